Background: an optimization exercise with open tools, aiming at small area, a short achievable clock period and few clock cycles per item. Do not read the settings as production practice.
At most, simulation tests tie the RTL to the original design; equivalence was not proved.
Runs are listed by start time; runs that overlapped did not see each other's results, and the first one shown may already differ from the original design.
Not every run is shown, and edits may drop behaviour that the tests do not exercise.
For runs 2 to 7, 10 to 12, 15, 17 and 19, only the layout was checked, not whether the RTL still works.
Power figures rest on the tool's default switching activity, not on a simulated workload.

File: flow/config.mk
export PLATFORM = sky130hd
export DESIGN_NAME = cave_automaton_5x5_step_top
export DESIGN_NICKNAME = cave_automaton_5x5_step_top
export VERILOG_FILES = /design/flow/design.v
export SDC_FILE = /design/flow/constraint.sdc
export NUM_CORES = 4
export LEC_CHECK = 0
export CAP_MARGIN = 20
export CORE_MARGIN = 2
export CORE_UTILIZATION = 40
export SLEW_MARGIN = 20
File: flow/constraint.sdc
create_clock -name core_clock -period 8.0 [get_ports {clk}]
set_input_delay 1.6000 -clock core_clock [delete_from_list [all_inputs] [get_ports {clk}]]
set_output_delay 1.6000 -clock core_clock [all_outputs]
set_load 0.01 [all_outputs]
File: flow/design.v
`default_nettype none
package cave5_pkg;
  localparam int WidthW  = 7;
  localparam int HeightW = 12;
  localparam int NearW   = 4;
  localparam int FarW    = 5;
  localparam int AddrW   = 4;
  localparam int DataW   = 32;
  localparam logic [WidthW-1:0]  MinWidth  = 7'd3;
  localparam logic [HeightW-1:0] MinHeight = 12'd3;
  localparam logic [WidthW-1:0]  RstWidth  = 7'd44;
  localparam logic [HeightW-1:0] RstHeight = 12'd74;
  localparam logic [NearW-1:0]   RstNear   = 4'd5;
  localparam logic [FarW-1:0]    RstFar    = 5'd2;
  typedef enum logic [1:0] {
    RegMapWidth  = 2'd0,
    RegMapHeight = 2'd1,
    RegNearThr   = 2'd2,
    RegFarLim    = 2'd3
  } reg_idx_t;
  typedef enum logic [2:0] {
    PhLower = 3'b001,
    PhUpper = 3'b010,
    PhLast  = 3'b100
  } phase_t;
  typedef struct packed {
    logic [WidthW-1:0]  width;
    logic [HeightW-1:0] height;
    logic [NearW-1:0]   near_thr;
    logic [FarW-1:0]    far_lim;
  } cave5_cfg_t;
  function automatic logic [1:0] cnt3(input logic [2:0] v);
    cnt3 = {1'b0, v[0]} + {1'b0, v[1]} + {1'b0, v[2]};
  endfunction
endpackage
`default_nettype wire
`default_nettype none
module cave5_cfg #(
  parameter int MAX_WIDTH = 64
) (
  input  wire logic                          clk,
  input  wire logic                          rst_n,
  input  wire logic                          psel,
  input  wire logic                          penable,
  input  wire logic                          pwrite,
  input  wire logic [cave5_pkg::AddrW-1:0]   paddr,
  input  wire logic [cave5_pkg::DataW-1:0]   pwdata,
  output logic      [cave5_pkg::DataW-1:0]   prdata,
  output logic                               pready,
  output cave5_pkg::cave5_cfg_t              cfg
);
  logic [cave5_pkg::WidthW-1:0]  width_r;
  logic [cave5_pkg::HeightW-1:0] height_r;
  logic [cave5_pkg::NearW-1:0]   near_r;
  logic [cave5_pkg::FarW-1:0]    far_r;
  cave5_pkg::reg_idx_t           idx;
  logic                          wr_en;
  localparam logic [cave5_pkg::WidthW-1:0] MaxW = cave5_pkg::WidthW'(MAX_WIDTH);
  assign idx    = cave5_pkg::reg_idx_t'(paddr[3:2]);
  assign pready = 1'b1;
  assign wr_en  = psel && penable && pwrite && pready;
  always_ff @(posedge clk) begin
    if (!rst_n) begin
      width_r  <= cave5_pkg::RstWidth;
      height_r <= cave5_pkg::RstHeight;
      near_r   <= cave5_pkg::RstNear;
      far_r    <= cave5_pkg::RstFar;
    end else if (wr_en) begin
      case (idx)
        cave5_pkg::RegMapWidth:  width_r  <= pwdata[cave5_pkg::WidthW-1:0];
        cave5_pkg::RegMapHeight: height_r <= pwdata[cave5_pkg::HeightW-1:0];
        cave5_pkg::RegNearThr:   near_r   <= pwdata[cave5_pkg::NearW-1:0];
        cave5_pkg::RegFarLim:    far_r    <= pwdata[cave5_pkg::FarW-1:0];
        default: ;
      endcase
    end
  end
  always_comb begin
    case (idx)
      cave5_pkg::RegMapWidth:  prdata = cave5_pkg::DataW'(width_r);
      cave5_pkg::RegMapHeight: prdata = cave5_pkg::DataW'(height_r);
      cave5_pkg::RegNearThr:   prdata = cave5_pkg::DataW'(near_r);
      cave5_pkg::RegFarLim:    prdata = cave5_pkg::DataW'(far_r);
      default:                 prdata = '0;
    endcase
  end
  always_comb begin
    if (width_r < cave5_pkg::MinWidth) begin
      cfg.width = cave5_pkg::MinWidth;
    end else if (width_r > MaxW) begin
      cfg.width = MaxW;
    end else begin
      cfg.width = width_r;
    end
    cfg.height   = (height_r < cave5_pkg::MinHeight) ? cave5_pkg::MinHeight : height_r;
    cfg.near_thr = near_r;
    cfg.far_lim  = far_r;
  end
endmodule
`default_nettype wire
`default_nettype none
module cave5_line #(
  parameter int MAX_WIDTH = 64
) (
  input  wire logic [4:0][MAX_WIDTH-1:0]       rows,
  input  wire logic [MAX_WIDTH-1:0]            wmask,
  input  wire logic [cave5_pkg::WidthW-1:0]    width,
  input  wire logic [cave5_pkg::NearW-1:0]     near_thr,
  input  wire logic [cave5_pkg::FarW-1:0]      far_lim,
  output logic      [MAX_WIDTH-1:0]            res
);
  logic [4:0][MAX_WIDTH+3:0] pad;
  for (genvar r = 0; r < 5; r++) begin : g_pad
    assign pad[r] = {2'b00, rows[r], 2'b00};
  end
  for (genvar x = 0; x < MAX_WIDTH; x++) begin : g_cell
    localparam logic [cave5_pkg::WidthW-1:0] XP2 = cave5_pkg::WidthW'(x + 2);
    localparam bit NotFirst = (x != 0);
    logic [3:0] near_cnt;
    logic [3:0] ring_cnt;
    logic [4:0] far_cnt;
    logic       wall;
    logic       interior;
    assign near_cnt = {2'b00, cave5_pkg::cnt3(pad[1][x+3:x+1])}
                    + {2'b00, cave5_pkg::cnt3(pad[2][x+3:x+1])}
                    + {2'b00, cave5_pkg::cnt3(pad[3][x+3:x+1])};
    assign ring_cnt = {2'b00, cave5_pkg::cnt3(pad[0][x+3:x+1])}
                    + {2'b00, cave5_pkg::cnt3(pad[4][x+3:x+1])}
                    + {2'b00, cave5_pkg::cnt3({pad[1][x], pad[2][x], pad[3][x]})}
                    + {2'b00, cave5_pkg::cnt3({pad[1][x+4], pad[2][x+4], pad[3][x+4]})};
    assign far_cnt  = {1'b0, near_cnt} + {1'b0, ring_cnt};
    assign wall     = (near_cnt >= near_thr) || (far_cnt <= far_lim);
    assign interior = NotFirst && (XP2 <= width);
    assign res[x]   = wmask[x] & (interior ? wall : rows[2][x]);
  end
endmodule
`default_nettype wire
`default_nettype none
module cave_automaton_5x5_step_top #(
  parameter int MAX_WIDTH = 64
) (
  input  wire logic                          clk,
  input  wire logic                          rst_n,
  input  wire logic                          in_valid,
  output logic                               in_stall,
  input  wire logic [MAX_WIDTH-1:0]          in_source_cells,
  output logic                               out_valid,
  input  wire logic                          out_stall,
  output logic      [MAX_WIDTH-1:0]          out_result_cells,
  output logic      [cave5_pkg::HeightW-1:0] out_line_index,
  output logic                               out_last_line,
  input  wire logic                          psel,
  input  wire logic                          penable,
  input  wire logic                          pwrite,
  input  wire logic [cave5_pkg::AddrW-1:0]   paddr,
  input  wire logic [cave5_pkg::DataW-1:0]   pwdata,
  output logic      [cave5_pkg::DataW-1:0]   prdata,
  output logic                               pready
);
  cave5_pkg::cave5_cfg_t cfg;
  logic [3:0][MAX_WIDTH-1:0]        store_r;
  logic [cave5_pkg::HeightW-1:0]    cnt_r;
  logic                             job_valid_r;
  logic                             job_last_r;
  cave5_pkg::phase_t                job_phase_r;
  logic [cave5_pkg::HeightW-1:0]    job_idx_r;
  logic [4:0][MAX_WIDTH-1:0]        job_win_r;
  logic                             out_valid_r;
  logic [MAX_WIDTH-1:0]             out_cells_r;
  logic [cave5_pkg::HeightW-1:0]    out_idx_r;
  logic                             out_last_r;
  logic [MAX_WIDTH-1:0]             wmask;
  logic [MAX_WIDTH-1:0]             cur;
  logic                             last_in;
  logic                             in_acc;
  logic                             out_load;
  logic                             job_emit;
  logic                             job_final;
  logic                             job_free;
  logic [4:0][MAX_WIDTH-1:0]        line_rows;
  logic [MAX_WIDTH-1:0]             line_res;
  logic [MAX_WIDTH-1:0]             res_cells;
  logic [cave5_pkg::HeightW-1:0]    res_idx;
  logic                             res_last;
  cave5_cfg #(
    .MAX_WIDTH (MAX_WIDTH)
  ) u_cfg (
    .clk     (clk),
    .rst_n   (rst_n),
    .psel    (psel),
    .penable (penable),
    .pwrite  (pwrite),
    .paddr   (paddr),
    .pwdata  (pwdata),
    .prdata  (prdata),
    .pready  (pready),
    .cfg     (cfg)
  );
  for (genvar x = 0; x < MAX_WIDTH; x++) begin : g_mask
    assign wmask[x] = cave5_pkg::WidthW'(x) < cfg.width;
  end
  assign cur       = in_source_cells & wmask;
  assign last_in   = cnt_r >= (cfg.height - 12'd1);
  assign out_load  = !out_valid_r || !out_stall;
  assign job_emit  = job_valid_r && out_load;
  assign job_final = !job_last_r || (job_phase_r == cave5_pkg::PhLast);
  assign job_free  = !job_valid_r || (out_load && job_final);
  assign in_stall  = !job_free;
  assign in_acc    = in_valid && job_free;
  always_ff @(posedge clk) begin
    if (!rst_n) begin
      store_r <= '0;
      cnt_r   <= '0;
    end else if (in_acc) begin
      if (last_in) begin
        store_r <= '0;
        cnt_r   <= '0;
      end else begin
        store_r <= {cur, store_r[3], store_r[2], store_r[1]};
        cnt_r   <= cnt_r + 12'd1;
      end
    end
  end
  always_ff @(posedge clk) begin
    if (!rst_n) begin
      job_valid_r <= 1'b0;
      job_last_r  <= 1'b0;
      job_phase_r <= cave5_pkg::PhLower;
    end else if (in_acc) begin
      job_valid_r <= cnt_r >= 12'd2;
      job_last_r  <= last_in;
      job_phase_r <= cave5_pkg::PhLower;
    end else if (job_emit) begin
      if (job_final) begin
        job_valid_r <= 1'b0;
      end else if (job_phase_r == cave5_pkg::PhLower) begin
        job_phase_r <= cave5_pkg::PhUpper;
      end else begin
        job_phase_r <= cave5_pkg::PhLast;
      end
    end
  end
  always_ff @(posedge clk) begin
    if (in_acc) begin
      job_idx_r <= cnt_r;
      job_win_r <= {cur, store_r[3], store_r[2], store_r[1], store_r[0]};
    end
  end
  always_comb begin
    if (job_phase_r == cave5_pkg::PhUpper) begin
      line_rows = {{MAX_WIDTH{1'b0}}, job_win_r[4], job_win_r[3], job_win_r[2], job_win_r[1]};
    end else begin
      line_rows = job_win_r;
    end
  end
  cave5_line #(
    .MAX_WIDTH (MAX_WIDTH)
  ) u_line (
    .rows     (line_rows),
    .wmask    (wmask),
    .width    (cfg.width),
    .near_thr (cfg.near_thr),
    .far_lim  (cfg.far_lim),
    .res      (line_res)
  );
  always_comb begin
    case (job_phase_r)
      cave5_pkg::PhLower: begin
        res_cells = (job_idx_r == 12'd2) ? (job_win_r[2] & wmask) : line_res;
        res_idx   = job_idx_r - 12'd2;
        res_last  = 1'b0;
      end
      cave5_pkg::PhUpper: begin
        res_cells = line_res;
        res_idx   = job_idx_r - 12'd1;
        res_last  = 1'b0;
      end
      cave5_pkg::PhLast: begin
        res_cells = job_win_r[4];
        res_idx   = job_idx_r;
        res_last  = 1'b1;
      end
      default: begin
        res_cells = '0;
        res_idx   = '0;
        res_last  = 1'b0;
      end
    endcase
  end
  always_ff @(posedge clk) begin
    if (!rst_n) begin
      out_valid_r <= 1'b0;
    end else if (out_load) begin
      out_valid_r <= job_valid_r;
    end
  end
  always_ff @(posedge clk) begin
    if (job_emit) begin
      out_cells_r <= res_cells;
      out_idx_r   <= res_idx;
      out_last_r  <= res_last;
    end
  end
  assign out_valid        = out_valid_r;
  assign out_result_cells = out_cells_r;
  assign out_line_index   = out_idx_r;
  assign out_last_line    = out_last_r;
endmodule
`default_nettype wire
File: flow/run.sh
#!/bin/bash
# synth_recipe.tcl (not shown) runs the flow's synth.tcl, then flattens the netlist and writes it again
# the make line also repeats each setting of config.mk as NAME=value (left out here)
make -C /OpenROAD-flow-scripts/flow DESIGN_CONFIG=/design/flow/config.mk WORK_HOME=/design/flow/orfs CLKGATE_MAP_FILE= SYNTH_SCRIPT=/design/flow/synth_recipe.tcl finish
==> results of run 1 <==
## worst min path at each step
stage                                  start                 endpoint  slack (ps)  depth (start not counted)
floorplan            store_r[0]$_SDFFE_PN0P_   job_win_r[0]$_DFFE_PP_         410                          0
global placement    store_r[30]$_SDFFE_PN0P_  job_win_r[30]$_DFFE_PP_         410                          0
detailed placement  store_r[45]$_SDFFE_PN0P_  job_win_r[45]$_DFFE_PP_         410                          0
CTS                 store_r[53]$_SDFFE_PN0P_  job_win_r[53]$_DFFE_PP_         420                          0
global route        store_r[53]$_SDFFE_PN0P_  job_win_r[53]$_DFFE_PP_         410                          0
finish              store_r[53]$_SDFFE_PN0P_  job_win_r[53]$_DFFE_PP_         420                          0
## sequential cells by signal (all words and copies together) (netlist names), 4 cells and up
signal / cells
job_win_r: 320
store_r: 256
out_cells_r: 64
cnt_r: 12
job_idx_r: 12
out_idx_r: 12
u_cfg.height_r: 12
u_cfg.width_r: 7
u_cfg.far_r: 5
u_cfg.near_r: 4
## cell usage in the layout (no fill, tap or decap), drive strengths merged, types with 58 or more instances in the layout
| cell type | count |
|---|---|
| a21o | 262 |
| a21oi | 321 |
| a22o | 259 |
| and2 | 58 |
| and3 | 68 |
| buf | 97 |
| clkbuf | 105 |
| clkdlybuf4s50 | 174 |
| dfxtp | 302 |
| edfxtp | 409 |
| fa | 798 |
| ha | 1149 |
| inv | 1282 |
| mux2i | 75 |
| nand2 | 825 |
| nand2b | 78 |
| nor2 | 138 |
| nor2b | 111 |
| o21ai | 189 |
| xnor2 | 90 |
| xor2 | 130 |
## layer usage
layer | wire length (um) | vias up | track usage [%]
met4 | 7980 | 8 | 8.31
met2 | 96900 | 1262 | 37.2
met5 | 60 | - | 0
met3 | 11400 | 304 | 3.03
met1 | 89900 | 25700 | 30.0
li1 | - | 24300 | -
## power groups by stage
stage / clock network [mW] / logic, mW / registers, mW
floorplan: 0 / 11.0 / 4.35
global placement: 0 / 13.9 / 4.35
detailed placement: 0 / 14.5 / 4.35
CTS: 4.20 / 14.6 / 4.28
global route: 4.33 / 16.8 / 4.29
finish: 4.09 / 14.6 / 4.28
## cell type report
type                    instances  area share, %
well taps                    2370           3.70
clock buffers                 105           2.86
multi-input cells            4963           60.6
diodes                          2        0.00624
clock inverters                52          0.799
flip-flops and latches        711           22.9
repair buffers                271           3.20
inverters                    1278           6.01
## logic make-up (layout without fill, tap and decap cells)
kind of cell    count (synthesis)  count (layout)
fa+ha+maj                    1947            1947
buf+inv                      1475            1706
simple gates                 1409            1409
compound gates               1285            1285
flops                         711             711
xor+xnor                      220             220
mux                            81              81
other cells                     2              23
## critical path, delay by kind of cell (launching register included)
kind,cells,cell delay [ps]
fa+ha+maj,8,3180
buf+inv,7,1170
compound gates,4,960
simple gates,3,770
mux,1,590
flops,1,460
## stage by stage
step	power, mW	instance area [um^2]	worst slack [ps]	cells
6_report	22.9	80200	501	9752
5_1_grt	25.4	80200	110	9750
4_1_cts	23.1	80200	346	9750
3_5_place_dp	18.8	77300	381	9593
3_3_place_gp	18.3	77300	404	9593
2_1_floorplan	15.3	73000	134	7149
==> run notes, run 1 <==
status timing/DRC/antenna clean; slew at the pin closest to its max-slew limit 1050 ps; Setup crit end kind flop; multi-input logic area 48600 um^2; Iteration-0 DRC Markers 3481; launching element type of the critical path flop; Post-synth EDFFs 409; Leakage Power 39.3 nW; critical path class reg -> reg; Die W 431 um; crit path launch job_phase_r[1]$_SDFFE_PP0P_; Mapped Area 72900 um^2; simple-gate area share of the yosys netlist 8.78%; area occupied by registers 18300 um^2; minimum hold slack 420 ps; post-synthesis mux area share 1.18%; RR Endpoint out_cells_r[22]$_DFFE_PP_; critical path's largest stage delay 590 ps; post-CTS sizing 0; Mean Syn Cell Area 10.2 um^2; worst path cell trace nor3b_4 > buf_4 > buf_12 > mux2i_1 > inv_1 > fa_1 > inv_1 > fa_1 > inv_1 > ha_1 > fa_1 > ha_1 > inv_1 > fa_1 > inv_1 > fa_1 > a21o_1 > a21o_1 > ha_1 > and3_1 > a311oi_1 > nand3_1 > a221o_1; Seq/Total Area, Yosys 25.1%; Yosys Warn Count 3; post-route antenna net violation count 0; max cap viols 0; first drt pass iteration count 5; # rows 156; Hold Buf Count CTS 0; Initial Util 40.3%; ys async rst share 0%; compound-gate portion of the synthesized area 12.2%; flops & latches, synth 711; CORE AREA 181000 um^2; largest net degree at the start of global routing 118; Adder-Cell Fraction of Synth Area 41.6%; Synth cell types 77; GRT Util Overall 22.5%; Sw Ratio 41.6%; top cell type by total area after synthesis fa_1; crit path DAT 7950 ps; max-slew violation count 0; critical path endpoint out_cells_r[22]$_DFFE_PP_; die area 186000 um^2; gpl congestion 0.914; top cells by area, synth fa_1 (22%), ha_1 (20%), edfxtp_1 (17%); Hold WC Path Type reg -> reg; worst relative slew slack 29.3%; unrepaired setup endpoints after global routing no; worst-case reg-to-reg path depth 23; pwr dens 286 nW/um^2; share of the synthesized area in the top cell type 21.9%; clk latency of the worst-skew pair 730 ps; height of the die 431 um; Num CTS Buffers 84; H-tree depth 3; Root Driver clkbuf_16; Highest Clock Rate 0.133 GHz; share of cells above drive strength 1 3.89%; final setup fails 0; Critical Path Fanout Max 59; antenna violations before repair 8; Most used DFF post-synth edfxtp_1; vias post-DR 51600; Post-synth top cells inv_1 (1276), ha_1 (1149), nand2_1 (825); maximum root-to-sink buffer count 3; area grow syn2layout 10.0%; drt total wl 206000 um; xor-xnor portion of the synthesized cell area 2.64%; Mapped Cells 7130; nets@finish 9363; fin crit period 7500 ps; Setup TNS 0 ps; Clock Pin Slew Worst Setup and Hold Paths 60 ps; Comb pwr share 63.5%; drt wl/cell 21.2 um; period utilization 93.7%; final hold violation count 0; Flop pwr share 18.7%; largest family of logic cells by synthesized area adder cells; flop-to-flop setup slack 500 ps; first-pass GRT wire length 319000 um; Via density 5.29; fillers 17000; count leader, synth inv_1; PortBufs 175; Internal Pwr Total 13.4 mW; clock share of power 17.9%; vias in the first global route 53700; fin util 44.3%; Residual DRC 0; Congestion Overflow GR 0; HPWL after DPL 157000 um; Clock Sinks 711; FF-to-FF Start job_phase_r[1]$_SDFFE_PP0P_; NetSw 9.54 mW; Worst path slowest cell mux2i_1; Top Ports 219; setup bufs post-CTS 0; Required @ worst endpoint 8450 ps; peak supply drop 0.156 mV; clk_skew 31.1 ps; CTS tree built
Testbench counts, summed over its fixed seeds: cycles 5,214, lines 4,820.
==> inputs of run 2 (changes only) <==
==> flow/design.v (replaced) <==
`default_nettype none
package cave5_pkg;
  localparam int WidthW  = 7;
  localparam int HeightW = 12;
  localparam int NearW   = 4;
  localparam int FarW    = 5;
  localparam int AddrW   = 4;
  localparam int DataW   = 32;
  localparam logic [WidthW-1:0]  MinWidth  = 7'd3;
  localparam logic [HeightW-1:0] MinHeight = 12'd3;
  localparam logic [WidthW-1:0]  RstWidth  = 7'd44;
  localparam logic [HeightW-1:0] RstHeight = 12'd74;
  localparam logic [NearW-1:0]   RstNear   = 4'd5;
  localparam logic [FarW-1:0]    RstFar    = 5'd2;
  typedef enum logic [1:0] {
    RegMapWidth  = 2'd0,
    RegMapHeight = 2'd1,
    RegNearThr   = 2'd2,
    RegFarLim    = 2'd3
  } reg_idx_t;
  typedef enum logic [2:0] {
    PhLower = 3'b001,
    PhUpper = 3'b010,
    PhLast  = 3'b100
  } phase_t;
  typedef struct packed {
    logic [WidthW-1:0]  width;
    logic [HeightW-1:0] height;
    logic [NearW-1:0]   near_thr;
    logic [FarW-1:0]    far_lim;
  } cave5_cfg_t;
  function automatic logic [1:0] fa(input logic a, input logic b, input logic c);
    fa = {(a & b) | (a & c) | (b & c), a ^ b ^ c};
  endfunction
  function automatic logic [1:0] ha(input logic a, input logic b);
    ha = {a & b, a ^ b};
  endfunction
  function automatic logic uge(input logic [4:0] a, input logic [4:0] b);
    logic gt, eq;
    gt = 1'b0;
    eq = 1'b1;
    for (int i = 4; i >= 0; i--) begin
      gt = gt | (eq & a[i] & ~b[i]);
      eq = eq & ~(a[i] ^ b[i]);
    end
    uge = gt | eq;
  endfunction
  function automatic logic [1:0] cnt3(input logic [2:0] v);
    cnt3 = {1'b0, v[0]} + {1'b0, v[1]} + {1'b0, v[2]};
  endfunction
endpackage
`default_nettype wire
`default_nettype none
module cave5_cfg (
  input  wire logic                          clk,
  input  wire logic                          rst_n,
  input  wire logic                          psel,
  input  wire logic                          penable,
  input  wire logic                          pwrite,
  input  wire logic [cave5_pkg::AddrW-1:0]   paddr,
  input  wire logic [cave5_pkg::DataW-1:0]   pwdata,
  output logic      [cave5_pkg::DataW-1:0]   prdata,
  output logic                               pready,
  output logic      [cave5_pkg::HeightW-1:0] height,
  output logic      [cave5_pkg::NearW-1:0]   near_thr,
  output logic      [cave5_pkg::FarW-1:0]    far_lim,
  output logic      [63:0]                   wmask,
  output logic      [63:0]                   inner
);
  logic [cave5_pkg::WidthW-1:0]  width_r;
  logic [cave5_pkg::HeightW-1:0] height_r;
  logic [cave5_pkg::NearW-1:0]   near_r;
  logic [cave5_pkg::FarW-1:0]    far_r;
  logic [1:0]                    idx;
  logic                          wr_en;
  assign idx    = paddr[3:2];
  assign pready = 1'b1;
  assign wr_en  = psel && penable && pwrite;
  always_ff @(posedge clk) begin
    if (!rst_n) begin
      width_r  <= cave5_pkg::RstWidth;
      height_r <= cave5_pkg::RstHeight;
      near_r   <= cave5_pkg::RstNear;
      far_r    <= cave5_pkg::RstFar;
    end else if (wr_en) begin
      case (idx)
        2'd0: width_r  <= pwdata[cave5_pkg::WidthW-1:0];
        2'd1: height_r <= pwdata[cave5_pkg::HeightW-1:0];
        2'd2: near_r   <= pwdata[cave5_pkg::NearW-1:0];
        default: far_r <= pwdata[cave5_pkg::FarW-1:0];
      endcase
    end
  end
  always_comb begin
    case (idx)
      2'd0:    prdata = cave5_pkg::DataW'(width_r);
      2'd1:    prdata = cave5_pkg::DataW'(height_r);
      2'd2:    prdata = cave5_pkg::DataW'(near_r);
      default: prdata = cave5_pkg::DataW'(far_r);
    endcase
  end
  for (genvar x = 0; x < 64; x++) begin : g_mask
    assign wmask[x] = (x < 3) || (width_r > 7'(x));
  end
  assign inner = {1'b0, wmask[63:2], 1'b0};
  assign height   = (height_r < cave5_pkg::MinHeight) ? cave5_pkg::MinHeight : height_r;
  assign near_thr = near_r;
  assign far_lim  = far_r;
endmodule
`default_nettype wire
`default_nettype none
module cave5_line (
  input  wire logic [4:0][63:0]              rows,
  input  wire logic [63:0]                   wmask,
  input  wire logic [63:0]                   inner,
  input  wire logic [cave5_pkg::NearW-1:0]   near_thr,
  input  wire logic [cave5_pkg::FarW-1:0]    far_lim,
  output logic      [63:0]                   res
);
  logic [67:0] l, m, u, v;
  assign {l[1:0], m[1:0], u[1:0], v[1:0]}     = '0;
  assign {l[67:66], m[67:66], u[67:66], v[67:66]} = '0;
  for (genvar x = 0; x < 64; x++) begin : g_col
    assign l[x+2] = rows[1][x] ^ rows[2][x] ^ rows[3][x];
    assign m[x+2] = (rows[1][x] & rows[2][x]) | (rows[1][x] & rows[3][x]) | (rows[2][x] & rows[3][x]);
    assign u[x+2] = rows[0][x] ^ rows[4][x];
    assign v[x+2] = rows[0][x] & rows[4][x];
  end
  for (genvar x = 0; x < 64; x++) begin : g_cell
    logic n0, n1, n2, n3, a, b, c, d;
    logic s1, s2, p1, p2, p3, f0;
    logic t1, t2, t3, q1, q2, q3, q4, f1;
    logic w1, r1, r2, f2, f3, f4;
    logic [3:0] near_cnt;
    logic [4:0] far_cnt;
    assign {a, n0} = cave5_pkg::fa(l[x+1], l[x+2], l[x+3]);
    assign {c, b}  = cave5_pkg::fa(m[x+1], m[x+2], m[x+3]);
    assign {d, n1} = cave5_pkg::ha(a, b);
    assign {n3, n2} = cave5_pkg::ha(c, d);
    assign {p1, s1} = cave5_pkg::fa(l[x], l[x+4], u[x+2]);
    assign {p2, s2} = cave5_pkg::fa(u[x+1], u[x+3], n0);
    assign {p3, f0} = cave5_pkg::ha(s1, s2);
    assign {q1, t1} = cave5_pkg::fa(m[x], m[x+4], v[x+2]);
    assign {q2, t2} = cave5_pkg::fa(v[x+1], v[x+3], p1);
    assign {q3, t3} = cave5_pkg::fa(n1, p2, p3);
    assign {q4, f1} = cave5_pkg::fa(t1, t2, t3);
    assign {r1, w1} = cave5_pkg::fa(q1, q2, q3);
    assign {r2, f2} = cave5_pkg::fa(q4, n2, w1);
    assign {f4, f3} = cave5_pkg::fa(n3, r1, r2);
    assign near_cnt = {n3, n2, n1, n0};
    assign far_cnt  = {f4, f3, f2, f1, f0};
    assign res[x] = inner[x] ? (cave5_pkg::uge({1'b0, near_cnt}, {1'b0, near_thr}) || cave5_pkg::uge(far_lim, far_cnt))
                             : (rows[2][x] && wmask[x]);
  end
endmodule
`default_nettype wire
`default_nettype none
module cave_automaton_5x5_step_top #(
  parameter int MAX_WIDTH = 64
) (
  input  wire logic                          clk,
  input  wire logic                          rst_n,
  input  wire logic                          in_valid,
  output logic                               in_stall,
  input  wire logic [MAX_WIDTH-1:0]          in_source_cells,
  output logic                               out_valid,
  input  wire logic                          out_stall,
  output logic      [MAX_WIDTH-1:0]          out_result_cells,
  output logic      [cave5_pkg::HeightW-1:0] out_line_index,
  output logic                               out_last_line,
  input  wire logic                          psel,
  input  wire logic                          penable,
  input  wire logic                          pwrite,
  input  wire logic [cave5_pkg::AddrW-1:0]   paddr,
  input  wire logic [cave5_pkg::DataW-1:0]   pwdata,
  output logic      [cave5_pkg::DataW-1:0]   prdata,
  output logic                               pready
);
  logic [cave5_pkg::HeightW-1:0] height;
  logic [cave5_pkg::NearW-1:0]   near_thr;
  logic [cave5_pkg::FarW-1:0]    far_lim;
  logic [63:0]                   wmask;
  logic [63:0]                   inner;
  cave5_cfg u_cfg (
    .clk      (clk),
    .rst_n    (rst_n),
    .psel     (psel),
    .penable  (penable),
    .pwrite   (pwrite),
    .paddr    (paddr),
    .pwdata   (pwdata),
    .prdata   (prdata),
    .pready   (pready),
    .height   (height),
    .near_thr (near_thr),
    .far_lim  (far_lim),
    .wmask    (wmask),
    .inner    (inner)
  );
  logic [63:0]                   r_cells;
  logic                          r_v;
  logic                          r_emit;    
  logic                          r_top0;    
  logic                          r_top1;    
  logic                          r_last;    
  logic [cave5_pkg::HeightW-1:0] cnt_r;     
  logic                          t1_r;      
  logic                          t1_top_r;  
  logic                          t2_r;      
  logic [3:0][63:0]              s_r;
  logic                          o_v;
  logic [63:0]                   o_cells;
  logic [cave5_pkg::HeightW-1:0] o_idx;
  logic                          o_last;
  logic                          q_v;
  logic [63:0]                   q_cells;
  logic [cave5_pkg::HeightW-1:0] q_idx;
  logic                          q_last;
  logic                          go;
  logic                          tail;
  logic                          consume;
  logic                          t1_emit;
  logic                          t2_emit;
  logic                          emit;
  logic                          shift;
  logic                          acc;
  logic                          o_free;
  logic [63:0]                   r_m;
  logic [4:0][63:0]              rows;
  logic [63:0]                   res;
  logic [63:0]                   e_cells;
  logic [cave5_pkg::HeightW-1:0] e_idx;
  logic                          e_last;
  assign go      = !q_v;
  assign tail    = t1_r || t2_r;
  assign consume = r_v && go && !(r_emit && tail);
  assign t1_emit = t1_r && go;
  assign t2_emit = t2_r && go;
  assign emit    = t1_emit || t2_emit || (consume && r_emit);
  assign shift   = consume || t1_emit;
  assign in_stall = r_v && !consume;
  assign acc      = in_valid && !in_stall;
  always_ff @(posedge clk) begin
    if (!in_stall) begin
      r_cells <= in_source_cells;
    end
  end
  always_ff @(posedge clk) begin
    if (!rst_n) begin
      r_v    <= 1'b0;
      r_emit <= 1'b0;
      r_top0 <= 1'b0;
      r_top1 <= 1'b0;
      r_last <= 1'b0;
      cnt_r  <= '0;
    end else if (!in_stall) begin
      r_v <= in_valid;
      if (in_valid) begin
        r_emit <= cnt_r >= 12'd2;
        r_top0 <= cnt_r == 12'd2;
        r_top1 <= cnt_r == 12'd3;
        r_last <= cnt_r >= height - 12'd1;
        cnt_r  <= (cnt_r >= height - 12'd1) ? '0 : cnt_r + 12'd1;
      end
    end
  end
  always_ff @(posedge clk) begin
    if (!rst_n) begin
      t1_r     <= 1'b0;
      t1_top_r <= 1'b0;
      t2_r     <= 1'b0;
    end else if (go) begin
      if (t1_r) begin
        t1_r <= 1'b0;
        t2_r <= 1'b1;
      end else if (t2_r) begin
        t2_r <= 1'b0;
      end else if (r_v && r_last) begin
        t1_r     <= 1'b1;
        t1_top_r <= r_top0;
      end
    end
  end
  assign r_m = r_cells & wmask;
  always_ff @(posedge clk) begin
    if (shift) begin
      s_r <= {r_m, s_r[3], s_r[2], s_r[1]};
    end
  end
  assign rows[0] = (r_top1 && !t1_r) || (t1_r && t1_top_r) ? '0 : s_r[0];
  assign rows[1] = s_r[1];
  assign rows[2] = s_r[2];
  assign rows[3] = s_r[3];
  assign rows[4] = t1_r ? '0 : r_m;
  cave5_line u_line (
    .rows     (rows),
    .wmask    (wmask),
    .inner    (inner & {64{!(t2_r || (!t1_r && r_top0))}}),
    .near_thr (near_thr),
    .far_lim  (far_lim),
    .res      (res)
  );
  assign e_cells = res;
  assign e_idx   = o_last ? '0 : o_idx + 12'd1;
  assign e_last  = t2_r;
  assign o_free = !o_v || !out_stall;
  always_ff @(posedge clk) begin
    if (!rst_n) begin
      o_v <= 1'b0;
      q_v <= 1'b0;
    end else begin
      if (o_free) begin
        o_v <= q_v || emit;
        q_v <= 1'b0;
      end else if (emit) begin
        q_v <= 1'b1;
      end
    end
  end
  always_ff @(posedge clk) begin
    if (!rst_n) begin
      o_last <= 1'b1;
    end else if (o_free && q_v) begin
      o_last <= q_last;
    end else if (o_free && emit) begin
      o_last <= e_last;
    end
  end
  always_ff @(posedge clk) begin
    if (o_free && q_v) begin
      o_cells <= q_cells;
      o_idx   <= q_idx;
    end else if (o_free && emit) begin
      o_cells <= e_cells;
      o_idx   <= e_idx;
    end
  end
  always_ff @(posedge clk) begin
    if (!o_free && emit) begin
      q_cells <= e_cells;
      q_idx   <= e_idx;
      q_last  <= e_last;
    end
  end
  assign out_valid        = o_v;
  assign out_result_cells = o_cells;
  assign out_line_index   = o_idx;
  assign out_last_line    = o_last;
endmodule
`default_nettype wire
==> run 2 against run 1 <==
Against the previous run:
- sequential share of layout area increased by 3.6 points
- utilization is 0.67 points higher
- clock power is 23% lower
- global-route usage rose by 0.76 points
- synthesized area is 29% lower
- maximum frequency is 11% higher
- critical path depth shrank 3
- power down 32%
- die area decreased by 29%
- sequential cell count down 187
- worst setup slack better by 730 ps
- register-to-register slack improved by 730 ps
- critical endpoint is now o_cells[47]$_DFFE_PP_
- highest routed layer unchanged
==> run notes, run 2 <==
first-pass GRT wire length 229000 um (-28%); clk_skew 38.5 ps (+7.43 ps); fin crit period 6770 ps (-731 ps); Mapped Area 51700 um^2 (-29%); ant diodes 0 (-2); Iteration-0 DRC Markers 2474 (-29%); flops & latches, synth 524 (-26%); GRT Util Overall 23.3% (+0.76 points); slew at the pin closest to its max-slew limit 1110 ps (+55.5 ps); final hold violation count 0 (unchanged); fillers 12100 (-29%); post-route antenna net violation count 0 (unchanged); Setup crit end kind flop; peak supply drop 0.161 mV (+3.1%); Hold Buf Count CTS 0 (unchanged); Initial Util 40.4% (+0.14 points); die area 132000 um^2 (-29%); Via density 5.26 (-0.44%); launching element type of the critical path flop; Congestion Overflow GR 0 (unchanged); Synth cell types 80 (+3.9%); Seq/Total Area, Yosys 29.5% (+4.3 points); final setup fails 0 (unchanged); Clock Pin Slew Worst Setup and Hold Paths 60 ps (about the same); PortBufs 175 (unchanged); top cells by area, synth edfxtp_1 (27%), fa_1 (25%), ha_1 (12%); Post-synth top cells inv_1 (1074), fa_1 (646), ha_1 (476); most frequent cells in the layout inv_1 (1071), fa_1 (646), ha_1 (476), edfxtp_1 (473), nand2_1 (356); CORE AREA 128000 um^2 (-29%); maximum root-to-sink buffer count 3 (unchanged); Post-synth EDFFs 473 (+16%); Hold WC Path Type reg -> reg; flop-to-flop setup slack 1230 ps (+730 ps); crit path DAT 7180 ps (-770 ps); status timing/DRC/antenna clean; Top Ports 219 (unchanged); Most used DFF post-synth edfxtp_1; max-slew violation count 0 (unchanged); minimum hold slack 454 ps (+33.9 ps); CTS tree built; max cap viols 0 (unchanged); max reg flops 256 (-20%); top cell type by total area after synthesis edfxtp_1; unrepaired setup endpoints after global routing no; post-CTS sizing 0 (unchanged); ys async rst share 0% (unchanged); largest net degree at the start of global routing 175 (+48%); # rows 131 (-16%); nets@finish 6261 (-33%); commonest non-fill, non-tap cell in the layout inv_1; clk latency of the worst-skew pair 700 ps (-30 ps); share of cells above drive strength 1 5.14% (+1.2 points); first drt pass iteration count 5 (unchanged); area grow syn2layout 11.3%; Highest Clock Rate 0.148 GHz (+11%); Setup TNS 0 ps (unchanged); Mapped Cells 4884 (-32%); setup bufs post-CTS 0 (unchanged); Leakage Power 25.7 nW (-35%); Residual DRC 0 (unchanged); most flop-heavy register s_r; Die W 363 um (-16%); drt total wl 150000 um (-27%); vias post-DR 35500 (-31%); Root Driver clkbuf_16; vias in the first global route 36700 (-32%); Required @ worst endpoint 8410 ps (-40 ps); Mean Syn Cell Area 10.6 um^2 (+3.5%); HPWL after DPL 111000 um (-30%); Critical Path Fanout Max 15 (-75%); height of the die 363 um (-16%); Clock Sinks 524 (-26%); fin util 45.0% (+0.67 points); worst relative slew slack 26.3% (-3.0 points); share of the synthesized area in the top cell type 27.5% (+5.6 points); antenna violations before repair 5 (-3); count leader, synth inv_1; H-tree depth 3 (unchanged); Yosys Warn Count 3 (unchanged); critical path class reg -> reg; drt wl/cell 22.3 um (+5.3%); gpl congestion 0.898 (-1.7%); period utilization 84.6% (-9.1 points); Num CTS Buffers 67 (-20%); pwr dens 269 nW/um^2 (-5.8%)
-- run 2: cells by family after synthesis --
logic type      Yosys count  synth area share [%]
simple gates            980                  9.18
flops                   524                  29.5
fa+ha+maj              1264                  39.3
other cells               2                0.0145
buf+inv                1249                  9.43
mux                      76                  1.67
compound gates          617                  8.00
xor+xnor                172                  2.91
-- run 2: final timing paths --
check / startpoint / cells after the start / to
hold / removal: r_cells[1]$_DFFE_PN_ / 0 / s_r[193]$_DFFE_PP_
hold reg to reg: r_cells[1]$_DFFE_PN_ / 0 / s_r[193]$_DFFE_PP_
setup reg to reg: u_cfg.width_r[4]$_SDFFE_PN0P_ / 20 / o_cells[47]$_DFFE_PP_
setup / recovery: u_cfg.width_r[4]$_SDFFE_PN0P_ / 20 / o_cells[47]$_DFFE_PP_
-- run 2: critical path: stages (launching register included) --
cell and delay [ps]:
dfxtp_1 550, buf_4 340, a21oi_1 760, o21ai_0 670, and2_1 370, nor2b_1 170, ha_1 420, xnor2_1 210
ha_1 180, inv_1 50, fa_1 440, fa_1 410, fa_1 390, inv_1 70, fa_1 150, inv_1 50
ha_1 300, o221ai_1 120, a31oi_1 200, nor3_1 90, o31ai_1 520
-- run 2: routing by layer --
metal / vias to the layer above / part of all wire, % / GRT usage (%)
li1: 16200 / - / -
met1: 18000 / 45 / 32.5
met2: 1074 / 47 / 37.7
met3: 217 / 5.9 / 2.99
met4: 2 / 2.7 / 7.05
met5: - / 0.0047 / 0
-- run 2: layout make-up --
| cell class | instances | area (um^2) | share of cell area [%] |
|---|---|---|---|
| multi-input combinational | 3130 | 31700 | 55.1 |
| timing repair buffer | 233 | 2240 | 3.89 |
| clock buffer | 78 | 1790 | 3.11 |
| inverter | 1076 | 4040 | 7.02 |
| clock inverter | 39 | 409 | 0.711 |
| sequential | 524 | 15200 | 26.5 |
| tap | 1662 | 2080 | 3.61 |
-- run 2: stage by stage --
| stage | cell area [um^2] | cells | total power [mW] | setup WS (ps) |
|---|---|---|---|---|
| detailed placement | 55300 | 6625 | 12.3 | 1440 |
| finish | 57500 | 6742 | 15.5 | 1230 |
| floorplan | 51800 | 4903 | 10.3 | 37.0 |
| global placement | 55300 | 6624 | 12.0 | 1550 |
| global route | 57500 | 6742 | 17.1 | 1100 |
| CTS | 57500 | 6742 | 15.6 | 1400 |
-- run 2: report_power, final --
part / switching, mW / leakage, nW / internal [mW]
clock network: 1.31 / 1.08 / 1.83
registers: 0.0856 / 4.89 / 3.27
logic: 4.92 / 19.8 / 4.09
total: 6.31 / 25.7 / 9.19
==> inputs of run 3 (changes only) <==
--- a/flow/config.mk
+++ b/flow/config.mk
@@ -6,6 +6,8 @@
 export NUM_CORES = 4
 export LEC_CHECK = 0
+export ABC_CLOCK_PERIOD_IN_PS = 3000
 export CAP_MARGIN = 20
 export CORE_MARGIN = 2
 export CORE_UTILIZATION = 40
+export SETUP_SLACK_MARGIN = 4.5
 export SLEW_MARGIN = 20
==> run 3 against run 2 <==
Against the previous run:
- combinational power grew 26%
- cell count grew 7.5%
- synthesized cell count is the same
- clock skew shrank 4.8 ps
- clock power grew 4%
- synthesized area is the same
- sequential power is essentially flat
- critical endpoint is now o_cells[4]$_DFFE_PP_
- largest cell class unchanged
- highest routed layer unchanged
==> run notes, run 3 <==
status timing/DRC/antenna clean; FF-to-FF Start u_cfg.width_r[3]$_SDFFE_PN1P_; gpl congestion 0.910 (+1.3%); fin crit period 5690 ps (-1080 ps); Post-synth top cells inv_1 (1074), fa_1 (646), ha_1 (476); Highest Clock Rate 0.176 GHz (+19%); max cap viols 0 (unchanged); # rows 131 (unchanged); Critical Path Fanout Max 2 (-13); Hold WC Path Type reg -> reg; Most used DFF post-synth edfxtp_1; Mean Syn Cell Area 10.6 um^2 (unchanged); Power Total 17.9 mW (+15%); PortBufs 175 (unchanged); top cells by area, synth edfxtp_1 (27%), fa_1 (25%), ha_1 (12%); post-route antenna net violation count 0 (unchanged); launching element type of the critical path flop; vias in the first global route 40100 (+9.2%); clk_skew 33.7 ps (-4.80 ps); Clock Pin Slew Worst Setup and Hold Paths 60 ps (about the same); Mapped Area 51700 um^2 (unchanged); Crit path top cell by count buf_4; H-tree depth 3 (unchanged); maximum root-to-sink buffer count 3 (unchanged); fin util 52.8% (+7.8 points); area grow syn2layout 30.5%; final hold violation count 0 (unchanged); Via density 5.39 (+2.4%); drt total wl 171000 um (+14%); max-slew violation count 0 (unchanged); flop-to-flop setup slack 2310 ps (+1080 ps); max reg flops 256 (unchanged); period utilization 71.1% (-14 points); Die W 363 um (unchanged); critical path's largest stage delay 360 ps (-400 ps); share of cells above drive strength 1 33.2% (+28 points); Iteration-0 DRC Markers 3052 (+23%); worst-case reg-to-reg path depth 40 (+100%); first-pass GRT wire length 250000 um (+8.8%); vias post-DR 39100 (+10%); peak supply drop 0.141 mV (-12%); unrepaired setup endpoints after global routing yes; area occupied by registers 15300 um^2 (+0.18%); Required @ worst endpoint 8420 ps (about the same); pwr dens 265 nW/um^2 (-1.5%); critical path endpoint o_cells[4]$_DFFE_PP_; Post-synth EDFFs 473 (unchanged); commonest non-fill, non-tap cell in the layout inv_1; ys async rst share 0% (unchanged); Congestion Overflow GR 0 (unchanged); first drt pass iteration count 6 (+1); clk latency of the worst-skew pair 680 ps (-20 ps); Leakage Power 29.1 nW (+13%); critical path class reg -> reg; antenna violations before repair 7 (+2); Num CTS Buffers 68 (+1.5%); Synth cell types 80 (unchanged); Mapped Cells 4884 (unchanged); top cell type by total area after synthesis edfxtp_1; Setup crit end kind flop; slew at the pin closest to its max-slew limit 1270 ps (+163 ps); most frequent cells in the layout inv_1 (804), edfxtp_1 (473), fa_1 (400), buf_4 (349), nand2_1 (320); Setup TNS 0 ps (unchanged); fillers 10800 (-11%); Root Driver clkbuf_16; multi-input logic area 36400 um^2 (+15%); CTS tree built; Worst path slowest cell dfxtp_4; minimum hold slack 468 ps (+14.5 ps); share of the synthesized area in the top cell type 27.5% (unchanged); Seq/Total Area, Yosys 29.5% (unchanged); height of the die 363 um (unchanged); most flop-heavy register s_r; RR Endpoint o_cells[4]$_DFFE_PP_; nets@finish 6764 (+8.0%); crit path DAT 6110 ps (-1070 ps); CORE AREA 128000 um^2 (unchanged); flops & latches, synth 524 (unchanged); Initial Util 40.4% (unchanged); count leader, synth inv_1; Top Ports 219 (unchanged); final setup fails 0 (unchanged); largest net degree at the start of global routing 191 (+9.1%); HPWL after DPL 110000 um (-0.16%); Clock Sinks 524 (unchanged); Yosys Warn Count 3 (unchanged); worst relative slew slack 15.4% (-11 points); Residual DRC 0 (unchanged); die area 132000 um^2 (unchanged); GRT Util Overall 25.4% (+2.1 points); hold path depth 0 (unchanged); crit path launch u_cfg.width_r[3]$_SDFFE_PN1P_; drt wl/cell 23.7 um (+6.2%)
==> run 3: changes by cell type in the layout (fill, tap and decap cells not counted), moves of 40 or more <==
cell     previous run  this run
buf_4              54       349
buf_6               0       158
fa_1              646       400
fa_2                0       246
ha_1              476       316
ha_2                0        64
ha_4                0        96
inv_1            1071       804
inv_2               3       255
nor2b_1           115        52
nor2b_4             0        50
o21ai_0           168       128
==> run 3: how the worst min path moves through the flow <==
stage | start | endpoint
floorplan | t2_r$_SDFFE_PN0N_ | q_last$_DFFE_PP_
global placement | s_r[234]$_DFFE_PP_ | s_r[170]$_DFFE_PP_
detailed placement | r_cells[1]$_DFFE_PN_ | s_r[193]$_DFFE_PP_
CTS | r_cells[1]$_DFFE_PN_ | s_r[193]$_DFFE_PP_
global route | r_cells[2]$_DFFE_PN_ | s_r[194]$_DFFE_PP_
finish | r_cells[2]$_DFFE_PN_ | s_r[194]$_DFFE_PP_
==> run 3: repair_timing <==
action	CTS	global route
hold buffers	0	0
endpoints found under the setup margin	153	159
gates resized for setup	950	533
setup buffers	366	132
pin swaps	325	305
cloned	5	1
==> run 3: per-stage QoR <==
stage | setup WS, ps | cell area [um^2] | cells
after floorplan | 2790 | 52300 | 4903
after global placement | 1500 | 55700 | 6622
after detailed placement | 1340 | 55700 | 6622
after CTS | 2460 | 64400 | 7108
after global routing | 2210 | 67400 | 7243
final | 2310 | 67400 | 7245
==> run 3: layer usage <==
layer | part of all wire [%] | vias to the layer above | global-route usage, %
met4 | 5.7 | 2 | 12.7
met5 | 0.0064 | - | 0
met3 | 7.4 | 465 | 4.17
met1 | 40 | 19800 | 32.7
met2 | 47 | 1615 | 41.4
li1 | - | 17200 | -
==> run 3: area by class of cell <==
class | count | share of cell area (%)
tap | 1662 | 3.08
antenna | 3 | 0.0111
inverter | 1076 | 6.06
sequential | 524 | 22.6
timing repair buffer | 734 | 10.8
clock buffer | 84 | 2.80
multi-input combinational | 3131 | 54.0
clock inverter | 31 | 0.560
==> run 3: kinds of logic after synthesis <==
kind of cell	Yosys count	synth area share, %
buffers and inverters	1249	9.43
muxes	76	1.67
other	2	0.0145
xor gates and xnor gates	172	2.91
DFF	524	29.5
and+or+nand+nor	980	9.18
adders and majority gates	1264	39.3
AOI/OAI and AO/OA	617	8.00
==> run 3: report_power, final <==
part / internal, mW / switching (mW)
clock: 1.93 / 1.32
combinational: 5.43 / 5.86
sequential: 3.27 / 0.0830
==> run 3: critical path: cells and delay by family (launching register included) <==
kind | cells | cell delay (ps)
compound gates | 1 | 60
buf+inv | 35 | 4330
flops | 1 | 360
mux | 1 | 260
simple gates | 3 | 420
==> inputs of run 4 (changes only) <==
--- a/flow/design.v
+++ b/flow/design.v
@@ -92,12 +92,14 @@
     end
   end
-  always_comb begin
+  logic [cave5_pkg::HeightW-1:0] rd_r;
+  always_ff @(posedge clk) begin
     case (idx)
-      2'd0:    prdata = cave5_pkg::DataW'(width_r);
-      2'd1:    prdata = cave5_pkg::DataW'(height_r);
-      2'd2:    prdata = cave5_pkg::DataW'(near_r);
-      default: prdata = cave5_pkg::DataW'(far_r);
+      2'd0:    rd_r <= cave5_pkg::HeightW'(width_r);
+      2'd1:    rd_r <= height_r;
+      2'd2:    rd_r <= cave5_pkg::HeightW'(near_r);
+      default: rd_r <= cave5_pkg::HeightW'(far_r);
     endcase
   end
+  assign prdata = cave5_pkg::DataW'(rd_r);
   for (genvar x = 0; x < 64; x++) begin : g_mask
     assign wmask[x] = (x < 3) || (width_r > 7'(x));
@@ -119,39 +121,52 @@
 );
   logic [67:0] l, m, u, v;
-  assign {l[1:0], m[1:0], u[1:0], v[1:0]}     = '0;
+  logic [4:0]  k;
+  assign k = ~far_lim;
+  assign {l[1:0], m[1:0], u[1:0], v[1:0]}         = '0;
   assign {l[67:66], m[67:66], u[67:66], v[67:66]} = '0;
   for (genvar x = 0; x < 64; x++) begin : g_col
-    assign l[x+2] = rows[1][x] ^ rows[2][x] ^ rows[3][x];
-    assign m[x+2] = (rows[1][x] & rows[2][x]) | (rows[1][x] & rows[3][x]) | (rows[2][x] & rows[3][x]);
+    cave5_fa u_c3 (.a(rows[1][x]), .b(rows[2][x]), .c(rows[3][x]), .s(l[x+2]), .co(m[x+2]));
     assign u[x+2] = rows[0][x] ^ rows[4][x];
     assign v[x+2] = rows[0][x] & rows[4][x];
   end
   for (genvar x = 0; x < 64; x++) begin : g_cell
-    logic n0, n1, n2, n3, a, b, c, d;
-    logic s1, s2, p1, p2, p3, f0;
-    logic t1, t2, t3, q1, q2, q3, q4, f1;
-    logic w1, r1, r2, f2, f3, f4;
+    logic n0, a1, b1, c2;
+    logic u0, u1, v1, v2;
+    logic x0, x1, g0, h1;
+    logic y1, y2, z1, z2, w1, w2, g1, h2;
+    logic p2, p3, q2, q3, g2, r3;
+    logic s3, s4;
     logic [3:0] near_cnt;
-    logic [4:0] far_cnt;
-    assign {a, n0} = cave5_pkg::fa(l[x+1], l[x+2], l[x+3]);
-    assign {c, b}  = cave5_pkg::fa(m[x+1], m[x+2], m[x+3]);
-    assign {d, n1} = cave5_pkg::ha(a, b);
-    assign {n3, n2} = cave5_pkg::ha(c, d);
-    assign {p1, s1} = cave5_pkg::fa(l[x], l[x+4], u[x+2]);
-    assign {p2, s2} = cave5_pkg::fa(u[x+1], u[x+3], n0);
-    assign {p3, f0} = cave5_pkg::ha(s1, s2);
-    assign {q1, t1} = cave5_pkg::fa(m[x], m[x+4], v[x+2]);
-    assign {q2, t2} = cave5_pkg::fa(v[x+1], v[x+3], p1);
-    assign {q3, t3} = cave5_pkg::fa(n1, p2, p3);
-    assign {q4, f1} = cave5_pkg::fa(t1, t2, t3);
-    assign {r1, w1} = cave5_pkg::fa(q1, q2, q3);
-    assign {r2, f2} = cave5_pkg::fa(q4, n2, w1);
-    assign {f4, f3} = cave5_pkg::fa(n3, r1, r2);
-    assign near_cnt = {n3, n2, n1, n0};
-    assign far_cnt  = {f4, f3, f2, f1, f0};
-    assign res[x] = inner[x] ? (cave5_pkg::uge({1'b0, near_cnt}, {1'b0, near_thr}) || cave5_pkg::uge(far_lim, far_cnt))
-                             : (rows[2][x] && wmask[x]);
+    logic near_ok, far_over;
+    cave5_fa u_nl (.a(l[x+1]), .b(l[x+2]), .c(l[x+3]), .s(n0), .co(a1));
+    cave5_fa u_nm (.a(m[x+1]), .b(m[x+2]), .c(m[x+3]), .s(b1), .co(c2));
+    assign near_cnt = {c2 & a1 & b1, c2 ^ (a1 & b1), a1 ^ b1, n0};
+    assign near_ok  = cave5_pkg::uge({1'b0, near_cnt}, {1'b0, near_thr});
+    cave5_fa u_u  (.a(u[x+1]), .b(u[x+2]), .c(u[x+3]), .s(u0), .co(u1));
+    cave5_fa u_v  (.a(v[x+1]), .b(v[x+2]), .c(v[x+3]), .s(v1), .co(v2));
+    cave5_fa u_x  (.a(l[x]), .b(l[x+4]), .c(k[0]), .s(x0), .co(x1));
+    cave5_fa u_g0 (.a(n0), .b(u0), .c(x0), .s(g0), .co(h1));
+    cave5_fa u_y  (.a(m[x]), .b(m[x+4]), .c(k[1]), .s(y1), .co(y2));
+    cave5_fa u_z  (.a(a1), .b(b1), .c(u1), .s(z1), .co(z2));
+    cave5_fa u_w  (.a(v1), .b(x1), .c(y1), .s(w1), .co(w2));
+    cave5_fa u_g1 (.a(z1), .b(w1), .c(h1), .s(g1), .co(h2));
+    cave5_fa u_p  (.a(c2), .b(v2), .c(k[2]), .s(p2), .co(p3));
+    cave5_fa u_q  (.a(y2), .b(z2), .c(w2), .s(q2), .co(q3));
+    cave5_fa u_g2 (.a(p2), .b(q2), .c(h2), .s(g2), .co(r3));
+    cave5_fa u_s  (.a(k[3]), .b(p3), .c(q3), .s(s3), .co(s4));
+    assign far_over = (k[4] & s4) | ((k[4] | s4) & s3 & r3);
+    assign res[x] = inner[x] ? (near_ok || !far_over) : (rows[2][x] && wmask[x]);
   end
 endmodule
+module cave5_fa (
+  input  wire logic a,
+  input  wire logic b,
+  input  wire logic c,
+  output logic      s,
+  output logic      co
+);
+  assign s  = a ^ b ^ c;
+  assign co = (a & b) | (a & c) | (b & c);
+endmodule
 `default_nettype wire
 `default_nettype none
@@ -204,4 +219,10 @@
   logic                          r_top1;    
   logic                          r_last;    
+  logic [63:0]                   b_cells;
+  logic                          b_v;
+  logic                          b_emit;
+  logic                          b_top0;
+  logic                          b_top1;
+  logic                          b_last;
   logic [cave5_pkg::HeightW-1:0] cnt_r;     
   logic                          t1_r;      
@@ -213,11 +234,8 @@
   logic [cave5_pkg::HeightW-1:0] o_idx;
   logic                          o_last;
-  logic                          q_v;
-  logic [63:0]                   q_cells;
-  logic [cave5_pkg::HeightW-1:0] q_idx;
-  logic                          q_last;
-  logic                          go;
+  logic                          o_free;
   logic                          tail;
   logic                          consume;
+  logic                          r_load;
   logic                          t1_emit;
   logic                          t2_emit;
@@ -225,23 +243,33 @@
   logic                          shift;
   logic                          acc;
-  logic                          o_free;
-  logic [63:0]                   r_m;
+  logic                          a_last;
+  logic [63:0]                   in_m;
   logic [4:0][63:0]              rows;
   logic [63:0]                   res;
-  logic [63:0]                   e_cells;
-  logic [cave5_pkg::HeightW-1:0] e_idx;
-  logic                          e_last;
-  assign go      = !q_v;
+  assign o_free  = !o_v || !out_stall;
   assign tail    = t1_r || t2_r;
-  assign consume = r_v && go && !(r_emit && tail);
-  assign t1_emit = t1_r && go;
-  assign t2_emit = t2_r && go;
+  assign consume = r_v && (r_emit ? (o_free && !tail) : (o_free || !tail));
+  assign t1_emit = t1_r && o_free;
+  assign t2_emit = t2_r && o_free;
   assign emit    = t1_emit || t2_emit || (consume && r_emit);
   assign shift   = consume || t1_emit;
-  assign in_stall = r_v && !consume;
-  assign acc      = in_valid && !in_stall;
+  assign r_load  = !r_v || consume;
+  assign in_stall = b_v;
+  assign acc      = in_valid && !b_v;
+  assign in_m     = in_source_cells & wmask;
+  assign a_last   = cnt_r >= height - 12'd1;
   always_ff @(posedge clk) begin
-    if (!in_stall) begin
-      r_cells <= in_source_cells;
+    if (!rst_n) begin
+      cnt_r <= '0;
+    end else if (acc) begin
+      cnt_r <= a_last ? '0 : cnt_r + 12'd1;
+    end
+  end
+  always_ff @(posedge clk) begin
+    if (r_load) begin
+      r_cells <= b_v ? b_cells : in_m;
+    end
+    if (!r_load && acc) begin
+      b_cells <= in_m;
     end
   end
@@ -253,14 +281,30 @@
       r_top1 <= 1'b0;
       r_last <= 1'b0;
-      cnt_r  <= '0;
-    end else if (!in_stall) begin
-      r_v <= in_valid;
-      if (in_valid) begin
+      b_v    <= 1'b0;
+      b_emit <= 1'b0;
+      b_top0 <= 1'b0;
+      b_top1 <= 1'b0;
+      b_last <= 1'b0;
+    end else if (r_load) begin
+      if (b_v) begin
+        r_v    <= 1'b1;
+        r_emit <= b_emit;
+        r_top0 <= b_top0;
+        r_top1 <= b_top1;
+        r_last <= b_last;
+        b_v    <= 1'b0;
+      end else begin
+        r_v    <= acc;
         r_emit <= cnt_r >= 12'd2;
         r_top0 <= cnt_r == 12'd2;
         r_top1 <= cnt_r == 12'd3;
-        r_last <= cnt_r >= height - 12'd1;
-        cnt_r  <= (cnt_r >= height - 12'd1) ? '0 : cnt_r + 12'd1;
+        r_last <= a_last;
       end
+    end else if (acc) begin
+      b_v    <= 1'b1;
+      b_emit <= cnt_r >= 12'd2;
+      b_top0 <= cnt_r == 12'd2;
+      b_top1 <= cnt_r == 12'd3;
+      b_last <= a_last;
     end
   end
@@ -270,27 +314,24 @@
       t1_top_r <= 1'b0;
       t2_r     <= 1'b0;
-    end else if (go) begin
-      if (t1_r) begin
-        t1_r <= 1'b0;
-        t2_r <= 1'b1;
-      end else if (t2_r) begin
-        t2_r <= 1'b0;
-      end else if (r_v && r_last) begin
-        t1_r     <= 1'b1;
-        t1_top_r <= r_top0;
-      end
+    end else if (t1_emit) begin
+      t1_r <= 1'b0;
+      t2_r <= 1'b1;
+    end else if (t2_emit) begin
+      t2_r <= 1'b0;
+    end else if (consume && r_last) begin
+      t1_r     <= 1'b1;
+      t1_top_r <= r_top0;
     end
   end
-  assign r_m = r_cells & wmask;
   always_ff @(posedge clk) begin
     if (shift) begin
-      s_r <= {r_m, s_r[3], s_r[2], s_r[1]};
+      s_r <= {r_cells, s_r[3], s_r[2], s_r[1]};
     end
   end
-  assign rows[0] = (r_top1 && !t1_r) || (t1_r && t1_top_r) ? '0 : s_r[0];
+  assign rows[0] = s_r[0] & {64{!(t1_r ? t1_top_r : r_top1)}};
   assign rows[1] = s_r[1];
   assign rows[2] = s_r[2];
   assign rows[3] = s_r[3];
-  assign rows[4] = t1_r ? '0 : r_m;
+  assign rows[4] = r_cells & {64{!t1_r}};
   cave5_line u_line (
     .rows     (rows),
@@ -301,44 +342,19 @@
     .res      (res)
   );
-  assign e_cells = res;
-  assign e_idx   = o_last ? '0 : o_idx + 12'd1;
-  assign e_last  = t2_r;
-  assign o_free = !o_v || !out_stall;
-  always_ff @(posedge clk) begin
-    if (!rst_n) begin
-      o_v <= 1'b0;
-      q_v <= 1'b0;
-    end else begin
-      if (o_free) begin
-        o_v <= q_v || emit;
-        q_v <= 1'b0;
-      end else if (emit) begin
-        q_v <= 1'b1;
-      end
-    end
-  end
   always_ff @(posedge clk) begin
     if (!rst_n) begin
+      o_v    <= 1'b0;
       o_last <= 1'b1;
-    end else if (o_free && q_v) begin
-      o_last <= q_last;
-    end else if (o_free && emit) begin
-      o_last <= e_last;
-    end
-  end
-  always_ff @(posedge clk) begin
-    if (o_free && q_v) begin
-      o_cells <= q_cells;
-      o_idx   <= q_idx;
-    end else if (o_free && emit) begin
-      o_cells <= e_cells;
-      o_idx   <= e_idx;
+    end else if (o_free) begin
+      o_v <= emit;
+      if (emit) begin
+        o_last <= t2_r;
+      end
     end
   end
   always_ff @(posedge clk) begin
-    if (!o_free && emit) begin
-      q_cells <= e_cells;
-      q_idx   <= e_idx;
-      q_last  <= e_last;
+    if (emit) begin
+      o_cells <= res;
+      o_idx   <= o_last ? '0 : o_idx + 12'd1;
     end
   end
--- a/flow/config.mk
+++ b/flow/config.mk
@@ -12,2 +12,4 @@
 export SETUP_SLACK_MARGIN = 4.5
 export SLEW_MARGIN = 20
+export SYNTH_HIERARCHICAL = 1
+export SYNTH_MINIMUM_KEEP_SIZE = 0
==> run 4 against run 3 <==
Against the previous run:
- still clean on timing, DRC and antenna
- combinational power down 62%
- synthesized cell count shrank 29%
- sequential share of layout area increased by 4.2 points
- sequential cell count grew 3
- global-route usage shrank 3.5 points
- clock skew about the same
- synthesized area decreased by 6.3%
- non-clock buffer count fell by 484
- first-iteration DRC count fell by 17%
- worst hold slack got worse by 33 ps
- utilization shrank 5.7 points
- critical path type unchanged
- largest power group unchanged
==> run notes, run 4 <==
share of the synthesized area in the top cell type 39.7% (+12 points); Mean Syn Cell Area 14.0 um^2 (+32%); Critical Path Fanout Max 9 (+7); Mapped Cells 3455 (-29%); Seq/Total Area, Yosys 31.3% (+1.8 points); clk latency of the worst-skew pair 640 ps (-40 ps); flops & latches, synth 527 (+0.57%); Hold Buf Count CTS 0 (unchanged); ys async rst share 0% (unchanged); setup slack after layout 4010 ps (+1700 ps); GRT Util Overall 21.9% (-3.5 points); GRT met3 Usage 4.37% (+0.20 points); Post-DP Area 51600 um^2 (-7.4%); Setup TNS 0 ps (unchanged); Leakage Power 20.3 nW (-30%); busiest grt layer met2; Highest Clock Rate 0.251 GHz (+43%); max cap viols 0 (unchanged); Num CTS Buffers 68 (unchanged); Most used DFF post-synth edfxtp_1; PortBufs 175 (unchanged); Setup crit end kind flop; H-tree depth 3 (unchanged); post-route antenna net violation count 0 (unchanged); design area 56400 um^2 (-16%); Initial Util 40.4% (-0.048 points); Residual DRC 0 (unchanged); unrepaired setup endpoints after global routing yes; final hold violation count 0 (unchanged); commonest non-fill, non-tap cell in the layout fa_1; Root Driver clkbuf_16; pwr dens 189 nW/um^2 (-29%); drt total wl 136000 um (-21%); largest net degree at the start of global routing 73 (-62%); Top Ports 219 (unchanged); fin crit period 3990 ps (-1700 ps); critical path class reg -> reg; gpl congestion 0.859 (-5.6%); status timing/DRC/antenna clean; top cells by area, synth fa_1 (40%), edfxtp_1 (29%), ha_1 (5.4%); HPWL after DPL 92500 um (-16%); most flop-heavy register s_r; CORE AREA 120000 um^2 (-6.2%); top cell type by total area after synthesis fa_1; Mapped Area 48400 um^2 (-6.3%); Via density 5.40 (about the same); crit path DAT 4370 ps (-1740 ps); worst relative slew slack 23.5% (+8.0 points); share of cells above drive strength 1 23.1% (-10 points); max reg flops 256 (unchanged); first-pass GRT wire length 202000 um (-19%); maximum root-to-sink buffer count 3 (unchanged); fillers 10400 (-4.0%); Post-synth EDFFs 460 (-2.7%); Clock Pin Slew Worst Setup and Hold Paths 50 ps (about the same); Die W 352 um (-3.2%); Yosys Warn Count 9 (+6); Clock Sinks 527 (+0.57%); GRT met1 Usage 31.0% (-1.7 points); hold path depth 0 (unchanged); die area 124000 um^2 (-6.2%); met2 GRT Util 34.8% (-6.6 points); clk_skew 34.1 ps (+0.368 ps); worst-case reg-to-reg path depth 13 (-68%); Setup WS pre-CTS 3130 ps (+1790 ps); max-slew violation count 0 (unchanged); drt wl/cell 25.6 um (+8.3%); HP Start r_cells[37]$_DFFE_PP_; CTS tree built; slew at the pin closest to its max-slew limit 1140 ps (-132 ps); Hold WC Path Type reg -> reg; period utilization 49.9% (-21 points); Post-synth top cells fa_1 (960), edfxtp_1 (460), ha_1 (208); height of the die 352 um (-3.2%); FF-to-FF Start t1_r$_SDFFE_PP0P_; Iteration-0 DRC Markers 2524 (-17%); Synth cell types 68 (-15%); RR Endpoint o_cells[25]$_DFFE_PP_; area grow syn2layout 16.5%; non-filler cells, final 5296 (-27%); flop-to-flop setup slack 4010 ps (+1700 ps); crit path launch t1_r$_SDFFE_PP0P_; nets@finish 4906 (-27%); Required @ worst endpoint 8380 ps (-40 ps); launching element type of the critical path flop; final setup fails 0 (unchanged); most frequent cells in the layout fa_1 (662), edfxtp_1 (460), fa_2 (298), clkdlybuf4s50_1 (174), ha_1 (144); Congestion Overflow GR 0 (unchanged); count leader, synth fa_1; first drt pass iteration count 5 (-1); vias in the first global route 31000 (-23%); antenna violations before repair 8 (+1); # rows 127 (-3.1%); peak supply drop 0.137 mV (-2.9%); vias post-DR 28600 (-27%); Worst Hold Path EP s_r[229]$_DFFE_PP_; DP Cell Count 5128 (-23%)
[run 4: cell count changes after synthesis, moves of 52 or more]
| cell | previous run | this run |
|---|---|---|
| o21ai_0 | 169 | 117 |
| nand3_1 | 31 | 87 |
| ha_1 | 476 | 208 |
| fa_1 | 646 | 960 |
| buf_4 | 30 | 92 |
| and2_1 | 121 | 199 |
| inv_1 | 1074 | 90 |
| nand2_1 | 357 | 89 |
| maj3_2 | 14 | 98 |
| maj3_1 | 128 | 19 |
| nor2_1 | 189 | 47 |
| a21oi_1 | 102 | 155 |
[run 4: final cells by class]
type,count,area [um^2],share of cell area (%)
clock buffers,91,1940,3.43
flip-flops and latches,527,15200,26.9
multi-input cells,2691,33900,60.1
repair buffers,250,2670,4.73
inverters,93,380,0.674
well taps,1612,2020,3.57
diodes,2,5.00,0.00887
clock inverters,30,367,0.650
[run 4: Yosys stat by module, one instance, submodules excluded]
| module | area, um^2 | cells inside | copies in the design |
|---|---|---|---|
| cave5_fa | 20.0 | 1 | 960 |
| cave_automaton_5x5_step_top | 18200 | 1060 | 1 |
| cave5_line | 8080 | 1059 | 1 |
| cave5_cfg | 2900 | 376 | 1 |
[run 4: layer usage]
metal / part of all wire [%] / wire (um) / vias to the layer above
li1: - / - / 12100
met1: 43 / 58500 / 15300
met2: 47 / 63700 / 1017
met3: 7.0 / 9560 / 208
met4: 2.9 / 3910 / 6
met5: 0.027 / 36 / -
[run 4: cells by family (layout without fill, tap and decap cells)]
kind of cell	Yosys count	count (layout)	share of synthesized area, %
flip-flops	527	527	31.3
AO/OA/AOI/OAI	434	434	5.25
other	3	45	0.0232
AND/OR/NAND/NOR	738	741	8.73
XOR/XNOR	90	90	1.63
multiplexers	98	98	2.30
buffers and inverters	280	464	3.07
adder cells (fa/ha/maj)	1285	1285	47.7
[run 4: worst max-delay path by stage]
stage / slack [ps] / to / cells past startpoint
6_report: 4010 / o_cells[25]$_DFFE_PP_ / 13
5_1_grt: 3910 / o_cells[26]$_DFFE_PP_ / 13
3_3_place_gp: 3130 / o_cells[10]$_DFFE_PP_ / 11
4_1_cts: 3920 / o_cells[14]$_DFFE_PP_ / 13
3_5_place_dp: 3130 / o_cells[10]$_DFFE_PP_ / 11
2_1_floorplan: 3730 / o_cells[12]$_DFFE_PP_ / 9
[run 4: what timing repair did]
action / 4_1_cts / 5_1_grt
gates cloned: 9 / 4
pin swaps: 72 / 202
endpoints found under the setup margin: 338 / 101
resized for setup: 284 / 329
setup buffers: 17 / 14
[run 4: power by group]
part | internal, mW | leakage [nW] | switching (mW) | total, mW
sequential | 3.11 | 4.97 | 0.0631 | 3.17
combinational | 2.04 | 14.2 | 2.22 | 4.26
clock | 1.93 | 1.13 | 1.30 | 3.24
[run 4: critical path: stages (launching register included)]
cell     delay [ps]
dfxtp_4         370
mux2i_4         280
buf_12          190
buf_12          170
and2_4          170
ha_4            180
fa_1            460
fa_1            450
fa_1            390
fa_1            550
a21oi_2          80
o21ai_2         160
a31oi_1         120
a21o_1          170
[run 4: metrics by stage]
| stage | power [mW] | hold slack, ps | utilization [%] |
|---|---|---|---|
| final | 10.7 | 436 | 47.0 |
| after global placement | 7.01 | 421 | 43.0 |
| after global routing | 11.4 | 440 | 47.0 |
| after detailed placement | 7.14 | 423 | 43.0 |
| after CTS | 10.5 | 436 | 46.0 |
| after floorplan | 6.30 | 418 | - |
==> inputs of run 5 (changes only) <==
--- a/flow/design.v
+++ b/flow/design.v
@@ -217,5 +217,5 @@
   logic                          r_emit;    
   logic                          r_top0;    
-  logic                          r_top1;    
+  logic                          r_idx1;    
   logic                          r_last;    
   logic [63:0]                   b_cells;
@@ -223,9 +223,8 @@
   logic                          b_emit;
   logic                          b_top0;
-  logic                          b_top1;
+  logic                          b_idx1;
   logic                          b_last;
   logic [cave5_pkg::HeightW-1:0] cnt_r;     
   logic                          t1_r;      
-  logic                          t1_top_r;  
   logic                          t2_r;      
   logic [3:0][63:0]              s_r;
@@ -279,10 +278,10 @@
       r_emit <= 1'b0;
       r_top0 <= 1'b0;
-      r_top1 <= 1'b0;
+      r_idx1 <= 1'b0;
       r_last <= 1'b0;
       b_v    <= 1'b0;
       b_emit <= 1'b0;
       b_top0 <= 1'b0;
-      b_top1 <= 1'b0;
+      b_idx1 <= 1'b0;
       b_last <= 1'b0;
     end else if (r_load) begin
@@ -291,5 +290,5 @@
         r_emit <= b_emit;
         r_top0 <= b_top0;
-        r_top1 <= b_top1;
+        r_idx1 <= b_idx1;
         r_last <= b_last;
         b_v    <= 1'b0;
@@ -298,5 +297,5 @@
         r_emit <= cnt_r >= 12'd2;
         r_top0 <= cnt_r == 12'd2;
-        r_top1 <= cnt_r == 12'd3;
+        r_idx1 <= cnt_r == 12'd1;
         r_last <= a_last;
       end
@@ -305,5 +304,5 @@
       b_emit <= cnt_r >= 12'd2;
       b_top0 <= cnt_r == 12'd2;
-      b_top1 <= cnt_r == 12'd3;
+      b_idx1 <= cnt_r == 12'd1;
       b_last <= a_last;
     end
@@ -311,7 +310,6 @@
   always_ff @(posedge clk) begin
     if (!rst_n) begin
-      t1_r     <= 1'b0;
-      t1_top_r <= 1'b0;
-      t2_r     <= 1'b0;
+      t1_r <= 1'b0;
+      t2_r <= 1'b0;
     end else if (t1_emit) begin
       t1_r <= 1'b0;
@@ -320,14 +318,13 @@
       t2_r <= 1'b0;
     end else if (consume && r_last) begin
-      t1_r     <= 1'b1;
-      t1_top_r <= r_top0;
+      t1_r <= 1'b1;
     end
   end
   always_ff @(posedge clk) begin
     if (shift) begin
-      s_r <= {r_cells, s_r[3], s_r[2], s_r[1]};
+      s_r <= {r_cells, s_r[3], s_r[2] & {64{!(r_v && r_idx1)}}, s_r[1]};
     end
   end
-  assign rows[0] = s_r[0] & {64{!(t1_r ? t1_top_r : r_top1)}};
+  assign rows[0] = s_r[0];
   assign rows[1] = s_r[1];
   assign rows[2] = s_r[2];
==> run 5 against run 4 <==
Against the previous run:
- global-route usage grew 1.1 points
- sequential cell count down 1
- synthesized cell count is 0.26% lower
- synthesized area down 0.16%
- via count increased by 4.3%
- cell count is 5.9% higher
- register-to-register slack improved by 220 ps
- combinational power up 15%
- clock power is 2% lower
- critical endpoint is now o_cells[60]$_DFFE_PP_
==> run notes, run 5 <==
status timing/DRC/antenna clean; maximum root-to-sink buffer count 3 (unchanged); CTS tree built; Setup WS pre-CTS 3050 ps (-86.8 ps); die area 124000 um^2 (-0.16%); slew at the pin closest to its max-slew limit 1100 ps (-31.8 ps); Yosys Warn Count 9 (unchanged); Required @ worst endpoint 8350 ps (-30 ps); most frequent cells in the layout fa_2 (530), edfxtp_1 (460), fa_1 (430), buf_4 (282), and2_1 (200); max cap viols 0 (unchanged); Comb pwr share 43.6% (+3.7 points); Congestion Overflow GR 0 (unchanged); Flop pwr share 28.3% (-1.4 points); Internal Pwr Total 7.43 mW (+4.9%); critical path class reg -> reg; crit path DAT 4120 ps (-250 ps); height of the die 352 um (about the same); ant diodes 0 (-2); max reg flops 256 (unchanged); launching element type of the critical path flop; drt wl/cell 25.1 um (-2.1%); flops & latches, synth 526 (-0.19%); pwr dens 188 nW/um^2 (-0.70%); setup slack after layout 4230 ps (+220 ps); Most used DFF post-synth edfxtp_1; Num CTS Buffers 69 (+1.5%); vias in the first global route 31900 (+2.9%); final hold violation count 0 (unchanged); top cells by area, synth fa_1 (40%), edfxtp_1 (29%), ha_1 (5.4%); vias post-DR 29800 (+4.3%); Hold Buf Count CTS 0 (unchanged); Highest Clock Rate 0.265 GHz (+5.8%); post-route antenna net violation count 0 (unchanged); PortBufs 175 (unchanged); period utilization 47.1% (-2.7 points); Mean Syn Cell Area 14.0 um^2 (+0.10%); non-filler cells, final 5609 (+5.9%); Initial Util 40.3% (-0.065 points); H-tree depth 3 (unchanged); area grow syn2layout 23.9%; clk latency of the worst-skew pair 630 ps (about the same); Hold WC Path Type reg -> reg; Mapped Cells 3446 (-0.26%); antenna violations before repair 7 (-1); gpl congestion 0.847 (-1.4%); count leader, synth fa_1; most flop-heavy register s_r; unrepaired setup endpoints after global routing yes; design area 59900 um^2 (+6.2%); minimum hold slack 438 ps (+2.83 ps); Synth cell types 63 (-7.4%); ys async rst share 0% (unchanged); commonest non-fill, non-tap cell in the layout fa_2; drt total wl 141000 um (+3.7%); max-slew violation count 0 (unchanged); Die W 352 um (about the same); CORE AREA 120000 um^2 (unchanged); Root Driver clkbuf_16; Mapped Area 48400 um^2 (-0.16%); clock share of power 28.1% (-2.2 points); # rows 127 (unchanged); peak supply drop 0.171 mV (+25%); Via density 5.32 (-1.5%); Setup crit end kind flop; NetSw 3.82 mW (+6.6%); first-pass GRT wire length 207000 um (+2.2%); Post-synth top cells fa_1 (960), edfxtp_1 (460), ha_1 (209); HPWL after DPL 92900 um (+0.50%); share of the synthesized area in the top cell type 39.7% (+0.064 points); Sw Ratio 33.9% (+0.37 points); nets@finish 5221 (+6.4%); Residual DRC 0 (unchanged); Seq/Total Area, Yosys 31.3% (about the same); first drt pass iteration count 8 (+3); GRT Util Overall 23.0% (+1.1 points); DP Cell Count 5117 (-0.21%); fin crit period 3770 ps (-220 ps); Post-synth EDFFs 460 (unchanged); largest net degree at the start of global routing 67 (-8.2%); clk_skew 16.0 ps (-18.1 ps); final setup fails 0 (unchanged); top cell type by total area after synthesis fa_1; Iteration-0 DRC Markers 2128 (-16%); worst relative slew slack 26.4% (+2.9 points); Clock Sinks 526 (-0.19%); Top Ports 219 (unchanged); Post-DP Area 51500 um^2 (-0.22%); Clock Pin Slew Worst Setup and Hold Paths 60 ps (about the same); Critical Path Fanout Max 6 (-3); Setup TNS 0 ps (unchanged); share of cells above drive strength 1 35.3% (+12 points); Leakage Power 21.6 nW (+6.4%)
==> run 5: cell count changes in the layout (fill, tap and decap cells not counted), moves of 11 or more <==
cell,before,now
a211oi_1,12,0
a21oi_1,137,121
and2_1,139,200
and2_4,61,1
buf_12,8,32
buf_4,45,282
buf_6,7,71
fa_1,662,430
fa_2,298,530
nor2b_1,123,81
nor2b_2,0,15
nor2b_4,1,35
o21ai_0,56,39
o21bai_1,0,11
==> run 5: final cells by class <==
type,instances,area (um^2)
Fill cell,10100,60000
Clock inverter,41,365
Multi-Input combinational cell,2691,34600
Clock buffer,82,1900
Inverter,88,345
Timing Repair Buffer,569,5530
Tap cell,1612,2020
Sequential cell,526,15200
==> run 5: worst max-delay path: stages, from the launching register on <==
cell     delay (ps)
dfxtp_4         390
buf_12          170
buf_12          130
buf_16          160
nor2b_4         160
ha_4            200
fa_1            450
fa_2            360
fa_2            370
fa_1            550
a21oi_2          80
o21ai_1         110
a31oi_1         100
a21o_1          240
==> run 5: through the flow <==
stage	util (%)	power (mW)
after floorplan	-	6.41
after global placement	42.9	7.17
after detailed placement	42.9	7.30
after CTS	48.4	11.0
after global routing	50.0	12.0
final	50.0	11.3
==> run 5: what timing repair did <==
action	4_1_cts	5_1_grt
setup buffers	224	135
pin swaps	298	229
gates cloned	9	1
resized for setup	712	235
endpoints found under the setup margin	305	276
==> run 5: worst paths after layout <==
kind,to,cells past startpoint,slack (ps),start
min reg2reg,s_r[205]$_DFFE_PP_,0,440,r_cells[13]$_DFFE_PP_
max,o_cells[60]$_DFFE_PP_,13,4230,t1_r$_SDFFE_PP0P_
min,s_r[205]$_DFFE_PP_,0,440,r_cells[13]$_DFFE_PP_
max reg2reg,o_cells[60]$_DFFE_PP_,13,4230,t1_r$_SDFFE_PP0P_
==> run 5: per-layer routing <==
metal	vias to the layer above	wire length [um]	track usage, %
met5	-	0	0
met4	0	6230	10.2
met3	267	9590	5.32
met2	1014	64900	35.4
met1	15900	60000	31.2
li1	12700	-	-
==> run 5: per-module statistics from Yosys (local to each module, per instance) <==
module                       flops+latches  area (um^2)
cave5_line                               0         8080
cave5_fa                                 0         20.0
cave_automaton_5x5_step_top            486        18100
cave5_cfg                               40         2920
==> run 5: kinds of logic (layout without fill, tap and decap cells) <==
group / after synthesis / in the layout / share of synthesized area [%]
flip-flops: 526 / 526 / 31.3
AND/OR/NAND/NOR: 748 / 752 / 8.77
XOR/XNOR: 89 / 89 / 1.61
multiplexers: 99 / 99 / 2.32
other: 3 / 43 / 0.0233
buffers and inverters: 274 / 780 / 3.01
AO/OA/AOI/OAI: 420 / 421 / 5.13
adder cells (fa/ha/maj): 1287 / 1287 / 47.8
==> run 5: power by group through the flow <==
stage,Combinational [mW],Clock (mW),Sequential (mW)
after floorplan,3.19,0,3.22
after global placement,3.94,0,3.23
after detailed placement,4.07,0,3.23
after CTS,4.60,3.25,3.18
after global routing,5.48,3.35,3.19
final,4.91,3.16,3.18
==> inputs of run 6 (changes only) <==
--- a/flow/design.v
+++ b/flow/design.v
@@ -133,8 +133,7 @@
     logic n0, a1, b1, c2;
     logic u0, u1, v1, v2;
-    logic x0, x1, g0, h1;
-    logic y1, y2, z1, z2, w1, w2, g1, h2;
-    logic p2, p3, q2, q3, g2, r3;
-    logic s3, s4;
+    logic x0, x1, h1;
+    logic y1, y2, z1, z2, w1, w2, h2;
+    logic p2, p3, q2, q3, r3;
     logic [3:0] near_cnt;
     logic near_ok, far_over;
@@ -146,14 +145,20 @@
     cave5_fa u_v  (.a(v[x+1]), .b(v[x+2]), .c(v[x+3]), .s(v1), .co(v2));
     cave5_fa u_x  (.a(l[x]), .b(l[x+4]), .c(k[0]), .s(x0), .co(x1));
-    cave5_fa u_g0 (.a(n0), .b(u0), .c(x0), .s(g0), .co(h1));
+    assign h1 = (n0 & u0) | (n0 & x0) | (u0 & x0);
     cave5_fa u_y  (.a(m[x]), .b(m[x+4]), .c(k[1]), .s(y1), .co(y2));
     cave5_fa u_z  (.a(a1), .b(b1), .c(u1), .s(z1), .co(z2));
     cave5_fa u_w  (.a(v1), .b(x1), .c(y1), .s(w1), .co(w2));
-    cave5_fa u_g1 (.a(z1), .b(w1), .c(h1), .s(g1), .co(h2));
-    cave5_fa u_p  (.a(c2), .b(v2), .c(k[2]), .s(p2), .co(p3));
-    cave5_fa u_q  (.a(y2), .b(z2), .c(w2), .s(q2), .co(q3));
-    cave5_fa u_g2 (.a(p2), .b(q2), .c(h2), .s(g2), .co(r3));
-    cave5_fa u_s  (.a(k[3]), .b(p3), .c(q3), .s(s3), .co(s4));
-    assign far_over = (k[4] & s4) | ((k[4] | s4) & s3 & r3);
+    assign h2 = (z1 & w1) | (z1 & h1) | (w1 & h1);
+    cave5_fa u_p  (.a(c2), .b(v2), .c(y2), .s(p2), .co(p3));
+    cave5_fa u_q  (.a(z2), .b(w2), .c(p2), .s(q2), .co(q3));
+    assign r3 = k[2] ? (q2 | h2) : (q2 & h2);
+    always_comb begin
+      case (k[4:3])
+        2'b11:   far_over = p3 | q3 | r3;
+        2'b10:   far_over = (p3 & q3) | (p3 & r3) | (q3 & r3);
+        2'b01:   far_over = p3 & q3 & r3;
+        default: far_over = 1'b0;
+      endcase
+    end
     assign res[x] = inner[x] ? (near_ok || !far_over) : (rows[2][x] && wmask[x]);
   end
==> run 6 against run 5 <==
Against the previous run:
- critical endpoint is now o_cells[15]$_DFFE_PP_
- combinational power fell by 11%
- clock power fell by 3%
- via count rose by 3.8%
- worst hold slack improved by 4.5 ps
- utilization fell by 2.2 points
- cell count fell by 2.6%
- sequential power barely moved
- count of clock-buffer cells in the layout rose by 1
- largest cell class unchanged
- synthesized cell count rose by 6.3%
- first-iteration DRC count rose by 9.5%
- die area fell by 4.0%
==> run notes, run 6 <==
fillers 10100 (+0.18%); top cell type by total area after synthesis fa_1; worst relative slew slack 16.5% (-9.9 points); Clock Sinks 526 (unchanged); Congestion Overflow GR 0 (unchanged); first drt pass iteration count 5 (-3); count leader, synth fa_1; Iteration-0 DRC Markers 2331 (+9.5%); Post-synth EDFFs 460 (unchanged); Mapped Cells 3664 (+6.3%); drt total wl 140000 um (-0.74%); Num CTS Buffers 67 (-2.9%); Highest Clock Rate 0.282 GHz (+6.2%); most frequent cells in the layout fa_1 (477), edfxtp_1 (460), fa_2 (227), a21oi_1 (213), and2_1 (197); max cap viols 0 (unchanged); GRT Util Overall 23.8% (+0.83 points); non-filler cells, final 5464 (-2.6%); antenna violations before repair 0 (-7); xor-xnor portion of the synthesized cell area 1.70% (+0.087 points); commonest non-fill, non-tap cell in the layout fa_1; max-slew violation count 0 (unchanged); Seq/Total Area, Yosys 32.6% (+1.3 points); top cells by area, synth fa_1 (30%), edfxtp_1 (30%), ha_1 (5.6%); maximum root-to-sink buffer count 3 (unchanged); clk latency of the worst-skew pair 660 ps (+30 ps); Initial Util 40.5% (+0.16 points); post-route antenna net violation count 0 (unchanged); minimum hold slack 443 ps (+4.47 ps); Required @ worst endpoint 8470 ps (+120 ps); peak supply drop 0.122 mV (-29%); Hold WC Path Type reg -> reg; Synth cell types 78 (+24%); CORE AREA 115000 um^2 (-4.4%); critical path class reg -> reg; post-synthesis mux area share 2.38% (+0.057 points); Power Total 10.6 mW (-5.6%); clk_skew 36.8 ps (+20.9 ps); share of the synthesized area in the top cell type 30.4% (-9.4 points); Mapped Area 46400 um^2 (-4.0%); Mean Syn Cell Area 12.7 um^2 (-9.8%); H-tree depth 3 (unchanged); Clock Pin Slew Worst Setup and Hold Paths 60 ps (about the same); Leakage Power 19.6 nW (-9.4%); Critical Path Fanout Max 8 (+2); most flop-heavy register s_r; final setup fails 0 (unchanged); CTS tree built; nets@finish 4916 (-5.8%); gpl congestion 0.868 (+2.5%); max reg flops 256 (unchanged); Via density 5.67 (+6.6%); Most used DFF post-synth edfxtp_1; unrepaired setup endpoints after global routing yes; largest net degree at the start of global routing 84 (+25%); launching element type of the critical path flop; vias in the first global route 32500 (+1.7%); Root Driver clkbuf_16; flops & latches, synth 526 (unchanged); area grow syn2layout 17.9%; Yosys Warn Count 9 (unchanged); Setup crit end kind flop; crit path DAT 4020 ps (-100 ps); Die W 345 um (-2.0%); drt wl/cell 25.6 um (+1.9%); PortBufs 175 (unchanged); period utilization 44.4% (-2.7 points); fin crit period 3550 ps (-220 ps); Residual DRC 0 (unchanged); Hold Buf Count CTS 0 (unchanged); ys async rst share 0% (unchanged); status timing/DRC/antenna clean; fin util 47.7% (-2.2 points); first-pass GRT wire length 209000 um (+1.2%); # rows 124 (-2.4%); die area 119000 um^2 (-4.0%); share of cells above drive strength 1 24.7% (-11 points); vias post-DR 31000 (+3.8%); compound-gate portion of the synthesized area 9.21% (+4.1 points); simple-gate area share of the yosys netlist 10.1% (+1.4 points); Setup TNS 0 ps (unchanged); largest family of logic cells by synthesized area adder cells; DP Cell Count 5189 (+1.4%); Post-synth top cells fa_1 (704), edfxtp_1 (460), a21oi_1 (259); height of the die 345 um (-2.0%); Top Ports 219 (unchanged); HPWL after DPL 91800 um (-1.2%); slew at the pin closest to its max-slew limit 1250 ps (+148 ps); pwr dens 194 nW/um^2 (+3.5%); final hold violation count 0 (unchanged); Adder-Cell Fraction of Synth Area 40.6% (-7.2 points)
-- run 6: routing by layer --
metal,global-route usage (%),vias to the layer above,share of wire (%),wire length (um)
met2,38.3,1048,47,66000
met5,0,-,0,0
met4,7.04,0,2.9,4090
met1,32.5,16200,43,59700
li1,-,13500,-,-
met3,5.24,215,7.1,9880
-- run 6: what timing repair did --
action / CTS / global route
endpoints found under the setup margin: 278 / 153
setup buffers: 43 / 98
gates cloned: 9 / 0
gates resized for setup: 226 / 314
pin swaps: 69 / 206
-- run 6: layout make-up --
cell class | count | area, um^2 | share of cell area, %
Tap cell | 1512 | 1890 | 3.46
Sequential cell | 526 | 15200 | 27.7
Antenna cell | 2 | 5.00 | 0.00915
Inverter | 68 | 270 | 0.494
Clock buffer | 83 | 1850 | 3.38
Multi-Input combinational cell | 2884 | 31800 | 58.2
Clock inverter | 40 | 343 | 0.627
Timing Repair inverter | 1 | 7.51 | 0.0137
Timing Repair Buffer | 348 | 3340 | 6.10
-- run 6: Yosys stat by module (local to each module, per instance) --
module,area (um^2),cells inside,flops+latches,times used
cave5_cfg,2980,378,40,1
cave_automaton_5x5_step_top,18200,1053,486,1
cave5_fa,20.0,1,0,704
cave5_line,11200,1529,0,1
-- run 6: path summary, 6_finish.rpt --
| check | start | end | slack [ps] | cells after the start |
|---|---|---|---|---|
| worst max-delay path | t1_r$_SDFFE_PP0P_ | o_cells[15]$_DFFE_PP_ | 4450 | 12 |
| worst max register to register | t1_r$_SDFFE_PP0P_ | o_cells[15]$_DFFE_PP_ | 4450 | 12 |
| worst min register to register | r_cells[59]$_DFFE_PP_ | s_r[251]$_DFFE_PP_ | 440 | 0 |
| worst min-delay path | r_cells[59]$_DFFE_PP_ | s_r[251]$_DFFE_PP_ | 440 | 0 |
-- run 6: worst max-delay path, cell delays in order, from the launching register on --
cell and delay, ps:
dfxtp_4 350, buf_12 160, buf_6 140, buf_16 150, nor2b_1 140, ha_2 250, buf_4 140, fa_1 430
fa_1 470, fa_1 490, a221oi_1 280, o22ai_1 140, a21oi_1 210
-- run 6: logic make-up after synthesis --
family          after synthesis
mux                          97
flops                       526
compound gates              661
other cells                   3
simple gates                873
fa+ha+maj                  1117
xor+xnor                     90
buf+inv                     297
-- run 6: metrics by stage --
| stage | area [um^2] | setup slack, ps |
|---|---|---|
| floorplan | 46600 | 4150 |
| global placement | 49300 | 3430 |
| detailed placement | 49300 | 3380 |
| CTS | 52800 | 4370 |
| global route | 54700 | 4420 |
| finish | 54700 | 4450 |
-- run 6: power by group --
part / internal [mW] / leakage (nW) / total (mW) / switching (mW)
clock: 1.78 / 1.08 / 3.08 / 1.29
combinational: 2.15 / 13.6 / 4.36 / 2.21
sequential: 3.11 / 4.91 / 3.19 / 0.0749
total: 7.05 / 19.6 / 10.6 / 3.58
==> inputs of run 7 (changes only) <==
--- a/flow/design.v
+++ b/flow/design.v
@@ -233,4 +233,5 @@
   logic                          t1_r;      
   logic                          t2_r;      
+  logic                          row4_r;    
   logic [3:0][63:0]              s_r;
   logic                          o_v;
@@ -315,13 +316,16 @@
   always_ff @(posedge clk) begin
     if (!rst_n) begin
-      t1_r <= 1'b0;
-      t2_r <= 1'b0;
+      t1_r   <= 1'b0;
+      t2_r   <= 1'b0;
+      row4_r <= 1'b1;
     end else if (t1_emit) begin
-      t1_r <= 1'b0;
-      t2_r <= 1'b1;
+      t1_r   <= 1'b0;
+      t2_r   <= 1'b1;
+      row4_r <= 1'b1;
     end else if (t2_emit) begin
       t2_r <= 1'b0;
     end else if (consume && r_last) begin
-      t1_r <= 1'b1;
+      t1_r   <= 1'b1;
+      row4_r <= 1'b0;
     end
   end
@@ -335,5 +339,5 @@
   assign rows[2] = s_r[2];
   assign rows[3] = s_r[3];
-  assign rows[4] = r_cells & {64{!t1_r}};
+  assign rows[4] = r_cells & {64{row4_r}};
   cave5_line u_line (
     .rows     (rows),
==> run 7 against run 6 <==
Against the previous run:
- still clean on timing, DRC and antenna
- first-iteration DRC count rose by 3.5%
- clock skew increased by 7.7 ps
- worst setup slack better by 7.5 ps
- wire length down 0.99%
- synthesized cell count hardly changed
- via count is 1.1% higher
- sequential share of layout area about the same
- power is 0.33% lower
- register-to-register slack is essentially flat
- global-route usage is 0.73 points lower
- non-clock buffer count increased by 39
- largest power group unchanged
- highest routed layer is now met5
==> run notes, run 7 <==
status timing/DRC/antenna clean; Seq/Total Area, Yosys 32.6% (about the same); count leader, synth fa_1; post-route antenna net violation count 0 (unchanged); CP top delay family adder cells; Die W 345 um (about the same); Buf/Inv on CP 0 (-4); PortBufs 175 (unchanged); unrepaired setup endpoints after global routing yes; maximum root-to-sink buffer count 3 (unchanged); fillers 10300 (+2.4%); HP Start r_cells[15]$_DFFE_PP_; crit path DAT 3980 ps (-40 ps); Mean Syn Cell Area 12.7 um^2 (about the same); slew at the pin closest to its max-slew limit 1100 ps (-156 ps); clk_skew 44.5 ps (+7.70 ps); max reg flops 256 (unchanged); most flop-heavy register s_r; Leakage Power 19.7 nW (+0.70%); Synth cell types 81 (+3.8%); Initial Util 40.2% (-0.32 points); max-slew violation count 0 (unchanged); Hold WC Path Type reg -> reg; FF-to-FF Start s_r[192]$_DFFE_PP_; period utilization 44.3% (-0.094 points); RR Endpoint o_cells[1]$_DFFE_PP_; fin crit period 3540 ps (-7.49 ps); largest family of logic cells by synthesized area adder cells; Root Driver clkbuf_16; final hold violation count 0 (unchanged); Mapped Cells 3667 (+0.082%); gpl congestion 0.866 (-0.29%); Iteration-0 DRC Markers 2413 (+3.5%); Post-synth EDFFs 460 (unchanged); max cap viols 0 (unchanged); worst-case reg-to-reg path depth 9 (-3); Critical Path Fanout Max 3 (-5); Via density 5.67 (+0.13%); Clock Sinks 527 (+0.19%); Adder-Cell Fraction of Synth Area 40.5% (-0.087 points); share of the synthesized area in the top cell type 30.3% (-0.047 points); worst path cell trace fa_2 > fa_1 > fa_1 > fa_1 > nor2_1 > o21ai_0 > o211ai_1 > o22ai_1 > a41oi_2; Most used DFF post-synth edfxtp_1; top cell type by total area after synthesis fa_1; Worst Hold Path EP s_r[207]$_DFFE_PP_; critical path class reg -> reg; launching element type of the critical path flop; flop-to-flop setup slack 4460 ps (about the same); area grow syn2layout 17.7%; Required @ worst endpoint 8430 ps (-40 ps); xor-xnor portion of the synthesized cell area 1.68% (-0.021 points); crit path launch s_r[192]$_DFFE_PP_; Num CTS Buffers 67 (unchanged); GRT Util Overall 23.1% (-0.73 points); nets@finish 4957 (+0.83%); share of cells above drive strength 1 22.7% (-2.1 points); vias in the first global route 32300 (-0.64%); Yosys Warn Count 9 (unchanged); peak supply drop 0.141 mV (+16%); Congestion Overflow GR 0 (unchanged); post-synthesis mux area share 2.30% (-0.071 points); Crit path top cell by count fa_1; most frequent cells in the layout fa_1 (516), edfxtp_1 (460), and2_1 (253), a21oi_1 (208), buf_4 (190); clk latency of the worst-skew pair 660 ps (about the same); Top Ports 219 (unchanged); simple-gate area share of the yosys netlist 10.0% (-0.10 points); die area 119000 um^2 (+0.15%); H-tree depth 3 (unchanged); Highest Clock Rate 0.282 GHz (+0.21%); Post-synth top cells fa_1 (704), edfxtp_1 (460), and2_1 (264); first drt pass iteration count 5 (unchanged); hold path depth 0 (unchanged); ys async rst share 0% (unchanged); top cells by area, synth fa_1 (30%), edfxtp_1 (30%), ha_1 (5.6%); Worst path slowest cell fa_2; compound-gate portion of the synthesized area 9.52% (+0.31 points); # rows 125 (+0.81%); antenna violations before repair 13 (+13); Clock Pin Slew Worst Setup and Hold Paths 70 ps (about the same); first-pass GRT wire length 203000 um (-3.0%); Residual DRC 0 (unchanged); drt wl/cell 25.1 um (-1.9%); flops & latches, synth 527 (+0.19%); CTS tree built; largest net degree at the start of global routing 133 (+58%); drt total wl 138000 um (-0.99%); CORE AREA 116000 um^2 (+0.94%); Setup TNS 0 ps (unchanged); HPWL after DPL 92700 um (+1.0%); Setup crit end kind flop; height of the die 345 um (about the same); commonest non-fill, non-tap cell in the layout fa_1; final setup fails 0 (unchanged); fin util 47.3% (-0.46 points); pwr dens 194 nW/um^2 (-0.31%); vias post-DR 31300 (+1.1%); worst relative slew slack 26.1% (+9.6 points); Mapped Area 46500 um^2 (+0.15%); critical path's largest stage delay 540 ps (+50 ps)
run 7: cell types whose count changed in the layout (fill, tap and decap cells not counted), sizes merged, moves of 5 or more:
cell	before	now
a211oi	3	11
and2	202	264
o21ai	79	87
a21oi	260	252
buf	174	211
clkinv	31	26
o211ai	43	48
nor2b	81	12
run 7: how the worst max path moves through the flow:
stage / to / slack (ps) / depth (start not counted)
floorplan: o_cells[55]$_DFFE_PP_ / 4150 / 7
global placement: o_cells[15]$_DFFE_PP_ / 3310 / 9
detailed placement: o_cells[15]$_DFFE_PP_ / 3320 / 9
CTS: o_cells[32]$_DFFE_PP_ / 4420 / 13
global route: o_cells[1]$_DFFE_PP_ / 4310 / 9
finish: o_cells[1]$_DFFE_PP_ / 4460 / 9
run 7: power by group:
part / internal [mW] / switching (mW)
combinational: 2.08 / 2.12
clock: 1.92 / 1.28
sequential: 3.12 / 0.0728
total: 7.12 / 3.47
run 7: final cells by class:
type | count | area, um^2 | share of cell area (%)
clock inverters | 37 | 403 | 0.737
flip-flops and latches | 527 | 15200 | 27.8
repair buffers | 387 | 3600 | 6.58
well taps | 1524 | 1910 | 3.49
diodes | 3 | 7.51 | 0.0137
repair inverters | 2 | 15.0 | 0.0275
clock buffers | 83 | 1870 | 3.42
inverters | 67 | 268 | 0.490
multi-input cells | 2885 | 31400 | 57.5
run 7: timing repair:
action,in CTS,in global routing
hold buffers,0,0
hold endpoints to repair,0,0
pin swaps,39,143
gates resized for setup,149,268
gates cloned,2,5
setup buffers,41,135
setup endpoints to repair,305,293
run 7: kinds of logic (layout without fill, tap and decap cells):
logic type / Yosys count / after routing
XOR/XNOR: 89 / 89
adder cells (fa/ha/maj): 1116 / 1116
other: 3 / 46
flip-flops: 527 / 527
AO/OA/AOI/OAI: 678 / 679
multiplexers: 94 / 94
AND/OR/NAND/NOR: 863 / 864
buffers and inverters: 297 / 576
run 7: per-module statistics from Yosys (local to each module, per instance):
module,cell area (um^2),flops+latches,times used
cave5_cfg,2950,40,1
cave_automaton_5x5_step_top,18300,487,1
cave5_fa,20.0,0,704
cave5_line,11200,0,1
run 7: per-stage QoR:
stage / worst slack, ps / hold WS [ps] / cell area (um^2) / cells / total power [mW]
after global placement: 3310 / 423 / 49400 / 5209 / 6.91
after detailed placement: 3320 / 426 / 49400 / 5209 / 6.99
after floorplan: 4150 / 418 / 46700 / 3707 / 6.15
after global routing: 4310 / 443 / 54700 / 5512 / 11.2
final: 4460 / 441 / 54700 / 5515 / 10.6
after CTS: 4420 / 428 / 52500 / 5372 / 10.3
run 7: layer usage:
| metal | global-route usage [%] | vias to the layer above | routed length, um |
|---|---|---|---|
| li1 | - | 13600 | - |
| met1 | 31.4 | 16300 | 58000 |
| met2 | 36.0 | 1218 | 63900 |
| met3 | 5.62 | 238 | 11500 |
| met4 | 8.34 | 6 | 4860 |
| met5 | 0 | - | 35 |
run 7: worst reg2reg max path: stages (launching register included):
cell	delay [ps]
edfxtp_1	420
fa_2	540
fa_1	510
fa_1	480
fa_1	480
nor2_1	150
o21ai_0	90
o211ai_1	140
o22ai_1	140
a41oi_2	380
==> inputs of run 8 (changes only) <==
--- a/flow/design.v
+++ b/flow/design.v
@@ -135,7 +135,7 @@
     logic x0, x1, h1;
     logic y1, y2, z1, z2, w1, w2, h2;
-    logic p2, p3, q2, q3, r3;
+    logic p2, p3, q2, q3;
     logic [3:0] near_cnt;
-    logic near_ok, far_over;
+    logic near_ok;
     cave5_fa u_nl (.a(l[x+1]), .b(l[x+2]), .c(l[x+3]), .s(n0), .co(a1));
     cave5_fa u_nm (.a(m[x+1]), .b(m[x+2]), .c(m[x+3]), .s(b1), .co(c2));
@@ -152,16 +152,32 @@
     cave5_fa u_p  (.a(c2), .b(v2), .c(y2), .s(p2), .co(p3));
     cave5_fa u_q  (.a(z2), .b(w2), .c(p2), .s(q2), .co(q3));
-    assign r3 = k[2] ? (q2 | h2) : (q2 & h2);
-    always_comb begin
-      case (k[4:3])
-        2'b11:   far_over = p3 | q3 | r3;
-        2'b10:   far_over = (p3 & q3) | (p3 & r3) | (q3 & r3);
-        2'b01:   far_over = p3 & q3 & r3;
-        default: far_over = 1'b0;
-      endcase
-    end
-    assign res[x] = inner[x] ? (near_ok || !far_over) : (rows[2][x] && wmask[x]);
+    cave5_fin u_fin (.p3(p3), .q3(q3), .q2(q2), .h2(h2), .k(k[4:2]),
+                     .keep(inner[x] | (rows[2][x] & wmask[x])), .kill(inner[x] & !near_ok),
+                     .res(res[x]));
   end
 endmodule
+module cave5_fin (
+  input  wire logic       p3,
+  input  wire logic       q3,
+  input  wire logic       q2,
+  input  wire logic       h2,
+  input  wire logic [4:2] k,
+  input  wire logic       keep,
+  input  wire logic       kill,
+  output logic            res
+);
+  logic r3;
+  logic over;
+  assign r3 = k[2] ? (q2 | h2) : (q2 & h2);
+  always_comb begin
+    case (k[4:3])
+      2'b11:   over = p3 | q3 | r3;
+      2'b10:   over = (p3 & q3) | (p3 & r3) | (q3 & r3);
+      2'b01:   over = p3 & q3 & r3;
+      default: over = 1'b0;
+    endcase
+  end
+  assign res = keep & !(kill & over);
+endmodule
 module cave5_fa (
   input  wire logic a,
==> run 8 against run 7 <==
Against the previous run:
- still clean
- worst hold slack got worse by 2.5 ps
- final area down 2.2%
- die area increased by 0.73%
- count of clock-buffer cells in the layout up 4
- synthesized cell count about the same
- critical path type is now in -> reg
- critical endpoint is now s_r[21]$_DFFE_PP_
==> run notes, run 8 <==
Mean Syn Cell Area 12.8 um^2 (+0.69%); first drt pass iteration count 7 (+2); status timing/DRC/antenna clean; antenna violations before repair 8 (-5); post-route antenna net violation count 0 (unchanged); launching element type of the critical path input port; flops & latches, synth 527 (unchanged); Iteration-0 DRC Markers 2362 (-2.1%); Setup crit end kind flop; max-slew violation count 0 (unchanged); Die W 346 um (+0.37%); Hold WC Path Type reg -> reg; period utilization 43.3% (-0.96 points); Via density 5.52 (-2.7%); share of the synthesized area in the top cell type 30.1% (-0.22 points); nets@finish 4894 (-1.3%); Power Total 10.1 mW (-4.9%); Buf/Inv on CP 2 (+2); Mapped Cells 3669 (+0.055%); fillers 10400 (+0.95%); unrepaired setup endpoints after global routing yes; share of cells above drive strength 1 16.8% (-5.9 points); fin crit period 3470 ps (-76.7 ps); Mapped Area 46800 um^2 (+0.74%); ys async rst share 0% (unchanged); most flop-heavy register s_r; drt total wl 135000 um (-2.3%); slew at the pin closest to its max-slew limit 1130 ps (+30.7 ps); non-filler cells, final 5451 (-1.2%); H-tree depth 3 (unchanged); fin util 46.0% (-1.2 points); drt wl/cell 24.8 um (-1.2%); minimum hold slack 438 ps (-2.47 ps); Initial Util 40.3% (+0.14 points); Highest Clock Rate 0.289 GHz (+2.2%); worst path cell trace clkdlybuf4s50_1 > nand2_1 > nand2_1 > nand2_8 > buf_6; Congestion Overflow GR 0 (unchanged); # rows 125 (unchanged); height of the die 346 um (+0.37%); vias post-DR 30100 (-3.8%); critical path's largest stage delay 530 ps (about the same); final setup fails 0 (unchanged); top cell type by total area after synthesis fa_1; peak supply drop 0.144 mV (+1.9%); Post-DP Area 50000 um^2 (+1.3%); Top Ports 219 (unchanged); largest net degree at the start of global routing 113 (-15%); clk latency of the worst-skew pair 650 ps (about the same); Residual DRC 0 (unchanged); Seq/Total Area, Yosys 32.4% (-0.24 points); top cells by area, synth fa_1 (30%), edfxtp_1 (29%), ha_1 (5.6%); Yosys Warn Count 10 (+1); count leader, synth fa_1; setup slack after layout 4530 ps (+76.7 ps); Required @ worst endpoint 8280 ps (-150 ps); HPWL after DPL 92600 um (-0.11%); crit path DAT 3750 ps (-230 ps); Post-synth top cells fa_1 (704), edfxtp_1 (460), and2_1 (265); clk_skew 32.2 ps (-12.4 ps); pwr dens 188 nW/um^2 (-2.8%); area grow syn2layout 14.3%; CORE AREA 116000 um^2 (+0.41%); max reg flops 256 (unchanged); GRT Util Overall 22.7% (-0.44 points); Worst path slowest cell nand2_1; most frequent cells in the layout fa_1 (576), edfxtp_1 (460), and2_1 (263), a21oi_1 (214); Root Driver clkbuf_16; Synth cell types 71 (-12%); vias in the first global route 31500 (-2.5%); max cap viols 0 (unchanged); Crit path top cell by count nand2_1; Most used DFF post-synth edfxtp_1; critical path class in -> reg; Critical Path Fanout Max 51 (+48); final hold violation count 0 (unchanged); maximum root-to-sink buffer count 3 (unchanged); Clock Sinks 527 (unchanged); commonest non-fill, non-tap cell in the layout fa_1; die area 120000 um^2 (+0.73%); Leakage Power 20.2 nW (+2.4%); Setup WS pre-CTS 3340 ps (+23.0 ps); design area 53500 um^2 (-2.2%); first-pass GRT wire length 203000 um (about the same); Setup TNS 0 ps (unchanged); Post-synth EDFFs 460 (unchanged); PortBufs 175 (unchanged); Hold Buf Count CTS 0 (unchanged); Num CTS Buffers 68 (+1.5%); Clock Pin Slew Worst Setup and Hold Paths 60 ps (about the same); worst relative slew slack 24.7% (-1.4 points); gpl congestion 0.847 (-2.2%); CP top delay family simple AND/OR/NAND/NOR gates; DP Cell Count 5261 (+1.0%); CTS tree built
==> run 8: changes by cell type after synthesis, sizes merged, moves of 58 or more <==
cell | previous run | this run
nor2 | 170 | 100
o21ai | 87 | 177
nand2 | 173 | 101
o22ai | 107 | 1
maj3 | 203 | 297
a21o | 12 | 72
inv | 66 | 164
nand2b | 68 | 126
o2bb2ai | 0 | 64
==> run 8: kinds of logic (layout without fill, tap and decap cells) <==
family,after synthesis,after routing,share of synthesized area [%]
xor+xnor,90,90,1.68
other cells,3,45,0.0240
simple gates,747,750,9.06
compound gates,649,650,8.41
mux,99,99,2.39
flops,527,527,32.4
fa+ha+maj,1210,1210,42.4
buf+inv,344,556,3.65
==> run 8: worst reg2reg max path: stages, from the launching register on <==
cell and delay, ps:
edfxtp_1 420, fa_2 630, fa_1 530, fa_1 480, fa_1 460, maj3_2 310, o2bb2ai_1 130, a31oi_2 300
==> run 8: per-module statistics from Yosys, one instance, submodules excluded <==
module	cell area (um^2)	copies in the design	cells inside	flip-flops and latches
cave5_cfg	2920	1	370	40
cave5_fa	20.0	704	1	0
cave5_fin	57.6	64	10	0
cave5_line	7870	1	897	0
cave_automaton_5x5_step_top	18300	1	1058	487
==> run 8: path summary, 6_finish.rpt <==
kind / startpoint / endpoint / slack, ps / cells after the start
max: out_stall / s_r[21]$_DFFE_PP_ / 4530 / 5
min: r_cells[7]$_DFFE_PP_ / s_r[199]$_DFFE_PP_ / 440 / 0
max reg2reg: s_r[105]$_DFFE_PP_ / o_cells[42]$_DFFE_PP_ / 4550 / 7
min reg2reg: r_cells[7]$_DFFE_PP_ / s_r[199]$_DFFE_PP_ / 440 / 0
==> run 8: repair_timing <==
action / 4_1_cts / 5_1_grt
setup buffers: 11 / 47
setup endpoints to repair: 305 / 337
cloned: 5 / 3
pin swaps: 14 / 53
resized for setup: 96 / 83
==> run 8: per-layer routing <==
metal / vias up / part of all wire (%) / track usage [%]
met2: 903 / 46 / 35.9
met3: 223 / 7.0 / 4.76
li1: 13300 / - / -
met1: 15600 / 43 / 31.0
met4: 10 / 3.3 / 7.73
met5: - / 0.043 / 0
==> run 8: where the power goes <==
part,switching [mW],total (mW),internal (mW)
Sequential,0.0674,3.18,3.12
Clock,1.29,3.18,1.89
Combinational,1.86,3.71,1.85
Total,3.22,10.1,6.85
==> run 8: cell type report <==
| cell class | instances | area (um^2) | share of cell area (%) |
|---|---|---|---|
| Multi-Input combinational cell | 2842 | 30800 | 57.6 |
| Sequential cell | 527 | 15200 | 28.4 |
| Timing Repair Buffer | 268 | 2640 | 4.94 |
| Tap cell | 1524 | 1910 | 3.56 |
| Clock buffer | 87 | 1860 | 3.48 |
| Inverter | 165 | 651 | 1.22 |
| Clock inverter | 34 | 404 | 0.755 |
| Timing Repair inverter | 2 | 15.0 | 0.0281 |
| Antenna cell | 2 | 5.00 | 0.00935 |
Testbench counts for the RTL of run 8, summed over its fixed seeds: cycles 5,012, lines 4,820.
==> inputs of run 9 (changes only) <==
--- a/flow/config.mk
+++ b/flow/config.mk
@@ -10,6 +10,7 @@
 export CORE_MARGIN = 2
 export CORE_UTILIZATION = 40
-export SETUP_SLACK_MARGIN = 4.5
+export SETUP_SLACK_MARGIN = 5.0
 export SLEW_MARGIN = 20
 export SYNTH_HIERARCHICAL = 1
 export SYNTH_MINIMUM_KEEP_SIZE = 0
+export TNS_END_PERCENT = 30
==> run 9 against run 8 <==
Against the previous run:
- still clean on timing, DRC and antenna
- non-clock buffer count increased by 479
- via count increased by 8.2%
- worst setup slack improved by 110 ps
- first-iteration DRC count decreased by 5.2%
- sequential share of layout area decreased by 3.3 points
- count of clock-buffer cells in the layout increased by 4
- critical path depth increased by 4
- utilization increased by 6.1 points
- clock power decreased by 5%
- final area increased by 13%
- synthesized cell count unchanged
- critical path type is now reg -> reg
==> run notes, run 9 <==
CP top delay family adder cells; die area 120000 um^2 (unchanged); flop-to-flop setup slack 4640 ps (+90 ps); post-route antenna net violation count 0 (unchanged); count leader, synth fa_1; Via density 5.49 (-0.54%); critical path's largest stage delay 580 ps (+50 ps); Sw Ratio 32.7% (+0.75 points); Root Driver clkbuf_16; max cap viols 0 (unchanged); Flop pwr share 29.4% (-2.2 points); first-pass GRT wire length 217000 um (+6.9%); vias in the first global route 33900 (+7.6%); Crit path top cell by count fa_2; Residual DRC 0 (unchanged); Hold Buf Count CTS 0 (unchanged); drt wl/cell 24.7 um (-0.39%); Clock Sinks 527 (unchanged); max reg flops 256 (unchanged); Hold WC Path Type reg -> reg; gpl congestion 0.872 (+3.0%); Yosys Warn Count 10 (unchanged); flops & latches, synth 527 (unchanged); Initial Util 40.3% (unchanged); critical path class reg -> reg; final hold violation count 0 (unchanged); Buf/Inv on CP 2 (unchanged); Most used DFF post-synth edfxtp_1; ys async rst share 0% (unchanged); setup slack after layout 4640 ps (+110 ps); HPWL after DPL 92600 um (about the same); Post-synth top cells fa_1 (704), edfxtp_1 (460), and2_1 (265); Die W 346 um (unchanged); launching element type of the critical path flop; maximum root-to-sink buffer count 3 (unchanged); top cell type by total area after synthesis fa_1; final setup fails 0 (unchanged); area grow syn2layout 29.4%; H-tree depth 3 (unchanged); Post-synth EDFFs 460 (unchanged); status timing/DRC/antenna clean; slew at the pin closest to its max-slew limit 1120 ps (-10.1 ps); worst-case reg-to-reg path depth 9 (+2); height of the die 346 um (unchanged); Congestion Overflow GR 0 (unchanged); Seq/Total Area, Yosys 32.4% (unchanged); share of cells above drive strength 1 39.6% (+23 points); first drt pass iteration count 5 (-2); most flop-heavy register s_r; Required @ worst endpoint 8360 ps (+80 ps); Num CTS Buffers 67 (-1.5%); Mapped Area 46800 um^2 (unchanged); worst path cell trace fa_2 > buf_4 > buf_6 > fa_2 > fa_2 > fa_2 > a21oi_1 > o2bb2ai_2 > a31oi_4; period utilization 41.9% (-1.4 points); antenna violations before repair 6 (-2); Clock Pin Slew Worst Setup and Hold Paths 60 ps (about the same); commonest non-fill, non-tap cell in the layout fa_2; Top Ports 219 (unchanged); Critical Path Fanout Max 4 (-92%); HP Start r_cells[28]$_DFFE_PP_; # rows 125 (unchanged); hold path depth 0 (unchanged); worst relative slew slack 24.8% (+0.14 points); Setup WS pre-CTS 3130 ps (-215 ps); minimum hold slack 440 ps (+2.45 ps); pwr dens 179 nW/um^2 (-5.0%); crit path DAT 3720 ps (-30 ps); GRT Util Overall 24.2% (+1.5 points); Power Total 10.8 mW (+7.5%); NetSw 3.54 mW (+10%); Leakage Power 22.8 nW (+13%); share of the synthesized area in the top cell type 30.1% (unchanged); FF-to-FF Start s_r[106]$_DFFE_PP_; drt total wl 146000 um (+8.3%); Mapped Cells 3669 (unchanged); clk latency of the worst-skew pair 650 ps (about the same); clk_skew 27.7 ps (-4.49 ps); fin crit period 3360 ps (-110 ps); Internal Pwr Total 7.28 mW (+6.3%); most frequent cells in the layout fa_2 (556), edfxtp_1 (460), buf_4 (436), and2_1 (205), a21oi_1 (178); RR Endpoint o_cells[42]$_DFFE_PP_; Highest Clock Rate 0.298 GHz (+3.3%); max-slew violation count 0 (unchanged); Worst Hold Path EP s_r[220]$_DFFE_PP_; Iteration-0 DRC Markers 2240 (-5.2%); clock share of power 27.9% (-3.7 points); peak supply drop 0.130 mV (-9.9%); PortBufs 175 (unchanged); CTS tree built; unrepaired setup endpoints after global routing yes; largest net degree at the start of global routing 107 (-5.3%); Mean Syn Cell Area 12.8 um^2 (unchanged); Setup crit end kind flop; nets@finish 5369 (+9.7%); CORE AREA 116000 um^2 (unchanged); top cells by area, synth fa_1 (30%), edfxtp_1 (29%), ha_1 (5.6%); Comb pwr share 42.7% (+5.9 points); Synth cell types 71 (unchanged); Setup TNS 0 ps (unchanged); vias post-DR 32600 (+8.2%); fillers 9671 (-7.4%); Worst path slowest cell fa_2
[run 9: cell types whose count changed in the layout (fill, tap and decap cells not counted), sizes merged]
cell           before  now
a21oi             218  217
buf                93  568
bufbuf              0    5
bufinv              7    4
clkbuf             88   92
clkdlybuf4s50     174  161
clkinv             17   21
clkinvlp           11    6
dlygate4sd2         0    1
dlymetal6s2s        0   11
inv               166  165
[run 9: power by group through the flow]
| stage | logic, mW | clock network, mW | registers, mW |
|---|---|---|---|
| 3_3_place_gp | 3.50 | 0 | 3.23 |
| 5_1_grt | 5.09 | 3.21 | 3.19 |
| 2_1_floorplan | 2.77 | 0 | 3.22 |
| 3_5_place_dp | 3.56 | 0 | 3.24 |
| 6_report | 4.62 | 3.02 | 3.18 |
| 4_1_cts | 4.22 | 3.11 | 3.19 |
[run 9: area by class of cell]
class	count	area [um^2]	area share, %
multi-input combinational	2841	33400	55.2
sequential	527	15200	25.1
timing repair buffer	747	7230	11.9
tap	1524	1910	3.15
clock buffer	91	1870	3.09
inverter	165	671	1.11
clock inverter	31	279	0.461
antenna	2	5.00	0.00826
[run 9: cell families (layout without fill, tap and decap cells)]
logic type	Yosys count	after routing	synth area share, %
AND/OR/NAND/NOR	747	750	9.06
other	3	45	0.0240
multiplexers	99	99	2.39
adder cells (fa/ha/maj)	1210	1210	42.4
buffers and inverters	344	1034	3.65
XOR/XNOR	90	90	1.68
flip-flops	527	527	32.4
AO/OA/AOI/OAI	649	649	8.41
[run 9: repair_timing]
item	CTS	global route
resized for setup	824	247
cloned	13	0
setup buffers	346	181
pin swaps	429	347
endpoints found under the setup margin	609	424
[run 9: Yosys stat by module, one instance, submodules excluded]
| module | flops+latches | cell area [um^2] |
|---|---|---|
| cave5_cfg | 40 | 2920 |
| cave5_fa | 0 | 20.0 |
| cave5_fin | 0 | 57.6 |
| cave5_line | 0 | 7870 |
| cave_automaton_5x5_step_top | 487 | 18300 |
[run 9: through the flow]
step	instances	cell area [um^2]	utilization (%)
finish	5928	60600	52.1
global route	5926	60600	52.1
CTS	5745	58200	50.1
detailed placement	5264	49900	42.9
global placement	5264	49900	42.9
floorplan	3709	47000	-
[run 9: per-layer routing]
layer | routed length, um | vias up | GRT usage (%)
met1 | 61400 | 17000 | 32.6
met2 | 69400 | 1048 | 39.2
li1 | - | 14300 | -
met3 | 9410 | 285 | 4.25
met5 | 26 | - | 0
met4 | 6070 | 4 | 9.01
[run 9: worst max-delay path by stage]
stage,cells after the start,to,start,slack [ps]
detailed placement,9,o_cells[25]$_DFFE_PP_,row4_r$_SDFFE_PP1P_,3130
CTS,13,cnt_r[5]$_SDFFE_PN0P_,u_cfg.height_r[6]$_SDFFE_PN1P_,4630
global placement,9,o_cells[60]$_DFFE_PP_,row4_r$_SDFFE_PP1P_,3130
floorplan,7,o_cells[10]$_DFFE_PP_,u_cfg.far_r[1]$_SDFFE_PN1P_,4120
finish,9,o_cells[42]$_DFFE_PP_,s_r[106]$_DFFE_PP_,4640
global route,9,o_cells[42]$_DFFE_PP_,s_r[106]$_DFFE_PP_,4580
[run 9: worst register-to-register path: cells and delay by family, from the launching register on]
family                   cells  cell delay, ps
AO/OA/AOI/OAI                3             440
adder cells (fa/ha/maj)      4            1930
buffers and inverters        2             270
flip-flops                   1             430
==> inputs of run 10 (changes only) <==
--- a/flow/design.v
+++ b/flow/design.v
@@ -115,4 +115,5 @@
   input  wire logic [4:0][63:0]              rows,
   input  wire logic [63:0]                   wmask,
+  input  wire logic                          row4_on,
   input  wire logic [63:0]                   inner,
   input  wire logic [cave5_pkg::NearW-1:0]   near_thr,
@@ -127,6 +128,5 @@
   for (genvar x = 0; x < 64; x++) begin : g_col
     cave5_fa u_c3 (.a(rows[1][x]), .b(rows[2][x]), .c(rows[3][x]), .s(l[x+2]), .co(m[x+2]));
-    assign u[x+2] = rows[0][x] ^ rows[4][x];
-    assign v[x+2] = rows[0][x] & rows[4][x];
+    cave5_uv u_uv (.a0(rows[0][x]), .a4(rows[4][x]), .on(row4_on), .u(u[x+2]), .v(v[x+2]));
   end
   for (genvar x = 0; x < 64; x++) begin : g_cell
@@ -180,4 +180,14 @@
   assign res = keep & !(kill & over);
 endmodule
+module cave5_uv (
+  input  wire logic a0,
+  input  wire logic a4,
+  input  wire logic on,
+  output logic      u,
+  output logic      v
+);
+  assign u = on ? (a0 ^ a4) : a0;
+  assign v = on & a0 & a4;
+endmodule
 module cave5_fa (
   input  wire logic a,
@@ -268,11 +278,17 @@
   logic [4:0][63:0]              rows;
   logic [63:0]                   res;
-  assign o_free  = !o_v || !out_stall;
+  logic c_any;     
+  logic c_free;    
+  logic e_free;    
   assign tail    = t1_r || t2_r;
-  assign consume = r_v && (r_emit ? (o_free && !tail) : (o_free || !tail));
+  assign c_any   = r_v && !r_emit && !tail;
+  assign c_free  = r_v && !(r_emit && tail);
+  assign e_free  = t1_r || t2_r || (r_v && r_emit && !tail);
+  assign o_free  = !o_v || !out_stall;
+  assign consume = c_any || (c_free && !o_v) || (c_free && !out_stall);
   assign t1_emit = t1_r && o_free;
   assign t2_emit = t2_r && o_free;
-  assign emit    = t1_emit || t2_emit || (consume && r_emit);
-  assign shift   = consume || t1_emit;
+  assign emit    = (e_free && !o_v) || (e_free && !out_stall);
+  assign shift   = c_any || ((c_free || t1_r) && !o_v) || ((c_free || t1_r) && !out_stall);
   assign r_load  = !r_v || consume;
   assign in_stall = b_v;
@@ -355,8 +371,9 @@
   assign rows[2] = s_r[2];
   assign rows[3] = s_r[3];
-  assign rows[4] = r_cells & {64{row4_r}};
+  assign rows[4] = r_cells;
   cave5_line u_line (
     .rows     (rows),
     .wmask    (wmask),
+    .row4_on  (row4_r),
     .inner    (inner & {64{!(t2_r || (!t1_r && r_top0))}}),
     .near_thr (near_thr),
--- a/flow/config.mk
+++ b/flow/config.mk
@@ -10,7 +10,6 @@
 export CORE_MARGIN = 2
 export CORE_UTILIZATION = 40
-export SETUP_SLACK_MARGIN = 5.0
+export SETUP_SLACK_MARGIN = 4.5
 export SLEW_MARGIN = 20
 export SYNTH_HIERARCHICAL = 1
 export SYNTH_MINIMUM_KEEP_SIZE = 0
-export TNS_END_PERCENT = 30
==> run 10 against run 9 <==
Against the previous run:
- critical endpoint is now o_cells[53]$_DFFE_PP_
- synthesized cell count grew 1.6%
- via count shrank 6.2%
- power shrank 7.8%
- still clean on timing, DRC and antenna
- synthesized area grew 0.61%
- wire length shrank 8.4%
- largest power group unchanged
==> run notes, run 10 <==
first drt pass iteration count 6 (+1); flops & latches, synth 527 (unchanged); maximum root-to-sink buffer count 3 (unchanged); Required @ worst endpoint 8470 ps (+110 ps); area grow syn2layout 14.0%; Sw Ratio 32.0% (-0.73 points); H-tree depth 2 (-1); clk latency of the worst-skew pair 680 ps (+30 ps); Iteration-0 DRC Markers 2419 (+8.0%); HPWL after DPL 93800 um (+1.2%); CP top delay family adder cells; Worst path slowest cell fa_2; Hold Buf Count CTS 0 (unchanged); Leakage Power 20.4 nW (-11%); FF-to-FF Start s_r[183]$_DFFE_PP_; multi-input logic area 31000 um^2 (-7.3%); final setup fails 0 (unchanged); launching element type of the critical path flop; Seq/Total Area, Yosys 32.2% (-0.20 points); commonest non-fill, non-tap cell in the layout fa_1; Comb pwr share 37.2% (-5.5 points); Internal Pwr Total 6.79 mW (-6.8%); clock share of power 30.8% (+2.9 points); crit path DAT 3940 ps (+220 ps); largest net degree at the start of global routing 113 (+5.6%); clk_skew 16.5 ps (-11.2 ps); unrepaired setup endpoints after global routing yes; top cells by area, synth fa_1 (30%), edfxtp_1 (29%), ha_1 (3.9%); Congestion Overflow GR 0 (unchanged); Setup WS pre-CTS 3150 ps (+17.4 ps); flop-to-flop setup slack 4540 ps (-110 ps); post-route antenna net violation count 0 (unchanged); Via density 5.51 (+0.39%); drt wl/cell 24.2 um (-2.0%); Mean Syn Cell Area 12.6 um^2 (-1.0%); Mapped Cells 3729 (+1.6%); most frequent cells in the layout fa_1 (623), edfxtp_1 (460), and2_1 (200), a21oi_1 (183), clkdlybuf4s50_1 (173); area occupied by registers 15200 um^2 (-0.24%); worst relative slew slack 26.2% (+1.3 points); # rows 125 (unchanged); Num CTS Buffers 61 (-9.0%); CORE AREA 117000 um^2 (+0.27%); share of the synthesized area in the top cell type 29.9% (-0.18 points); Highest Clock Rate 0.289 GHz (-3.1%); HP Start s_r[102]$_DFFE_PP_; Die W 347 um (+0.30%); max-slew violation count 0 (unchanged); fin util 46.1% (-6.0 points); slew at the pin closest to its max-slew limit 1100 ps (-22.2 ps); status timing/DRC/antenna clean; most flop-heavy register s_r; Post-synth top cells fa_1 (704), edfxtp_1 (460), and2_1 (200); PortBufs 175 (unchanged); peak supply drop 0.173 mV (+33%); crit path launch s_r[183]$_DFFE_PP_; GRT Util Overall 22.5% (-1.7 points); fillers 10500 (+8.4%); vias in the first global route 31900 (-5.9%); Yosys Warn Count 10 (unchanged); Flop pwr share 31.9% (+2.5 points); NetSw 3.19 mW (-9.9%); Critical Path Fanout Max 5 (+1); Post-synth EDFFs 460 (unchanged); height of the die 347 um (+0.30%); period utilization 43.3% (+1.4 points); Top Ports 219 (unchanged); final hold violation count 0 (unchanged); CTS tree built; Setup TNS 0 ps (unchanged); Crit path top cell by count fa_1; nets@finish 4916 (-8.4%); Root Driver clkbuf_16; Initial Util 40.4% (+0.14 points); first-pass GRT wire length 204000 um (-6.0%); Clock Pin Slew Worst Setup and Hold Paths 60 ps (about the same); Synth cell types 74 (+4.2%); critical path class reg -> reg; antenna violations before repair 8 (+2); gpl congestion 0.875 (+0.26%); Hold WC Path Type reg -> reg; Clock Sinks 527 (unchanged); setup slack after layout 4540 ps (-109 ps); Setup crit end kind flop; fin crit period 3460 ps (+109 ps); drt total wl 134000 um (-8.4%); ys async rst share 0% (unchanged); vias post-DR 30500 (-6.2%); die area 121000 um^2 (+0.61%); count leader, synth fa_1; pwr dens 186 nW/um^2 (+4.0%); share of cells above drive strength 1 17.9% (-22 points); worst path cell trace fa_2 > buf_4 > fa_1 > fa_1 > fa_1 > maj3_2 > o2bb2ai_1 > a31oi_2; critical path's largest stage delay 570 ps (about the same); max cap viols 0 (unchanged); Most used DFF post-synth edfxtp_1; max reg flops 256 (unchanged); Mapped Area 47100 um^2 (+0.61%); Buf/Inv on CP 1 (-1); Residual DRC 0 (unchanged); top cell type by total area after synthesis fa_1
## run 10: cell count changes in the layout (fill, tap and decap cells not counted), moves of 62 or more
| cell | delta |
|---|---|
| and3_2 | +64 |
| buf_4 | -326 |
| buf_6 | -72 |
| fa_1 | +475 |
| fa_2 | -475 |
| ha_4 | -63 |
| nand2_1 | +62 |
## run 10: modules after synthesis, one instance, submodules excluded
module	times used	flops+latches	area [um^2]	cells
cave5_cfg	1	40	2960	376
cave5_fa	704	0	20.0	1
cave5_fin	64	0	57.6	10
cave5_line	1	0	7330	829
cave5_uv	64	0	20.0	3
cave_automaton_5x5_step_top	1	487	17800	988
## run 10: what timing repair did
| item | in CTS | in global routing |
|---|---|---|
| gates cloned | 3 | 0 |
| setup buffers | 12 | 79 |
| endpoints found under the setup margin | 266 | 249 |
| pin swaps | 6 | 57 |
| resized for setup | 86 | 61 |
## run 10: cell type report
type	instances	area share, %
antenna	3	0.0140
clock buffer	71	3.07
clock inverter	43	0.990
inverter	155	1.13
multi-input combinational	2915	57.7
sequential	527	28.2
tap	1524	3.55
timing repair buffer	299	5.31
timing repair inverter	1	0.0140
## run 10: routing by layer
metal | share of wire, % | vias to the layer above | GRT usage (%)
met5 | 0.020 | - | 0
met3 | 6.5 | 184 | 3.95
met1 | 44 | 15900 | 31.6
met4 | 3.0 | 4 | 6.61
li1 | - | 13600 | -
met2 | 47 | 885 | 35.9
## run 10: final timing paths
check	depth (start not counted)	endpoint
worst max-delay path	8	o_cells[53]$_DFFE_PP_
worst min-delay path	0	s_r[38]$_DFFE_PP_
worst max register to register	8	o_cells[53]$_DFFE_PP_
worst min register to register	0	s_r[38]$_DFFE_PP_
## run 10: power groups by stage
stage          clock network, mW  registers (mW)  logic (mW)
5_1_grt                     3.25            3.20        4.20
3_3_place_gp                   0            3.24        3.49
3_5_place_dp                   0            3.24        3.56
2_1_floorplan                  0            3.22        2.80
6_report                    3.08            3.19        3.72
4_1_cts                     3.17            3.19        3.64
## run 10: stage by stage
stage                     hold slack, ps  std cells  area, um^2  total power [mW]
after detailed placement             457       5327       50200              6.80
after floorplan                      439       3769       47300              6.02
final                                473       5538       53700              9.98
after CTS                            473       5456       52900              9.99
after global placement               450       5327       50200              6.73
after global routing                 492       5536       53700              10.6
## run 10: kinds of logic (layout without fill, tap and decap cells)
family	count (synthesis)	in the layout	share of synthesized area, %
other	3	46	0.0239
buffers and inverters	328	569	3.55
adder cells (fa/ha/maj)	1142	1142	40.4
flip-flops	527	527	32.2
AO/OA/AOI/OAI	634	634	8.42
multiplexers	96	96	2.32
XOR/XNOR	154	154	2.86
AND/OR/NAND/NOR	845	846	10.2
==> inputs of run 11 (changes only) <==
--- a/flow/config.mk
+++ b/flow/config.mk
@@ -9,5 +9,5 @@
 export CAP_MARGIN = 20
 export CORE_MARGIN = 2
-export CORE_UTILIZATION = 40
+export CORE_UTILIZATION = 60
 export SETUP_SLACK_MARGIN = 4.5
 export SLEW_MARGIN = 20
==> run 11 against run 10 <==
Against the previous run:
- power down 1.9%
- clock power down 8.8%
- combinational power grew 2%
- maximum frequency is 0.24% lower
- critical path type unchanged
- count of clock-buffer cells in the layout is 1 higher
- non-clock buffer count increased by 2
- die area shrank 33%
- sequential power barely moved
- cell count shrank 8.7%
- largest power group unchanged
- critical path depth shrank 1
- sequential share of layout area grew 0.39 points
- first-iteration DRC count up 10%
==> run notes, run 11 <==
Hold WC Path Type reg -> reg; max-slew violation count 0 (unchanged); Hold Buf Count CTS 0 (unchanged); area grow syn2layout 12.5%; peak supply drop 0.186 mV (+7.8%); share of the synthesized area in the top cell type 29.9% (unchanged); Synth cell types 74 (unchanged); CP top delay family adder cells; Top Ports 219 (unchanged); top cells by area, synth fa_1 (30%), edfxtp_1 (29%), ha_1 (3.9%); CTS tree built; Crit path top cell by count fa_1; drt wl/cell 26.8 um (+11%); unrepaired setup endpoints after global routing yes; worst-case reg-to-reg path depth 7 (-1); Most used DFF post-synth edfxtp_1; launching element type of the critical path flop; critical path endpoint o_cells[10]$_DFFE_PP_; Critical Path Fanout Max 5 (unchanged); gpl congestion 0.900 (+2.9%); most flop-heavy register s_r; hold path depth 0 (unchanged); pwr dens 185 nW/um^2 (-0.59%); flops & latches, synth 527 (unchanged); vias post-DR 31600 (+3.4%); Mean Syn Cell Area 12.6 um^2 (unchanged); crit path DAT 3910 ps (-30 ps); Initial Util 60.7% (+20 points); Residual DRC 0 (unchanged); multi-input logic area 31000 um^2 (-0.11%); Required @ worst endpoint 8430 ps (-40 ps); Setup crit end kind flop; Setup WS pre-CTS 2930 ps (-216 ps); area occupied by registers 15200 um^2 (about the same); slew at the pin closest to its max-slew limit 1150 ps (+53.0 ps); antenna violations before repair 6 (-2); fin crit period 3470 ps (+8.43 ps); Leakage Power 20.3 nW (-0.27%); post-route antenna net violation count 0 (unchanged); critical path class reg -> reg; Yosys Warn Count 10 (unchanged); fillers 5720 (-45%); Worst path slowest cell fa_2; largest net degree at the start of global routing 77 (-32%); flop-to-flop setup slack 4530 ps (about the same); first drt pass iteration count 7 (+1); count leader, synth fa_1; maximum root-to-sink buffer count 3 (unchanged); Power Total 9.79 mW (-1.9%); FF-to-FF Start s_r[73]$_DFFE_PP_; final setup fails 0 (unchanged); period utilization 43.4% (+0.11 points); top cell type by total area after synthesis fa_1; Num CTS Buffers 60 (-1.6%); Via density 6.25 (+13%); Clock Sinks 527 (unchanged); most frequent cells in the layout fa_1 (633), edfxtp_1 (460), and2_1 (200), a21oi_1 (183), clkdlybuf4s50_1 (174); GRT Util Overall 33.8% (+11 points); critical path's largest stage delay 600 ps (+30 ps); final hold violation count 0 (unchanged); Iteration-0 DRC Markers 2662 (+10%); status timing/DRC/antenna clean; height of the die 284 um (-18%); H-tree depth 2 (unchanged); Root Driver clkbuf_16; ys async rst share 0% (unchanged); drt total wl 135000 um (+1.0%); vias in the first global route 33300 (+4.6%); HPWL after DPL 91600 um (-2.4%); CORE AREA 77600 um^2 (-33%); Seq/Total Area, Yosys 32.2% (unchanged); Post-synth EDFFs 460 (unchanged); crit path launch s_r[73]$_DFFE_PP_; first-pass GRT wire length 204000 um (+0.39%); share of cells above drive strength 1 17.4% (-0.45 points); Highest Clock Rate 0.288 GHz (-0.24%); PortBufs 175 (unchanged); clk latency of the worst-skew pair 650 ps (-30 ps); Mapped Cells 3729 (unchanged); RR Endpoint o_cells[10]$_DFFE_PP_; # rows 102 (-18%); Buf/Inv on CP 0 (-1); die area 80800 um^2 (-33%); commonest non-fill, non-tap cell in the layout fa_1; max cap viols 0 (unchanged); clk_skew 26.9 ps (+10.4 ps); Congestion Overflow GR 0 (unchanged); fin util 68.3% (+22 points); nets@finish 4920 (+0.081%); Clock Pin Slew Worst Setup and Hold Paths 60 ps (about the same); setup slack after layout 4530 ps (-8.43 ps); worst path cell trace fa_2 > fa_1 > fa_1 > fa_1 > maj3_2 > o2bb2ai_1 > a31oi_1; Setup TNS 0 ps (unchanged); max reg flops 256 (unchanged); Die W 284 um (-18%); Mapped Area 47100 um^2 (unchanged); Post-synth top cells fa_1 (704), edfxtp_1 (460), and2_1 (200); Worst path depth 7 (-1); worst relative slew slack 23.4% (-2.8 points)
[run 11: cell counts after synthesis]
No cell type changed its count.
[run 11: worst min path at each step]
stage                                        start                             end  slack [ps]
global placement                s_r[235]$_DFFE_PP_              s_r[171]$_DFFE_PP_         450
finish                        r_cells[1]$_DFFE_PP_              s_r[193]$_DFFE_PP_         480
CTS                             s_r[236]$_DFFE_PP_              s_r[172]$_DFFE_PP_         460
global route                 r_cells[10]$_DFFE_PP_              s_r[202]$_DFFE_PP_         480
detailed placement              s_r[233]$_DFFE_PP_              s_r[169]$_DFFE_PP_         460
floorplan           u_cfg.height_r[0]$_SDFFE_PN0P_  u_cfg.height_r[0]$_SDFFE_PN0P_         440
[run 11: worst register-to-register path: stages, from the launching register on]
cell,delay [ps]
edfxtp_1,430
fa_2,600
fa_1,530
fa_1,480
fa_1,470
maj3_2,330
o2bb2ai_1,130
a31oi_1,320
[run 11: modules after synthesis, one instance, submodules excluded]
module | cells inside | cell area, um^2 | copies in the design | flops+latches
cave5_fin | 10 | 57.6 | 64 | 0
cave5_line | 829 | 7330 | 1 | 0
cave5_uv | 3 | 20.0 | 64 | 0
cave_automaton_5x5_step_top | 988 | 17800 | 1 | 487
cave5_cfg | 376 | 2960 | 1 | 40
cave5_fa | 1 | 20.0 | 704 | 0
[run 11: cells by family (layout without fill, tap and decap cells)]
group	Yosys count	in the layout	synth area share, %
AOI/OAI and AO/OA	634	634	8.42
xor gates and xnor gates	154	154	2.86
adders and majority gates	1142	1142	40.4
buffers and inverters	328	568	3.55
DFF	527	527	32.2
muxes	96	96	2.32
other	3	48	0.0239
and+or+nand+nor	845	848	10.2
[run 11: repair_timing]
item                                   in CTS  in global routing
setup endpoints to repair                 262                154
pin swaps                                   9                 48
endpoints found under the hold margin       0                  0
cloned                                      5                  3
setup buffers                              14                 77
gates resized for setup                    74                 55
[run 11: final cells by class]
cell class,instances,area share (%)
Antenna cell,5,0.0236
Clock inverter,38,0.678
Tap cell,1040,2.46
Multi-Input combinational cell,2917,58.4
Inverter,155,1.14
Timing Repair inverter,2,0.0283
Clock buffer,72,3.06
Timing Repair Buffer,301,5.59
Sequential cell,527,28.6
[run 11: metal layers]
layer | vias to the layer above | routed length (um) | share of wire (%) | GRT usage [%]
li1 | 13600 | - | - | -
met1 | 16500 | 54700 | 40 | 45.4
met2 | 1268 | 64200 | 47 | 53.7
met3 | 250 | 11600 | 8.6 | 8.80
met4 | 8 | 4640 | 3.4 | 11.4
met5 | - | 167 | 0.12 | 1.07
[run 11: through the flow]
stage / instances / hold WS (ps) / cell area (um^2)
after global placement: 4843 / 451 / 49600
final: 5057 / 476 / 53000
after floorplan: 3769 / 439 / 47300
after global routing: 5053 / 483 / 53000
after CTS: 4972 / 461 / 52000
after detailed placement: 4843 / 458 / 49600
[run 11: power breakdown]
part | internal (mW) | total (mW) | switching [mW]
sequential | 3.11 | 3.19 | 0.0726
combinational | 1.87 | 3.79 | 1.92
clock | 1.60 | 2.81 | 1.21
total | 6.58 | 9.79 | 3.20
==> inputs of run 12 (changes only) <==
--- a/flow/config.mk
+++ b/flow/config.mk
@@ -9,6 +9,6 @@
 export CAP_MARGIN = 20
 export CORE_MARGIN = 2
-export CORE_UTILIZATION = 60
-export SETUP_SLACK_MARGIN = 4.5
+export CORE_UTILIZATION = 40
+export SETUP_SLACK_MARGIN = 4.0
 export SLEW_MARGIN = 20
 export SYNTH_HIERARCHICAL = 1
==> run 12 against run 11 <==
Against the previous run:
- still clean on timing, DRC and antenna
- clock skew shrank 2.9 ps
- non-clock buffer count shrank 94
- via count shrank 4.3%
- combinational power shrank 5.5%
- worst setup slack lost 490 ps
- clock power grew 18%
- wire length shrank 1.4%
- critical path type unchanged
- highest routed layer is now met4
==> run notes, run 12 <==
share of the synthesized area in the top cell type 29.9% (unchanged); largest net degree at the start of global routing 107 (+39%); Residual DRC 0 (unchanged); hold path depth 0 (unchanged); drt total wl 133000 um (-1.4%); crit path DAT 4340 ps (+430 ps); CTS tree built; Post-synth EDFFs 460 (unchanged); most flop-heavy register s_r; Root Driver clkbuf_16; die area 121000 um^2 (+49%); Hold Buf Count CTS 0 (unchanged); Leakage Power 20.0 nW (-1.6%); area grow syn2layout 11.7%; most frequent cells in the layout fa_1 (704), edfxtp_1 (460), and2_1 (200), a21oi_1 (183), clkdlybuf4s50_1 (174); Mapped Area 47100 um^2 (unchanged); Num CTS Buffers 69 (+15%); worst-case reg-to-reg path depth 9 (+2); DP Cell Count 5324 (+9.9%); Buf/Inv on CP 1 (+1); Yosys Warn Count 10 (unchanged); Die W 347 um (+22%); Critical Path Fanout Max 78 (+73); Worst path depth 9 (+2); CORE AREA 117000 um^2 (+50%); fin crit period 3970 ps (+494 ps); Congestion Overflow GR 0 (unchanged); period utilization 49.6% (+6.2 points); count leader, synth fa_1; Required @ worst endpoint 8370 ps (-60 ps); worst relative slew slack 24.8% (+1.4 points); critical path class reg -> reg; antenna violations before repair 5 (-1); Setup TNS 0 ps (unchanged); final hold violation count 0 (unchanged); commonest non-fill, non-tap cell in the layout fa_1; max-slew violation count 0 (unchanged); post-route antenna net violation count 0 (unchanged); H-tree depth 3 (+1); Via density 5.54 (-11%); max cap viols 0 (unchanged); Mapped Cells 3729 (unchanged); Hold WC Path Type reg -> reg; max reg flops 256 (unchanged); Comb pwr share 35.5% (-3.2 points); vias post-DR 30200 (-4.3%); Clock Pin Slew Worst Setup and Hold Paths 60 ps (about the same); maximum root-to-sink buffer count 3 (unchanged); Setup crit end kind flop; Most used DFF post-synth edfxtp_1; unrepaired setup endpoints after global routing yes; launching element type of the critical path flop; pwr dens 192 nW/um^2 (+3.7%); drt wl/cell 24.4 um (-8.7%); fin util 45.2% (-23 points); top cells by area, synth fa_1 (30%), edfxtp_1 (29%), ha_1 (3.9%); Post-synth top cells fa_1 (704), edfxtp_1 (460), and2_1 (200); gpl congestion 0.867 (-3.7%); Sw Ratio 31.8% (-0.90 points); NetSw 3.21 mW (+0.19%); first-pass GRT wire length 204000 um (-0.43%); GRT Util Overall 22.5% (-11 points); Worst path slowest cell dfxtp_4; Clock Sinks 527 (unchanged); flops & latches, synth 527 (unchanged); clk_skew 24.0 ps (-2.90 ps); nets@finish 4831 (-1.8%); peak supply drop 0.166 mV (-11%); height of the die 347 um (+22%); vias in the first global route 31600 (-5.0%); share of cells above drive strength 1 12.8% (-4.6 points); first drt pass iteration count 5 (-2); clk latency of the worst-skew pair 650 ps (about the same); top cell type by total area after synthesis fa_1; final setup fails 0 (unchanged); Iteration-0 DRC Markers 2426 (-8.9%); worst path cell trace buf_16 > nand2_1 > xnor2_1 > fa_1 > fa_1 > fa_1 > maj3_2 > o2bb2ai_1 > a31oi_1; Top Ports 219 (unchanged); clock share of power 32.9% (+4.2 points); slew at the pin closest to its max-slew limit 1130 ps (-21.3 ps); non-filler cells, final 5459 (+7.9%); Highest Clock Rate 0.252 GHz (-12%); PortBufs 175 (unchanged); CP top delay family adder cells; Seq/Total Area, Yosys 32.2% (unchanged); Flop pwr share 31.6% (-0.9 points); Crit path top cell by count fa_1; Synth cell types 74 (unchanged); status timing/DRC/antenna clean; # rows 125 (+23%); HPWL after DPL 93600 um (+2.2%); Initial Util 40.4% (-20 points); ys async rst share 0% (unchanged); Mean Syn Cell Area 12.6 um^2 (unchanged); critical path's largest stage delay 620 ps (+20 ps); Internal Pwr Total 6.87 mW (+4.4%)
==> run 12: cell counts after synthesis <==
No cell type changed its count.
==> run 12: repair_timing <==
action / 4_1_cts / 5_1_grt
gates cloned: 1 / 0
pin swaps: 1 / 1
setup endpoints to repair: 136 / 78
setup buffers: 2 / 1
resized for setup: 5 / 2
==> run 12: worst reg2reg max path, cell delays in order (launching register included) <==
cell       delay, ps
dfxtp_4          620
buf_16           400
nand2_1          120
xnor2_1          270
fa_1             500
fa_1             400
fa_1             460
maj3_2           320
o2bb2ai_1        120
a31oi_1          470
==> run 12: final cells by class <==
class,instances,area (um^2)
Sequential cell,527,15200
Multi-Input combinational cell,2915,30500
Fill cell,10500,63900
Antenna cell,4,10.0
Timing Repair Buffer,207,2060
Clock buffer,88,1900
Clock inverter,39,499
Inverter,155,607
Tap cell,1524,1910
==> run 12: worst paths after layout <==
| path | start | end | slack [ps] |
|---|---|---|---|
| setup / recovery | row4_r$_SDFFE_PP1P_ | o_cells[55]$_DFFE_PP_ | 4030 |
| hold / removal | s_r[224]$_DFFE_PP_ | s_r[160]$_DFFE_PP_ | 460 |
| hold reg to reg | s_r[224]$_DFFE_PP_ | s_r[160]$_DFFE_PP_ | 460 |
| setup reg to reg | row4_r$_SDFFE_PP1P_ | o_cells[55]$_DFFE_PP_ | 4030 |
==> run 12: power groups by stage <==
stage / registers, mW / logic [mW] / clock network (mW)
2_1_floorplan: 3.22 / 2.80 / 0
3_3_place_gp: 3.24 / 3.49 / 0
3_5_place_dp: 3.24 / 3.56 / 0
4_1_cts: 3.19 / 3.59 / 3.42
5_1_grt: 3.20 / 4.05 / 3.52
6_report: 3.19 / 3.58 / 3.31
==> run 12: metrics by stage <==
stage / setup slack, ps / cell area (um^2) / hold WS (ps) / power (mW)
after floorplan: 4120 / 47300 / 439 / 6.02
after global placement: 3150 / 50100 / 449 / 6.73
after detailed placement: 3090 / 50100 / 455 / 6.81
after CTS: 3970 / 52600 / 459 / 10.2
after global routing: 3880 / 52600 / 467 / 10.8
final: 4030 / 52600 / 464 / 10.1
==> run 12: routing by layer <==
layer / wire length [um] / vias up / share of wire [%] / global-route usage [%]
li1: - / 13400 / - / -
met1: 59300 / 15800 / 44 / 31.9
met2: 62400 / 895 / 47 / 35.9
met3: 8260 / 159 / 6.2 / 3.43
met4: 3570 / 0 / 2.7 / 6.43
met5: 0 / - / 0 / 0
==> run 12: kinds of logic after synthesis <==
logic type | count (synthesis) | share of synthesized area, %
AOI/OAI and AO/OA | 634 | 8.42
muxes | 96 | 2.32
other | 3 | 0.0239
buffers and inverters | 328 | 3.55
xor gates and xnor gates | 154 | 2.86
DFF | 527 | 32.2
and+or+nand+nor | 845 | 10.2
adders and majority gates | 1142 | 40.4
==> run 12: per-module statistics from Yosys (local to each module, per instance) <==
module	cells inside	area [um^2]	flops+latches	copies in the design
cave_automaton_5x5_step_top	988	17800	487	1
cave5_line	829	7330	0	1
cave5_cfg	376	2960	40	1
cave5_fin	10	57.6	0	64
cave5_fa	1	20.0	0	704
cave5_uv	3	20.0	0	64
==> inputs of run 13 (changes only) <==
--- a/flow/design.v
+++ b/flow/design.v
@@ -130,5 +130,7 @@
     cave5_uv u_uv (.a0(rows[0][x]), .a4(rows[4][x]), .on(row4_on), .u(u[x+2]), .v(v[x+2]));
   end
-  for (genvar x = 0; x < 64; x++) begin : g_cell
+  assign res[0]  = rows[2][0] & wmask[0];
+  assign res[63] = rows[2][63] & wmask[63];
+  for (genvar x = 1; x < 63; x++) begin : g_cell
     logic n0, a1, b1, c2;
     logic u0, u1, v1, v2;
--- a/flow/config.mk
+++ b/flow/config.mk
@@ -9,7 +9,8 @@
 export CAP_MARGIN = 20
 export CORE_MARGIN = 2
-export CORE_UTILIZATION = 40
-export SETUP_SLACK_MARGIN = 4.0
+export CORE_UTILIZATION = 50
+export SETUP_SLACK_MARGIN = 4.7
 export SLEW_MARGIN = 20
 export SYNTH_HIERARCHICAL = 1
 export SYNTH_MINIMUM_KEEP_SIZE = 0
+export TNS_END_PERCENT = 10
==> run 13 against run 12 <==
Against the previous run:
- sequential share of layout area down 0.71 points
- via count up 0.96%
- the layout now fails its checks (capacitance limit, slew limit)
- final area up 2.6%
- critical path depth down 5
- power up 1.9%
- sequential cell count unchanged
- cell count down 4.3%
- synthesized cell count down 1.9%
- wire length down 0.71%
==> run notes, run 13 <==
area occupied by registers 15200 um^2 (about the same); status failed layout checks; HPWL after DPL 88400 um (-5.6%); nets@finish 4917 (+1.8%); crit path DAT 3580 ps (-760 ps); Power Total 10.3 mW (+1.9%); most flop-heavy register s_r; Via density 5.84 (+5.5%); hold path depth 0 (unchanged); slew at the pin closest to its max-slew limit 1960 ps (+830 ps); Die W 308 um (-11%); FF-to-FF Start s_r[234]$_DFFE_PP_; Mean Syn Cell Area 12.6 um^2 (-0.13%); final hold violation count 0 (unchanged); die area 94800 um^2 (-21%); clk_skew 36.2 ps (+12.2 ps); Iteration-0 DRC Markers 2326 (-4.1%); Mapped Area 46200 um^2 (-2.0%); fin crit period 3430 ps (-532 ps); Hold Buf Count CTS 0 (unchanged); Clock Sinks 527 (unchanged); Setup WS pre-CTS 3440 ps (+344 ps); peak supply drop 0.130 mV (-21%); # rows 111 (-11%); worst path cell trace clkdlybuf4s50_1 > nand2_2 > nand2_1 > nand2_4; GRT Util Overall 28.2% (+5.7 points); final setup fails 0 (unchanged); max reg flops 256 (unchanged); DP Cell Count 4911 (-7.8%); pwr dens 190 nW/um^2 (-0.66%); period utilization 42.9% (-6.7 points); largest net degree at the start of global routing 104 (-2.8%); Highest Clock Rate 0.291 GHz (+15%); antenna violations before repair 10 (+5); Leakage Power 20.9 nW (+4.2%); vias in the first global route 31400 (-0.89%); CORE AREA 91500 um^2 (-21%); multi-input logic area 30400 um^2 (-0.14%); Required @ worst endpoint 8140 ps (-230 ps); fin util 59.0% (+14 points); post-route antenna net violation count 0 (unchanged); Worst Hold Path EP s_r[214]$_DFFE_PP_; area grow syn2layout 17.0%; Congestion Overflow GR 0 (unchanged); minimum hold slack 475 ps (+10.4 ps); unrepaired setup endpoints after global routing yes; RR Endpoint o_cells[43]$_DFFE_PP_; Critical Path Fanout Max 52 (-33%); CTS tree built; flop-to-flop setup slack 4580 ps (+550 ps); critical path's largest stage delay 720 ps (+100 ps); H-tree depth 3 (unchanged); Yosys Warn Count 10 (unchanged); most frequent cells in the layout fa_1 (546), edfxtp_1 (460), a21oi_1 (203), and2_1 (198), buf_4 (181); first-pass GRT wire length 197000 um (-3.1%); design area 54000 um^2 (+2.6%); Top Ports 219 (unchanged); clk latency of the worst-skew pair 640 ps (about the same); Num CTS Buffers 66 (-4.3%); Initial Util 50.4% (+10 points); HP Start r_cells[22]$_DFFE_PP_; Root Driver clkbuf_16; Mapped Cells 3658 (-1.9%); drt wl/cell 25.4 um (+3.7%); Worst path slowest cell nand2_4; drt total wl 133000 um (-0.71%); commonest non-fill, non-tap cell in the layout fa_1; fillers 7484 (-29%); Residual DRC 0 (unchanged); critical path class in -> reg; worst relative slew slack -31.3% (-56 points); maximum root-to-sink buffer count 3 (unchanged); SO Faults capacitance limit, slew limit; max cap viols 1 (+1); worst-case reg-to-reg path depth 7 (-2); height of the die 308 um (-11%); vias post-DR 30500 (+0.96%); Setup crit end kind flop; non-filler cells, final 5226 (-4.3%); first drt pass iteration count 5 (unchanged); max-slew violation count 5 (+5); setup slack after layout 4570 ps (+532 ps); Hold WC Path Type reg -> reg; share of cells above drive strength 1 21.2% (+8.3 points); PortBufs 175 (unchanged); Post-DP Area 48700 um^2 (-2.8%); Clock Pin Slew Worst Setup and Hold Paths 70 ps (about the same); Setup TNS 0 ps (unchanged); gpl congestion 0.842 (-2.9%); launching element type of the critical path input port
run 13: cell types whose count changed in the layout (fill, tap and decap cells not counted), moves of 15 or more:
cell,delta
a21oi_1,+20
a21oi_2,-29
a31oi_1,-18
a31oi_2,+20
and3_2,-15
buf_12,+20
buf_4,+155
fa_1,-158
fa_2,+138
xnor2_1,-33
xnor2_2,+26
run 13: layer usage:
layer  routed length [um]  GRT usage (%)  vias to the layer above  part of all wire, %
met5                   57              0                        -                0.043
met4                 3950           8.49                       10                  3.0
met3                 9720           5.22                      197                  7.3
met2                62000           45.3                     1041                   47
met1                56800           39.2                    15700                   43
li1                     -              -                    13500                    -
run 13: critical path: cells and delay by family:
family                 cells  cell delay (ps)
AND/OR/NAND/NOR            3             1450
buffers and inverters      1              490
run 13: worst max-delay path by stage:
| stage | start | endpoint | cells after the start |
|---|---|---|---|
| final | out_stall | s_r[146]$_DFFE_PP_ | 4 |
| after global routing | s_r[202]$_DFFE_PP_ | o_cells[11]$_DFFE_PP_ | 8 |
| after CTS | s_r[135]$_DFFE_PP_ | o_cells[6]$_DFFE_PP_ | 7 |
| after detailed placement | row4_r$_SDFFE_PP1P_ | o_cells[43]$_DFFE_PP_ | 9 |
| after global placement | row4_r$_SDFFE_PP1P_ | o_cells[43]$_DFFE_PP_ | 9 |
| after floorplan | out_stall | b_last$_SDFFE_PN0P_ | 5 |
run 13: cell type report:
| cell class | count | area share [%] |
|---|---|---|
| inverters | 155 | 1.17 |
| multi-input cells | 2841 | 56.4 |
| flip-flops and latches | 527 | 28.1 |
| diodes | 3 | 0.0139 |
| repair buffers | 394 | 7.18 |
| clock inverters | 43 | 1.13 |
| clock buffers | 77 | 3.25 |
| well taps | 1186 | 2.75 |
run 13: repair_timing:
action / CTS / global route
setup endpoints to repair: 321 / 371
gates cloned: 5 / 4
pin swaps: 52 / 52
gates resized for setup: 169 / 94
setup buffers: 113 / 69
run 13: power breakdown:
part           switching [mW]  total (mW)  internal [mW]
registers              0.0792        3.20           3.12
clock network            1.24        3.30           2.06
logic                    1.87        3.78           1.91
total                    3.19        10.3           7.09
Testbench counts for the RTL of run 13, summed over its fixed seeds: cycles 5,012, lines 4,820.
==> inputs of run 14 (changes only) <==
--- a/flow/config.mk
+++ b/flow/config.mk
@@ -6,5 +6,4 @@
 export NUM_CORES = 4
 export LEC_CHECK = 0
-export ABC_CLOCK_PERIOD_IN_PS = 3000
 export CAP_MARGIN = 20
 export CORE_MARGIN = 2
==> run 14 against run 13 <==
Against the previous run:
- critical path type unchanged
- utilization unchanged
- first-iteration DRC count stayed put
- maximum frequency did not move
- the layout still fails its checks (capacitance limit, slew limit)
- sequential share of layout area unchanged
==> run notes, run 14 <==
status failed layout checks; SO Faults capacitance limit, slew limit; wire length on met2 62000 um (unchanged); Setup TNS 0 ps (unchanged); NetSw 3.19 mW (unchanged); setup slack after layout 4570 ps (unchanged); max-slew violation count 5 (unchanged); FF-to-FF Start s_r[234]$_DFFE_PP_; Mapped Area 46200 um^2 (unchanged); Congestion Overflow GR 0 (unchanged); drt wl/cell 25.4 um (unchanged); GRT Util Overall 28.2% (unchanged); Initial Util 50.4% (unchanged); crit path launch out_stall; share of cells above drive strength 1 21.2% (unchanged); gpl congestion 0.842 (unchanged); CORE AREA 91500 um^2 (unchanged); Highest Clock Rate 0.291 GHz (unchanged); HPWL after DPL 88400 um (unchanged); maximum root-to-sink buffer count 3 (unchanged); height of the die 308 um (unchanged); Required @ worst endpoint 8140 ps (about the same); flop-to-flop setup slack 4580 ps (about the same); Hold Buf Count CTS 0 (unchanged); Internal Pwr Total 7.09 mW (unchanged); # rows 111 (unchanged); most flop-heavy register s_r; first drt pass iteration count 5 (unchanged); Setup WS pre-CTS 3440 ps (unchanged); CTS tree built; commonest non-fill, non-tap cell in the layout fa_1; routed length on met1 56800 um (unchanged); max reg flops 256 (unchanged); final setup fails 0 (unchanged); worst relative slew slack -31.3% (unchanged); H-tree depth 3 (unchanged); Clock Sinks 527 (unchanged); fin crit period 3430 ps (unchanged); drt total wl 133000 um (unchanged); Num CTS Buffers 66 (unchanged); PortBufs 175 (unchanged); HP Start r_cells[22]$_DFFE_PP_; DR WL met3 9720 um (unchanged); critical path endpoint s_r[146]$_DFFE_PP_; Mapped Cells 3658 (unchanged); clock share of power 32.1% (about the same); Leakage Power 20.9 nW (unchanged); fin util 59.0% (unchanged); clk_skew 36.2 ps (unchanged); Sw Ratio 31.0% (unchanged); nets@finish 4917 (unchanged); Die W 308 um (unchanged); Mean Syn Cell Area 12.6 um^2 (unchanged); vias in the first global route 31400 (unchanged); worst-case reg-to-reg path depth 7 (unchanged); area grow syn2layout 17.0% (unchanged); Comb pwr share 36.8% (about the same); slew at the pin closest to its max-slew limit 1960 ps (unchanged); most frequent cells in the layout fa_1 (546), edfxtp_1 (460), a21oi_1 (203), and2_1 (198), buf_4 (181); Via density 5.84 (unchanged); crit path DAT 3580 ps (about the same); largest net degree at the start of global routing 104 (unchanged); Flop pwr share 31.1% (about the same); die area 94800 um^2 (unchanged); Yosys Warn Count 10 (unchanged); antenna violations before repair 10 (unchanged); clk latency of the worst-skew pair 640 ps (about the same); max cap viols 1 (unchanged); Root Driver clkbuf_16; final hold violation count 0 (unchanged); RR Endpoint o_cells[43]$_DFFE_PP_; critical path class in -> reg; post-route antenna net violation count 0 (unchanged); Top Ports 219 (unchanged); launching element type of the critical path input port; Residual DRC 0 (unchanged); first-pass GRT wire length 197000 um (unchanged); pwr dens 190 nW/um^2 (unchanged); Top Layer Used met5; period utilization 42.9% (unchanged); peak supply drop 0.130 mV (unchanged); Setup crit end kind flop; vias post-DR 30500 (unchanged); minimum hold slack 475 ps (unchanged); Critical Path Fanout Max 52 (unchanged); unrepaired setup endpoints after global routing yes; Clock Pin Slew Worst Setup and Hold Paths 70 ps (about the same); Hold WC Path Type reg -> reg; Iteration-0 DRC Markers 2326 (unchanged)
## run 14: cell counts in the layout (fill, tap and decap cells not counted)
Identical to the previous run, type by type.
## run 14: worst min-delay path by stage
stage	cells after the start	slack (ps)	to
2_1_floorplan	2	440	u_cfg.height_r[0]$_SDFFE_PN0P_
3_3_place_gp	0	450	s_r[131]$_DFFE_PP_
3_5_place_dp	0	460	s_r[146]$_DFFE_PP_
4_1_cts	0	470	s_r[190]$_DFFE_PP_
5_1_grt	2	480	r_top0$_SDFFE_PN0P_
6_report	0	470	s_r[214]$_DFFE_PP_
## run 14: power by group through the flow
stage	clock network, mW	registers, mW	logic [mW]
final	3.30	3.20	3.78
after global routing	3.47	3.20	4.24
after CTS	3.38	3.19	3.66
after detailed placement	0	3.25	3.47
after global placement	0	3.24	3.42
after floorplan	0	3.22	2.74
## run 14: per-layer routing
layer	GRT usage, %	vias up
met5	0	-
met4	8.49	10
met3	5.22	197
met2	45.3	1041
met1	39.2	15700
li1	-	13500
## run 14: stage by stage
step,area [um^2],instances,total power [mW]
finish,54000,5226,10.3
floorplan,46300,3684,5.96
global placement,48700,4910,6.67
CTS,53000,5149,10.2
detailed placement,48700,4911,6.72
global route,54000,5224,10.9
## run 14: what timing repair did
action                                  4_1_cts  5_1_grt
endpoints found under the setup margin      321      371
setup buffers                               113       69
gates resized for setup                     169       94
pin swaps                                    52       52
gates cloned                                  5        4
## run 14: cell type report
class / instances / area (um^2)
diodes: 3 / 7.51
flip-flops and latches: 527 / 15200
clock buffers: 77 / 1760
clock inverters: 43 / 612
well taps: 1186 / 1480
inverters: 155 / 633
repair buffers: 394 / 3880
multi-input cells: 2841 / 30400
fillers: 7484 / 37500
## run 14: worst max-delay path: stages
cell             delay (ps)
clkdlybuf4s50_1         490
nand2_2                 110
nand2_1                 620
nand2_4                 720
==> inputs of run 15 (changes only) <==
--- a/flow/design.v
+++ b/flow/design.v
@@ -124,4 +124,8 @@
   logic [4:0]  k;
   assign k = ~far_lim;
+  logic [6:1] uh;
+  for (genvar j = 1; j <= 6; j++) begin : g_uh
+    assign uh[j] = {k[4], k[3], k[2]} == 3'(8 - j);
+  end
   assign {l[1:0], m[1:0], u[1:0], v[1:0]}         = '0;
   assign {l[67:66], m[67:66], u[67:66], v[67:66]} = '0;
@@ -137,5 +141,5 @@
     logic x0, x1, h1;
     logic y1, y2, z1, z2, w1, w2, h2;
-    logic p2, p3, q2, q3;
+    logic p2, p3, over_x, over_y;
     logic [3:0] near_cnt;
     logic near_ok;
@@ -153,32 +157,45 @@
     assign h2 = (z1 & w1) | (z1 & h1) | (w1 & h1);
     cave5_fa u_p  (.a(c2), .b(v2), .c(y2), .s(p2), .co(p3));
-    cave5_fa u_q  (.a(z2), .b(w2), .c(p2), .s(q2), .co(q3));
-    cave5_fin u_fin (.p3(p3), .q3(q3), .q2(q2), .h2(h2), .k(k[4:2]),
+    cave5_xy u_xy (.p2(p2), .z2(z2), .w2(w2), .p3(p3), .u(uh), .x(over_x), .y(over_y));
+    cave5_fin u_fin (.x(over_x), .y(over_y), .h2(h2),
                      .keep(inner[x] | (rows[2][x] & wmask[x])), .kill(inner[x] & !near_ok),
                      .res(res[x]));
   end
 endmodule
-module cave5_fin (
+module cave5_xy (
+  input  wire logic       p2,
+  input  wire logic       z2,
+  input  wire logic       w2,
   input  wire logic       p3,
-  input  wire logic       q3,
-  input  wire logic       q2,
-  input  wire logic       h2,
-  input  wire logic [4:2] k,
-  input  wire logic       keep,
-  input  wire logic       kill,
-  output logic            res
+  input  wire logic [6:1] u,
+  output logic            x,
+  output logic            y
 );
-  logic r3;
-  logic over;
-  assign r3 = k[2] ? (q2 | h2) : (q2 & h2);
-  always_comb begin
-    case (k[4:3])
-      2'b11:   over = p3 | q3 | r3;
-      2'b10:   over = (p3 & q3) | (p3 & r3) | (q3 & r3);
-      2'b01:   over = p3 & q3 & r3;
-      default: over = 1'b0;
-    endcase
-  end
-  assign res = keep & !(kill & over);
+  logic [3:1] e;    
+  cave5_thr3 u_e (.a(p2), .b(z2), .c(w2), .e(e));
+  assign x = p3 ? ((u[1] | u[2]) | (u[3] & e[1]) | (u[4] & e[2]) | (u[5] & e[3]))
+                : ((u[1] & e[1]) | (u[2] & e[2]) | (u[3] & e[3]));
+  assign y = p3 ? ((u[1] | u[2] | u[3]) | (u[4] & e[1]) | (u[5] & e[2]) | (u[6] & e[3]))
+                : (u[1] | (u[2] & e[1]) | (u[3] & e[2]) | (u[4] & e[3]));
+endmodule
+module cave5_thr3 (
+  input  wire logic       a,
+  input  wire logic       b,
+  input  wire logic       c,
+  output logic [3:1]      e
+);
+  assign e[1] = a | b | c;
+  assign e[2] = (a & b) | (a & c) | (b & c);
+  assign e[3] = a & b & c;
+endmodule
+module cave5_fin (
+  input  wire logic x,
+  input  wire logic y,
+  input  wire logic h2,
+  input  wire logic keep,
+  input  wire logic kill,
+  output logic      res
+);
+  assign res = keep & !(kill & (x | (h2 & y)));
 endmodule
 module cave5_uv (
--- a/flow/config.mk
+++ b/flow/config.mk
@@ -6,10 +6,10 @@
 export NUM_CORES = 4
 export LEC_CHECK = 0
+export ABC_CLOCK_PERIOD_IN_PS = 3000
 export CAP_MARGIN = 20
 export CORE_MARGIN = 2
-export CORE_UTILIZATION = 50
-export SETUP_SLACK_MARGIN = 4.7
+export CORE_UTILIZATION = 55
+export SETUP_SLACK_MARGIN = 4.8
 export SLEW_MARGIN = 20
 export SYNTH_HIERARCHICAL = 1
 export SYNTH_MINIMUM_KEEP_SIZE = 0
-export TNS_END_PERCENT = 10
==> run 15 against run 14 <==
Against the previous run:
- now clean on timing, DRC and antenna
- utilization increased by 13 points
- largest power group unchanged
- maximum frequency shrank 3.5%
- sequential cell count unchanged
- worst setup slack got worse by 130 ps
- combinational power is about 20% higher
- critical endpoint is now o_cells[50]$_DFFE_PP_
- largest cell class unchanged
- wire length grew 22%
- clock power about the same
- cell count up 14%
- final area up 17%
- sequential power about the same
- via count grew 26%
- global-route usage grew 7.1 points
==> run notes, run 15 <==
max cap viols 0 (-1); max-slew violation count 0 (-5); multi-input logic area 35900 um^2 (+18%); Top Ports 219 (unchanged); Clock Sinks 527 (unchanged); pwr dens 174 nW/um^2 (-8.4%); largest net degree at the start of global routing 201 (+93%); design area 63200 um^2 (+17%); crit path DAT 3960 ps (+380 ps); vias post-DR 38600 (+26%); Die W 302 um (-1.9%); critical path class reg -> reg; area occupied by registers 15200 um^2 (+0.13%); Residual DRC 0 (unchanged); gpl congestion 0.864 (+2.6%); launching element type of the critical path flop; first-pass GRT wire length 240000 um (+22%); Setup TNS 0 ps (unchanged); CTS tree built; height of the die 302 um (-1.9%); GRT Util Overall 35.3% (+7.1 points); first drt pass iteration count 8 (+3); # rows 109 (-1.8%); final hold violation count 0 (unchanged); unrepaired setup endpoints after global routing yes; Clock Pin Slew Worst Setup and Hold Paths 60 ps (about the same); status timing/DRC/antenna clean; minimum hold slack 481 ps (+6.03 ps); Mean Syn Cell Area 12.3 um^2 (-2.7%); Hold Buf Count CTS 0 (unchanged); clk latency of the worst-skew pair 670 ps (+30 ps); Mapped Cells 3980 (+8.8%); PortBufs 175 (unchanged); Hold WC Path Type reg -> reg; drt wl/cell 27.1 um (+6.9%); area grow syn2layout 29.3%; H-tree depth 3 (unchanged); slew at the pin closest to its max-slew limit 1260 ps (-696 ps); HPWL after DPL 95400 um (+8.0%); Post-DP Area 51600 um^2 (+5.8%); maximum root-to-sink buffer count 3 (unchanged); period utilization 44.5% (+1.6 points); most frequent cells in the layout buf_4 (530), edfxtp_1 (460), fa_2 (437), a21oi_1 (204), and2_1 (199); Required @ worst endpoint 8400 ps (+260 ps); flop-to-flop setup slack 4440 ps (-140 ps); Num CTS Buffers 66 (unchanged); final setup fails 0 (unchanged); share of cells above drive strength 1 39.1% (+18 points); Iteration-0 DRC Markers 4035 (+73%); post-route antenna net violation count 0 (unchanged); nets@finish 5628 (+14%); Initial Util 55.4% (+5.0 points); CORE AREA 88200 um^2 (-3.6%); drt total wl 162000 um (+22%); die area 91200 um^2 (-3.7%); worst relative slew slack 15.9% (+47 points); Yosys Warn Count 9 (-1); commonest non-fill, non-tap cell in the layout buf_4; worst-case reg-to-reg path depth 13 (+6); fillers 6089 (-19%); vias in the first global route 38700 (+23%); antenna violations before repair 12 (+2); most flop-heavy register s_r; max reg flops 256 (unchanged); Highest Clock Rate 0.281 GHz (-3.5%); fin util 71.6% (+13 points); Critical Path Fanout Max 5 (-90%); Via density 6.45 (+11%); Root Driver clkbuf_16; hold path depth 0 (unchanged); Power Total 11.0 mW (+7.3%); Leakage Power 23.2 nW (+11%); fin crit period 3560 ps (+126 ps); clk_skew 27.1 ps (-9.13 ps); Setup crit end kind flop; peak supply drop 0.205 mV (+57%); Congestion Overflow GR 0 (unchanged); Mapped Area 48900 um^2 (+5.9%)
## run 15: routing by layer
metal	GRT usage, %	routed length [um]	vias up
met5	0	44	-
met4	17.1	9020	8
met3	8.10	14600	463
met2	54.6	74300	1950
met1	47.4	64200	19600
li1	-	-	16500
## run 15: layout make-up
type	instances	area share, %
Clock inverter	45	0.938
Sequential cell	527	24.0
Antenna cell	2	0.00792
Clock buffer	74	2.74
Tap cell	1165	2.31
Timing Repair Buffer	852	12.9
Inverter	27	0.222
Multi-Input combinational cell	3284	56.9
## run 15: where the power goes
| part | switching (mW) | internal [mW] | total [mW] | leakage (nW) |
|---|---|---|---|---|
| clock | 1.32 | 1.96 | 3.28 | 1.12 |
| sequential | 0.0844 | 3.12 | 3.20 | 4.98 |
| combinational | 2.20 | 2.34 | 4.54 | 17.1 |
## run 15: repair_timing
action | in CTS | in global routing
setup buffers | 472 | 151
resized for setup | 801 | 189
pin swaps | 396 | 276
setup endpoints to repair | 379 | 299
gates cloned | 17 | 2
## run 15: stage by stage
stage | std cells | setup slack, ps
final | 5976 | 4440
after global routing | 5974 | 4380
after CTS | 5821 | 4460
after detailed placement | 5213 | 3350
after global placement | 5213 | 3380
after floorplan | 4006 | 652
## run 15: worst paths after layout
| path | start | endpoint |
|---|---|---|
| setup / recovery | row4_r$_SDFFE_PP1P_ | o_cells[50]$_DFFE_PP_ |
| hold / removal | s_r[215]$_DFFE_PP_ | s_r[151]$_DFFE_PP_ |
| setup reg to reg | row4_r$_SDFFE_PP1P_ | o_cells[50]$_DFFE_PP_ |
| hold reg to reg | s_r[215]$_DFFE_PP_ | s_r[151]$_DFFE_PP_ |
## run 15: worst max-delay path, stage by stage (launching register included)
cell	delay, ps
dfxtp_4	360
buf_12	140
buf_12	140
buf_12	140
and3_2	250
fa_1	470
fa_1	550
buf_4	130
and3_2	220
a22o_1	200
a2111oi_4	60
a31oi_1	280
nand3_1	110
and3_2	250
==> inputs of run 16 (changes only) <==
==> flow/design.v: back to that of run 13 <==
--- a/flow/config.mk
+++ b/flow/config.mk
@@ -10,5 +10,5 @@
 export CORE_MARGIN = 2
 export CORE_UTILIZATION = 55
-export SETUP_SLACK_MARGIN = 4.8
+export SETUP_SLACK_MARGIN = 4.5
 export SLEW_MARGIN = 20
 export SYNTH_HIERARCHICAL = 1
==> run 16 against run 15 <==
Against the previous run:
- still clean on timing, DRC and antenna
- final area shrank 17%
- wire length down 18%
- utilization is 9.1 points lower
- clock power decreased by 6.1%
- sequential cell count unchanged
- synthesized area is 5.5% lower
- register-to-register slack improved by 60 ps
- combinational power fell by 19%
- power down 9.5%
==> run notes, run 16 <==
Worst path slowest cell fa_2; Die W 294 um (-2.8%); Num CTS Buffers 66 (unchanged); Hold WC Path Type reg -> reg; vias in the first global route 32700 (-15%); Mapped Area 46200 um^2 (-5.5%); fin util 62.5% (-9.1 points); peak supply drop 0.178 mV (-13%); drt total wl 133000 um (-18%); status timing/DRC/antenna clean; area grow syn2layout 13.1%; Buf/Inv on CP 1 (-3); PortBufs 175 (unchanged); Yosys Warn Count 10 (+1); Clock Pin Slew Worst Setup and Hold Paths 60 ps (about the same); H-tree depth 3 (unchanged); antenna violations before repair 11 (-1); Flop pwr share 32.0% (+2.9 points); CTS tree built; Worst path depth 8 (-5); max reg flops 256 (unchanged); height of the die 294 um (-2.8%); launching element type of the critical path flop; final hold violation count 0 (unchanged); # rows 106 (-2.8%); NetSw 3.19 mW (-11%); GRT Util Overall 31.6% (-3.7 points); Setup crit end kind flop; Leakage Power 20.1 nW (-14%); HPWL after DPL 91400 um (-4.2%); Sw Ratio 32.0% (-0.63 points); Internal Pwr Total 6.78 mW (-8.7%); Highest Clock Rate 0.285 GHz (+1.6%); worst path cell trace fa_2 > buf_4 > fa_1 > fa_1 > fa_1 > maj3_2 > o2bb2ai_1 > a31oi_1; largest net degree at the start of global routing 76 (-62%); Mapped Cells 3658 (-8.1%); period utilization 43.8% (-0.71 points); Via density 6.16 (-4.6%); gpl congestion 0.881 (+2.0%); max cap viols 0 (unchanged); Power Total 9.97 mW (-9.5%); CORE AREA 83400 um^2 (-5.5%); Top Ports 219 (unchanged); Hold Buf Count CTS 0 (unchanged); unrepaired setup endpoints after global routing yes; first drt pass iteration count 7 (-1); fin crit period 3500 ps (-56.6 ps); Critical Path Fanout Max 5 (unchanged); Congestion Overflow GR 0 (unchanged); share of cells above drive strength 1 17.2% (-22 points); Clock Sinks 527 (unchanged); Initial Util 55.3% (about the same); post-route antenna net violation count 0 (unchanged); Root Driver clkbuf_16; most frequent cells in the layout fa_1 (583), edfxtp_1 (460), a21oi_1 (203), and2_1 (199), clkdlybuf4s50_1 (173); first-pass GRT wire length 203000 um (-15%); nets@finish 4802 (-15%); Required @ worst endpoint 8420 ps (+20 ps); hold path depth 0 (unchanged); commonest non-fill, non-tap cell in the layout fa_1; maximum root-to-sink buffer count 3 (unchanged); Setup TNS 0 ps (unchanged); slew at the pin closest to its max-slew limit 1040 ps (-224 ps); clk_skew 22.2 ps (-4.83 ps); vias post-DR 30800 (-20%); Crit path top cell by count fa_1; final setup fails 0 (unchanged); CP top delay family adder cells; worst-case reg-to-reg path depth 8 (-5); crit path DAT 3930 ps (-30 ps); clk latency of the worst-skew pair 620 ps (-50 ps); worst relative slew slack 30.1% (+14 points); drt wl/cell 26.6 um (-2.0%); Residual DRC 0 (unchanged); Comb pwr share 37.1% (-4.1 points); critical path's largest stage delay 600 ps (+50 ps); pwr dens 191 nW/um^2 (+9.6%); max-slew violation count 0 (unchanged); Mean Syn Cell Area 12.6 um^2 (+2.8%); critical path class reg -> reg; die area 86300 um^2 (-5.5%); Iteration-0 DRC Markers 2250 (-44%); most flop-heavy register s_r; clock share of power 30.9% (+1.2 points)
==> run 16: worst register-to-register path, stage by stage (launching register included) <==
cell and delay, ps:
edfxtp_1 430, fa_2 600, buf_4 180, fa_1 470
fa_1 470, fa_1 460, maj3_2 320, o2bb2ai_1 120
a31oi_1 260
==> run 16: stage by stage <==
stage	cell area (um^2)	std cells	worst slack (ps)	hold WS, ps
3_3_place_gp	48700	4806	3350	450
5_1_grt	52200	4998	4480	467
6_report	52200	5000	4500	473
4_1_cts	51500	4940	4420	468
2_1_floorplan	46400	3684	3760	440
3_5_place_dp	48700	4806	3320	457
==> run 16: power by group through the flow <==
stage / Sequential (mW) / Clock (mW) / Combinational [mW]
after global placement: 3.24 / 0 / 3.35
after global routing: 3.20 / 3.24 / 4.13
final: 3.19 / 3.08 / 3.70
after floorplan: 3.22 / 0 / 2.75
after detailed placement: 3.24 / 0 / 3.53
after CTS: 3.19 / 3.15 / 3.62
==> run 16: final timing paths <==
kind	start	end	slack [ps]
min reg2reg	r_cells[45]$_DFFE_PP_	s_r[237]$_DFFE_PP_	470
max	s_r[200]$_DFFE_PP_	o_cells[8]$_DFFE_PP_	4500
min	r_cells[45]$_DFFE_PP_	s_r[237]$_DFFE_PP_	470
max reg2reg	s_r[200]$_DFFE_PP_	o_cells[8]$_DFFE_PP_	4500
==> run 16: repair_timing <==
item | CTS | global route
endpoints found under the hold margin | 0 | 0
endpoints found under the setup margin | 317 | 159
gates resized for setup | 88 | 53
gates cloned | 5 | 1
setup buffers | 14 | 55
pin swaps | 8 | 38
==> run 16: layout make-up <==
cell class | count | area, um^2
fillers | 6556 | 31200
repair buffers | 280 | 2770
multi-input cells | 2840 | 30100
well taps | 1080 | 1350
clock buffers | 81 | 1780
clock inverters | 34 | 395
flip-flops and latches | 527 | 15200
diodes | 3 | 7.51
inverters | 155 | 601
==> run 16: metal layers <==
| metal | GRT usage (%) | up-vias | wire, um |
|---|---|---|---|
| met5 | 0 | - | 91 |
| met4 | 11.2 | 14 | 5080 |
| met3 | 5.43 | 282 | 8460 |
| met2 | 51.2 | 1083 | 63800 |
| met1 | 43.4 | 16100 | 55400 |
| li1 | - | 13300 | - |
Testbench counts for the RTL of run 16, summed over its fixed seeds: cycles 5,012, lines 4,820.
==> inputs of run 17 (changes only) <==
--- a/flow/design.v
+++ b/flow/design.v
@@ -124,4 +124,8 @@
   logic [4:0]  k;
   assign k = ~far_lim;
+  logic [6:1] uh;
+  for (genvar j = 1; j <= 6; j++) begin : g_uh
+    assign uh[j] = {k[4], k[3], k[2]} == 3'(8 - j);
+  end
   assign {l[1:0], m[1:0], u[1:0], v[1:0]}         = '0;
   assign {l[67:66], m[67:66], u[67:66], v[67:66]} = '0;
@@ -137,5 +141,6 @@
     logic x0, x1, h1;
     logic y1, y2, z1, z2, w1, w2, h2;
-    logic p2, p3, q2, q3;
+    logic p2, p3, xa, xb, ya, yb;
+    logic [3:1] e;
     logic [3:0] near_cnt;
     logic near_ok;
@@ -153,32 +158,48 @@
     assign h2 = (z1 & w1) | (z1 & h1) | (w1 & h1);
     cave5_fa u_p  (.a(c2), .b(v2), .c(y2), .s(p2), .co(p3));
-    cave5_fa u_q  (.a(z2), .b(w2), .c(p2), .s(q2), .co(q3));
-    cave5_fin u_fin (.p3(p3), .q3(q3), .q2(q2), .h2(h2), .k(k[4:2]),
+    cave5_thr3 u_e (.a(p2), .b(z2), .c(w2), .e(e));
+    cave5_sel u_sel (.e(e), .u(uh), .xa(xa), .xb(xb), .ya(ya), .yb(yb));
+    cave5_fin u_fin (.xa(xa), .xb(xb), .ya(ya), .yb(yb), .p3(p3), .h2(h2),
                      .keep(inner[x] | (rows[2][x] & wmask[x])), .kill(inner[x] & !near_ok),
                      .res(res[x]));
   end
 endmodule
+module cave5_sel (
+  input  wire logic [3:1] e,
+  input  wire logic [6:1] u,
+  output logic            xa,
+  output logic            xb,
+  output logic            ya,
+  output logic            yb
+);
+  assign xb = (u[1] & e[1]) | (u[2] & e[2]) | (u[3] & e[3]);
+  assign xa = u[1] | u[2] | (u[3] & e[1]) | (u[4] & e[2]) | (u[5] & e[3]);
+  assign yb = u[1] | (u[2] & e[1]) | (u[3] & e[2]) | (u[4] & e[3]);
+  assign ya = u[1] | u[2] | u[3] | (u[4] & e[1]) | (u[5] & e[2]) | (u[6] & e[3]);
+endmodule
+module cave5_thr3 (
+  input  wire logic       a,
+  input  wire logic       b,
+  input  wire logic       c,
+  output logic [3:1]      e
+);
+  assign e[1] = a | b | c;
+  assign e[2] = (a & b) | (a & c) | (b & c);
+  assign e[3] = a & b & c;
+endmodule
 module cave5_fin (
-  input  wire logic       p3,
-  input  wire logic       q3,
-  input  wire logic       q2,
-  input  wire logic       h2,
-  input  wire logic [4:2] k,
-  input  wire logic       keep,
-  input  wire logic       kill,
-  output logic            res
+  input  wire logic xa,
+  input  wire logic xb,
+  input  wire logic ya,
+  input  wire logic yb,
+  input  wire logic p3,
+  input  wire logic h2,
+  input  wire logic keep,
+  input  wire logic kill,
+  output logic      res
 );
-  logic r3;
   logic over;
-  assign r3 = k[2] ? (q2 | h2) : (q2 & h2);
-  always_comb begin
-    case (k[4:3])
-      2'b11:   over = p3 | q3 | r3;
-      2'b10:   over = (p3 & q3) | (p3 & r3) | (q3 & r3);
-      2'b01:   over = p3 & q3 & r3;
-      default: over = 1'b0;
-    endcase
-  end
-  assign res = keep & !(kill & over);
+  assign over = p3 ? (xa | (h2 & ya)) : (xb | (h2 & yb));
+  assign res  = keep & !(kill & over);
 endmodule
 module cave5_uv (
--- a/flow/config.mk
+++ b/flow/config.mk
@@ -10,5 +10,5 @@
 export CORE_MARGIN = 2
 export CORE_UTILIZATION = 55
-export SETUP_SLACK_MARGIN = 4.5
+export SETUP_SLACK_MARGIN = 4.8
 export SLEW_MARGIN = 20
 export SYNTH_HIERARCHICAL = 1
==> run 17 against run 16 <==
Against the previous run:
- sequential share of layout area fell by 4.7 points
- worst hold slack better by 5.7 ps
- synthesized area is 6.0% higher
- die area is 6.0% higher
- highest routed layer unchanged
==> run notes, run 17 <==
status timing/DRC/antenna clean; Worst Hold Path EP s_r[11]$_DFFE_PP_; FF-to-FF Start row4_r$_SDFFE_PP1P_; drt total wl 161000 um (+21%); fillers 6285 (-4.1%); worst-case reg-to-reg path depth 12 (+4); Congestion Overflow GR 0 (unchanged); first drt pass iteration count 10 (+3); # rows 109 (+2.8%); HPWL after DPL 97900 um (+7.0%); minimum hold slack 479 ps (+5.65 ps); fin crit period 3610 ps (+107 ps); H-tree depth 2 (-1); slew at the pin closest to its max-slew limit 1190 ps (+156 ps); multi-input logic area 35500 um^2 (+18%); peak supply drop 0.201 mV (+13%); Initial Util 55.5% (+0.14 points); Root Driver clkbuf_16; hold path depth 0 (unchanged); critical path's largest stage delay 480 ps (-120 ps); max reg flops 256 (unchanged); Setup crit end kind flop; max-slew violation count 0 (unchanged); pwr dens 170 nW/um^2 (-11%); drt wl/cell 26.3 um (-0.87%); Highest Clock Rate 0.277 GHz (-3.0%); worst path cell trace buf_12 > buf_12 > buf_16 > and3_4 > fa_1 > fa_1 > or3_4 > a222oi_1 > inv_1 > a211oi_1 > a31oi_1 > a21boi_2; vias in the first global route 38500 (+17%); Buf/Inv on CP 4 (+3); area occupied by registers 15200 um^2 (about the same); die area 91400 um^2 (+6.0%); Worst path slowest cell fa_1; most flop-heavy register s_r; commonest non-fill, non-tap cell in the layout buf_4; first-pass GRT wire length 237000 um (+17%); worst relative slew slack 20.5% (-9.7 points); critical path class reg -> reg; Critical Path Fanout Max 9 (+4); Residual DRC 0 (unchanged); Num CTS Buffers 61 (-7.6%); RR Endpoint o_cells[29]$_DFFE_PP_; Top Ports 219 (unchanged); CORE AREA 88200 um^2 (+5.8%); Clock Sinks 527 (unchanged); fin util 70.7% (+8.2 points); CP top delay family adder cells; HP Start s_r[75]$_DFFE_PP_; max cap viols 0 (unchanged); Leakage Power 23.4 nW (+17%); GRT Util Overall 34.6% (+3.0 points); Mapped Area 48900 um^2 (+6.0%); flop-to-flop setup slack 4390 ps (-110 ps); post-route antenna net violation count 0 (unchanged); share of cells above drive strength 1 37.0% (+20 points); launching element type of the critical path flop; Clock Pin Slew Worst Setup and Hold Paths 60 ps (about the same); clk latency of the worst-skew pair 680 ps (+60 ps); Setup TNS 0 ps (unchanged); area grow syn2layout 27.5%; gpl congestion 0.882 (+0.15%); height of the die 302 um (+2.9%); CTS tree built; maximum root-to-sink buffer count 3 (unchanged); final hold violation count 0 (unchanged); Mapped Cells 4166 (+14%); Required @ worst endpoint 8470 ps (+50 ps); vias post-DR 38900 (+26%); Hold WC Path Type reg -> reg; setup slack after layout 4390 ps (-107 ps); unrepaired setup endpoints after global routing yes; Die W 302 um (+2.9%); period utilization 45.1% (+1.3 points); Setup WS pre-CTS 3390 ps (+69.7 ps); Via density 6.37 (+3.4%); most frequent cells in the layout buf_4 (485), edfxtp_1 (460), fa_2 (459), nand2_1 (366), and2_1 (199); antenna violations before repair 9 (-2); final setup fails 0 (unchanged); clk_skew 31.8 ps (+9.53 ps); crit path DAT 4080 ps (+150 ps); Mean Syn Cell Area 11.7 um^2 (-6.9%); Yosys Warn Count 9 (-1); nets@finish 5763 (+20%); PortBufs 175 (unchanged); Iteration-0 DRC Markers 4457 (+98%); largest net degree at the start of global routing 197 (+160%)
## run 17: cell type report
class,instances,share of cell area (%)
inverters,151,0.935
repair inverters,1,0.0140
repair buffers,804,12.3
clock inverters,45,0.698
diodes,1,0.00401
flip-flops and latches,527,24.3
clock buffers,69,2.56
well taps,1165,2.34
multi-input cells,3347,56.9
## run 17: layer usage
| layer | GRT usage (%) | part of all wire (%) |
|---|---|---|
| met1 | 47.1 | 40 |
| met2 | 54.4 | 46 |
| met3 | 7.07 | 8.6 |
| met4 | 14.5 | 4.8 |
| met5 | 0 | 0.048 |
## run 17: how the worst max path moves through the flow
stage                     slack (ps)  cells after the start                   startpoint                    end
after global placement          3420                      6                    out_stall    r_last$_SDFFE_PN0P_
after CTS                       4430                     10            s_r[75]$_DFFE_PP_  o_cells[13]$_DFFE_PP_
after detailed placement        3390                      6                    out_stall    r_last$_SDFFE_PN0P_
after floorplan                 2030                      6  u_cfg.far_r[4]$_SDFFE_PN0P_  o_cells[10]$_DFFE_PP_
after global routing            4340                     10           s_r[140]$_DFFE_PP_  o_cells[13]$_DFFE_PP_
final                           4390                     12          row4_r$_SDFFE_PP1P_  o_cells[29]$_DFFE_PP_
## run 17: worst register-to-register path: cells and delay by family (launching register included)
kind | cells | cell delay (ps)
AO/OA/AOI/OAI | 4 | 870
buffers and inverters | 4 | 520
AND/OR/NAND/NOR | 2 | 630
adder cells (fa/ha/maj) | 2 | 930
flip-flops | 1 | 470
## run 17: through the flow
stage	area, um^2	instances	total power [mW]
floorplan	49100	4192	5.96
global placement	51700	5402	6.67
detailed placement	51700	5402	6.74
CTS	60600	5980	10.4
global route	62400	6109	11.2
finish	62400	6110	10.6
## run 17: what timing repair did
item,CTS,global route
resized for setup,814,166
hold buffers,0,0
cloned,14,4
pin swaps,426,316
setup endpoints to repair,361,318
setup buffers,450,123
## run 17: report_power, final
group          internal, mW  switching (mW)
clock                  1.66            1.25
combinational          2.27            2.24
sequential             3.11          0.0808
total                  7.04            3.57
==> inputs of run 18 (changes only) <==
==> flow/design.v: back to that of run 13 <==
--- a/flow/config.mk
+++ b/flow/config.mk
@@ -10,5 +10,5 @@
 export CORE_MARGIN = 2
 export CORE_UTILIZATION = 55
-export SETUP_SLACK_MARGIN = 4.8
+export SETUP_SLACK_MARGIN = 4.6
 export SLEW_MARGIN = 20
 export SYNTH_HIERARCHICAL = 1
==> run 18 against run 17 <==
Against the previous run:
- clock skew grew 4.5 ps
- worst setup slack gained 180 ps
- utilization shrank 6.9 points
- final area shrank 15%
- critical endpoint is now o_cells[26]$_DFFE_PP_
==> run notes, run 18 <==
minimum hold slack 477 ps (-2.36 ps); peak supply drop 0.163 mV (-19%); worst relative slew slack 20.8% (+0.30 points); post-route antenna net violation count 0 (unchanged); Yosys Warn Count 10 (+1); Iteration-0 DRC Markers 2350 (-47%); Mean Syn Cell Area 12.6 um^2 (+7.4%); worst-case reg-to-reg path depth 8 (-4); most flop-heavy register s_r; Initial Util 55.3% (-0.14 points); Clock Sinks 527 (unchanged); max cap viols 0 (unchanged); GRT Util Overall 31.3% (-3.4 points); area grow syn2layout 15.2%; H-tree depth 2 (unchanged); Mapped Area 46200 um^2 (-5.7%); most frequent cells in the layout fa_1 (522), edfxtp_1 (460), a21oi_1 (203), and2_1 (198), buf_4 (183); clk latency of the worst-skew pair 660 ps (-20 ps); fin util 63.8% (-6.9 points); clk_skew 36.3 ps (+4.50 ps); Via density 6.08 (-4.5%); critical path class reg -> reg; Highest Clock Rate 0.292 GHz (+5.3%); drt wl/cell 26.1 um (-1.1%); gpl congestion 0.881 (-0.17%); commonest non-fill, non-tap cell in the layout fa_1; die area 86300 um^2 (-5.6%); Residual DRC 0 (unchanged); crit path launch s_r[91]$_DFFE_PP_; Setup TNS 0 ps (unchanged); critical path endpoint o_cells[26]$_DFFE_PP_; CTS tree built; Num CTS Buffers 60 (-1.6%); Critical Path Fanout Max 3 (-6); share of cells above drive strength 1 21.1% (-16 points); max reg flops 256 (unchanged); Leakage Power 20.5 nW (-12%); nets@finish 4894 (-15%); crit path DAT 3870 ps (-210 ps); drt total wl 133000 um (-18%); # rows 106 (-2.8%); PortBufs 175 (unchanged); first drt pass iteration count 6 (-4); flop-to-flop setup slack 4570 ps (+180 ps); antenna violations before repair 9 (unchanged); CORE AREA 83400 um^2 (-5.5%); FF-to-FF Start s_r[91]$_DFFE_PP_; fin crit period 3430 ps (-182 ps); Required @ worst endpoint 8440 ps (-30 ps); period utilization 42.8% (-2.3 points); slew at the pin closest to its max-slew limit 1180 ps (-17.0 ps); Hold WC Path Type reg -> reg; final setup fails 0 (unchanged); largest net degree at the start of global routing 107 (-46%); vias in the first global route 32800 (-15%); height of the die 294 um (-2.9%); unrepaired setup endpoints after global routing yes; Congestion Overflow GR 0 (unchanged); Die W 294 um (-2.9%); RR Endpoint o_cells[26]$_DFFE_PP_; Root Driver clkbuf_16; status timing/DRC/antenna clean; first-pass GRT wire length 201000 um (-15%); vias post-DR 31000 (-20%); Mapped Cells 3658 (-12%); HPWL after DPL 89700 um (-8.4%); fillers 6430 (+2.3%); launching element type of the critical path flop; Clock Pin Slew Worst Setup and Hold Paths 60 ps (about the same); Setup crit end kind flop; max-slew violation count 0 (unchanged); pwr dens 185 nW/um^2 (+8.8%); Top Ports 219 (unchanged); Post-DP Area 48700 um^2 (-5.7%); maximum root-to-sink buffer count 3 (unchanged); final hold violation count 0 (unchanged); design area 53200 um^2 (-15%)
-- run 18: changes by cell type in the layout (fill, tap and decap cells not counted), moves of 63 or more --
cell	change
a222oi_1	-124
fa_1	+359
nor3_1	-63
buf_6	-79
a211oi_2	-63
a22oi_1	-115
a21oi_1	+63
buf_4	-302
fa_2	-297
nand2_1	-210
o21ai_0	+135
-- run 18: layer usage --
metal,part of all wire (%),vias to the layer above,track usage (%),wire [um]
met5,0.037,-,0,49
met4,3.4,8,10.5,4470
met3,7.4,247,6.10,9890
met2,49,1113,51.5,64600
met1,41,16200,41.8,53800
li1,-,13500,-,-
-- run 18: stage by stage --
stage | setup slack [ps] | total power [mW] | std cells
2_1_floorplan | 3800 | 5.97 | 3684
3_3_place_gp | 3470 | 6.59 | 4805
3_5_place_dp | 3380 | 6.75 | 4805
4_1_cts | 4510 | 9.77 | 4990
5_1_grt | 4520 | 10.5 | 5094
6_report | 4570 | 9.85 | 5096
-- run 18: timing repair --
item | in CTS | in global routing
setup buffers | 66 | 99
gates resized for setup | 104 | 125
cloned | 5 | 4
pin swaps | 40 | 81
endpoints found under the hold margin | 0 | 0
endpoints found under the setup margin | 262 | 259
hold buffers | 0 | 0
-- run 18: final cells by class --
class	instances	area, um^2	share of cell area (%)
diodes	2	5.00	0.00941
clock buffers	81	1680	3.16
clock inverters	33	365	0.687
inverters	155	602	1.13
multi-input cells	2839	30400	57.2
flip-flops and latches	527	15200	28.5
well taps	1080	1350	2.54
repair buffers	379	3580	6.73
-- run 18: how the worst min path moves through the flow --
stage / from / endpoint / cells past startpoint
5_1_grt: s_r[226]$_DFFE_PP_ / s_r[162]$_DFFE_PP_ / 0
3_5_place_dp: s_r[234]$_DFFE_PP_ / s_r[170]$_DFFE_PP_ / 0
6_report: b_idx1$_SDFFE_PN0P_ / b_idx1$_SDFFE_PN0P_ / 2
3_3_place_gp: r_cells[52]$_DFFE_PP_ / s_r[244]$_DFFE_PP_ / 0
4_1_cts: s_r[89]$_DFFE_PP_ / s_r[25]$_DFFE_PP_ / 0
2_1_floorplan: u_cfg.height_r[0]$_SDFFE_PN0P_ / u_cfg.height_r[0]$_SDFFE_PN0P_ / 2
-- run 18: report_power, final --
| group | switching [mW] | internal, mW |
|---|---|---|
| Combinational | 1.88 | 1.89 |
| Clock | 1.19 | 1.70 |
| Sequential | 0.0766 | 3.12 |
| Total | 3.14 | 6.71 |
-- run 18: critical path, stage by stage (launching register included) --
cell and delay [ps]:
edfxtp_1 430, fa_2 460, buf_4 170, fa_1 500
fa_1 440, fa_1 460, maj3_2 320, o2bb2ai_1 130
a31oi_2 310
Testbench counts for the RTL of run 18, summed over its fixed seeds: cycles 5,012, lines 4,820.
==> inputs of run 19 (changes only) <==
==> flow/design.v: back to that of run 17 <==
==> run 19 against run 18 <==
Against the previous run:
- the layout now fails its checks (capacitance limit, slew limit)
- register-to-register slack worse by 120 ps
- synthesized area up 6.0%
- utilization up 5.4 points
- wire length up 18%
- critical path type unchanged
- largest power group unchanged
==> run notes, run 19 <==
fillers 6533 (+1.6%); DP Cell Count 5406 (+13%); first drt pass iteration count 13 (+7); setup slack after layout 4450 ps (-118 ps); Power Total 10.7 mW (+8.7%); drt total wl 156000 um (+18%); area grow syn2layout 24.6%; Highest Clock Rate 0.282 GHz (-3.3%); CTS tree built; most flop-heavy register s_r; Iteration-0 DRC Markers 4429 (+88%); crit path DAT 3980 ps (+110 ps); Num CTS Buffers 66 (+10%); Internal Pwr Total 7.17 mW (+7.0%); vias in the first global route 37500 (+14%); most frequent cells in the layout edfxtp_1 (460), fa_2 (413), buf_4 (383), nand2_1 (380), fa_1 (209); drt wl/cell 26.1 um (about the same); Setup crit end kind flop; Setup WS pre-CTS 3300 ps (-82.9 ps); final setup fails 0 (unchanged); NetSw 3.53 mW (+12%); unrepaired setup endpoints after global routing yes; share of cells above drive strength 1 33.7% (+13 points); nets@finish 5641 (+15%); Flop pwr share 29.8% (-2.6 points); Clock Pin Slew Worst Setup and Hold Paths 60 ps (about the same); Hold Buf Count CTS 0 (unchanged); non-filler cells, final 5990 (+18%); largest net degree at the start of global routing 153 (+43%); period utilization 44.3% (+1.5 points); final hold violation count 0 (unchanged); H-tree depth 3 (+1); Root Driver clkbuf_16; die area 91400 um^2 (+6.0%); GRT Util Overall 33.6% (+2.3 points); CORE AREA 88200 um^2 (+5.8%); height of the die 302 um (+2.9%); clk latency of the worst-skew pair 640 ps (-20 ps); max reg flops 256 (unchanged); critical path class reg -> reg; clock share of power 29.5% (+0.2 points); PortBufs 175 (unchanged); vias post-DR 38200 (+23%); Congestion Overflow GR 0 (unchanged); post-route antenna net violation count 0 (unchanged); Required @ worst endpoint 8440 ps (about the same); Yosys Warn Count 9 (-1); flop-to-flop setup slack 4450 ps (-120 ps); Hold WC Path Type reg -> reg; Post-DP Area 51700 um^2 (+6.1%); Residual DRC 0 (unchanged); launching element type of the critical path flop; Setup TNS 0 ps (unchanged); slew at the pin closest to its max-slew limit 1980 ps (+801 ps); gpl congestion 0.891 (+1.2%); status failed layout checks; # rows 109 (+2.8%); Die W 302 um (+2.9%); maximum root-to-sink buffer count 3 (unchanged); Leakage Power 22.8 nW (+11%); pwr dens 175 nW/um^2 (-5.2%); max-slew violation count 35 (+35); antenna violations before repair 16 (+7); first-pass GRT wire length 230000 um (+14%); Critical Path Fanout Max 4 (+1); Clock Sinks 527 (unchanged); SO Faults capacitance limit, slew limit; Top Ports 219 (unchanged); fin crit period 3550 ps (+118 ps); max cap viols 1 (+1); commonest non-fill, non-tap cell in the layout edfxtp_1; Mapped Area 48900 um^2 (+6.0%); fin util 69.1% (+5.4 points); Via density 6.38 (+5.0%); Initial Util 55.5% (+0.14 points); clk_skew 21.2 ps (-15.1 ps); minimum hold slack 480 ps (+2.92 ps); Sw Ratio 33.0% (+1.1 points); worst relative slew slack -31.8% (-53 points); HPWL after DPL 97700 um (+8.9%); design area 61000 um^2 (+15%); Mean Syn Cell Area 11.7 um^2 (-6.9%); Mapped Cells 4166 (+14%); Comb pwr share 40.7% (+2.4 points); peak supply drop 0.271 mV (+66%)
-- run 19: timing repair --
item                                    4_1_cts  5_1_grt
cloned                                       12        3
setup buffers                               262      184
pin swaps                                   245      385
endpoints found under the setup margin      306      152
resized for setup                           530      313
-- run 19: worst max-delay path, stage by stage (launching register included) --
cell and delay [ps]:
edfxtp_1 430, fa_2 600, fa_2 470, fa_1 490, or3_4 430, a222oi_1 350
inv_1 90, a211oi_2 140, a31oi_1 80, a21boi_2 260
-- run 19: path summary, 6_finish.rpt --
| kind | from | to | cells past startpoint |
|---|---|---|---|
| min reg2reg | r_cells[62]$_DFFE_PP_ | s_r[254]$_DFFE_PP_ | 0 |
| max | s_r[114]$_DFFE_PP_ | o_cells[51]$_DFFE_PP_ | 9 |
| max reg2reg | s_r[114]$_DFFE_PP_ | o_cells[51]$_DFFE_PP_ | 9 |
| min | r_cells[62]$_DFFE_PP_ | s_r[254]$_DFFE_PP_ | 0 |
-- run 19: power by group through the flow --
stage / registers [mW] / logic [mW] / clock network (mW)
2_1_floorplan: 3.22 / 2.74 / 0
3_3_place_gp: 3.23 / 3.43 / 0
3_5_place_dp: 3.23 / 3.50 / 0
4_1_cts: 3.18 / 3.97 / 3.20
5_1_grt: 3.20 / 4.77 / 3.31
6_report: 3.19 / 4.36 / 3.16
-- run 19: layout make-up --
cell class | count | area, um^2 | share of cell area [%]
clock buffers | 81 | 1790 | 2.94
repair inverters | 2 | 17.5 | 0.0287
inverters | 151 | 594 | 0.974
clock inverters | 38 | 440 | 0.722
repair buffers | 678 | 6510 | 10.7
diodes | 3 | 7.51 | 0.0123
well taps | 1165 | 1460 | 2.39
flip-flops and latches | 527 | 15200 | 24.9
multi-input cells | 3345 | 35000 | 57.4
-- run 19: per-layer routing --
layer	part of all wire [%]	GRT usage, %	up-vias
li1	-	-	16600
met1	42	47.7	19600
met2	46	52.4	1743
met3	8.4	6.00	332
met4	3.6	11.1	10
met5	0.044	0	-

[port drivers added, routing unchanged]
How much do the figures lean on ideal ports? The routed layouts below were timed once more, with nothing changed but the port constraints. Step 1 (the two cells are an assumption about what drives the block):
set clk [get_ports {clk}]
set_driving_cell -lib_cell sky130_fd_sc_hd__clkbuf_16 $clk
set_driving_cell -lib_cell sky130_fd_sc_hd__buf_2 [delete_from_list [all_inputs] $clk]
Step 2 also shifts input and output timing later by t, the mid clock arrival at the registers, as if the neighbouring blocks saw the same clock. Slacks: ideal / step 1 / step 2; pairs: ideal / step 1.
run | shift t [ns] | setup WS [ns] | hold slack, ns | worst setup path at the end
run 1 | 0.794 | 0.501 / 0.501 / 0.501 | 0.420 / 0.420 / 0.420 | register to register
run 2 | 0.762 | 1.231 / 1.231 / 1.231 | 0.454 / 0.454 / 0.454 | register to register
run 3 | 0.740 | 2.311 / 2.311 / 2.311 | 0.468 / 0.468 / 0.468 | register to register
run 4 | 0.699 | 4.010 / 4.010 / 3.831 | 0.436 / 0.436 / 0.436 | input to register
run 5 | 0.689 | 4.230 / 4.230 / 3.907 | 0.438 / 0.438 / 0.438 | input to register
run 6 | 0.715 | 4.450 / 4.450 / 3.954 | 0.443 / 0.443 / 0.443 | input to register
run 7 | 0.710 | 4.457 / 4.457 / 3.934 | 0.441 / 0.441 / 0.441 | input to register
run 8 | 0.703 | 4.534 / 4.531 / 3.828 | 0.438 / 0.438 / 0.438 | input to register
run 9 | 0.710 | 4.644 / 4.634 / 3.924 | 0.440 / 0.440 / 0.440 | input to register
run 10 | 0.742 | 4.536 / 4.522 / 3.847 | 0.473 / 0.473 / 0.473 | input to register
run 11 | 0.706 | 4.527 / 4.522 / 3.934 | 0.476 / 0.476 / 0.476 | input to register
run 12 | 0.710 | 4.033 / 4.033 / 3.502 | 0.464 / 0.464 / 0.464 | input to register
run 13 | 0.689 | 4.566 / 4.539 / 3.850 | 0.475 / 0.475 / 0.475 | input to register
run 14 | 0.689 | 4.566 / 4.539 / 3.850 | 0.475 / 0.475 / 0.475 | input to register
run 15 | 0.723 | 4.440 / 4.440 / 4.155 | 0.481 / 0.481 / 0.481 | input to register
run 16 | 0.682 | 4.496 / 4.496 / 3.847 | 0.473 / 0.473 / 0.473 | input to register
run 17 | 0.735 | 4.390 / 4.390 / 4.145 | 0.479 / 0.479 / 0.479 | input to register
run 18 | 0.708 | 4.572 / 4.572 / 3.936 | 0.477 / 0.477 / 0.477 | input to register
run 19 | 0.700 | 4.454 / 4.454 / 3.982 | 0.480 / 0.480 / 0.480 | input to register
For run 9, which loses most, drivers alone change the setup slack by -0.010 ns; drivers and shift together by -0.720 ns.
